Background: an optimization exercise with open tools, aiming at small area. Do not read the settings as production practice. RTL that was checked went through simulation tests only; none was proved equivalent to the original. Runs are listed by start time; runs that overlapped did not see each other's results, and the first one shown may already differ from the original design. Some runs may be left out. An edit can pass the tests and still lose a function that they never use. The RTL of runs 1 to 6 and 16 was laid out without a check of its function. No activity file was given, so power comes from the tool's default toggle rates.

### config.mk
export PLATFORM = sky130hd
export DESIGN_NAME = cgra_tile
export DESIGN_NICKNAME = cgra_tile
export VERILOG_FILES = /design/flow/design.v
export SDC_FILE = /design/flow/constraint.sdc
export NUM_CORES = 4
export LEC_CHECK = 0
export CAP_MARGIN = 20
export CORE_MARGIN = 2
export CORE_UTILIZATION = 40
export SLEW_MARGIN = 20
### constraint.sdc
create_clock -name core_clock -period 5.5 [get_ports {clk}]
set_input_delay 1.1000 -clock core_clock [delete_from_list [all_inputs] [get_ports {clk}]]
set_output_delay 1.1000 -clock core_clock [all_outputs]
set_load 0.01 [all_outputs]
### design.v
`default_nettype none
package cgra_tile_pkg;
    localparam int DATA_W = 32;
    localparam int LOOP_W = 5;
    typedef struct packed {
        logic              valid;
        logic [DATA_W-1:0] data;
    } flit_t;
    localparam int FLIT_W = DATA_W + 1;
    typedef enum logic [4:0] {
        ADD, SUB, AND, OR, XOR, SHL, SHR, SELECT,
        LOAD_W, LOAD_H, LOAD_B,
        STORE_W, STORE_H, STORE_B,
        SET_LOOP, NOP
    } opcode_e;
    typedef enum logic [2:0] {
        SRC_NORTH  = 3'd0,
        SRC_EAST   = 3'd1,
        SRC_SOUTH  = 3'd2,
        SRC_WEST   = 3'd3,
        SRC_TREG   = 3'd4,
        SRC_UNUSED = 3'd7
    } src_e;
    typedef struct packed {
        logic [30:0] reserved;
        logic [15:0] constant;
        logic        pred_inv;
        logic        const_flag;
        opcode_e     opcode;
        logic        treg_we;
        src_e        pred_src;
        src_e        lhs_src;
        src_e        rhs_src;
    } ctrl_alu_t;
    typedef struct packed {
        logic [36:0]       reserved;
        logic [LOOP_W-1:0] loop_end;
        logic [LOOP_W-1:0] loop_start;
        logic              pred_inv;
        logic              const_flag;
        opcode_e           opcode;
        logic              treg_we;
        src_e              pred_src;
        src_e              lhs_src;
        src_e              rhs_src;
    } ctrl_loop_t;
    typedef union packed {
        ctrl_alu_t  alu;
        ctrl_loop_t loop;
    } ctrl_word_u;
    typedef struct packed {
        logic              valid;
        logic              fire;
        opcode_e           opcode;
        flit_t             rhs;
        flit_t             lhs;
        logic              use_const;
        logic [DATA_W-1:0] constant;
        logic              treg_we;
    } exec_t;
endpackage
`default_nettype wire
`default_nettype none
package cgra_mem_pkg;
    localparam int MEM_ADDR_W = 9;
    localparam int MEM_DATA_W = 32;
    localparam int MEM_BE_W   = MEM_DATA_W / 8;
    localparam logic [MEM_BE_W-1:0] BE_NONE = 4'b0000;
    localparam logic [MEM_BE_W-1:0] BE_WORD = 4'b1111;
    localparam logic [MEM_BE_W-1:0] BE_HALF = 4'b0011;
    localparam logic [MEM_BE_W-1:0] BE_BYTE = 4'b0001;
    typedef enum logic [1:0] {
        WORD = 2'd0,
        HALF = 2'd1,
        BYTE = 2'd2
    } mem_size_e;
    typedef struct packed {
        logic                  read;
        logic                  write;
        logic [MEM_ADDR_W-1:0] addr;
        logic [MEM_BE_W-1:0]   be;
        logic [MEM_DATA_W-1:0] wdata;
    } mem_req_t;
endpackage
`default_nettype wire
`timescale 1ns/1ps
`default_nettype none
module cgra_tile
(
    input  logic         clk,
    input  logic         reset,
    input  logic         i_start_exec,
    input  logic [63:0]  i_ctrl,
    input  logic [3:0]   i_flit_valid,
    input  logic [127:0] i_flit_data,
    input  logic [31:0]  i_mem_rdata,
    output logic         o_result_valid,
    output logic [31:0]  o_result_data,
    output logic         o_mem_read,
    output logic         o_mem_write,
    output logic [8:0]   o_mem_addr,
    output logic [3:0]   o_mem_be,
    output logic [31:0]  o_mem_wdata,
    output logic [4:0]   o_loop_start,
    output logic [4:0]   o_loop_end
);
    logic [2:0]  rs, ls, ps;
    logic [4:0]  op;
    logic        cf, pinv, twe;
    logic [15:0] k;
    assign rs   = i_ctrl[2:0];
    assign ls   = i_ctrl[5:3];
    assign ps   = i_ctrl[8:6];
    assign twe  = i_ctrl[9];
    assign op   = i_ctrl[14:10];
    assign cf   = i_ctrl[15];
    assign pinv = i_ctrl[16];
    assign k    = i_ctrl[32:17];
    logic        treg_v;
    logic [31:0] treg_d;
    function automatic logic [31:0] pick_data(input logic [2:0] src,
                                              input logic [127:0] fd,
                                              input logic [31:0] td);
        if (src[2])
            pick_data = src[0] ? 32'd0 : td;
        else
            pick_data = fd[32*src[1:0] +: 32];
    endfunction
    function automatic logic pick_valid(input logic [2:0] src,
                                        input logic [3:0] fv,
                                        input logic tv);
        if (src[2])
            pick_valid = (src[1:0] == 2'd0) & tv;
        else
            pick_valid = fv[src[1:0]];
    endfunction
    logic [31:0] rhs_d, lhs_d;
    logic        rv, lv, pv, pnz;
    logic [3:0]  fnz;
    assign rhs_d = pick_data(rs, i_flit_data, treg_d);
    assign lhs_d = pick_data(ls, i_flit_data, treg_d);
    assign rv    = pick_valid(rs, i_flit_valid, treg_v);
    assign lv    = pick_valid(ls, i_flit_valid, treg_v);
    assign pv    = pick_valid(ps, i_flit_valid, treg_v);
    assign fnz[0] = |i_flit_data[31:0];
    assign fnz[1] = |i_flit_data[63:32];
    assign fnz[2] = |i_flit_data[95:64];
    assign fnz[3] = |i_flit_data[127:96];
    assign pnz    = ps[2] ? (|treg_d) : fnz[ps[1:0]];
    logic is_sel, pred_ok, fire;
    assign is_sel  = (op == 5'd7);
    assign pred_ok = (ps == 3'd7) | (pv & (pnz ^ pinv));
    assign fire    = i_start_exec & pred_ok &
                     (is_sel ? (rv | lv | cf)
                             : (((rs == 3'd7) | rv) & (cf | (ls == 3'd7) | lv)));
    logic [31:0] a, b;
    assign a = cf ? {{16{k[15]}}, k} : lhs_d;
    assign b = rhs_d;
    logic        op_add, op_sub, op_and, op_or, op_xor, op_shl, op_shr;
    logic        op_ld, op_st, sz_h, sz_b;
    assign op_add = (op == 5'd0);
    assign op_sub = (op == 5'd1);
    assign op_and = (op == 5'd2);
    assign op_or  = (op == 5'd3);
    assign op_xor = (op == 5'd4);
    assign op_shl = (op == 5'd5);
    assign op_shr = (op == 5'd6);
    assign op_ld  = (op == 5'd8) | (op == 5'd9) | (op == 5'd10);
    assign op_st  = (op == 5'd11) | (op == 5'd12) | (op == 5'd13);
    assign sz_h   = (op == 5'd9) | (op == 5'd12);
    assign sz_b   = (op == 5'd10) | (op == 5'd13);
    logic [31:0] sum;
    assign sum = a + (b ^ {32{op_sub}}) + {31'd0, op_sub};
    logic [31:0] a_rev, sh_in, sh_out, sh_rev;
    always_comb
        for (int i = 0; i < 32; i++)
            a_rev[i] = a[31-i];
    assign sh_in  = op_shl ? a_rev : a;
    assign sh_out = sh_in >> b[4:0];
    always_comb
        for (int i = 0; i < 32; i++)
            sh_rev[i] = sh_out[31-i];
    logic [31:0] st_data;
    assign st_data = sz_b ? {4{b[7:0]}} : sz_h ? {2{b[15:0]}} : b;
    logic [31:0] p_next;
    assign p_next = ({32{op_add | op_sub}} & sum)
                  | ({32{op_and}} & (a & b))
                  | ({32{op_or}}  & (a | b))
                  | ({32{op_xor}} & (a ^ b))
                  | ({32{op_shl}} & sh_rev)
                  | ({32{op_shr}} & sh_out)
                  | ({32{is_sel}} & (rv ? b : a))
                  | ({32{op_st}}  & st_data);
    logic        fire1, twe1, ld1, st1, h1, b1;
    logic [31:0] p1;
    logic [10:0] a1;
    always_ff @(posedge clk)
    begin
        if (reset)
        begin
            fire1 <= 1'b0;
            twe1  <= 1'b0;
        end
        else
        begin
            fire1 <= fire;
            twe1  <= i_start_exec & twe;
        end
        ld1 <= op_ld;
        st1 <= op_st;
        h1  <= sz_h;
        b1  <= sz_b;
        p1  <= p_next;
        a1  <= a[10:0];
    end
    always_ff @(posedge clk)
    begin
        if (reset)
        begin
            o_loop_start <= '0;
            o_loop_end   <= '0;
        end
        else if (i_start_exec && op == 5'd14)
        begin
            o_loop_start <= i_ctrl[21:17];
            o_loop_end   <= i_ctrl[26:22];
        end
    end
    logic [3:0] be1;
    logic       acc1;
    always_comb
    begin
        if (b1)
            be1 = 4'b0001 << a1[1:0];
        else if (h1)
            be1 = a1[0] ? 4'b0000 : (a1[1] ? 4'b1100 : 4'b0011);
        else
            be1 = 4'b1111;
    end
    assign acc1 = fire1 & ~(h1 & a1[0]);
    logic fire2, twe2, ld2, st2;
    always_ff @(posedge clk)
    begin
        if (reset)
        begin
            o_mem_read  <= 1'b0;
            o_mem_write <= 1'b0;
            fire2       <= 1'b0;
            twe2        <= 1'b0;
        end
        else
        begin
            o_mem_read  <= acc1 & ld1;
            o_mem_write <= acc1 & st1;
            fire2       <= fire1;
            twe2        <= twe1;
        end
        ld2         <= ld1;
        st2         <= st1;
        o_mem_addr  <= a1[10:2];
        o_mem_be    <= be1;
        o_mem_wdata <= p1;
    end
    logic        fire3, twe3, ld3, st3;
    logic [3:0]  be3;
    logic [31:0] p3;
    always_ff @(posedge clk)
    begin
        if (reset)
        begin
            fire3 <= 1'b0;
            twe3  <= 1'b0;
        end
        else
        begin
            fire3 <= fire2;
            twe3  <= twe2;
        end
        ld3 <= ld2;
        st3 <= st2;
        be3 <= o_mem_be;
        p3  <= o_mem_wdata;
    end
    logic [31:0] ld_val, res;
    always_comb
    begin
        case (be3)
            4'b1111: ld_val = i_mem_rdata;
            4'b0011: ld_val = {16'd0, i_mem_rdata[15:0]};
            4'b1100: ld_val = {16'd0, i_mem_rdata[31:16]};
            4'b0001: ld_val = {24'd0, i_mem_rdata[7:0]};
            4'b0010: ld_val = {24'd0, i_mem_rdata[15:8]};
            4'b0100: ld_val = {24'd0, i_mem_rdata[23:16]};
            4'b1000: ld_val = {24'd0, i_mem_rdata[31:24]};
            default: ld_val = 32'd0;
        endcase
    end
    assign res = ld3 ? ld_val : (st3 ? 32'd0 : p3);
    always_ff @(posedge clk)
    begin
        if (reset)
        begin
            o_result_valid <= 1'b0;
            treg_v         <= 1'b0;
        end
        else
        begin
            o_result_valid <= fire3;
            if (twe3)
                treg_v <= fire3;
        end
        o_result_data <= res;
        if (twe3)
            treg_d <= res;
    end
endmodule
`default_nettype wire
### run.sh
#!/bin/bash
# synth_recipe.tcl (not shown) runs the flow's synth.tcl, then flattens the netlist and writes it again
# the make line also repeats each setting of config.mk as NAME=value (left out here)
make -C /OpenROAD-flow-scripts/flow DESIGN_CONFIG=/design/flow/config.mk WORK_HOME=/design/flow/orfs CLKGATE_MAP_FILE= SYNTH_SCRIPT=/design/flow/synth_recipe.tcl finish
==> results.yml, run 1 <==
logic_synthesis:
  yosys.area_share.simple_pct: 13.3
  synthMuxAreaShare_pct: 17.7
  synth-compound-area-share_pct: 24.6
  synth_top_area_share_pct: 22.6
  yosys.cell_count.top_type: "dfxtp_1"
  synthAdderAreaFrac_pct: 7.34
  synth_top_area_cell: "dfxtp_1"
  synth_comb_area_leader: "compound AO/OA/AOI/OAI gates"
  yosysSeqAreaShare_pct: 28.5
  syn_area_um2: 16300
  async_reset_ff_share_pct: 0
  synth_seq_cells: 216
  syn-num-nets: 2159
  synth.top_cells.by_area: "dfxtp_1 (23%), mux2i_1 (9.0%), ha_1 (7.2%)"
  yosysWarnings: 1
  synthCells: 1833
  synth_commonest_cells: "dfxtp_1 (184), mux2i_1 (147), nand2_1 (138), nor2_1 (132), ha_1 (94)"
  syn_avg_cell_area_um2: 8.89
  synth-edff-count: 32
  ys.flop_type: "dfxtp_1"
  synth-xor-area-share_pct: 3.12
  synth_cell_types: 81
detailed_routing:
  vias_per_cell: 6.33
  drt_first_iter_violations: 2192
  routedWlPerCell_um: 29.4
  drtAntennaViolNets: 0
  dr.pass1.iters: 9
  remaining_drc_errors: 0
  vias: 17701
  drt_wl_total_um: 82300
sta:
  min_period_over_period_pct: 93.2
  fmax_mhz: 195
  tns_ns: 0
  whs_ns: 0.316
  maxSlewViolCount: 0
  tightest_slew_ns: 1.11
  rsz0062_at_grt: "no"
  setup_viol: 0
  relSlewSlack_pct: 25.4
  final-hold-violation-count: 0
  setup_ws_ns: 0.372
  clock_skew_ns: 0.0131
  post-route-min-period_ns: 5.13
power:
  pwr-share-seq_pct: 32.2
  p_sw_share_pct: 35.9
  power_frac_comb_pct: 39.7
  p_leak_nw: 9.05
  clockPowerShare_pct: 28.1
  power.total_mw: 5.68
  power.density_nw_per_um2: 260
  intPower_mw: 3.64
  p_sw_mw: 2.04
  ir_worst_vdd_mv: 0.310
cts:
  cts_resized: 0
  clock_path_buffers: 3
  cts_tree: "done"
  path_clk_slew_ns: 0.06
  clock_sinks: 216
  post-cts-setup-buffers: 0
  clock_latency_ns: 0.55
  htreeDepth: 1
  cts_buffers: 23
  cts_root_buffer: "clkbuf_16"
  ctsHoldBuffers: 0
global_route:
  grt_antenna_before_repair: 3
  grt_max_degree: 63
  grt_overflow: 0
  gr-usage-all-layers_pct: 37.7
  grt_pass1_vias: 16524
  grt_pass1_wl_um: 116000
floorplan:
  dieArea_um2: 42400
  die_h_um: 206
  fp.coreArea_um2: 40000
  rows: 73
  die_w_um: 206
  ioPinCount: 321
  start_util_pct: 40.7
finish:
  nNetsFinal: 2578
  final_cell_area_um2: 21800
  multi_input_area_um2: 10800
  fin_util_pct: 54.6
  n_fill_cell: 3736
  seqCellArea_um2: 4640
  syn_to_final_growth_pct: 33.9
  stdcell_count: 2796
  drive_above_1_share_pct: 16.5
worst_setup_path:
  arrival_ns: 5.53
  crit_path_start_kind: "input pin"
  cp.required_ns: 5.90
  cp_max_fo: 20
  cp-end-kind: "flop"
  path_class: "in2reg"
run:
  cap_violations: 0
placement:
  hpwl_um: 66600
  dpl_worst_slack_ns: -0.0789
  dpl_cell_area_um2: 21000
  dp_cells: 2751
  globalplace.congestion: 1.05
  portBuffers: 289
worst_hold_path:
  hp-class: "reg2reg"
status:
  run_status: "no timing/DRC/antenna violations"
## power groups by stage
stage | combinational, mW | clock (mW) | sequential [mW]
finish | 2.26 | 1.60 | 1.83
global route | 2.36 | 1.68 | 1.84
CTS | 2.20 | 1.62 | 1.83
detailed placement | 2.18 | 0 | 1.86
global placement | 2.18 | 0 | 1.86
floorplan | 1.08 | 0 | 1.86
## flip-flops by register name, indices dropped and copies added (netlist names), 5 cells and up
register / cells
a1: 11
o_loop_end: 5
o_loop_start: 5
o_mem_addr: 9
o_mem_wdata: 32
o_result_data: 32
p1: 32
p3: 32
treg_d: 32
## cell families (layout without fill, tap and decap cells)
group / count (synthesis) / after routing
adder cells (fa/ha/maj): 95 / 95
multiplexers: 227 / 227
other: 0 / 2
buffers and inverters: 209 / 645
XOR/XNOR: 58 / 58
flip-flops: 216 / 216
AND/OR/NAND/NOR: 455 / 455
AO/OA/AOI/OAI: 573 / 573
## critical path, cell delays in order
cell             delay (ns)
clkdlybuf4s50_1        0.56
buf_4                  0.15
buf_4                  0.21
nor2b_1                0.16
a211oi_1               0.06
o22ai_1                0.26
buf_4                  0.19
inv_1                  0.05
ha_1                   0.30
and3_1                 0.18
a221o_1                0.36
o211ai_1               0.17
buf_4                  0.15
o211ai_1               0.19
o31ai_1                0.32
buf_4                  0.18
o21ai_0                0.16
xnor2_1                0.18
nor2_1                 0.05
or4_1                  0.55
## final timing paths
path                            startpoint             to  slack (ns)  depth (start not counted)
worst max-delay path             i_ctrl[5]         p1[26]        0.37                         20
worst min-delay path                 a1[2]  o_mem_addr[0]        0.32                          0
worst max register to register   treg_d[0]         p1[26]        0.92                         17
worst min register to register       a1[2]  o_mem_addr[0]        0.32                          0
## per-layer routing
metal	vias up	share of wire (%)	wire length [µm]	global-route usage (%)
li1	7820	-	-	-
met1	8529	41	33500	50.3
met2	1128	43	35500	57.8
met3	220	10	8200	7.35
met4	4	6.2	5070	19.7
met5	-	0.039	32	0
## layout make-up
cell class / count / area share, %
timing repair buffer: 517 / 21.2
inverter: 86 / 1.48
multi-input combinational: 1408 / 49.5
tap: 525 / 3.01
clock buffer: 32 / 2.93
antenna: 2 / 0.0229
clock inverter: 10 / 0.579
sequential: 216 / 21.3
## cell usage in the layout (no fill, tap or decap), types with 31 or more instances in the layout
| cell | netlist | final |
|---|---|---|
| clkdlybuf4s50_1 | 0 | 285 |
| buf_4 | 9 | 226 |
| dfxtp_1 | 184 | 184 |
| mux2i_1 | 147 | 147 |
| nand2_1 | 138 | 138 |
| nor2_1 | 132 | 130 |
| ha_1 | 94 | 94 |
| a21oi_1 | 91 | 91 |
| o21ai_0 | 89 | 88 |
| inv_1 | 79 | 79 |
| mux4_2 | 45 | 45 |
| o22ai_1 | 44 | 44 |
| nor4_1 | 36 | 35 |
| a211oi_1 | 34 | 34 |
| a21o_1 | 32 | 32 |
| edfxtp_1 | 32 | 32 |
| mux2_2 | 31 | 31 |
==> run 2: changes to the inputs <==
--- a/config.mk
+++ b/config.mk
@@ -9,3 +9,5 @@
 export CORE_MARGIN = 2
 export CORE_UTILIZATION = 40
+export CTS_BUF_LIST = sky130_fd_sc_hd__clkbuf_4
+export GPL_TIMING_DRIVEN = 0
 export SLEW_MARGIN = 20
==> results.yml, run 2 <==
logic_synthesis:
  yosysSeqAreaShare_pct: 28.5
  synth.top_cells.by_area: "dfxtp_1 (23%), mux2i_1 (9.0%), ha_1 (7.2%)"
  synthCells: 1833
  async_reset_ff_share_pct: 0
  yosys.cell_count.top_type: "dfxtp_1"
  synth_top_area_cell: "dfxtp_1"
  synth_commonest_cells: "dfxtp_1 (184), mux2i_1 (147), nand2_1 (138), nor2_1 (132), ha_1 (94)"
  synth_seq_cells: 216
  ys.flop_type: "dfxtp_1"
  syn-num-nets: 2159
  synth_cell_types: 81
  yosysWarnings: 1
  synth_top_area_share_pct: 22.6
  syn_avg_cell_area_um2: 8.89
  syn_area_um2: 16300
  synth-edff-count: 32
worst_setup_path:
  cp_max_fo: 10
  crit_path_start_kind: "input pin"
  arrival_ns: 6.10
  cp-end-kind: "flop"
  path_class: "in2reg"
  cp.required_ns: 6.06
floorplan:
  fp.coreArea_um2: 40000
  dieArea_um2: 42400
  rows: 73
  die_w_um: 206
  ioPinCount: 321
  die_h_um: 206
  start_util_pct: 40.7
finish:
  drive_above_1_share_pct: 12.7
  stdcell_count: 2742
  nNetsFinal: 2500
  n_fill_cell: 3809
  layout_commonest_cell: "clkdlybuf4s50_1"
  final_cell_mix: "clkdlybuf4s50_1 (283), dfxtp_1 (183), mux2i_1 (146)"
  syn_to_final_growth_pct: 27.8
  final_cell_area_um2: 20800
global_route:
  grt_pass1_wl_um: 125000
  grt_antenna_before_repair: 6
  grt_use_met1_pct: 53.3
  use_met3_pct: 10.3
  grt_max_degree: 34
  grt_overflow: 0
  top_usage_layer: "met2"
  gr-usage-all-layers_pct: 41.7
  grt_pass1_vias: 17166
  gr-usage-met2_pct: 63.3
cts:
  cts_root_buffer: "clkbuf_4"
  htreeDepth: 2
  clock_path_buffers: 3
  clock_latency_ns: 0.80
  clock_sinks: 216
  cts_tree: "done"
  cts_buffers: 53
  path_clk_slew_ns: 0.06
  ctsHoldBuffers: 0
sta:
  rsz0062_at_grt: "no"
  whs_ns: 0.276
  setup_ws_ns: -0.0398
  setup_viol: 3
  final-hold-violation-count: 0
  fmax_mhz: 181
  post-route-min-period_ns: 5.54
  min_period_over_period_pct: 101
  clock_skew_ns: 0.105
  relSlewSlack_pct: 25.4
  maxSlewViolCount: 0
  tightest_slew_ns: 1.12
  tns_ns: -0.0561
run:
  cap_violations: 0
status:
  run_status: "complete, but fails checks"
  so.violations: "setup timing"
detailed_routing:
  routedWlPerCell_um: 33.1
  vias: 18306
  drt_wl_total_um: 90900
  remaining_drc_errors: 0
  drtAntennaViolNets: 0
  vias_per_cell: 6.68
  dr.pass1.iters: 7
  drt_first_iter_violations: 2726
power:
  p_leak_nw: 8.36
  ir_worst_vdd_mv: 0.281
  power.density_nw_per_um2: 257
placement:
  portBuffers: 284
  globalplace.congestion: 1.07
  dp_cells: 2645
  hpwl_um: 74100
  dpl_cell_area_um2: 19900
worst_hold_path:
  hp-class: "reg2reg"
[run 2: cell counts after synthesis]
No cell type changed its count.
[run 2: metrics by stage]
| stage | util [%] | setup WS [ns] | total power, mW |
|---|---|---|---|
| floorplan | - | 0.0188 | 2.93 |
| detailed placement | 49.6 | -2.49 | 3.90 |
| global route | 52.1 | 0.000592 | 5.55 |
| global placement | 49.5 | -2.39 | 3.88 |
| CTS | 51.8 | 0.0151 | 5.29 |
| finish | 52.1 | -0.0398 | 5.36 |
[run 2: cell families after synthesis]
logic type	count (synthesis)	synth area share [%]
mux	227	17.7
compound gates	573	24.6
simple gates	455	13.3
xor+xnor	58	3.12
fa+ha+maj	95	7.34
buf+inv	209	5.44
flops	216	28.5
[run 2: what timing repair did]
item,4_1_cts,5_1_grt
endpoints found under the setup margin,26,10
resized for setup,41,40
setup buffers,5,1
pin swaps,5,5
[run 2: critical path, cell delays in order]
cell and delay, ns:
buf_2 0.31, buf_4 0.33, clkbuf_4 0.35, mux4_2 0.59, a22oi_1 0.86, xor2_1 0.15
ha_1 0.39, inv_1 0.10, nand2_1 0.07, o31ai_1 0.16, a221o_1 0.36, a211oi_1 0.55
o2111ai_1 0.29, or3_1 0.44
[run 2: worst paths after layout]
check,from,to,slack [ns],cells past startpoint
max reg2reg,treg_d[0],p1[26],0.55,18
min,o_mem_wdata[9],p3[9],0.28,0
min reg2reg,o_mem_wdata[9],p3[9],0.28,0
max,i_ctrl[0],p1[25],-0.04,14
[run 2: layout make-up]
type / instances / area (µm²) / area share [%]
multi-input combinational: 1408 / 11000 / 52.9
sequential: 216 / 4650 / 22.3
timing repair buffer: 293 / 2910 / 14.0
tap: 525 / 657 / 3.15
buffer: 116 / 583 / 2.80
clock buffer: 77 / 578 / 2.77
inverter: 86 / 327 / 1.57
clock inverter: 19 / 109 / 0.523
antenna: 2 / 5.00 / 0.0240
[run 2: report_power, final]
group	internal (mW)	switching (mW)	total [mW]
clock network	0.690	0.673	1.36
registers	1.75	0.0796	1.83
logic	0.826	1.34	2.16
[run 2: routing by layer]
layer  vias up  part of all wire [%]
li1       7716                     -
met5         -                 0.050
met2      1416                    42
met4         8                   7.2
met1      8842                    39
met3       324                    12
==> run 3: changes to the inputs <==
==> flow/run.sh (new file) <==
#!/bin/bash
# The standard layout, with the port buffers made from the smallest buffer cell
set -euo pipefail
export BUFFER_PORTS_ARGS="-buffer_cell sky130_fd_sc_hd__buf_1"
bash standard.sh finish > make_finish.log 2>&1
==> standard.sh (new file) <==
#!/bin/bash
# synth_recipe.tcl (not shown) runs the flow's synth.tcl, then flattens the netlist and writes it again
# the make line also repeats each setting of config.mk as NAME=value (left out here)
make -C /OpenROAD-flow-scripts/flow DESIGN_CONFIG=/design/flow/config.mk WORK_HOME=/design/flow/orfs CLKGATE_MAP_FILE= SYNTH_SCRIPT=/design/flow/synth_recipe.tcl "${@:-finish}"
--- a/config.mk
+++ b/config.mk
@@ -9,5 +9,3 @@
 export CORE_MARGIN = 2
 export CORE_UTILIZATION = 40
-export CTS_BUF_LIST = sky130_fd_sc_hd__clkbuf_4
-export GPL_TIMING_DRIVEN = 0
 export SLEW_MARGIN = 20
removed: run.sh
==> results.yml, run 3 <==
worst_hold_path:
  worst_hold_path.num_cells: 0
  hp-class: "reg2reg"
  hold_path.startpoint: "p1[21]"
placement:
  globalplace.congestion: 1.05
  dp_cells: 2773
  dpl_cell_area_um2: 19400
  hpwl_um: 68200
  portBuffers: 289
  dpl_worst_slack_ns: -0.188
detailed_routing:
  drt_first_iter_violations: 2309
  dr.pass1.iters: 7
  routedWlPerCell_um: 29.8
  remaining_drc_errors: 0
  vias: 17826
  drtAntennaViolNets: 0
  vias_per_cell: 6.32
  drt_wl_total_um: 84100
cts:
  clock_latency_ns: 0.58
  cts_root_buffer: "clkbuf_16"
  htreeDepth: 1
  clock_path_buffers: 3
  cts_resized: 0
  clock_sinks: 216
  cts_buffers: 24
  path_clk_slew_ns: 0.07
  ctsHoldBuffers: 0
  post-cts-setup-buffers: 0
  cts_tree: "done"
logic_synthesis:
  synth_top_area_cell: "dfxtp_1"
  async_reset_ff_share_pct: 0
  yosysSeqAreaShare_pct: 28.5
  synth_seq_cells: 216
  ys.flop_type: "dfxtp_1"
  syn_area_um2: 16300
  syn_avg_cell_area_um2: 8.89
  synth.top_cells.by_area: "dfxtp_1 (23%), mux2i_1 (9.0%), ha_1 (7.2%)"
  synth-edff-count: 32
  yosys.cell_count.top_type: "dfxtp_1"
  synth_top_area_share_pct: 22.6
  syn-num-nets: 2159
  synth_cell_types: 81
  synthCells: 1833
  yosysWarnings: 1
  synth_commonest_cells: "dfxtp_1 (184), mux2i_1 (147), nand2_1 (138), nor2_1 (132), ha_1 (94)"
global_route:
  grt_pass1_wl_um: 117000
  grt_overflow: 0
  grt_pass1_vias: 16648
  grt_max_degree: 63
  grt_antenna_before_repair: 3
  gr-usage-all-layers_pct: 38.5
finish:
  syn_to_final_growth_pct: 24.3
  layout_commonest_cell: "buf_1"
  n_fill_cell: 3927
  final_cell_area_um2: 20300
  final_cell_mix: "buf_1 (285), buf_4 (245), dfxtp_1 (184)"
  nNetsFinal: 2601
  drive_above_1_share_pct: 17.5
  stdcell_count: 2819
sta:
  relSlewSlack_pct: 31.6
  tns_ns: 0
  setup_ws_ns: 0.203
  clock_skew_ns: 0.0470
  maxSlewViolCount: 0
  final-hold-violation-count: 0
  post-route-min-period_ns: 5.30
  min_period_over_period_pct: 96.3
  setup_viol: 0
  rsz0062_at_grt: "no"
  whs_ns: 0.286
  fmax_mhz: 189
  tightest_slew_ns: 1.03
power:
  ir_worst_vdd_mv: 0.351
  power.density_nw_per_um2: 276
  p_leak_nw: 8.44
floorplan:
  die_w_um: 206
  rows: 73
  die_h_um: 206
  ioPinCount: 321
  fp.coreArea_um2: 40000
  dieArea_um2: 42400
  start_util_pct: 40.7
worst_setup_path:
  crit_path_start_kind: "input pin"
  cp-end-kind: "flop"
  rrSetupSlack_ns: 0.59
  timing.rr.start: "treg_d[0]"
  cp.required_ns: 5.92
  arrival_ns: 5.71
  timing.rr.end: "p1[30]"
  cp_max_fo: 25
  path_class: "in2reg"
  cp-endpoint: "p1[30]"
  crit_start: "i_ctrl[4]"
  r2r.worst_path.cells: 17
status:
  run_status: "no timing/DRC/antenna violations"
run:
  cap_violations: 0
-- run 3: worst min path at each step --
| stage | to | slack (ns) |
|---|---|---|
| 6_report | o_mem_wdata[21] | 0.29 |
| 5_1_grt | o_mem_wdata[21] | 0.32 |
| 4_1_cts | o_mem_wdata[21] | 0.31 |
| 3_5_place_dp | o_mem_wdata[10] | 0.31 |
| 3_3_place_gp | o_mem_addr[2] | 0.31 |
| 2_1_floorplan | ld3 | 0.31 |
-- run 3: kinds of logic after synthesis --
| logic type | count (synthesis) | synth area share [%] |
|---|---|---|
| mux | 227 | 17.7 |
| compound gates | 573 | 24.6 |
| flops | 216 | 28.5 |
| buf+inv | 209 | 5.44 |
| fa+ha+maj | 95 | 7.34 |
| xor+xnor | 58 | 3.12 |
| simple gates | 455 | 13.3 |
-- run 3: final cells by class --
class                           count  area, µm²  share of cell area, %
Multi-Input combinational cell   1408      10800                   53.3
Sequential cell                   216       4640                   22.9
Timing Repair Buffer              539       3030                   14.9
Tap cell                          525        657                   3.24
Clock buffer                       26        618                   3.05
Inverter                           86        323                   1.59
Clock inverter                     17        186                  0.920
Antenna cell                        2       5.00                 0.0247
-- run 3: power breakdown --
group | switching, mW | total (mW) | internal (mW)
clock | 0.725 | 1.65 | 0.926
sequential | 0.0774 | 1.83 | 1.75
combinational | 1.30 | 2.12 | 0.818
-- run 3: routing by layer --
| layer | track usage, % | up-vias | share of wire, % |
|---|---|---|---|
| li1 | - | 7865 | - |
| met1 | 51.0 | 8518 | 40 |
| met2 | 58.5 | 1196 | 42 |
| met3 | 8.12 | 245 | 11 |
| met4 | 20.6 | 2 | 6.6 |
| met5 | 0 | - | 0.015 |
-- run 3: critical path, cell delays in order --
cell      delay [ns]
clkbuf_4        0.14
buf_4           0.39
mux2i_1         0.24
o22ai_1         0.10
o22ai_1         0.32
buf_4           0.19
inv_1           0.05
ha_1            0.33
a21o_1          0.20
a221o_1         0.37
o211ai_1        0.36
o211ai_1        0.16
buf_4           0.18
o31ai_1         0.37
buf_4           0.20
o21ai_1         0.10
a311oi_1        0.34
mux2i_1         0.14
or3_1           0.39
-- run 3: per-stage QoR --
stage	power [mW]	util [%]
after detailed placement	3.91	48.6
after global placement	3.91	48.6
final	5.60	50.7
after floorplan	2.93	-
after global routing	5.81	50.6
after CTS	5.56	50.6
==> run 4: changes to the inputs <==
--- a/config.mk
+++ b/config.mk
@@ -9,3 +9,4 @@
 export CORE_MARGIN = 2
 export CORE_UTILIZATION = 40
+export GPL_TIMING_DRIVEN = 0
 export SLEW_MARGIN = 20
==> results.yml, run 4 <==
sta:
  setup_viol: 2
  tightest_slew_ns: 1.19
  min_period_over_period_pct: 101
  maxSlewViolCount: 0
  fmax_mhz: 181
  whs_ns: 0.319
  clock_skew_ns: 0.0185
  post-route-min-period_ns: 5.54
  final-hold-violation-count: 0
  relSlewSlack_pct: 20.0
  setup_ws_ns: -0.0401
cts:
  ctsHoldBuffers: 0
  clock_path_buffers: 3
  path_clk_slew_ns: 0.07
  cts_root_buffer: "clkbuf_16"
  cts_tree: "done"
  clock_sinks: 216
  htreeDepth: 1
  cts_buffers: 23
  clock_latency_ns: 0.54
global_route:
  grt_antenna_before_repair: 4
  gr-usage-all-layers_pct: 40.4
  grt_pass1_vias: 16350
  grt_overflow: 0
  grt_pass1_wl_um: 121000
  grt_max_degree: 34
logic_synthesis:
  synth-compound-area-share_pct: 24.6
  yosysWarnings: 1
  synth-edff-count: 32
  synth_cell_types: 81
  syn_avg_cell_area_um2: 8.89
  yosys.area_share.simple_pct: 13.3
  synth_commonest_cells: "dfxtp_1 (184), mux2i_1 (147), nand2_1 (138), nor2_1 (132), ha_1 (94)"
  synthCells: 1833
  yosys.cell_count.top_type: "dfxtp_1"
  synthAdderAreaFrac_pct: 7.34
  syn_area_um2: 16300
  ys.flop_type: "dfxtp_1"
  synthMuxAreaShare_pct: 17.7
  synth_seq_cells: 216
  syn-num-nets: 2159
  async_reset_ff_share_pct: 0
  synth_top_area_cell: "dfxtp_1"
  synth.top_cells.by_area: "dfxtp_1 (23%), mux2i_1 (9.0%), ha_1 (7.2%)"
  synth_comb_area_leader: "compound AO/OA/AOI/OAI gates"
  synth-xor-area-share_pct: 3.12
  synth_top_area_share_pct: 22.6
  yosysSeqAreaShare_pct: 28.5
finish:
  fin_util_pct: 47.9
  multi_input_area_um2: 11000
  final_cell_mix: "buf_1 (294), dfxtp_1 (183), mux2i_1 (145)"
  drive_above_1_share_pct: 11.1
  syn_to_final_growth_pct: 17.5
  nNetsFinal: 2475
  n_fill_cell: 4018
  layout_commonest_cell: "buf_1"
  seqCellArea_um2: 4650
worst_setup_path:
  cp.required_ns: 5.90
  arrival_ns: 5.94
  cp-endpoint: "p1[30]"
  crit_start: "i_ctrl[1]"
  timing.rr.start: "treg_d[2]"
  path_class: "in2reg"
  cp-end-kind: "flop"
  cp_max_fo: 10
  timing.rr.end: "p1[30]"
  crit_path_start_kind: "input pin"
  r2r.worst_path.cells: 16
  rrSetupSlack_ns: 0.38
floorplan:
  dieArea_um2: 42400
  die_w_um: 206
  fp.coreArea_um2: 40000
  start_util_pct: 40.7
  ioPinCount: 321
  rows: 73
  die_h_um: 206
detailed_routing:
  drtAntennaViolNets: 0
  dr.pass1.iters: 7
  remaining_drc_errors: 0
  routedWlPerCell_um: 32.9
  drt_wl_total_um: 88600
  drt_first_iter_violations: 2515
  vias: 17939
  vias_per_cell: 6.67
power:
  p_leak_nw: 7.57
  ir_worst_vdd_mv: 0.295
  power.total_mw: 5.33
  power.density_nw_per_um2: 278
placement:
  dpl_worst_slack_ns: -2.04
  hpwl_um: 72700
  globalplace.congestion: 1.04
  portBuffers: 284
worst_hold_path:
  hp-class: "reg2reg"
status:
  run_status: "complete, but fails checks"
  so.violations: "setup timing"
run:
  cap_violations: 0
## run 4: changes by cell type in the layout (fill, tap and decap cells not counted), sizes merged
cell      delta
clkinv       -3
buf        -195
inv          +2
bufinv       -1
clkinvlp     -2
clkbuf      +71
## run 4: through the flow
step           std cells  cell area (µm²)  TNS, ns
2_1_floorplan       1833            16300        0
3_3_place_gp        2642            18000   -29.78
3_5_place_dp        2645            18100   -29.92
4_1_cts             2685            19000        0
5_1_grt             2690            19100  -0.0613
6_report            2691            19100  -0.0442
## run 4: how the worst min path moves through the flow
stage | from | to | slack [ns] | cells past startpoint
5_1_grt | p1[31] | o_mem_wdata[31] | 0.33 | 0
2_1_floorplan | ld2 | ld3 | 0.31 | 0
3_3_place_gp | a1[7] | o_mem_addr[5] | 0.31 | 0
4_1_cts | p1[17] | o_mem_wdata[17] | 0.33 | 0
3_5_place_dp | p1[25] | o_mem_wdata[25] | 0.31 | 0
6_report | a1[6] | o_mem_addr[4] | 0.32 | 0
## run 4: timing repair
| item | CTS | global route |
|---|---|---|
| setup buffers | 5 | 4 |
| cloned | 0 | 0 |
| endpoints found under the setup margin | 25 | 10 |
| resized for setup | 48 | 42 |
| pin swaps | 6 | 7 |
## run 4: cells by family after synthesis
logic type	count (synthesis)
adders and majority gates	95
muxes	227
xor gates and xnor gates	58
AOI/OAI and AO/OA	573
and+or+nand+nor	455
DFF	216
buffers and inverters	209
## run 4: worst max-delay path, cell delays in order
cell and delay [ns]:
clkbuf_4 0.21, clkbuf_4 0.30, buf_4 0.27, mux4_2 0.39, a2bb2oi_4 0.30, xor2_1 0.19, ha_1 0.24, clkbuf_1 0.19
and3_1 0.22, a221o_1 0.35, o211ai_1 0.32, o211ai_1 0.25, o31ai_4 0.37, o21ai_1 0.19, a311oi_2 0.40, mux2i_2 0.19
or3_1 0.42
## run 4: cell type report
cell class	count	share of cell area [%]
Inverter	86	1.73
Buffer	116	3.10
Sequential cell	216	24.3
Multi-Input combinational cell	1408	57.6
Tap cell	525	3.43
Antenna cell	2	0.0261
Timing Repair Buffer	298	6.08
Clock buffer	27	3.14
Clock inverter	13	0.621
## run 4: per-layer routing
metal / vias up / track usage (%) / wire length (µm)
met2: 1338 / 61.3 / 37600
met3: 273 / 8.19 / 9650
met1: 8703 / 53.5 / 35100
met4: 6 / 22.8 / 6160
met5: - / 0 / 43
li1: 7619 / - / -
## run 4: power by group
group / leakage (nW) / internal, mW / switching (mW)
sequential: 1.81 / 1.75 / 0.0779
clock: 0.358 / 0.842 / 0.663
combinational: 5.40 / 0.657 / 1.33
total: 7.57 / 3.25 / 2.08
==> run 5: changes to the inputs <==
--- a/design.v
+++ b/design.v
@@ -171,25 +171,63 @@
     assign sz_b   = (op == 5'd10) | (op == 5'd13);
     logic [31:0] sum;
-    assign sum = a + (b ^ {32{op_sub}}) + {31'd0, op_sub};
-    logic [31:0] a_rev, sh_in, sh_out, sh_rev;
+    logic [31:0] bx, pp, gg;
+    logic [31:0] G, P;
+    logic [32:0] cc;
+    assign bx = b ^ {32{op_sub}};
+    assign pp = a ^ bx;
+    always_comb
+    begin
+        gg = a & bx;
+        gg[0] = (a[0] & bx[0]) | (pp[0] & op_sub);
+        G = gg; P = pp;
+        for (int d = 1; d < 32; d = d * 2)
+            for (int i = 2*d - 1; i < 32; i = i + 2*d)
+            begin
+                G[i] = G[i] | (P[i] & G[i-d]);
+                P[i] = P[i] & P[i-d];
+            end
+        for (int d = 8; d >= 1; d = d / 2)
+            for (int i = 3*d - 1; i < 32; i = i + 2*d)
+            begin
+                G[i] = G[i] | (P[i] & G[i-d]);
+                P[i] = P[i] & P[i-d];
+            end
+        cc[0] = op_sub;
+        for (int i = 0; i < 32; i++) cc[i+1] = G[i];
+    end
+    assign sum = pp ^ cc[31:0];
+    logic [31:0] a_rev, sh_in, s0, s1, s2, s3, sh_out, sh_rev;
     always_comb
         for (int i = 0; i < 32; i++)
             a_rev[i] = a[31-i];
     assign sh_in  = op_shl ? a_rev : a;
-    assign sh_out = sh_in >> b[4:0];
+    assign s0     = b[4] ? {16'd0, sh_in[31:16]} : sh_in;
+    assign s1     = b[3] ? {8'd0,  s0[31:8]}     : s0;
+    assign s2     = b[2] ? {4'd0,  s1[31:4]}     : s1;
+    assign s3     = b[1] ? {2'd0,  s2[31:2]}     : s2;
+    assign sh_out = b[0] ? {1'd0,  s3[31:1]}     : s3;
     always_comb
         for (int i = 0; i < 32; i++)
             sh_rev[i] = sh_out[31-i];
-    logic [31:0] st_data;
-    assign st_data = sz_b ? {4{b[7:0]}} : sz_h ? {2{b[15:0]}} : b;
+    logic [3:0]  tt;
+    logic [31:0] lu;
+    always_comb
+    begin
+        case (op)
+            5'd2:                 tt = 4'b1000;             
+            5'd3:                 tt = 4'b1110;             
+            5'd4:                 tt = 4'b0110;             
+            5'd7:                 tt = rv ? 4'b1010 : 4'b1100;
+            5'd11, 5'd12, 5'd13:  tt = 4'b1010;             
+            default:              tt = 4'b0000;
+        endcase
+        for (int i = 0; i < 32; i++)
+            lu[i] = tt[{a[i], b[i]}];
+    end
     logic [31:0] p_next;
     assign p_next = ({32{op_add | op_sub}} & sum)
-                  | ({32{op_and}} & (a & b))
-                  | ({32{op_or}}  & (a | b))
-                  | ({32{op_xor}} & (a ^ b))
                   | ({32{op_shl}} & sh_rev)
                   | ({32{op_shr}} & sh_out)
-                  | ({32{is_sel}} & (rv ? b : a))
-                  | ({32{op_st}}  & st_data);
+                  | lu;
     logic        fire1, twe1, ld1, st1, h1, b1;
     logic [31:0] p1;
@@ -260,5 +298,5 @@
         o_mem_addr  <= a1[10:2];
         o_mem_be    <= be1;
-        o_mem_wdata <= p1;
+        o_mem_wdata <= b1 ? {4{p1[7:0]}} : h1 ? {2{p1[15:0]}} : p1;
     end
     logic        fire3, twe3, ld3, st3;
--- a/config.mk
+++ b/config.mk
@@ -9,4 +9,3 @@
 export CORE_MARGIN = 2
 export CORE_UTILIZATION = 40
-export GPL_TIMING_DRIVEN = 0
 export SLEW_MARGIN = 20
==> results.yml, run 5 <==
status:
  run_status: "no timing/DRC/antenna violations"
worst_setup_path:
  timing.rr.start: "treg_d[4]"
  crit_chain: "buf_4 > buf_4 > nor2b_2 > a222oi_1 > buf_4 > xnor2_2 > inv_1 > ha_1 > o2111ai_1 > a21oi_2 > o21ai_1 > and2_4 > o31a_1 > nor4b_4 > nor2_1 > fa_1 > xor2_1 > o221ai_1 > a221o_1 > a221o_1"
  rrSetupSlack_ns: 0.80
  cp_max_fo: 14
  crit_path_start_kind: "input pin"
  r2r.worst_path.cells: 17
  arrival_ns: 5.66
  cpMaxStageDelayCell: "a222oi_1"
  path_class: "in2reg"
  cp_slowest_stage_delay_ns: 0.53
  cp-end-kind: "flop"
  path_common_cell: "buf_4"
  timing.rr.end: "p1[27]"
  cp.required_ns: 5.92
logic_synthesis:
  synth_cell_types: 77
  synth-edff-count: 32
  synth_commonest_cells: "dfxtp_1 (184), nand2_1 (118), nor2_1 (111), mux2i_1 (109), o21ai_0 (85)"
  synthCells: 1549
  syn_avg_cell_area_um2: 9.17
  synth.top_cells.by_area: "dfxtp_1 (26%), mux2i_1 (7.7%), edfxtp_1 (6.8%)"
  yosys.cell_count.top_type: "dfxtp_1"
  syn_area_um2: 14200
  synth_seq_cells: 216
  async_reset_ff_share_pct: 0
  synth_top_area_cell: "dfxtp_1"
  yosysWarnings: 1
  syn-num-nets: 1824
  ys.flop_type: "dfxtp_1"
  synth_top_area_share_pct: 25.9
  yosysSeqAreaShare_pct: 32.7
placement:
  portBuffers: 289
  dpl_worst_slack_ns: -0.415
  globalplace.congestion: 1.03
  dpl_cell_area_um2: 17200
  hpwl_um: 57500
floorplan:
  fp.coreArea_um2: 35300
  start_util_pct: 40.2
  dieArea_um2: 37100
  rows: 69
  die_w_um: 192
  die_h_um: 192
  ioPinCount: 321
detailed_routing:
  vias: 15405
  vias_per_cell: 6.27
  drtAntennaViolNets: 0
  dr.pass1.iters: 7
  drt_wl_total_um: 70500
  drt_first_iter_violations: 1528
  remaining_drc_errors: 0
  routedWlPerCell_um: 28.7
global_route:
  grt_pass1_vias: 14395
  grt_antenna_before_repair: 5
  grt_pass1_wl_um: 98200
  gr-usage-all-layers_pct: 36.8
  grt_overflow: 0
  grt_max_degree: 36
sta:
  whs_ns: 0.319
  relSlewSlack_pct: 32.8
  post-route-min-period_ns: 5.24
  final-hold-violation-count: 0
  min_period_over_period_pct: 95.3
  setup_ws_ns: 0.258
  maxSlewViolCount: 0
  setup_viol: 0
  tightest_slew_ns: 0.998
  fmax_mhz: 191
  rsz0062_at_grt: "no"
  clock_skew_ns: 0.0121
worst_hold_path:
  worst_hold_path.num_cells: 0
  hp-class: "reg2reg"
  hold_path.startpoint: "a1[3]"
  whs_endpoint: "o_mem_addr[1]"
cts:
  htreeDepth: 1
  cts_tree: "done"
  clock_path_buffers: 3
  path_clk_slew_ns: 0.06
  cts_buffers: 23
  cts_root_buffer: "clkbuf_16"
  clock_sinks: 216
  post-cts-setup-buffers: 0
  clock_latency_ns: 0.54
power:
  ir_worst_vdd_mv: 0.276
  power.density_nw_per_um2: 289
  p_leak_nw: 7.13
finish:
  drive_above_1_share_pct: 19.0
  fin_util_pct: 51.2
  nNetsFinal: 2251
  n_fill_cell: 3442
  final_cell_mix: "buf_1 (286), buf_4 (216), dfxtp_1 (184)"
  syn_to_final_growth_pct: 27.3
  final_cell_area_um2: 18100
  layout_commonest_cell: "buf_1"
run:
  cap_violations: 0
run 5: final cells by class:
class | instances | area, µm² | share of cell area [%]
Inverter | 50 | 188 | 1.04
Clock inverter | 10 | 154 | 0.850
Tap cell | 461 | 577 | 3.19
Sequential cell | 216 | 4640 | 25.7
Antenna cell | 4 | 10.0 | 0.0553
Clock buffer | 31 | 656 | 3.62
Timing Repair Buffer | 510 | 2820 | 15.6
Multi-Input combinational cell | 1175 | 9050 | 50.0
run 5: per-layer routing:
metal | global-route usage, % | routed length, µm | vias up
li1 | - | - | 6812
met1 | 49.1 | 29500 | 7518
met2 | 57.6 | 31200 | 904
met3 | 7.07 | 6320 | 165
met4 | 16.8 | 3530 | 6
met5 | 0 | 43 | -
run 5: worst max-delay path, delay by kind of cell:
kind                     cells  cell delay, ns
buffers and inverters        4            0.73
adder cells (fa/ha/maj)      2            0.73
AO/OA/AOI/OAI                8            2.10
XOR/XNOR                     2            0.28
AND/OR/NAND/NOR              4            0.71
run 5: kinds of logic after synthesis:
group | Yosys count | share of synthesized area, %
compound gates | 480 | 24.1
simple gates | 409 | 13.9
flops | 216 | 32.7
mux | 193 | 17.0
buf+inv | 158 | 4.59
xor+xnor | 49 | 3.02
fa+ha+maj | 44 | 4.72
run 5: power breakdown:
group / leakage [nW] / switching, mW / internal [mW]
registers: 1.81 / 0.0834 / 1.76
logic: 4.92 / 1.05 / 0.690
clock network: 0.402 / 0.656 / 0.989
run 5: what timing repair did:
action | 4_1_cts | 5_1_grt
setup endpoints to repair | 0 | 7
hold buffers | 0 | 0
gates resized for setup | 0 | 9
run 5: per-stage QoR:
stage               cells  power [mW]  TNS, ns
floorplan            1549        2.76  -0.0572
global placement     2412        3.54    -2.39
detailed placement   2412        3.54    -2.77
CTS                  2453        5.19        0
global route         2455        5.41        0
finish               2457        5.22        0
run 5: worst max path at each step:
stage | slack [ns] | endpoint | start
final | 0.26 | p1[27] | i_ctrl[0]
after global routing | 0.005 | p1[31] | i_ctrl[0]
after CTS | 0.12 | p1[31] | i_ctrl[0]
after detailed placement | -0.42 | p1[31] | i_ctrl[0]
after global placement | -0.37 | p1[30] | i_ctrl[0]
after floorplan | -0.03 | p1[30] | i_ctrl[0]
==> run 6: changes to the inputs <==
--- a/config.mk
+++ b/config.mk
@@ -9,3 +9,4 @@
 export CORE_MARGIN = 2
 export CORE_UTILIZATION = 40
+export GPL_TIMING_DRIVEN = 0
 export SLEW_MARGIN = 20
==> results.yml, run 6 <==
sta:
  relSlewSlack_pct: 16.6
  fmax_mhz: 179
  tightest_slew_ns: 1.24
  post-route-min-period_ns: 5.60
  final-hold-violation-count: 0
  setup_ws_ns: -0.0966
  setup_viol: 2
  clock_skew_ns: 0.0201
  min_period_over_period_pct: 102
  maxSlewViolCount: 0
  rsz0062_at_grt: "yes"
cts:
  clock_sinks: 216
  clock_path_buffers: 3
  htreeDepth: 1
  path_clk_slew_ns: 0.07
  cts_tree: "done"
  cts_buffers: 22
  clock_latency_ns: 0.52
  cts_root_buffer: "clkbuf_16"
detailed_routing:
  vias: 15329
  remaining_drc_errors: 0
  drt_wl_total_um: 74300
  drtAntennaViolNets: 0
  dr.pass1.iters: 5
  vias_per_cell: 6.47
  routedWlPerCell_um: 31.4
  drt_first_iter_violations: 1775
worst_setup_path:
  crit_path_start_kind: "input pin"
  crit_chain: "buf_6 > buf_12 > buf_4 > buf_4 > mux4_2 > a22oi_1 > xor2_1 > ha_1 > a21oi_1 > o21bai_1 > a21oi_1 > nor2b_1 > o21ai_0 > nand2b_1 > o41ai_4 > o21ai_2 > fa_2 > xnor2_2 > xnor2_1 > xnor2_1 > nand2_1 > o211ai_1 > a221o_1"
  path_class: "in2reg"
  cpMaxStageDelayCell: "mux4_2"
  cp_slowest_stage_delay_ns: 0.59
  cp_max_fo: 7
  arrival_ns: 5.99
  r2r.worst_path.cells: 19
  cp-end-kind: "flop"
  rrSetupSlack_ns: 0.42
  timing.rr.start: "treg_d[3]"
  timing.rr.end: "p1[25]"
  cp.required_ns: 5.90
logic_synthesis:
  yosys.cell_count.top_type: "dfxtp_1"
  synth-edff-count: 32
  yosysSeqAreaShare_pct: 32.7
  synth_top_area_share_pct: 25.9
  syn_avg_cell_area_um2: 9.17
  synth_top_area_cell: "dfxtp_1"
  synthCells: 1549
  synth.top_cells.by_area: "dfxtp_1 (26%), mux2i_1 (7.7%), edfxtp_1 (6.8%)"
  synth_seq_cells: 216
  synth_commonest_cells: "dfxtp_1 (184), nand2_1 (118), nor2_1 (111), mux2i_1 (109), o21ai_0 (85)"
  ys.flop_type: "dfxtp_1"
  async_reset_ff_share_pct: 0
  synth_cell_types: 77
  syn_area_um2: 14200
  yosysWarnings: 1
  syn-num-nets: 1824
placement:
  globalplace.congestion: 1.02
  portBuffers: 284
  hpwl_um: 60600
global_route:
  grt_max_degree: 34
  gr-usage-all-layers_pct: 38.8
  grt_antenna_before_repair: 2
  grt_overflow: 0
  grt_pass1_wl_um: 102000
  grt_pass1_vias: 14347
power:
  ir_worst_vdd_mv: 0.259
  p_leak_nw: 6.61
  power.total_mw: 5.07
  power.density_nw_per_um2: 287
finish:
  syn_to_final_growth_pct: 24.1
  final_cell_mix: "buf_1 (284), dfxtp_1 (183), nand2_1 (118)"
  n_fill_cell: 3472
  drive_above_1_share_pct: 14.9
  fin_util_pct: 49.9
  layout_commonest_cell: "buf_1"
  nNetsFinal: 2164
worst_hold_path:
  hold_path.startpoint: "st2"
  worst_hold_path.num_cells: 0
  hp-class: "reg2reg"
  whs_endpoint: "st3"
floorplan:
  die_h_um: 192
  die_w_um: 192
  start_util_pct: 40.2
  ioPinCount: 321
  dieArea_um2: 37100
  fp.coreArea_um2: 35300
  rows: 69
status:
  run_status: "complete, but fails checks"
  so.violations: "setup timing"
run:
  cap_violations: 0
## run 6: area by class of cell
type / count / area [µm²] / share of cell area [%]
multi-input combinational: 1175 / 9400 / 53.3
sequential: 216 / 4650 / 26.3
timing repair buffer: 320 / 1370 / 7.79
buffer: 104 / 708 / 4.02
clock buffer: 36 / 676 / 3.83
tap: 461 / 577 / 3.27
inverter: 50 / 188 / 1.06
clock inverter: 4 / 55.1 / 0.312
antenna: 3 / 7.51 / 0.0426
## run 6: what timing repair did
| action | CTS | global route |
|---|---|---|
| hold buffers | 0 | 0 |
| pin swaps | 25 | 12 |
| endpoints found under the setup margin | 22 | 8 |
| gates resized for setup | 110 | 27 |
| gates cloned | 0 | 0 |
| setup buffers | 29 | 6 |
| endpoints found under the hold margin | 0 | 0 |
## run 6: per-layer routing
layer	vias to the layer above	GRT usage (%)	share of wire, %
met5	-	0	0.027
met4	4	19.4	6.1
met3	208	6.71	9.6
met2	1017	62.3	45
met1	7474	50.3	40
li1	6626	-	-
## run 6: report_power, final
group | switching (mW) | internal (mW) | total [mW] | leakage [nW]
logic | 1.10 | 0.621 | 1.72 | 4.44
clock network | 0.615 | 0.891 | 1.51 | 0.357
registers | 0.0790 | 1.76 | 1.84 | 1.81
total | 1.80 | 3.27 | 5.07 | 6.61
## run 6: through the flow
stage                     std cells  hold slack, ns  instance area [µm²]  setup WS [ns]  TNS (ns)
after floorplan                1549           0.310                14300        -0.0307   -0.0572
after global placement         2294           0.310                16000          -1.63    -26.58
after detailed placement       2295           0.312                16000          -1.67    -27.02
after CTS                      2360           0.327                17500         0.0110         0
after global routing           2366           0.330                17600         -0.142    -0.451
final                          2369           0.324                17600        -0.0966    -0.166
## run 6: logic make-up after synthesis
family | synth area share [%]
compound gates | 24.1
xor+xnor | 3.02
fa+ha+maj | 4.72
buf+inv | 4.59
flops | 32.7
mux | 17.0
simple gates | 13.9
## run 6: how the worst max path moves through the flow
stage          slack, ns  startpoint      to  cells past startpoint
2_1_floorplan      -0.03   i_ctrl[0]  p1[30]                     22
3_3_place_gp       -1.63   i_ctrl[0]  p1[26]                     22
3_5_place_dp       -1.67   i_ctrl[0]  p1[31]                     25
4_1_cts             0.01   i_ctrl[0]  p1[31]                     24
5_1_grt            -0.14   i_ctrl[0]  p1[31]                     24
6_report            -0.1   i_ctrl[0]  p1[31]                     23
## run 6: critical path: cells and delay by family
family | cells | cell delay, ns
AO/OA/AOI/OAI | 9 | 2.03
XOR/XNOR | 4 | 0.63
adder cells (fa/ha/maj) | 2 | 0.81
buffers and inverters | 4 | 0.51
multiplexers | 1 | 0.59
AND/OR/NAND/NOR | 3 | 0.32
==> run 7: changes to the inputs <==
--- a/design.v
+++ b/design.v
@@ -157,59 +157,5 @@
     assign a = cf ? {{16{k[15]}}, k} : lhs_d;
     assign b = rhs_d;
-    logic        op_add, op_sub, op_and, op_or, op_xor, op_shl, op_shr;
-    logic        op_ld, op_st, sz_h, sz_b;
-    assign op_add = (op == 5'd0);
-    assign op_sub = (op == 5'd1);
-    assign op_and = (op == 5'd2);
-    assign op_or  = (op == 5'd3);
-    assign op_xor = (op == 5'd4);
-    assign op_shl = (op == 5'd5);
-    assign op_shr = (op == 5'd6);
-    assign op_ld  = (op == 5'd8) | (op == 5'd9) | (op == 5'd10);
-    assign op_st  = (op == 5'd11) | (op == 5'd12) | (op == 5'd13);
-    assign sz_h   = (op == 5'd9) | (op == 5'd12);
-    assign sz_b   = (op == 5'd10) | (op == 5'd13);
-    logic [31:0] sum;
-    logic [31:0] bx, pp, gg;
-    logic [31:0] G, P;
-    logic [32:0] cc;
-    assign bx = b ^ {32{op_sub}};
-    assign pp = a ^ bx;
-    always_comb
-    begin
-        gg = a & bx;
-        gg[0] = (a[0] & bx[0]) | (pp[0] & op_sub);
-        G = gg; P = pp;
-        for (int d = 1; d < 32; d = d * 2)
-            for (int i = 2*d - 1; i < 32; i = i + 2*d)
-            begin
-                G[i] = G[i] | (P[i] & G[i-d]);
-                P[i] = P[i] & P[i-d];
-            end
-        for (int d = 8; d >= 1; d = d / 2)
-            for (int i = 3*d - 1; i < 32; i = i + 2*d)
-            begin
-                G[i] = G[i] | (P[i] & G[i-d]);
-                P[i] = P[i] & P[i-d];
-            end
-        cc[0] = op_sub;
-        for (int i = 0; i < 32; i++) cc[i+1] = G[i];
-    end
-    assign sum = pp ^ cc[31:0];
-    logic [31:0] a_rev, sh_in, s0, s1, s2, s3, sh_out, sh_rev;
-    always_comb
-        for (int i = 0; i < 32; i++)
-            a_rev[i] = a[31-i];
-    assign sh_in  = op_shl ? a_rev : a;
-    assign s0     = b[4] ? {16'd0, sh_in[31:16]} : sh_in;
-    assign s1     = b[3] ? {8'd0,  s0[31:8]}     : s0;
-    assign s2     = b[2] ? {4'd0,  s1[31:4]}     : s1;
-    assign s3     = b[1] ? {2'd0,  s2[31:2]}     : s2;
-    assign sh_out = b[0] ? {1'd0,  s3[31:1]}     : s3;
-    always_comb
-        for (int i = 0; i < 32; i++)
-            sh_rev[i] = sh_out[31-i];
-    logic [3:0]  tt;
-    logic [31:0] lu;
+    logic [3:0] tt;
     always_comb
     begin
@@ -222,15 +168,9 @@
             default:              tt = 4'b0000;
         endcase
-        for (int i = 0; i < 32; i++)
-            lu[i] = tt[{a[i], b[i]}];
     end
-    logic [31:0] p_next;
-    assign p_next = ({32{op_add | op_sub}} & sum)
-                  | ({32{op_shl}} & sh_rev)
-                  | ({32{op_shr}} & sh_out)
-                  | lu;
     logic        fire1, twe1, ld1, st1, h1, b1;
-    logic [31:0] p1;
-    logic [10:0] a1;
+    logic        add1, sub1, shl1, shr1;
+    logic [3:0]  tt1;
+    logic [31:0] a1, b1d;
     always_ff @(posedge clk)
     begin
@@ -245,10 +185,15 @@
             twe1  <= i_start_exec & twe;
         end
-        ld1 <= op_ld;
-        st1 <= op_st;
-        h1  <= sz_h;
-        b1  <= sz_b;
-        p1  <= p_next;
-        a1  <= a[10:0];
+        add1 <= (op == 5'd0) | (op == 5'd1);
+        sub1 <= (op == 5'd1);
+        shl1 <= (op == 5'd5);
+        shr1 <= (op == 5'd6);
+        ld1  <= (op == 5'd8) | (op == 5'd9) | (op == 5'd10);
+        st1  <= (op == 5'd11) | (op == 5'd12) | (op == 5'd13);
+        h1   <= (op == 5'd9) | (op == 5'd12);
+        b1   <= (op == 5'd10) | (op == 5'd13);
+        tt1  <= tt;
+        a1   <= a;
+        b1d  <= b;
     end
     always_ff @(posedge clk)
@@ -265,4 +210,52 @@
         end
     end
+    logic [31:0] bx, pp, gg, G, P, sum;
+    logic [32:0] cc;
+    assign bx = b1d ^ {32{sub1}};
+    assign pp = a1 ^ bx;
+    always_comb
+    begin
+        gg = a1 & bx;
+        G = gg;
+        P = pp;
+        G[0] = gg[0] | (pp[0] & sub1);
+        for (int d = 1; d < 32; d = d * 2)
+            for (int i = 2*d - 1; i < 32; i = i + 2*d)
+            begin
+                G[i] = G[i] | (P[i] & G[i-d]);
+                P[i] = P[i] & P[i-d];
+            end
+        for (int d = 8; d >= 1; d = d / 2)
+            for (int i = 3*d - 1; i < 32; i = i + 2*d)
+            begin
+                G[i] = G[i] | (P[i] & G[i-d]);
+                P[i] = P[i] & P[i-d];
+            end
+        cc[0] = sub1;
+        for (int i = 0; i < 32; i++)
+            cc[i+1] = G[i];
+    end
+    assign sum = pp ^ cc[31:0];
+    logic [31:0] a_rev, sh_in, s0, s1, s2, s3, sh_out, sh_rev;
+    always_comb
+        for (int i = 0; i < 32; i++)
+            a_rev[i] = a1[31-i];
+    assign sh_in  = shl1 ? a_rev : a1;
+    assign s0     = b1d[4] ? {16'd0, sh_in[31:16]} : sh_in;
+    assign s1     = b1d[3] ? {8'd0,  s0[31:8]}     : s0;
+    assign s2     = b1d[2] ? {4'd0,  s1[31:4]}     : s1;
+    assign s3     = b1d[1] ? {2'd0,  s2[31:2]}     : s2;
+    assign sh_out = b1d[0] ? {1'd0,  s3[31:1]}     : s3;
+    always_comb
+        for (int i = 0; i < 32; i++)
+            sh_rev[i] = sh_out[31-i];
+    logic [31:0] lu, p1;
+    always_comb
+        for (int i = 0; i < 32; i++)
+            lu[i] = tt1[{a1[i], b1d[i]}];
+    assign p1 = ({32{add1}} & sum)
+              | ({32{shl1}} & sh_rev)
+              | ({32{shr1}} & sh_out)
+              | lu;
     logic [3:0] be1;
     logic       acc1;
--- a/config.mk
+++ b/config.mk
@@ -9,4 +9,3 @@
 export CORE_MARGIN = 2
 export CORE_UTILIZATION = 40
-export GPL_TIMING_DRIVEN = 0
 export SLEW_MARGIN = 20
==> results.yml, run 7 <==
status:
  run_status: "no timing/DRC/antenna violations"
logic_synthesis:
  async_reset_ff_share_pct: 0
  syn-num-nets: 1789
  synth_top_area_cell: "dfxtp_1"
  synthCells: 1514
  yosysSeqAreaShare_pct: 34.3
  synth.top_cells.by_area: "dfxtp_1 (28%), mux4_2 (15%), edfxtp_1 (6.3%)"
  ys.flop_type: "dfxtp_1"
  synth_commonest_cells: "dfxtp_1 (212), nand2_1 (127), mux4_2 (104), a21oi_1 (96), o21ai_0 (93)"
  synth_top_area_share_pct: 28.0
  yosysWarnings: 1
  synth-edff-count: 32
  yosys.cell_count.top_type: "dfxtp_1"
  synth_seq_cells: 244
  syn_avg_cell_area_um2: 10.0
  syn_area_um2: 15200
  synth_cell_types: 78
finish:
  drive_above_1_share_pct: 13.7
  final_cell_mix: "buf_1 (283), dfxtp_1 (210), nand2_1 (127)"
  n_fill_cell: 3647
  nNetsFinal: 2019
  multi_input_area_um2: 9220
  syn_to_final_growth_pct: 15.7
  layout_commonest_cell: "buf_1"
  seqCellArea_um2: 5210
  antennaDiodeCount: 0
worst_setup_path:
  crit_chain: "buf_4 > xor2_1 > ha_1 > nand2_1 > nor3_1 > or4_1 > a31oi_1 > o21ai_1 > a31oi_1 > a21oi_1 > fa_1 > xnor2_1 > xnor2_1 > nand2_1 > o21ai_0 > a2111oi_2 > a221oi_1"
  cp-end-kind: "flop"
  cp_slowest_stage_delay_ns: 0.70
  timing.rr.start: "sub1"
  path_class: "reg2reg"
  cpMaxStageDelayCell: "dfxtp_1"
  cp_max_fo: 22
  arrival_ns: 5.26
  crit_start: "sub1"
  crit_family: "compound AO/OA/AOI/OAI gates"
  critical_path_buf_inv_count: 1
  crit_path_start_kind: "flop"
  cp.required_ns: 5.92
detailed_routing:
  drtAntennaViolNets: 0
  drt_first_iter_violations: 1456
  dr.pass1.iters: 6
  vias_per_cell: 6.08
  drt_wl_total_um: 57800
  vias: 13829
  routedWlPerCell_um: 25.4
  remaining_drc_errors: 0
cts:
  clock_path_buffers: 3
  clock_sinks: 244
  ctsHoldBuffers: 0
  cts_tree: "done"
  post-cts-setup-buffers: 0
  cts_root_buffer: "clkbuf_16"
  clock_latency_ns: 0.57
  cts_buffers: 27
  htreeDepth: 1
  path_clk_slew_ns: 0.07
  cts_resized: 0
floorplan:
  die_h_um: 199
  ioPinCount: 321
  die_w_um: 199
  start_util_pct: 40.4
  fp.coreArea_um2: 37500
  rows: 71
  dieArea_um2: 39500
placement:
  portBuffers: 289
  globalplace.congestion: 0.992
  hpwl_um: 44700
sta:
  fmax_mhz: 207
  tightest_slew_ns: 1.06
  relSlewSlack_pct: 29.4
  rsz0062_at_grt: "no"
  post-route-min-period_ns: 4.84
  tns_ns: 0
  clock_skew_ns: 0.0288
  final-hold-violation-count: 0
  min_period_over_period_pct: 88.0
  maxSlewViolCount: 0
  setup_viol: 0
global_route:
  grt_overflow: 0
  grt_pass1_vias: 13227
  grt_pass1_wl_um: 84600
  grt_antenna_before_repair: 1
  gr-usage-all-layers_pct: 28.9
  grt_max_degree: 68
power:
  ir_worst_vdd_mv: 0.238
  power.total_mw: 5.45
  power.density_nw_per_um2: 311
  p_leak_nw: 6.60
run:
  cap_violations: 0
worst_hold_path:
  hold_path.startpoint: "st2"
  hp-class: "reg2reg"
## run 7: cell types whose count changed after synthesis, sizes merged, moves of 14 or more
| cell | delta |
|---|---|
| xnor2 | -19 |
| a21oi | +16 |
| a221o | -18 |
| mux2 | -15 |
| mux4 | +71 |
| nor2 | -48 |
| o221ai | -21 |
| inv | +14 |
| xor2 | +19 |
| a22oi | -22 |
| a31oi | +33 |
| mux2i | -35 |
| dfxtp | +28 |
## run 7: cell type report
type,instances,area share [%]
Multi-Input combinational cell,1090,52.6
Sequential cell,244,29.7
Timing Repair Buffer,317,7.44
Clock buffer,29,3.95
Tap cell,511,3.65
Inverter,64,1.37
Clock inverter,21,1.27
## run 7: worst paths after layout
| kind | to | slack [ns] | depth (start not counted) |
|---|---|---|---|
| max | o_mem_wdata[31] | 0.66 | 17 |
| min reg2reg | st3 | 0.33 | 0 |
| max reg2reg | o_mem_wdata[31] | 0.66 | 17 |
| min | st3 | 0.33 | 0 |
## run 7: routing by layer
metal,global-route usage [%],vias to the layer above,part of all wire (%)
met5,0,-,0
met3,3.66,111,7.6
met2,45.5,751,46
li1,-,6219,-
met4,12.2,0,4.5
met1,40.0,6748,42
## run 7: report_power, final
group / internal [mW] / switching [mW]
clock: 1.07 / 0.782
sequential: 1.99 / 0.195
combinational: 0.578 / 0.832
## run 7: cells by family (layout without fill, tap and decap cells)
family,count (synthesis),in the layout,synth area share [%]
AO/OA/AOI/OAI,413,413,18.3
XOR/XNOR,49,49,2.83
adder cells (fa/ha/maj),44,44,4.43
buffers and inverters,180,431,4.95
flip-flops,244,244,34.3
multiplexers,214,214,23.1
AND/OR/NAND/NOR,370,370,12.0
## run 7: metrics by stage
step	std cells	hold slack [ns]	area, µm²	utilization [%]	worst slack [ns]
finish	2276	0.327	17500	46.8	0.660
global route	2276	0.331	17500	46.8	0.425
CTS	2275	0.329	17500	46.7	0.672
global placement	2224	0.313	16600	44.3	0.717
detailed placement	2225	0.316	16600	44.3	0.696
floorplan	1514	0.310	15200	-	0.846
==> run 8: changes to the inputs <==
--- a/config.mk
+++ b/config.mk
@@ -9,3 +9,4 @@
 export CORE_MARGIN = 2
 export CORE_UTILIZATION = 40
+export GPL_TIMING_DRIVEN = 0
 export SLEW_MARGIN = 20
==> results.yml, run 8 <==
placement:
  globalplace.congestion: 0.964
  portBuffers: 282
  dpl_cell_area_um2: 16900
  hpwl_um: 52200
sta:
  relSlewSlack_pct: 28.4
  min_period_over_period_pct: 96.1
  clock_skew_ns: 0.0163
  fmax_mhz: 189
  rsz0062_at_grt: "no"
  whs_ns: 0.347
  setup_viol: 0
  post-route-min-period_ns: 5.29
  tightest_slew_ns: 1.07
  final-hold-violation-count: 0
  maxSlewViolCount: 0
cts:
  htreeDepth: 1
  clock_sinks: 244
  clock_path_buffers: 3
  post-cts-setup-buffers: 0
  ctsHoldBuffers: 0
  cts_tree: "done"
  clock_latency_ns: 0.56
  path_clk_slew_ns: 0.07
  cts_root_buffer: "clkbuf_16"
  cts_buffers: 27
logic_synthesis:
  synth_top_area_cell: "dfxtp_1"
  synth.top_cells.by_area: "dfxtp_1 (28%), mux4_2 (15%), edfxtp_1 (6.3%)"
  syn_area_um2: 15200
  syn_avg_cell_area_um2: 10.0
  synth-edff-count: 32
  synth_commonest_cells: "dfxtp_1 (212), nand2_1 (127), mux4_2 (104), a21oi_1 (96), o21ai_0 (93)"
  syn-num-nets: 1789
  ys.flop_type: "dfxtp_1"
  synth_cell_types: 78
  synth_top_area_share_pct: 28.0
  synthCells: 1514
  yosysSeqAreaShare_pct: 34.3
  async_reset_ff_share_pct: 0
  yosys.cell_count.top_type: "dfxtp_1"
  synth_seq_cells: 244
  yosysWarnings: 1
floorplan:
  rows: 71
  die_h_um: 199
  fp.coreArea_um2: 37500
  start_util_pct: 40.4
  ioPinCount: 321
  die_w_um: 199
  dieArea_um2: 39500
detailed_routing:
  drt_wl_total_um: 63800
  drtAntennaViolNets: 0
  wl_met2_um: 29500
  met1Wirelength_um: 25800
  vias_per_cell: 6.16
  routedWlPerCell_um: 27.1
  vias: 14506
  remaining_drc_errors: 0
  dr_wl_met3_um: 4800
  drt_first_iter_violations: 1465
  dr.pass1.iters: 6
  top_layer: "met5"
finish:
  drive_above_1_share_pct: 12.5
  nNetsFinal: 2098
  n_fill_cell: 3678
  final_cell_area_um2: 17800
  final_cell_mix: "buf_1 (297), dfxtp_1 (211), nand2_1 (127)"
  layout_commonest_cell: "buf_1"
  syn_to_final_growth_pct: 17.5
worst_setup_path:
  cp_slowest_stage_delay_ns: 0.85
  arrival_ns: 5.60
  crit_chain: "clkbuf_1 > buf_1 > xor2_1 > ha_1 > a21o_1 > or3_1 > or4_1 > a31oi_2 > o21ai_2 > fa_1 > a2111oi_1 > a32oi_1"
  path_class: "reg2reg"
  cp.required_ns: 5.82
  crit_path_start_kind: "flop"
  cp_max_fo: 10
  cpMaxStageDelayCell: "a2111oi_1"
  cp-end-kind: "flop"
global_route:
  grt_pass1_wl_um: 92500
  grt_antenna_before_repair: 2
  grt_overflow: 0
  grt_max_degree: 33
  gr-usage-all-layers_pct: 32.0
  grt_pass1_vias: 14040
worst_hold_path:
  hp-class: "reg2reg"
power:
  ir_worst_vdd_mv: 0.210
  power.density_nw_per_um2: 307
  p_leak_nw: 6.65
  power.total_mw: 5.47
status:
  run_status: "no timing/DRC/antenna violations"
run:
  cap_violations: 0
==> run 8: cell count changes in the layout (fill, tap and decap cells not counted), moves of 5 or more <==
cell | before | now
buf_1 | 283 | 297
buf_2 | 0 | 11
buf_4 | 29 | 2
buf_6 | 0 | 5
clkbuf_1 | 1 | 78
==> run 8: critical path: cells and delay by family, from the launching register on <==
family	cells	cell delay, ns
AOI/OAI and AO/OA	5	1.95
adders and majority gates	2	0.79
and+or+nand+nor	2	0.78
DFF	1	0.32
xor gates and xnor gates	1	0.22
buffers and inverters	2	0.97
==> run 8: area by class of cell <==
type,instances,area [µm²],share of cell area [%]
diodes,1,2.50,0.0140
plain buffers,112,500,2.81
clock inverters,21,216,1.22
repair buffers,284,1080,6.08
well taps,511,639,3.59
inverters,64,240,1.35
clock buffers,29,683,3.84
multi-input cells,1090,9240,51.9
flip-flops and latches,244,5210,29.2
==> run 8: cells by family after synthesis <==
group	synth area share, %
fa+ha+maj	4.43
flops	34.3
mux	23.1
xor+xnor	2.83
compound gates	18.3
buf+inv	4.95
simple gates	12.0
==> run 8: timing repair <==
| action | CTS | global route |
|---|---|---|
| endpoints found under the hold margin | 0 | 0 |
| pin swaps | 0 | 1 |
| resized for setup | 2 | 10 |
| endpoints found under the setup margin | 14 | 11 |
==> run 8: worst paths after layout <==
kind | startpoint | to | slack [ns] | cells past startpoint
max | sub1 | o_mem_wdata[16] | 0.21 | 12
min | st2 | st3 | 0.35 | 0
max reg2reg | sub1 | o_mem_wdata[16] | 0.21 | 12
min reg2reg | st2 | st3 | 0.35 | 0
==> run 8: metal layers <==
layer | global-route usage (%) | vias up
met5 | 0 | -
met4 | 15.8 | 2
met3 | 4.80 | 169
met2 | 52.1 | 813
met1 | 41.7 | 7133
li1 | - | 6389
==> run 8: where the power goes <==
part           switching (mW)  internal, mW  leakage (nW)
combinational           0.905         0.586          4.16
sequential              0.203          1.99          2.06
clock                   0.797         0.987         0.432
total                    1.91          3.56          6.65
==> run 8: through the flow <==
stage / setup slack [ns] / std cells / utilization, % / setup TNS [ns]
after floorplan: 0.846 / 1514 / - / 0
after global placement: -0.788 / 2307 / 45.0 / -5.10
after detailed placement: -0.594 / 2309 / 45.0 / -3.79
after CTS: 0.0293 / 2356 / 47.4 / 0
after global routing: 0.115 / 2355 / 47.5 / 0
final: 0.212 / 2356 / 47.5 / 0
==> run 9: changes to the inputs <==
==> flow/run.sh (replaced) <==
#!/bin/bash
# The standard layout (standard.sh) with three changes to how it is made:
#  - port buffers use the smallest buffer cell,
#  - CTS adds no dummy loads to balance the tree,
#  - after global route, gates off the critical paths are downsized.
set -euo pipefail
export BUFFER_PORTS_ARGS="-buffer_cell sky130_fd_sc_hd__buf_1"
export CTS_ARGS="-sink_clustering_enable -repair_clock_nets -dont_use_dummy_load"
export RECOVER_POWER=100
bash standard.sh finish > make_finish.log 2>&1
--- a/config.mk
+++ b/config.mk
@@ -9,4 +9,3 @@
 export CORE_MARGIN = 2
 export CORE_UTILIZATION = 40
-export GPL_TIMING_DRIVEN = 0
 export SLEW_MARGIN = 20
==> results.yml, run 9 <==
global_route:
  gr-usage-all-layers_pct: 28.8
  grt_max_degree: 68
  grt_pass1_vias: 13200
  grt_overflow: 0
  grt_pass1_wl_um: 84500
  grt_antenna_before_repair: 1
finish:
  stdcell_count: 2253
  drive_above_1_share_pct: 11.9
  layout_commonest_cell: "buf_1"
  fin_util_pct: 46.0
  antennaDiodeCount: 0
  syn_to_final_growth_pct: 13.8
  nNetsFinal: 2019
  final_cell_mix: "buf_1 (280), dfxtp_1 (210), nand2_1 (127)"
  n_fill_cell: 3683
cts:
  post-cts-setup-buffers: 0
  ctsHoldBuffers: 0
  htreeDepth: 1
  path_clk_slew_ns: 0.06
  clock_sinks: 244
  cts_tree: "done"
  cts_buffers: 27
  cts_root_buffer: "clkbuf_16"
  cts_resized: 0
  clock_latency_ns: 0.56
  clock_path_buffers: 3
worst_hold_path:
  whs_endpoint: "ld3"
  worst_hold_path.num_cells: 0
  hp-class: "reg2reg"
  hold_path.startpoint: "ld2"
worst_setup_path:
  path_class: "reg2reg"
  cp_max_fo: 22
  timing.rr.start: "sub1"
  r2r.worst_path.cells: 17
  crit_chain: "buf_4 > xor2_1 > ha_1 > nand2_1 > nor3_1 > or4_1 > a31oi_1 > o21ai_0 > a31oi_1 > a21oi_1 > fa_1 > xnor2_1 > xnor2_1 > nand2_1 > o21ai_0 > a2111oi_2 > a221oi_1"
  arrival_ns: 5.39
  cpMaxStageDelayCell: "dfxtp_1"
  rrSetupSlack_ns: 0.49
  timing.rr.end: "o_mem_wdata[31]"
  cp_slowest_stage_delay_ns: 0.71
  cp.required_ns: 5.89
  critical_path_buf_inv_count: 1
  crit_path_start_kind: "flop"
  cp-end-kind: "flop"
  crit_family: "compound AO/OA/AOI/OAI gates"
power:
  ir_worst_vdd_mv: 0.216
  power.density_nw_per_um2: 296
  p_leak_nw: 6.45
placement:
  hpwl_um: 44700
  dp_cells: 2225
  portBuffers: 289
  globalplace.congestion: 0.992
detailed_routing:
  routedWlPerCell_um: 25.6
  vias: 13779
  remaining_drc_errors: 0
  dr.pass1.iters: 5
  drtAntennaViolNets: 0
  vias_per_cell: 6.12
  drt_wl_total_um: 57600
  drt_first_iter_violations: 1444
floorplan:
  dieArea_um2: 39500
  die_h_um: 199
  start_util_pct: 40.4
  die_w_um: 199
  fp.coreArea_um2: 37500
  ioPinCount: 321
  rows: 71
logic_synthesis:
  yosysWarnings: 1
  syn_area_um2: 15200
  syn_avg_cell_area_um2: 10.0
  ys.flop_type: "dfxtp_1"
  synth_seq_cells: 244
  synth.top_cells.by_area: "dfxtp_1 (28%), mux4_2 (15%), edfxtp_1 (6.3%)"
  synthCells: 1514
  syn-num-nets: 1789
  async_reset_ff_share_pct: 0
  synth-edff-count: 32
  yosysSeqAreaShare_pct: 34.3
  synth_top_area_share_pct: 28.0
  synth_top_area_cell: "dfxtp_1"
  synth_cell_types: 78
  yosys.cell_count.top_type: "dfxtp_1"
  synth_commonest_cells: "dfxtp_1 (212), nand2_1 (127), mux4_2 (104), a21oi_1 (96), o21ai_0 (93)"
run:
  cap_violations: 3
sta:
  min_period_over_period_pct: 91.0
  tightest_slew_ns: 2.89
  clock_skew_ns: 0.0688
  tns_ns: 0
  relSlewSlack_pct: -92.7
  setup_viol: 0
  final-hold-violation-count: 0
  rsz0062_at_grt: "no"
  post-route-min-period_ns: 5.01
  maxSlewViolCount: 101
  fmax_mhz: 200
status:
  run_status: "complete, but fails checks"
  so.violations: "capacitance limit, slew limit"
run 9: cell type report:
cell class,count,area (µm²),area share [%]
multi-input cells,1090,9200,53.3
inverters,64,240,1.39
repair buffers,317,1280,7.43
well taps,511,639,3.71
flip-flops and latches,244,5210,30.2
clock buffers,27,676,3.92
run 9: report_power, final:
part | switching [mW] | internal [mW] | total (mW)
Clock | 0.653 | 0.854 | 1.51
Combinational | 0.831 | 0.575 | 1.41
Sequential | 0.194 | 1.99 | 2.19
Total | 1.68 | 3.42 | 5.10
run 9: kinds of logic after synthesis:
group,synth area share [%]
AO/OA/AOI/OAI,18.3
buffers and inverters,4.95
flip-flops,34.3
XOR/XNOR,2.83
multiplexers,23.1
AND/OR/NAND/NOR,12.0
adder cells (fa/ha/maj),4.43
run 9: worst reg2reg max path: cells and delay by family (launching register included):
kind | cells | cell delay, ns
buf+inv | 1 | 0.48
fa+ha+maj | 2 | 0.70
simple gates | 4 | 0.72
xor+xnor | 3 | 0.49
compound gates | 7 | 1.78
flops | 1 | 0.71
run 9: worst max-delay path by stage:
stage               cells after the start              end   start
finish                                 17  o_mem_wdata[31]    sub1
CTS                                    17  o_mem_wdata[31]    sub1
global placement                       17  o_mem_wdata[31]    sub1
detailed placement                     17  o_mem_wdata[31]    sub1
floorplan                              18  o_mem_wdata[23]  b1d[1]
global route                           17  o_mem_wdata[31]    sub1
run 9: layer usage:
| layer | share of wire (%) | global-route usage [%] | vias to the layer above |
|---|---|---|---|
| li1 | - | - | 6187 |
| met1 | 42 | 40.0 | 6752 |
| met2 | 46 | 45.4 | 728 |
| met3 | 7.1 | 3.54 | 112 |
| met4 | 4.4 | 12.2 | 0 |
| met5 | 0 | 0 | - |
run 9: through the flow:
step	hold slack, ns	power (mW)	worst slack (ns)	cell area [µm²]
after floorplan	0.310	3.04	0.846	15200
after global placement	0.313	3.58	0.717	16600
after detailed placement	0.316	3.59	0.696	16600
after CTS	0.329	5.10	0.713	17300
after global routing	0.330	5.32	0.293	17200
final	0.327	5.10	0.493	17200
==> run 10: changes to the inputs <==
--- a/flow/run.sh
+++ b/flow/run.sh
@@ -6,5 +6,5 @@
 set -euo pipefail
 export BUFFER_PORTS_ARGS="-buffer_cell sky130_fd_sc_hd__buf_1"
-export CTS_ARGS="-sink_clustering_enable -repair_clock_nets -dont_use_dummy_load"
+export CTS_ARGS="-sink_clustering_enable -repair_clock_nets -dont_use_dummy_load -sink_clustering_size 30 -sink_clustering_max_diameter 100"
 export RECOVER_POWER=100
 bash standard.sh finish > make_finish.log 2>&1
==> results.yml, run 10 <==
detailed_routing:
  vias: 13643
  routedWlPerCell_um: 25.6
  drtAntennaViolNets: 0
  dr.pass1.iters: 6
  drt_wl_total_um: 57300
  remaining_drc_errors: 0
  vias_per_cell: 6.10
  drt_first_iter_violations: 1560
logic_synthesis:
  synth_cell_types: 78
  async_reset_ff_share_pct: 0
  synthCells: 1514
  syn-num-nets: 1789
  yosysSeqAreaShare_pct: 34.3
  yosys.cell_count.top_type: "dfxtp_1"
  synth_top_area_cell: "dfxtp_1"
  syn_area_um2: 15200
  yosysWarnings: 1
  synth.top_cells.by_area: "dfxtp_1 (28%), mux4_2 (15%), edfxtp_1 (6.3%)"
  synth-edff-count: 32
  synth_top_area_share_pct: 28.0
  ys.flop_type: "dfxtp_1"
  synth_commonest_cells: "dfxtp_1 (212), nand2_1 (127), mux4_2 (104), a21oi_1 (96), o21ai_0 (93)"
  synth_seq_cells: 244
  syn_avg_cell_area_um2: 10.0
floorplan:
  ioPinCount: 321
  start_util_pct: 40.4
  dieArea_um2: 39500
  die_h_um: 199
  die_w_um: 199
  rows: 71
  fp.coreArea_um2: 37500
sta:
  fmax_mhz: 198
  maxSlewViolCount: 101
  min_period_over_period_pct: 91.8
  rsz0062_at_grt: "no"
  clock_skew_ns: 0.0574
  post-route-min-period_ns: 5.05
  setup_ws_ns: 0.452
  tns_ns: 0
  relSlewSlack_pct: -89.0
  setup_viol: 0
  final-hold-violation-count: 0
  tightest_slew_ns: 2.84
finish:
  multi_input_area_um2: 9200
  stdcell_count: 2238
  seqCellArea_um2: 5210
  nNetsFinal: 2004
  layout_commonest_cell: "buf_1"
  final_cell_area_um2: 16900
  drive_above_1_share_pct: 11.2
  final_cell_mix: "buf_1 (280), dfxtp_1 (210), nand2_1 (127)"
  syn_to_final_growth_pct: 11.3
  antennaDiodeCount: 0
  n_fill_cell: 3706
cts:
  cts_buffers: 12
  clock_path_buffers: 3
  cts_resized: 0
  clock_sinks: 244
  cts_root_buffer: "clkbuf_16"
  path_clk_slew_ns: 0.11
  post-cts-setup-buffers: 0
  htreeDepth: 1
  clock_latency_ns: 0.50
  cts_tree: "done"
  ctsHoldBuffers: 0
placement:
  hpwl_um: 44700
  portBuffers: 289
  dpl_worst_slack_ns: 0.696
  dp_cells: 2225
  dpl_cell_area_um2: 16600
  globalplace.congestion: 0.992
global_route:
  use_met3_pct: 3.10
  top_usage_layer: "met2"
  grt_antenna_before_repair: 0
  grt_pass1_vias: 13062
  grt_max_degree: 68
  grt_use_met1_pct: 40.1
  grt_pass1_wl_um: 84100
  gr-usage-all-layers_pct: 28.6
  gr-usage-met2_pct: 45.8
  grt_overflow: 0
run:
  cap_violations: 3
status:
  run_status: "complete, but fails checks"
  so.violations: "capacitance limit, slew limit"
power:
  power_frac_comb_pct: 31.1
  p_leak_nw: 6.27
  p_sw_share_pct: 34.6
  power.density_nw_per_um2: 268
  ir_worst_vdd_mv: 0.172
  intPower_mw: 2.96
  pwr-share-seq_pct: 48.2
  p_sw_mw: 1.57
  clockPowerShare_pct: 20.7
worst_setup_path:
  cp.required_ns: 5.84
  crit_path_start_kind: "flop"
  cp_slowest_stage_delay_ns: 0.74
  arrival_ns: 5.39
  cp-end-kind: "flop"
  path_class: "reg2reg"
  cpMaxStageDelayCell: "dfxtp_1"
  crit_chain: "buf_4 > xor2_1 > ha_1 > nand2_1 > nor3_1 > or4_1 > a31oi_1 > o21ai_0 > a31oi_1 > a21oi_1 > fa_1 > xnor2_1 > xnor2_1 > nand2_1 > o21ai_0 > a2111oi_2 > a221oi_1"
  cp_max_fo: 22
worst_hold_path:
  hp-class: "reg2reg"
[run 10: cell types whose count changed in the layout (fill, tap and decap cells not counted), sizes merged]
| cell | delta |
|---|---|
| clkbuf | -15 |
[run 10: cell type report]
class / instances / area share [%]
inverters: 64 / 1.42
flip-flops and latches: 244 / 30.9
clock buffers: 12 / 1.78
well taps: 511 / 3.79
multi-input cells: 1090 / 54.5
repair buffers: 317 / 7.59
[run 10: routing by layer]
metal / vias to the layer above / routed length, µm
li1: 6161 / -
met1: 6681 / 24200
met2: 703 / 26700
met3: 98 / 4210
met4: 0 / 2220
met5: - / 0
[run 10: power by group through the flow]
stage / registers, mW / logic (mW) / clock network (mW)
after floorplan: 2.16 / 0.885 / 0
after global placement: 2.22 / 1.37 / 0
after detailed placement: 2.21 / 1.38 / 0
after CTS: 2.18 / 1.38 / 0.962
after global routing: 2.20 / 1.52 / 1.02
final: 2.18 / 1.41 / 0.936
[run 10: metrics by stage]
step	hold slack, ns	utilization (%)	power, mW
floorplan	0.310	-	3.04
global placement	0.313	44.3	3.58
detailed placement	0.316	44.3	3.59
CTS	0.341	45.1	4.52
global route	0.344	45.0	4.74
finish	0.337	45.0	4.52
[run 10: cells by family after synthesis]
family,Yosys count,synth area share (%)
flops,244,34.3
xor+xnor,49,2.83
mux,214,23.1
fa+ha+maj,44,4.43
buf+inv,180,4.95
simple gates,370,12.0
compound gates,413,18.3
[run 10: final timing paths]
path	start	depth (start not counted)	slack [ns]	to
hold / removal	st2	0	0.34	st3
hold reg to reg	st2	0	0.34	st3
setup reg to reg	sub1	17	0.45	o_mem_wdata[31]
setup / recovery	sub1	17	0.45	o_mem_wdata[31]
[run 10: worst max-delay path, delay by kind of cell, from the launching register on]
family | cells | cell delay [ns]
adder cells (fa/ha/maj) | 2 | 0.70
XOR/XNOR | 3 | 0.48
buffers and inverters | 1 | 0.48
AND/OR/NAND/NOR | 4 | 0.72
AO/OA/AOI/OAI | 7 | 1.76
flip-flops | 1 | 0.74
==> run 11: changes to the inputs <==
==> flow/run.sh (replaced) <==
#!/bin/bash
# The standard layout (standard.sh) with these changes to how it is made:
#  - port buffers use the smallest buffer cell,
#  - CTS adds no dummy loads and clusters up to 20 sinks per leaf buffer.
# Each tool's output goes to the logs under orfs/logs; make's own output
# goes to make_finish.log here.
set -euo pipefail
here=$(pwd)
export BUFFER_PORTS_ARGS="-buffer_cell sky130_fd_sc_hd__buf_1"
export CTS_ARGS="-sink_clustering_enable -repair_clock_nets -dont_use_dummy_load -sink_clustering_size 20 -sink_clustering_max_diameter 80"
bash standard.sh finish > make_finish.log 2>&1
==> results.yml, run 11 <==
cts:
  htreeDepth: 1
  cts_tree: "done"
  path_clk_slew_ns: 0.08
  clock_sinks: 244
  clock_path_buffers: 3
  post-cts-setup-buffers: 0
  cts_root_buffer: "clkbuf_16"
  ctsHoldBuffers: 0
  cts_resized: 0
  cts_buffers: 16
  clock_latency_ns: 0.48
finish:
  layout_commonest_cell: "buf_1"
  seqCellArea_um2: 5210
  antennaDiodeCount: 0
  fin_util_pct: 45.4
  n_fill_cell: 3687
  syn_to_final_growth_pct: 12.3
  drive_above_1_share_pct: 12.2
  nNetsFinal: 2008
  multi_input_area_um2: 9220
  final_cell_mix: "buf_1 (283), dfxtp_1 (210), nand2_1 (127)"
floorplan:
  ioPinCount: 321
  die_w_um: 199
  die_h_um: 199
  rows: 71
  dieArea_um2: 39500
  fp.coreArea_um2: 37500
  start_util_pct: 40.4
logic_synthesis:
  synthCells: 1514
  synth_commonest_cells: "dfxtp_1 (212), nand2_1 (127), mux4_2 (104), a21oi_1 (96), o21ai_0 (93)"
  syn_avg_cell_area_um2: 10.0
  synth_top_area_share_pct: 28.0
  ys.flop_type: "dfxtp_1"
  synth_top_area_cell: "dfxtp_1"
  yosys.area_share.simple_pct: 12.0
  synth.top_cells.by_area: "dfxtp_1 (28%), mux4_2 (15%), edfxtp_1 (6.3%)"
  synth-xor-area-share_pct: 2.83
  synthAdderAreaFrac_pct: 4.42
  synth_cell_types: 78
  yosysWarnings: 1
  syn-num-nets: 1789
  synth-edff-count: 32
  synth_comb_area_leader: "multiplexers"
  yosys.cell_count.top_type: "dfxtp_1"
  async_reset_ff_share_pct: 0
  synthMuxAreaShare_pct: 23.1
  synth-compound-area-share_pct: 18.3
  syn_area_um2: 15200
  synth_seq_cells: 244
  yosysSeqAreaShare_pct: 34.3
worst_hold_path:
  hp-class: "reg2reg"
sta:
  fmax_mhz: 205
  tightest_slew_ns: 1.05
  maxSlewViolCount: 0
  clock_skew_ns: 0.0160
  post-route-min-period_ns: 4.88
  tns_ns: 0
  relSlewSlack_pct: 29.9
  final-hold-violation-count: 0
  rsz0062_at_grt: "no"
  setup_viol: 0
  min_period_over_period_pct: 88.8
global_route:
  grt_pass1_vias: 13108
  grt_overflow: 0
  gr-usage-all-layers_pct: 28.6
  grt_max_degree: 68
  grt_antenna_before_repair: 0
  grt_pass1_wl_um: 84100
worst_setup_path:
  cp_slowest_stage_delay_ns: 0.72
  arrival_ns: 5.23
  cp.required_ns: 5.85
  path_class: "reg2reg"
  crit_family: "compound AO/OA/AOI/OAI gates"
  cp-end-kind: "flop"
  crit_chain: "buf_4 > xor2_1 > ha_1 > nand2_1 > nor3_1 > or4_1 > a31oi_1 > o21ai_1 > a31oi_1 > a21oi_1 > fa_1 > xnor2_1 > xnor2_1 > nand2_1 > o21ai_0 > a2111oi_2 > a221oi_1"
  critical_path_buf_inv_count: 1
  crit_path_start_kind: "flop"
  cp_max_fo: 22
  cpMaxStageDelayCell: "dfxtp_1"
power:
  power.density_nw_per_um2: 275
  ir_worst_vdd_mv: 0.183
  p_leak_nw: 6.35
detailed_routing:
  dr.pass1.iters: 5
  routedWlPerCell_um: 25.5
  drt_first_iter_violations: 1470
  vias: 13823
  vias_per_cell: 6.17
  drtAntennaViolNets: 0
  remaining_drc_errors: 0
  drt_wl_total_um: 57300
placement:
  globalplace.congestion: 0.992
  portBuffers: 289
  hpwl_um: 44700
status:
  run_status: "no timing/DRC/antenna violations"
run:
  cap_violations: 0
[run 11: final timing paths]
path / cells after the start / from / slack (ns) / end
worst min register to register: 0 / ld2 / 0.32 / ld3
worst max register to register: 17 / sub1 / 0.62 / o_mem_wdata[31]
worst min-delay path: 0 / ld2 / 0.32 / ld3
worst max-delay path: 17 / sub1 / 0.62 / o_mem_wdata[31]
[run 11: layer usage]
metal,up-vias,share of wire (%),track usage (%)
met1,6776,42,40.0
met3,131,7.4,3.27
met2,748,46,45.1
li1,6168,-,-
met4,0,4.6,12.0
met5,-,0,0
[run 11: cell type report]
cell class                      count  share of cell area [%]
Sequential cell                   244                    30.6
Inverter                           64                    1.41
Timing Repair Buffer              317                    7.67
Tap cell                          511                    3.76
Clock buffer                       16                    2.35
Multi-Input combinational cell   1090                    54.2
[run 11: logic make-up (layout without fill, tap and decap cells)]
family                   Yosys count  count (layout)
AO/OA/AOI/OAI                    413             413
buffers and inverters            180             397
flip-flops                       244             244
AND/OR/NAND/NOR                  370             370
adder cells (fa/ha/maj)           44              44
multiplexers                     214             214
XOR/XNOR                          49              49
[run 11: per-stage QoR]
stage / worst slack (ns) / cell area (µm²) / total power [mW] / cells / hold slack (ns)
floorplan: 0.846 / 15200 / 3.04 / 1514 / 0.310
global placement: 0.717 / 16600 / 3.58 / 2224 / 0.313
detailed placement: 0.696 / 16600 / 3.59 / 2225 / 0.316
CTS: 0.676 / 17000 / 4.68 / 2241 / 0.318
global route: 0.422 / 17000 / 4.89 / 2242 / 0.314
finish: 0.618 / 17000 / 4.67 / 2242 / 0.318
[run 11: where the power goes]
group / leakage (nW) / switching, mW / internal (mW)
registers: 2.06 / 0.195 / 1.99
logic: 4.10 / 0.831 / 0.577
clock network: 0.197 / 0.564 / 0.519
total: 6.35 / 1.59 / 3.08
==> run 12: changes to the inputs <==
--- a/flow/run.sh
+++ b/flow/run.sh
@@ -1,4 +1,7 @@
 #!/bin/bash
 # The standard layout (standard.sh) with these changes to how it is made:
+#  - abc maps with a relaxed delay target (&nf -R 100) and without its final
+#    buffering and upsizing, so the netlist starts small; the flow's own
+#    timing repair then sizes what the timing needs,
 #  - port buffers use the smallest buffer cell,
 #  - CTS adds no dummy loads and clusters up to 20 sinks per leaf buffer.
@@ -7,4 +10,8 @@
 set -euo pipefail
 here=$(pwd)
+rm -rf "$here/scripts_mod"
+cp -r "$FLOW_HOME/scripts" "$here/scripts_mod"
+sed -i 's/^&nf$/\&nf -R 100/; /^buffer -c$/d; /^upsize -c$/d' "$here/scripts_mod/abc_speed.script"
+export SCRIPTS_DIR="$here/scripts_mod"
 export BUFFER_PORTS_ARGS="-buffer_cell sky130_fd_sc_hd__buf_1"
 export CTS_ARGS="-sink_clustering_enable -repair_clock_nets -dont_use_dummy_load -sink_clustering_size 20 -sink_clustering_max_diameter 80"
==> results.yml, run 12 <==
status:
  run_status: "no timing/DRC/antenna violations"
detailed_routing:
  vias: 13607
  met1Wirelength_um: 24000
  dr.pass1.iters: 5
  routedWlPerCell_um: 24.8
  drt_wl_total_um: 55800
  wl_met2_um: 25500
  top_layer: "met4"
  drtAntennaViolNets: 0
  vias_per_cell: 6.06
  dr_wl_met3_um: 3740
  remaining_drc_errors: 0
  drt_first_iter_violations: 1121
floorplan:
  rows: 68
  ioPinCount: 321
  die_h_um: 192
  fp.coreArea_um2: 34600
  dieArea_um2: 36700
  start_util_pct: 40.7
  die_w_um: 192
global_route:
  grt_max_degree: 64
  grt_overflow: 0
  gr-usage-all-layers_pct: 30.1
  grt_antenna_before_repair: 0
  grt_pass1_wl_um: 82600
  grt_pass1_vias: 13207
logic_synthesis:
  synth_seq_cells: 244
  syn-num-nets: 1717
  synth_commonest_cells: "dfxtp_1 (212), nand2_1 (166), a21oi_1 (132), o21ai_0 (121), nor2_1 (91)"
  yosys.cell_count.top_type: "dfxtp_1"
  synth_cell_types: 54
  synthCells: 1442
  synth_top_area_share_pct: 30.1
  syn_area_um2: 14100
  async_reset_ff_share_pct: 0
  synth-edff-count: 32
  yosysWarnings: 1
  synth_top_area_cell: "dfxtp_1"
  yosysSeqAreaShare_pct: 37.0
  ys.flop_type: "dfxtp_1"
  synth.top_cells.by_area: "dfxtp_1 (30%), mux4_2 (12%), edfxtp_1 (6.8%)"
  syn_avg_cell_area_um2: 9.76
worst_setup_path:
  rrSetupSlack_ns: 0.55
  path_class: "reg2reg"
  cp.required_ns: 5.92
  cp-end-kind: "flop"
  timing.rr.start: "sub1"
  cp_max_fo: 12
  crit_path_start_kind: "flop"
  timing.rr.end: "o_mem_wdata[31]"
  r2r.worst_path.cells: 23
  arrival_ns: 5.36
placement:
  dpl_worst_slack_ns: 0.564
  hpwl_um: 43700
  portBuffers: 289
  dp_cells: 2226
  dpl_cell_area_um2: 16100
  globalplace.congestion: 0.985
cts:
  cts_resized: 0
  cts_root_buffer: "clkbuf_16"
  clock_path_buffers: 3
  clock_sinks: 244
  htreeDepth: 1
  clock_latency_ns: 0.52
  cts_tree: "done"
  post-cts-setup-buffers: 0
  ctsHoldBuffers: 0
  cts_buffers: 19
  path_clk_slew_ns: 0.09
power:
  p_leak_nw: 6.03
  power.density_nw_per_um2: 286
  power.total_mw: 4.73
  ir_worst_vdd_mv: 0.192
sta:
  whs_ns: 0.323
  post-route-min-period_ns: 4.95
  tns_ns: 0
  clock_skew_ns: 0.0733
  min_period_over_period_pct: 90.0
  tightest_slew_ns: 1.15
  fmax_mhz: 202
  rsz0062_at_grt: "no"
  setup_ws_ns: 0.551
  relSlewSlack_pct: 23.1
  final-hold-violation-count: 0
  setup_viol: 0
  maxSlewViolCount: 0
finish:
  nNetsFinal: 2068
  final_cell_mix: "buf_1 (283), dfxtp_1 (210), nand2_1 (166)"
  fin_util_pct: 47.8
  stdcell_count: 2246
  antennaDiodeCount: 0
  drive_above_1_share_pct: 8.21
  syn_to_final_growth_pct: 17.5
  final_cell_area_um2: 16500
  n_fill_cell: 3389
  layout_commonest_cell: "buf_1"
worst_hold_path:
  hp-class: "reg2reg"
  worst_hold_path.num_cells: 0
  whs_endpoint: "ld3"
  hold_path.startpoint: "ld2"
run:
  cap_violations: 0
## run 12: cell count changes after synthesis, sizes merged, moves of 6 or more
cell and change:
a21oi +36, mux4 -29, buf -39, a221oi -8, o21ai +26, nand2 +39, nor2 +27, clkinv +59
a221o +6, a22oi -8, clkbuf -77, or3 -6, inv -63, mux2i -15
## run 12: worst max-delay path by stage
stage           start         endpoint  slack, ns  cells after the start
3_5_place_dp     sub1  o_mem_wdata[31]       0.56                     23
4_1_cts          sub1  o_mem_wdata[31]       0.53                     23
6_report         sub1  o_mem_wdata[31]       0.55                     23
5_1_grt          sub1  o_mem_wdata[31]       0.09                     23
2_1_floorplan  b1d[1]  o_mem_wdata[31]       0.41                     21
3_3_place_gp     sub1  o_mem_wdata[31]       0.57                     23
## run 12: routing by layer
metal / vias to the layer above / global-route usage (%)
met5: - / 0
met4: 0 / 11.6
met3: 111 / 3.89
met2: 644 / 48.2
met1: 6607 / 41.6
li1: 6245 / -
## run 12: cells by family (layout without fill, tap and decap cells)
family          Yosys count  count (layout)  share of synthesized area, %
compound gates          457             457                          20.5
flops                   244             244                          37.0
xor+xnor                 50              50                          3.11
mux                     173             173                          19.3
fa+ha+maj                44              44                          4.76
simple gates            414             414                          13.8
buf+inv                  60             409                          1.60
## run 12: power by group
part | internal (mW) | switching [mW] | total [mW]
registers | 1.99 | 0.149 | 2.14
clock network | 0.609 | 0.607 | 1.22
logic | 0.529 | 0.849 | 1.38
## run 12: final cells by class
| type | count | area, µm² | share of cell area (%) |
|---|---|---|---|
| flip-flops and latches | 244 | 5210 | 31.5 |
| inverters | 60 | 225 | 1.36 |
| clock buffers | 19 | 475 | 2.87 |
| multi-input cells | 1138 | 8660 | 52.4 |
| repair buffers | 330 | 1410 | 8.51 |
| well taps | 455 | 569 | 3.44 |
## run 12: worst max-delay path, stage by stage, from the launching register on
cell       delay [ns]
dfxtp_1          0.39
buf_4            0.27
xor2_1           0.21
fa_1             0.26
a21oi_1          0.10
o31ai_1          0.52
a211o_1          0.16
o2111ai_1        0.14
nand3b_1         0.12
a21o_1           0.16
and2_0           0.16
nand4_1          0.10
nand2_1          0.20
nand3b_1         0.11
o211ai_1         0.13
nor4_1           0.07
nor3_1           0.44
fa_1             0.29
xnor2_1          0.13
xnor2_1          0.09
a22o_1           0.18
a2111oi_0        0.38
buf_4            0.19
nor2_1           0.03
==> run 13: changes to the inputs <==
--- a/design.v
+++ b/design.v
@@ -138,6 +138,20 @@
     logic        rv, lv, pv, pnz;
     logic [3:0]  fnz;
-    assign rhs_d = pick_data(rs, i_flit_data, treg_d);
-    assign lhs_d = pick_data(ls, i_flit_data, treg_d);
+    logic [4:0] rsel, lsel;
+    always_comb
+    begin
+        for (int j = 0; j < 5; j++)
+        begin
+            rsel[j] = (rs == j[2:0]);
+            lsel[j] = (ls == j[2:0]) & ~cf;
+        end
+        rhs_d = {32{rsel[4]}} & treg_d;
+        lhs_d = {32{lsel[4]}} & treg_d;
+        for (int j = 0; j < 4; j++)
+        begin
+            rhs_d = rhs_d | ({32{rsel[j]}} & i_flit_data[32*j +: 32]);
+            lhs_d = lhs_d | ({32{lsel[j]}} & i_flit_data[32*j +: 32]);
+        end
+    end
     assign rv    = pick_valid(rs, i_flit_valid, treg_v);
     assign lv    = pick_valid(ls, i_flit_valid, treg_v);
@@ -155,5 +169,5 @@
                              : (((rs == 3'd7) | rv) & (cf | (ls == 3'd7) | lv)));
     logic [31:0] a, b;
-    assign a = cf ? {{16{k[15]}}, k} : lhs_d;
+    assign a = ({32{cf}} & {{16{k[15]}}, k}) | lhs_d;
     assign b = rhs_d;
     logic [3:0] tt;
==> flow/run.sh (replaced) <==
#!/bin/bash
# The standard layout (standard.sh) with these changes to how it is made:
#  - abc maps with flow/abc_area_only.script: area-oriented rounds of
#    &dch and &nf with a relaxed delay target, and no buffering or upsizing
#    at the end; the flow's own timing repair then sizes what timing needs,
#  - port buffers use the smallest buffer cell,
#  - CTS adds no dummy loads and clusters up to 20 sinks per leaf buffer.
# The tools' logs are under orfs/logs; make's own output goes to
# make_finish.log here.
set -euo pipefail
here=$(pwd)
rm -rf "$here/scripts_mod"
cp -r "$FLOW_HOME/scripts" "$here/scripts_mod"
cp "$here/flow/abc_area_only.script" "$here/scripts_mod/abc_speed.script"
export SCRIPTS_DIR="$here/scripts_mod"
export BUFFER_PORTS_ARGS="-buffer_cell sky130_fd_sc_hd__buf_1"
export CTS_ARGS="-sink_clustering_enable -repair_clock_nets -dont_use_dummy_load -sink_clustering_size 20 -sink_clustering_max_diameter 80"
bash standard.sh finish > make_finish.log 2>&1
==> flow/abc_area_only.script (new file) <==
&get -n
&st
&dch
&nf -R 1000
&st
&dch -f
&nf -R 1000
&st
&dch -f
&nf -R 1000
&st
&dch -f
&nf -R 1000
&put
topo
stime -c
dnsize -c
==> results.yml, run 13 <==
status:
  run_status: "no timing/DRC/antenna violations"
sta:
  clock_skew_ns: 0.0415
  post-route-min-period_ns: 5.10
  final-hold-violation-count: 0
  maxSlewViolCount: 0
  rsz0062_at_grt: "no"
  min_period_over_period_pct: 92.7
  whs_ns: 0.330
  fmax_mhz: 196
  relSlewSlack_pct: 23.8
  tightest_slew_ns: 1.14
  setup_viol: 0
worst_setup_path:
  arrival_ns: 5.51
  crit_path_start_kind: "flop"
  cp_max_fo: 3
  rrSetupSlack_ns: 0.40
  timing.rr.end: "o_mem_wdata[31]"
  timing.rr.start: "b1d[0]"
  r2r.worst_path.cells: 27
  path_class: "reg2reg"
  cp-end-kind: "flop"
  cp.required_ns: 5.91
floorplan:
  die_h_um: 181
  rows: 64
  start_util_pct: 40.9
  ioPinCount: 321
  die_w_um: 181
  fp.coreArea_um2: 30800
  dieArea_um2: 32900
logic_synthesis:
  ys.flop_type: "dfxtp_1"
  synthCells: 1374
  syn_area_um2: 12600
  synth_cell_types: 56
  yosys.cell_count.top_type: "dfxtp_1"
  yosysSeqAreaShare_pct: 41.3
  synth_top_area_share_pct: 33.7
  synth.top_cells.by_area: "dfxtp_1 (34%), edfxtp_1 (7.6%), a222oi_1 (6.4%)"
  yosysWarnings: 1
  async_reset_ff_share_pct: 0
  syn-num-nets: 1649
  synth_seq_cells: 244
  synth-edff-count: 32
  synth_commonest_cells: "dfxtp_1 (212), nand2_1 (188), a21oi_1 (128), o21ai_0 (104), nor2_1 (103)"
  synth_top_area_cell: "dfxtp_1"
  syn_avg_cell_area_um2: 9.17
detailed_routing:
  remaining_drc_errors: 0
  drt_first_iter_violations: 2035
  drtAntennaViolNets: 0
  routedWlPerCell_um: 27.8
  vias: 13873
  dr.pass1.iters: 15
  vias_per_cell: 6.49
  drt_wl_total_um: 59400
finish:
  syn_to_final_growth_pct: 20.5
  n_fill_cell: 2969
  nNetsFinal: 2012
  final_cell_area_um2: 15200
  fin_util_pct: 49.2
  final_cell_mix: "buf_1 (289), dfxtp_1 (206), nand2_1 (187)"
  layout_commonest_cell: "buf_1"
  drive_above_1_share_pct: 5.76
global_route:
  grt_max_degree: 59
  gr-usage-all-layers_pct: 34.8
  grt_pass1_vias: 13150
  grt_overflow: 0
  grt_antenna_before_repair: 4
  grt_pass1_wl_um: 85600
cts:
  clock_sinks: 244
  cts_root_buffer: "clkbuf_16"
  cts_tree: "done"
  clock_path_buffers: 3
  cts_buffers: 19
  path_clk_slew_ns: 0.08
  clock_latency_ns: 0.51
  htreeDepth: 1
worst_hold_path:
  hold_path.startpoint: "ld2"
  whs_endpoint: "ld3"
  hp-class: "reg2reg"
  worst_hold_path.num_cells: 0
placement:
  portBuffers: 289
  globalplace.congestion: 1.02
  dpl_cell_area_um2: 14600
  hpwl_um: 45800
power:
  p_leak_nw: 5.59
  ir_worst_vdd_mv: 0.235
  power.density_nw_per_um2: 304
run:
  cap_violations: 0
## run 13: changes by cell type after synthesis, sizes merged, moves of 18 or more
cell    change
clkinv     -18
a22oi      +33
mux2i      -24
mux4       -71
nand2      +22
a222oi     +80
mux2       -29
nor2b      -18
## run 13: worst max-delay path: stages, from the launching register on
cell       delay [ns]
dfxtp_4          0.35
mux2_1           0.34
fa_1             0.43
nand3_1          0.10
nand2_1          0.06
nand3_1          0.10
nand2_2          0.09
a31oi_4          0.18
nor3_1           0.09
a2111oi_2        0.32
nor3_2           0.10
a2111oi_2        0.35
buf_4            0.19
nor3_1           0.06
a2111oi_2        0.26
buf_4            0.18
o211a_4          0.18
o211a_1          0.16
a21oi_1          0.08
nand3_1          0.11
nand2_1          0.08
fa_1             0.41
xor2_1           0.16
o21ai_0          0.14
a21oi_1          0.05
a21oi_1          0.12
o211ai_1         0.11
o22a_1           0.19
## run 13: routing by layer
| layer | global-route usage, % | vias up | share of wire (%) | wire (µm) |
|---|---|---|---|---|
| met1 | 45.4 | 6582 | 39 | 23300 |
| met4 | 13.8 | 2 | 4.5 | 2660 |
| met2 | 57.1 | 937 | 46 | 27300 |
| met3 | 6.52 | 163 | 10 | 6170 |
| met5 | 0 | - | 0.022 | 13 |
| li1 | - | 6189 | - | - |
## run 13: cell type report
cell class / instances / area, µm² / area share [%]
Multi-Input combinational cell: 1088 / 7340 / 48.4
Sequential cell: 244 / 5220 / 34.4
Timing Repair Buffer: 342 / 1480 / 9.77
Tap cell: 396 / 495 / 3.26
Clock buffer: 19 / 475 / 3.13
Inverter: 42 / 158 / 1.04
Antenna cell: 5 / 12.5 / 0.0824
## run 13: timing repair
item,4_1_cts,5_1_grt
gates resized for setup,0,7
pin swaps,1,4
setup buffers,0,3
hold buffers,0,0
setup endpoints to repair,1,7
## run 13: worst max path at each step
| stage | cells past startpoint | slack, ns | to | start |
|---|---|---|---|---|
| floorplan | 25 | 0.02 | o_mem_wdata[31] | b1d[0] |
| global placement | 26 | 0.04 | o_mem_wdata[31] | b1d[0] |
| detailed placement | 26 | -0.02 | o_mem_wdata[31] | b1d[0] |
| CTS | 26 | 0.05 | o_mem_wdata[31] | b1d[0] |
| global route | 27 | 0.01 | o_mem_wdata[31] | b1d[0] |
| finish | 27 | 0.40 | o_mem_wdata[31] | b1d[0] |
## run 13: logic make-up (layout without fill, tap and decap cells)
family	after synthesis	in the layout	synth area share, %
buffers and inverters	42	403	1.25
AO/OA/AOI/OAI	523	523	29.3
AND/OR/NAND/NOR	433	433	15.7
other	0	5	0
flip-flops	244	244	41.3
XOR/XNOR	39	39	2.71
adder cells (fa/ha/maj)	44	44	5.32
multiplexers	49	49	4.39
## run 13: report_power, final
group	internal (mW)	total (mW)	switching, mW
logic	0.420	1.23	0.806
clock network	0.612	1.23	0.618
registers	1.99	2.16	0.172
total	3.02	4.62	1.60
## run 13: metrics by stage
| stage | instances | total power, mW | setup slack, ns | TNS, ns |
|---|---|---|---|---|
| 2_1_floorplan | 1374 | 2.79 | 0.0158 | 0 |
| 3_3_place_gp | 2109 | 3.37 | 0.0384 | 0 |
| 3_5_place_dp | 2109 | 3.37 | -0.0213 | -0.0213 |
| 4_1_cts | 2128 | 4.59 | 0.0526 | 0 |
| 5_1_grt | 2133 | 4.81 | 0.0130 | 0 |
| 6_report | 2136 | 4.62 | 0.401 | 0 |
==> run 14: changes to the inputs <==
--- a/config.mk
+++ b/config.mk
@@ -7,4 +7,6 @@
 export LEC_CHECK = 0
 export CAP_MARGIN = 20
+export CELL_PAD_IN_SITES_DETAIL_PLACEMENT = 1
+export CELL_PAD_IN_SITES_GLOBAL_PLACEMENT = 1
 export CORE_MARGIN = 2
 export CORE_UTILIZATION = 40
==> results.yml, run 14 <==
status:
  run_status: "no timing/DRC/antenna violations"
worst_setup_path:
  cpMaxStageDelayCell: "fa_1"
  arrival_ns: 5.51
  crit_start: "b1d[0]"
  critical_path_buf_inv_count: 1
  cp_max_fo: 2
  cp.required_ns: 5.91
  crit_cells: 26
  crit_family: "compound AO/OA/AOI/OAI gates"
  crit_path_start_kind: "flop"
  rrSetupSlack_ns: 0.40
  cp-end-kind: "flop"
  timing.rr.start: "b1d[0]"
  r2r.worst_path.cells: 26
  cp_slowest_stage_delay_ns: 0.41
  path_class: "reg2reg"
detailed_routing:
  drt_wl_total_um: 63400
  routedWlPerCell_um: 29.7
  vias: 14093
  dr.pass1.iters: 8
  vias_per_cell: 6.61
  remaining_drc_errors: 0
  drt_first_iter_violations: 2004
  drtAntennaViolNets: 0
sta:
  rsz0062_at_grt: "no"
  min_period_over_period_pct: 92.8
  post-route-min-period_ns: 5.10
  tns_ns: 0
  setup_viol: 0
  relSlewSlack_pct: 29.3
  fmax_mhz: 196
  final-hold-violation-count: 0
  tightest_slew_ns: 1.06
  setup_ws_ns: 0.397
  clock_skew_ns: 0.0454
  maxSlewViolCount: 0
cts:
  cts_root_buffer: "clkbuf_16"
  clock_sinks: 244
  clock_latency_ns: 0.52
  path_clk_slew_ns: 0.08
  htreeDepth: 1
  clock_path_buffers: 3
  cts_tree: "done"
  cts_buffers: 19
global_route:
  use_met3_pct: 5.76
  gr-usage-all-layers_pct: 37.5
  gr-usage-met2_pct: 61.7
  grt_pass1_wl_um: 92600
  grt_max_degree: 59
  grt_use_met1_pct: 49.0
  grt_overflow: 0
  grt_antenna_before_repair: 3
  top_usage_layer: "met2"
  grt_pass1_vias: 14195
finish:
  final_cell_mix: "buf_1 (289), dfxtp_1 (206), nand2_1 (188)"
  nNetsFinal: 2012
  fin_util_pct: 49.1
  layout_commonest_cell: "buf_1"
  stdcell_count: 2133
  drive_above_1_share_pct: 5.59
  syn_to_final_growth_pct: 20.2
power:
  ir_worst_vdd_mv: 0.255
  power.total_mw: 4.67
  power.density_nw_per_um2: 308
  p_leak_nw: 5.59
logic_synthesis:
  synth_seq_cells: 244
  syn_area_um2: 12600
  synth_cell_types: 56
  yosysSeqAreaShare_pct: 41.3
  synth_commonest_cells: "dfxtp_1 (212), nand2_1 (188), a21oi_1 (128), o21ai_0 (104), nor2_1 (103)"
  yosysWarnings: 1
  synthCells: 1374
  synth_top_area_cell: "dfxtp_1"
  synth.top_cells.by_area: "dfxtp_1 (34%), edfxtp_1 (7.6%), a222oi_1 (6.4%)"
  syn_avg_cell_area_um2: 9.17
  synth_top_area_share_pct: 33.7
  synth-edff-count: 32
  async_reset_ff_share_pct: 0
  syn-num-nets: 1649
  ys.flop_type: "dfxtp_1"
  yosys.cell_count.top_type: "dfxtp_1"
floorplan:
  fp.coreArea_um2: 30800
  die_w_um: 181
  die_h_um: 181
  start_util_pct: 40.9
  dieArea_um2: 32900
  ioPinCount: 321
  rows: 64
placement:
  hpwl_um: 48900
  dpl_worst_slack_ns: -0.149
  portBuffers: 289
  dp_cells: 2110
  globalplace.congestion: 0.986
worst_hold_path:
  hold_path.startpoint: "ld2"
  worst_hold_path.num_cells: 0
  hp-class: "reg2reg"
run:
  cap_violations: 0
==> run 14: routing by layer <==
layer  part of all wire, %  vias to the layer above  wire, µm
met5                  0.14                        -        90
met4                   4.6                        2      2910
met3                   8.3                      151      5290
met2                    46                      784     29500
met1                    41                     6959     25700
li1                      -                     6197         -
==> run 14: cell type report <==
type,count,area (µm²)
clock buffer,19,475
multi-input combinational,1088,7320
timing repair buffer,342,1480
antenna,2,5.00
fill,3718,15700
inverter,42,158
tap,396,495
sequential,244,5220
==> run 14: timing repair <==
item                                    4_1_cts  5_1_grt
hold buffers                                  0        0
resized for setup                             1        2
setup buffers                                 0        2
pin swaps                                     1        5
endpoints found under the setup margin        2        3
==> run 14: worst paths after layout <==
check,to
worst max-delay path,o_mem_wdata[31]
worst min-delay path,ld3
worst max register to register,o_mem_wdata[31]
worst min register to register,ld3
==> run 14: power breakdown <==
group / switching, mW / total [mW] / internal, mW / leakage [nW]
Combinational: 0.832 / 1.25 / 0.420 / 3.30
Sequential: 0.173 / 2.16 / 1.99 / 2.05
Clock: 0.640 / 1.25 / 0.612 / 0.234
==> run 14: kinds of logic (layout without fill, tap and decap cells) <==
logic type / count (synthesis) / in the layout / synth area share [%]
AND/OR/NAND/NOR: 433 / 433 / 15.7
multiplexers: 49 / 49 / 4.39
AO/OA/AOI/OAI: 523 / 523 / 29.3
buffers and inverters: 42 / 403 / 1.25
XOR/XNOR: 39 / 39 / 2.71
other: 0 / 2 / 0
adder cells (fa/ha/maj): 44 / 44 / 5.32
flip-flops: 244 / 244 / 41.3
==> run 14: per-stage QoR <==
step	hold WS, ns	area, µm²
floorplan	0.310	12600
global placement	0.311	14600
detailed placement	0.320	14600
CTS	0.339	15100
global route	0.351	15100
finish	0.335	15100
==> run 14: worst reg2reg max path: stages, from the launching register on <==
cell and delay [ns]:
dfxtp_4 0.34, mux2_1 0.35, fa_2 0.38, nand3_1 0.10, nand2_1 0.12, nand3_1 0.11, nand2_1 0.11, a31oi_2 0.19
nor3_1 0.10, a2111oi_2 0.33, buf_4 0.18, nor3_1 0.07, a2111oi_2 0.27, nor3_1 0.12, a2111oi_2 0.32, o211a_1 0.25
o211a_1 0.18, a21oi_1 0.08, nand3_1 0.12, nand2_1 0.07, fa_1 0.41, xor2_1 0.16, o21ai_0 0.15, a21oi_1 0.06
a21oi_1 0.14, o211ai_1 0.11, o22a_1 0.19
==> run 15: changes to the inputs <==
--- a/flow/run.sh
+++ b/flow/run.sh
@@ -5,5 +5,5 @@
 #    at the end; the flow's own timing repair then sizes what timing needs,
 #  - port buffers use the smallest buffer cell,
-#  - CTS adds no dummy loads and clusters up to 20 sinks per leaf buffer.
+#  - CTS adds no dummy loads and clusters up to 14 sinks per leaf clkbuf_8.
 # The tools' logs are under orfs/logs; make's own output goes to
 # make_finish.log here.
@@ -15,4 +15,4 @@
 export SCRIPTS_DIR="$here/scripts_mod"
 export BUFFER_PORTS_ARGS="-buffer_cell sky130_fd_sc_hd__buf_1"
-export CTS_ARGS="-sink_clustering_enable -repair_clock_nets -dont_use_dummy_load -sink_clustering_size 20 -sink_clustering_max_diameter 80"
+export CTS_ARGS="-sink_clustering_enable -repair_clock_nets -dont_use_dummy_load -sink_clustering_size 14 -sink_clustering_max_diameter 60 -buf_list sky130_fd_sc_hd__clkbuf_8"
 bash standard.sh finish > make_finish.log 2>&1
==> results.yml, run 15 <==
worst_setup_path:
  cp.required_ns: 5.98
  crit_path_start_kind: "flop"
  r2r.worst_path.cells: 26
  rrSetupSlack_ns: 0.38
  cp_max_fo: 2
  timing.rr.start: "b1d[0]"
  timing.rr.end: "o_mem_wdata[31]"
  path_class: "reg2reg"
  arrival_ns: 5.61
  cp-end-kind: "flop"
cts:
  path_clk_slew_ns: 0.09
  clock_path_buffers: 3
  cts_buffers: 29
  cts_tree: "done"
  htreeDepth: 1
  clock_latency_ns: 0.61
  clock_sinks: 244
  cts_root_buffer: "clkbuf_8"
run:
  cap_violations: 0
sta:
  post-route-min-period_ns: 5.12
  tns_ns: 0
  min_period_over_period_pct: 93.2
  maxSlewViolCount: 0
  fmax_mhz: 195
  tightest_slew_ns: 1.10
  setup_viol: 0
  clock_skew_ns: 0.0606
  relSlewSlack_pct: 26.5
  final-hold-violation-count: 0
global_route:
  grt_max_degree: 59
  grt_pass1_vias: 14281
  top_usage_layer: "met2"
  grt_use_met1_pct: 48.8
  grt_antenna_before_repair: 2
  gr-usage-all-layers_pct: 37.5
  grt_pass1_wl_um: 92700
  grt_overflow: 0
  use_met3_pct: 6.38
  gr-usage-met2_pct: 61.9
finish:
  multi_input_area_um2: 7320
  final_cell_mix: "buf_1 (289), dfxtp_1 (206), nand2_1 (187)"
  syn_to_final_growth_pct: 19.7
  layout_commonest_cell: "buf_1"
  drive_above_1_share_pct: 6.19
  nNetsFinal: 2022
  n_fill_cell: 3739
  seqCellArea_um2: 5220
logic_synthesis:
  synth_commonest_cells: "dfxtp_1 (212), nand2_1 (188), a21oi_1 (128), o21ai_0 (104), nor2_1 (103)"
  syn-num-nets: 1649
  ys.flop_type: "dfxtp_1"
  synth_seq_cells: 244
  syn_avg_cell_area_um2: 9.17
  synth-edff-count: 32
  yosys.cell_count.top_type: "dfxtp_1"
  async_reset_ff_share_pct: 0
  synthCells: 1374
  syn_area_um2: 12600
  synth_top_area_cell: "dfxtp_1"
  synth_top_area_share_pct: 33.7
  yosysSeqAreaShare_pct: 41.3
  synth_cell_types: 56
  yosysWarnings: 1
  synth.top_cells.by_area: "dfxtp_1 (34%), edfxtp_1 (7.6%), a222oi_1 (6.4%)"
status:
  run_status: "no timing/DRC/antenna violations"
floorplan:
  ioPinCount: 321
  fp.coreArea_um2: 30800
  die_w_um: 181
  start_util_pct: 40.9
  die_h_um: 181
  rows: 64
  dieArea_um2: 32900
placement:
  portBuffers: 289
  hpwl_um: 48900
  globalplace.congestion: 0.986
worst_hold_path:
  whs_endpoint: "ld3"
  hp-class: "reg2reg"
  hold_path.startpoint: "ld2"
  worst_hold_path.num_cells: 0
detailed_routing:
  vias_per_cell: 6.54
  dr.pass1.iters: 9
  drt_wl_total_um: 63600
  routedWlPerCell_um: 29.7
  drtAntennaViolNets: 0
  vias: 14026
  drt_first_iter_violations: 1981
  remaining_drc_errors: 0
power:
  power.density_nw_per_um2: 300
  power.total_mw: 4.52
  ir_worst_vdd_mv: 0.249
  p_leak_nw: 5.57
==> run 15: worst max-delay path, cell delays in order, from the launching register on <==
cell	delay [ns]
dfxtp_4	0.35
mux2_1	0.35
fa_2	0.38
nand3_1	0.10
nand2_1	0.12
nand3_1	0.13
nand2_2	0.08
a31oi_2	0.17
nor3_1	0.10
a2111oi_2	0.34
buf_4	0.18
nor3_1	0.06
a2111oi_2	0.27
nor3_1	0.13
a2111oi_2	0.32
o211a_1	0.26
o211a_1	0.18
a21oi_1	0.08
nand3_1	0.12
nand2_1	0.07
fa_1	0.41
xor2_1	0.16
o21ai_0	0.15
a21oi_1	0.05
a21oi_1	0.14
o211ai_1	0.10
o22a_1	0.19
==> run 15: worst max-delay path by stage <==
stage	start	slack (ns)	end	cells past startpoint
floorplan	b1d[0]	0.02	o_mem_wdata[31]	25
global placement	b1d[0]	-0.02	o_mem_wdata[31]	25
detailed placement	b1d[0]	-0.15	o_mem_wdata[31]	25
CTS	b1d[0]	0.04	o_mem_wdata[31]	25
global route	b1d[0]	-0.01	o_mem_wdata[31]	26
finish	b1d[0]	0.38	o_mem_wdata[31]	26
==> run 15: routing by layer <==
metal | part of all wire (%) | vias to the layer above
li1 | - | 6217
met1 | 41 | 6884
met2 | 46 | 781
met3 | 8.4 | 144
met4 | 4.4 | 0
met5 | 0 | -
==> run 15: stage by stage <==
stage / std cells / setup WS, ns / hold slack (ns) / instance area (µm²) / utilization [%]
floorplan: 1374 / 0.0158 / 0.310 / 12600 / -
global placement: 2110 / -0.0153 / 0.311 / 14600 / 47.5
detailed placement: 2110 / -0.149 / 0.320 / 14600 / 47.5
CTS: 2139 / 0.0404 / 0.341 / 15000 / 48.8
global route: 2143 / -0.0132 / 0.353 / 15100 / 48.9
finish: 2144 / 0.376 / 0.341 / 15100 / 48.9
==> run 15: timing repair <==
action / CTS / global route
endpoints found under the hold margin: 0 / 0
hold buffers: 0 / 0
pin swaps: 1 / 5
setup buffers: 0 / 2
gates resized for setup: 1 / 3
endpoints found under the setup margin: 2 / 6
==> run 15: kinds of logic (layout without fill, tap and decap cells) <==
family | after synthesis | in the layout | synth area share, %
AO/OA/AOI/OAI | 523 | 523 | 29.3
XOR/XNOR | 39 | 39 | 2.71
adder cells (fa/ha/maj) | 44 | 44 | 5.32
buffers and inverters | 42 | 413 | 1.25
flip-flops | 244 | 244 | 41.3
multiplexers | 49 | 49 | 4.39
other | 0 | 3 | 0
AND/OR/NAND/NOR | 433 | 433 | 15.7
==> run 15: report_power, final <==
| part | switching [mW] | internal, mW |
|---|---|---|
| registers | 0.173 | 1.99 |
| logic | 0.833 | 0.420 |
| clock network | 0.640 | 0.464 |
| total | 1.65 | 2.88 |
==> run 15: cell type report <==
type                       count  area share, %
multi-input combinational   1088           48.5
sequential                   244           34.6
timing repair buffer         342           9.83
tap                          396           3.29
clock buffer                  29           2.65
inverter                      42           1.05
antenna                        3         0.0498
==> run 16: changes to the inputs <==
--- a/design.v
+++ b/design.v
@@ -119,12 +119,4 @@
     logic        treg_v;
     logic [31:0] treg_d;
-    function automatic logic [31:0] pick_data(input logic [2:0] src,
-                                              input logic [127:0] fd,
-                                              input logic [31:0] td);
-        if (src[2])
-            pick_data = src[0] ? 32'd0 : td;
-        else
-            pick_data = fd[32*src[1:0] +: 32];
-    endfunction
     function automatic logic pick_valid(input logic [2:0] src,
                                         input logic [3:0] fv,
@@ -171,5 +163,58 @@
     assign a = ({32{cf}} & {{16{k[15]}}, k}) | lhs_d;
     assign b = rhs_d;
-    logic [3:0] tt;
+    logic        op_add, op_sub, op_and, op_or, op_xor, op_shl, op_shr;
+    logic        op_ld, op_st, sz_h, sz_b;
+    assign op_add = (op == 5'd0);
+    assign op_sub = (op == 5'd1);
+    assign op_and = (op == 5'd2);
+    assign op_or  = (op == 5'd3);
+    assign op_xor = (op == 5'd4);
+    assign op_shl = (op == 5'd5);
+    assign op_shr = (op == 5'd6);
+    assign op_ld  = (op == 5'd8) | (op == 5'd9) | (op == 5'd10);
+    assign op_st  = (op == 5'd11) | (op == 5'd12) | (op == 5'd13);
+    assign sz_h   = (op == 5'd9) | (op == 5'd12);
+    assign sz_b   = (op == 5'd10) | (op == 5'd13);
+    logic [31:0] bx;
+    logic [15:0] pp, gg, G, P, sum_lo;
+    logic        c16;
+    assign bx = b ^ {32{op_sub}};
+    assign pp = a[15:0] ^ bx[15:0];
+    always_comb
+    begin
+        gg = a[15:0] & bx[15:0];
+        G = gg;
+        P = pp;
+        G[0] = gg[0] | (pp[0] & op_sub);
+        for (int d = 1; d < 16; d = d * 2)
+            for (int i = 2*d - 1; i < 16; i = i + 2*d)
+            begin
+                G[i] = G[i] | (P[i] & G[i-d]);
+                P[i] = P[i] & P[i-d];
+            end
+        for (int d = 4; d >= 1; d = d / 2)
+            for (int i = 3*d - 1; i < 16; i = i + 2*d)
+            begin
+                G[i] = G[i] | (P[i] & G[i-d]);
+                P[i] = P[i] & P[i-d];
+            end
+    end
+    assign sum_lo = pp ^ {G[14:0], op_sub};
+    assign c16    = G[15];
+    logic [31:0] a_rev, sh_in, s0, s1, s2, s3, sh_out, sh_rev;
+    always_comb
+        for (int i = 0; i < 32; i++)
+            a_rev[i] = a[31-i];
+    assign sh_in  = op_shl ? a_rev : a;
+    assign s0     = b[4] ? {16'd0, sh_in[31:16]} : sh_in;
+    assign s1     = b[3] ? {8'd0,  s0[31:8]}     : s0;
+    assign s2     = b[2] ? {4'd0,  s1[31:4]}     : s1;
+    assign s3     = b[1] ? {2'd0,  s2[31:2]}     : s2;
+    assign sh_out = b[0] ? {1'd0,  s3[31:1]}     : s3;
+    always_comb
+        for (int i = 0; i < 32; i++)
+            sh_rev[i] = sh_out[31-i];
+    logic [3:0]  tt;
+    logic [31:0] lu;
     always_comb
     begin
@@ -182,9 +227,15 @@
             default:              tt = 4'b0000;
         endcase
+        for (int i = 0; i < 32; i++)
+            lu[i] = tt[{a[i], b[i]}];
     end
-    logic        fire1, twe1, ld1, st1, h1, b1;
-    logic        add1, sub1, shl1, shr1;
-    logic [3:0]  tt1;
-    logic [31:0] a1, b1d;
+    logic [31:0] p_next;
+    assign p_next = ({32{op_add | op_sub}} & {a[31:16], sum_lo})
+                  | ({32{op_shl}} & sh_rev)
+                  | ({32{op_shr}} & sh_out)
+                  | lu;
+    logic        fire1, twe1, ld1, st1, h1, b1, add1;
+    logic [31:0] p1;
+    logic [16:0] y1;
     always_ff @(posedge clk)
     begin
@@ -199,15 +250,11 @@
             twe1  <= i_start_exec & twe;
         end
-        add1 <= (op == 5'd0) | (op == 5'd1);
-        sub1 <= (op == 5'd1);
-        shl1 <= (op == 5'd5);
-        shr1 <= (op == 5'd6);
-        ld1  <= (op == 5'd8) | (op == 5'd9) | (op == 5'd10);
-        st1  <= (op == 5'd11) | (op == 5'd12) | (op == 5'd13);
-        h1   <= (op == 5'd9) | (op == 5'd12);
-        b1   <= (op == 5'd10) | (op == 5'd13);
-        tt1  <= tt;
-        a1   <= a;
-        b1d  <= b;
+        ld1 <= op_ld;
+        st1 <= op_st;
+        h1  <= sz_h;
+        b1  <= sz_b;
+        add1 <= op_add | op_sub;
+        p1  <= p_next;
+        y1  <= (op_add | op_sub) ? {c16, bx[31:16]} : {6'd0, a[10:0]};
     end
     always_ff @(posedge clk)
@@ -224,52 +271,4 @@
         end
     end
-    logic [31:0] bx, pp, gg, G, P, sum;
-    logic [32:0] cc;
-    assign bx = b1d ^ {32{sub1}};
-    assign pp = a1 ^ bx;
-    always_comb
-    begin
-        gg = a1 & bx;
-        G = gg;
-        P = pp;
-        G[0] = gg[0] | (pp[0] & sub1);
-        for (int d = 1; d < 32; d = d * 2)
-            for (int i = 2*d - 1; i < 32; i = i + 2*d)
-            begin
-                G[i] = G[i] | (P[i] & G[i-d]);
-                P[i] = P[i] & P[i-d];
-            end
-        for (int d = 8; d >= 1; d = d / 2)
-            for (int i = 3*d - 1; i < 32; i = i + 2*d)
-            begin
-                G[i] = G[i] | (P[i] & G[i-d]);
-                P[i] = P[i] & P[i-d];
-            end
-        cc[0] = sub1;
-        for (int i = 0; i < 32; i++)
-            cc[i+1] = G[i];
-    end
-    assign sum = pp ^ cc[31:0];
-    logic [31:0] a_rev, sh_in, s0, s1, s2, s3, sh_out, sh_rev;
-    always_comb
-        for (int i = 0; i < 32; i++)
-            a_rev[i] = a1[31-i];
-    assign sh_in  = shl1 ? a_rev : a1;
-    assign s0     = b1d[4] ? {16'd0, sh_in[31:16]} : sh_in;
-    assign s1     = b1d[3] ? {8'd0,  s0[31:8]}     : s0;
-    assign s2     = b1d[2] ? {4'd0,  s1[31:4]}     : s1;
-    assign s3     = b1d[1] ? {2'd0,  s2[31:2]}     : s2;
-    assign sh_out = b1d[0] ? {1'd0,  s3[31:1]}     : s3;
-    always_comb
-        for (int i = 0; i < 32; i++)
-            sh_rev[i] = sh_out[31-i];
-    logic [31:0] lu, p1;
-    always_comb
-        for (int i = 0; i < 32; i++)
-            lu[i] = tt1[{a1[i], b1d[i]}];
-    assign p1 = ({32{add1}} & sum)
-              | ({32{shl1}} & sh_rev)
-              | ({32{shr1}} & sh_out)
-              | lu;
     logic [3:0] be1;
     logic       acc1;
@@ -277,11 +276,13 @@
     begin
         if (b1)
-            be1 = 4'b0001 << a1[1:0];
+            be1 = 4'b0001 << y1[1:0];
         else if (h1)
-            be1 = a1[0] ? 4'b0000 : (a1[1] ? 4'b1100 : 4'b0011);
+            be1 = y1[0] ? 4'b0000 : (y1[1] ? 4'b1100 : 4'b0011);
         else
             be1 = 4'b1111;
     end
-    assign acc1 = fire1 & ~(h1 & a1[0]);
+    assign acc1 = fire1 & ~(h1 & y1[0]);
+    logic [15:0] sum_hi;
+    assign sum_hi = p1[31:16] + y1[15:0] + {15'd0, y1[16]};
     logic fire2, twe2, ld2, st2;
     always_ff @(posedge clk)
@@ -303,7 +304,8 @@
         ld2         <= ld1;
         st2         <= st1;
-        o_mem_addr  <= a1[10:2];
+        o_mem_addr  <= y1[10:2];
         o_mem_be    <= be1;
-        o_mem_wdata <= b1 ? {4{p1[7:0]}} : h1 ? {2{p1[15:0]}} : p1;
+        o_mem_wdata <= add1 ? {sum_hi, p1[15:0]} :
+                       b1   ? {4{p1[7:0]}} : h1 ? {2{p1[15:0]}} : p1;
     end
     logic        fire3, twe3, ld3, st3;
--- a/flow/run.sh
+++ b/flow/run.sh
@@ -5,5 +5,5 @@
 #    at the end; the flow's own timing repair then sizes what timing needs,
 #  - port buffers use the smallest buffer cell,
-#  - CTS adds no dummy loads and clusters up to 14 sinks per leaf clkbuf_8.
+#  - CTS adds no dummy loads and clusters up to 20 sinks per leaf buffer.
 # The tools' logs are under orfs/logs; make's own output goes to
 # make_finish.log here.
@@ -15,4 +15,4 @@
 export SCRIPTS_DIR="$here/scripts_mod"
 export BUFFER_PORTS_ARGS="-buffer_cell sky130_fd_sc_hd__buf_1"
-export CTS_ARGS="-sink_clustering_enable -repair_clock_nets -dont_use_dummy_load -sink_clustering_size 14 -sink_clustering_max_diameter 60 -buf_list sky130_fd_sc_hd__clkbuf_8"
+export CTS_ARGS="-sink_clustering_enable -repair_clock_nets -dont_use_dummy_load -sink_clustering_size 20 -sink_clustering_max_diameter 80"
 bash standard.sh finish > make_finish.log 2>&1
==> results.yml, run 16 <==
worst_setup_path:
  arrival_ns: 5.38
  cp_max_fo: 13
  timing.rr.end: "p1[15]"
  crit_start: "i_ctrl[15]"
  r2r.worst_path.cells: 21
  cp-end-kind: "flop"
  cpMaxStageDelayCell: "fa_1"
  path_common_cell: "a21oi_2"
  timing.rr.start: "treg_d[0]"
  crit_chain: "buf_1 > buf_4 > nor2_2 > a222oi_1 > nand3_2 > o21ai_2 > fa_2 > clkinv_1 > a21o_1 > a21oi_2 > o21bai_1 > a21oi_2 > o21bai_1 > a21oi_2 > nor2_1 > a211oi_2 > buf_4 > o21ai_1 > nand3_1 > nand2_1 > fa_1 > xnor2_1 > o32a_1 > o221ai_1"
  cp-endpoint: "p1[15]"
  cp.required_ns: 5.79
  rrSetupSlack_ns: 1.28
  cp_slowest_stage_delay_ns: 0.46
  path_class: "in2reg"
  crit_path_start_kind: "input pin"
sta:
  fmax_mhz: 197
  relSlewSlack_pct: 27.3
  maxSlewViolCount: 0
  tightest_slew_ns: 1.09
  tns_ns: 0
  whs_ns: 0.332
  min_period_over_period_pct: 92.4
  clock_skew_ns: 0.0353
  post-route-min-period_ns: 5.08
  final-hold-violation-count: 0
  setup_viol: 0
  rsz0062_at_grt: "no"
logic_synthesis:
  synth-edff-count: 32
  syn_avg_cell_area_um2: 8.72
  async_reset_ff_share_pct: 0
  synth-compound-area-share_pct: 28.1
  synth_commonest_cells: "nand2_1 (242), dfxtp_1 (191), a21oi_1 (139), o21ai_0 (125), nor2_1 (87)"
  ys.flop_type: "dfxtp_1"
  synth.top_cells.by_area: "dfxtp_1 (31%), edfxtp_1 (7.7%), nand2_1 (7.3%)"
  synthAdderAreaFrac_pct: 4.44
  yosysSeqAreaShare_pct: 38.6
  yosysWarnings: 1
  synth_top_area_share_pct: 30.8
  synth_cell_types: 55
  synth-xor-area-share_pct: 2.97
  syn_area_um2: 12400
  yosys.area_share.simple_pct: 18.8
  syn-num-nets: 1692
  synthCells: 1423
  synth_seq_cells: 223
  synthMuxAreaShare_pct: 6.05
  synth_comb_area_leader: "compound AO/OA/AOI/OAI gates"
  synth_top_area_cell: "dfxtp_1"
  yosys.cell_count.top_type: "nand2_1"
placement:
  portBuffers: 289
  globalplace.congestion: 0.998
  dpl_cell_area_um2: 14900
  hpwl_um: 53700
floorplan:
  rows: 64
  die_h_um: 180
  die_w_um: 180
  start_util_pct: 40.5
  dieArea_um2: 32400
  ioPinCount: 321
  fp.coreArea_um2: 30600
cts:
  clock_sinks: 223
  post-cts-setup-buffers: 0
  clock_latency_ns: 0.49
  cts_buffers: 16
  path_clk_slew_ns: 0.08
  ctsHoldBuffers: 0
  clock_path_buffers: 3
  cts_root_buffer: "clkbuf_16"
  htreeDepth: 1
  cts_tree: "done"
  cts_resized: 0
global_route:
  gr-usage-all-layers_pct: 39.6
  grt_overflow: 0
  grt_max_degree: 55
  grt_pass1_wl_um: 96700
  grt_antenna_before_repair: 2
  grt_pass1_vias: 14497
finish:
  final_cell_area_um2: 15300
  n_fill_cell: 3795
  seqCellArea_um2: 4780
  final_cell_mix: "buf_1 (289), nand2_1 (239), dfxtp_1 (191)"
  fin_util_pct: 50.0
  drive_above_1_share_pct: 7.68
  syn_to_final_growth_pct: 23.4
  nNetsFinal: 2094
  layout_commonest_cell: "buf_1"
  multi_input_area_um2: 7650
detailed_routing:
  dr.pass1.iters: 11
  vias_per_cell: 6.63
  vias: 14715
  remaining_drc_errors: 0
  drt_wl_total_um: 66700
  drt_first_iter_violations: 2215
  drtAntennaViolNets: 0
  routedWlPerCell_um: 30.0
run:
  cap_violations: 0
power:
  ir_worst_vdd_mv: 0.262
  power.density_nw_per_um2: 294
  p_leak_nw: 5.60
status:
  run_status: "no timing/DRC/antenna violations"
worst_hold_path:
  hp-class: "reg2reg"
run 16: report_power, final:
group	internal, mW	switching (mW)
Combinational	0.496	0.978
Sequential	1.84	0.131
Clock	0.518	0.536
Total	2.86	1.64
run 16: worst min path at each step:
| stage | to | slack (ns) | cells past startpoint | start |
|---|---|---|---|---|
| floorplan | ld3 | 0.31 | 0 | ld2 |
| global placement | ld3 | 0.31 | 0 | ld2 |
| detailed placement | st3 | 0.32 | 0 | st2 |
| CTS | ld3 | 0.33 | 0 | ld2 |
| global route | ld3 | 0.34 | 0 | ld2 |
| finish | ld3 | 0.33 | 0 | ld2 |
run 16: critical path: cells and delay by family:
family	cells	cell delay, ns
XOR/XNOR	1	0.15
AO/OA/AOI/OAI	12	1.92
adder cells (fa/ha/maj)	2	0.68
AND/OR/NAND/NOR	5	0.62
buffers and inverters	4	0.88
run 16: logic make-up (layout without fill, tap and decap cells):
group / count (synthesis) / count (layout)
simple gates: 507 / 507
compound gates: 506 / 506
flops: 223 / 223
mux: 71 / 71
xor+xnor: 42 / 42
fa+ha+maj: 38 / 38
buf+inv: 36 / 436
other cells: 0 / 2
run 16: metal layers:
metal	GRT usage (%)	routed length, µm	up-vias
met5	0	0	-
met1	52.1	27000	7258
met3	7.84	6600	133
li1	-	-	6408
met2	64.3	30200	916
met4	14.7	2960	0
run 16: stage by stage:
step | std cells | power, mW | worst slack [ns]
finish | 2221 | 4.50 | 0.417
global route | 2219 | 4.68 | 0.211
CTS | 2218 | 4.46 | 0.475
detailed placement | 2202 | 3.43 | 0.0156
global placement | 2202 | 3.39 | 0.0879
floorplan | 1423 | 2.74 | 0.0161
run 16: area by class of cell:
cell class                 count  area share (%)
timing repair buffer         384            12.0
multi-input combinational   1164            50.0
sequential                   223            31.3
tap                          396            3.24
inverter                      36           0.883
clock buffer                  16            2.62
antenna                        2          0.0327
==> run 17: changes to the inputs <==
==> design.v: back to that of run 13 <==
--- a/config.mk
+++ b/config.mk
@@ -11,3 +11,4 @@
 export CORE_MARGIN = 2
 export CORE_UTILIZATION = 40
+export GPL_TIMING_DRIVEN = 0
 export SLEW_MARGIN = 20
==> results.yml, run 17 <==
status:
  run_status: "no timing/DRC/antenna violations"
cts:
  cts_tree: "done"
  cts_buffers: 20
  path_clk_slew_ns: 0.08
  clock_path_buffers: 3
  htreeDepth: 1
  clock_sinks: 244
  cts_root_buffer: "clkbuf_16"
  clock_latency_ns: 0.54
power:
  p_sw_share_pct: 34.9
  ir_worst_vdd_mv: 0.279
  power_frac_comb_pct: 26.8
  p_sw_mw: 1.64
  power.total_mw: 4.71
  p_leak_nw: 5.71
  power.density_nw_per_um2: 304
  pwr-share-seq_pct: 46.4
  intPower_mw: 3.07
  clockPowerShare_pct: 26.8
sta:
  tightest_slew_ns: 1.31
  whs_ns: 0.332
  fmax_mhz: 190
  tns_ns: 0
  relSlewSlack_pct: 10.7
  setup_ws_ns: 0.227
  post-route-min-period_ns: 5.27
  setup_viol: 0
  min_period_over_period_pct: 95.9
  clock_skew_ns: 0.0919
  maxSlewViolCount: 0
  final-hold-violation-count: 0
finish:
  fin_util_pct: 50.2
  nNetsFinal: 2014
  stdcell_count: 2137
  n_fill_cell: 3707
  drive_above_1_share_pct: 6.85
  layout_commonest_cell: "buf_1"
  final_cell_area_um2: 15500
  final_cell_mix: "buf_1 (288), dfxtp_1 (199), nand2_1 (187)"
  syn_to_final_growth_pct: 22.9
run:
  cap_violations: 0
placement:
  dpl_cell_area_um2: 14700
  portBuffers: 289
  dp_cells: 2097
  dpl_worst_slack_ns: -1.37
  hpwl_um: 48900
  globalplace.congestion: 0.954
floorplan:
  start_util_pct: 40.9
  dieArea_um2: 32900
  fp.coreArea_um2: 30800
  ioPinCount: 321
  die_w_um: 181
  rows: 64
  die_h_um: 181
worst_setup_path:
  arrival_ns: 5.65
  cp-end-kind: "flop"
  cp_max_fo: 7
  cp-endpoint: "o_mem_wdata[21]"
  crit_chain: "mux2_1 > fa_2 > nand3_1 > nand2_1 > nand3_2 > nand2_4 > a31oi_4 > nor3_1 > a2111oi_2 > buf_4 > nor3_1 > a2111oi_4 > nor3_2 > a2111oi_2 > clkinv_1 > fa_1 > o21ai_0 > a21oi_1 > a2111oi_1 > mux2i_1"
  path_class: "reg2reg"
  timing.rr.start: "sub1"
  crit_start: "sub1"
  crit_path_start_kind: "flop"
  timing.rr.end: "o_mem_wdata[21]"
  cp_slowest_stage_delay_ns: 0.91
  cp.required_ns: 5.87
  rrSetupSlack_ns: 0.23
  cpMaxStageDelayCell: "a2111oi_1"
  r2r.worst_path.cells: 20
detailed_routing:
  drtAntennaViolNets: 0
  vias_per_cell: 6.65
  dr.pass1.iters: 10
  remaining_drc_errors: 0
  drt_wl_total_um: 64000
  vias: 14201
  routedWlPerCell_um: 30.0
  drt_first_iter_violations: 1906
logic_synthesis:
  yosysSeqAreaShare_pct: 41.3
  synth_seq_cells: 244
  synth.top_cells.by_area: "dfxtp_1 (34%), edfxtp_1 (7.6%), a222oi_1 (6.4%)"
  synthCells: 1374
  syn_avg_cell_area_um2: 9.17
  synth_top_area_cell: "dfxtp_1"
  synth_top_area_share_pct: 33.7
  synth_commonest_cells: "dfxtp_1 (212), nand2_1 (188), a21oi_1 (128), o21ai_0 (104), nor2_1 (103)"
  ys.flop_type: "dfxtp_1"
  async_reset_ff_share_pct: 0
  synth_cell_types: 56
  synth-edff-count: 32
  syn_area_um2: 12600
  syn-num-nets: 1649
  yosys.cell_count.top_type: "dfxtp_1"
  yosysWarnings: 1
global_route:
  grt_overflow: 0
  grt_antenna_before_repair: 5
  grt_pass1_wl_um: 92200
  gr-usage-all-layers_pct: 37.5
  grt_max_degree: 65
  grt_pass1_vias: 14082
worst_hold_path:
  hp-class: "reg2reg"
[run 17: cell families (layout without fill, tap and decap cells)]
kind of cell               count (synthesis)  after routing  share of synthesized area [%]
AOI/OAI and AO/OA                        523            523                           29.3
and+or+nand+nor                          433            433                           15.7
DFF                                      244            244                           41.3
muxes                                     49             49                           4.39
adders and majority gates                 44             44                           5.32
buffers and inverters                     42            405                           1.25
xor gates and xnor gates                  39             39                           2.71
other                                      0              4                              0
[run 17: area by class of cell]
cell class	count	area [µm²]	share of cell area (%)
Antenna cell	4	10.0	0.0647
Inverter	42	158	1.02
Sequential cell	244	5240	33.8
Timing Repair Buffer	343	1690	10.9
Multi-Input combinational cell	1088	7390	47.8
Clock buffer	20	500	3.23
Tap cell	396	495	3.20
[run 17: how the worst min path moves through the flow]
stage / cells past startpoint / slack [ns] / start / end
2_1_floorplan: 0 / 0.31 / ld2 / ld3
3_3_place_gp: 0 / 0.31 / st2 / st3
3_5_place_dp: 0 / 0.31 / ld2 / ld3
4_1_cts: 0 / 0.33 / ld2 / ld3
5_1_grt: 0 / 0.35 / ld2 / ld3
6_report: 0 / 0.33 / ld2 / ld3
[run 17: worst max-delay path, delay by kind of cell (launching register included)]
family          cells  cell delay [ns]
compound gates      7             2.25
fa+ha+maj           2             0.82
buf+inv             2             0.39
flops               1             0.41
mux                 2             0.51
simple gates        7             0.72
[run 17: per-layer routing]
layer | track usage (%) | up-vias | wire length [µm]
met1 | 47.9 | 7010 | 25200
met5 | 0 | - | 0
met2 | 62.3 | 852 | 29600
met4 | 14.5 | 0 | 2950
li1 | - | 6208 | -
met3 | 7.58 | 131 | 6270
[run 17: power by group through the flow]
stage	clock (mW)	sequential (mW)	combinational (mW)
after floorplan	0	2.21	0.588
after global placement	0	2.26	1.08
after detailed placement	0	2.25	1.13
after CTS	1.28	2.19	1.19
after global routing	1.34	2.20	1.35
final	1.26	2.19	1.26
[run 17: timing repair]
item / in CTS / in global routing
gates resized for setup: 11 / 9
gates cloned: 0 / 0
hold buffers: 0 / 0
setup endpoints to repair: 16 / 9
setup buffers: 8 / 8
pin swaps: 4 / 3
==> run 18: changes to the inputs <==
--- a/flow/run.sh
+++ b/flow/run.sh
@@ -5,5 +5,5 @@
 #    at the end; the flow's own timing repair then sizes what timing needs,
 #  - port buffers use the smallest buffer cell,
-#  - CTS adds no dummy loads and clusters up to 20 sinks per leaf buffer.
+#  - CTS adds no dummy loads and clusters up to 25 sinks per leaf buffer.
 # The tools' logs are under orfs/logs; make's own output goes to
 # make_finish.log here.
@@ -15,4 +15,4 @@
 export SCRIPTS_DIR="$here/scripts_mod"
 export BUFFER_PORTS_ARGS="-buffer_cell sky130_fd_sc_hd__buf_1"
-export CTS_ARGS="-sink_clustering_enable -repair_clock_nets -dont_use_dummy_load -sink_clustering_size 20 -sink_clustering_max_diameter 80"
+export CTS_ARGS="-sink_clustering_enable -repair_clock_nets -dont_use_dummy_load -sink_clustering_size 25 -sink_clustering_max_diameter 100"
 bash standard.sh finish > make_finish.log 2>&1
--- a/config.mk
+++ b/config.mk
@@ -11,4 +11,3 @@
 export CORE_MARGIN = 2
 export CORE_UTILIZATION = 40
-export GPL_TIMING_DRIVEN = 0
 export SLEW_MARGIN = 20
==> results.yml, run 18 <==
finish:
  fin_util_pct: 48.7
  stdcell_count: 2128
  syn_to_final_growth_pct: 19.3
  drive_above_1_share_pct: 5.43
  layout_commonest_cell: "buf_1"
  nNetsFinal: 2007
  final_cell_mix: "buf_1 (289), dfxtp_1 (206), nand2_1 (187)"
  final_cell_area_um2: 15000
placement:
  dpl_worst_slack_ns: -0.149
  dpl_cell_area_um2: 14600
  globalplace.congestion: 0.986
  portBuffers: 289
  hpwl_um: 48900
  dp_cells: 2110
floorplan:
  die_w_um: 181
  rows: 64
  ioPinCount: 321
  start_util_pct: 40.9
  dieArea_um2: 32900
  die_h_um: 181
  fp.coreArea_um2: 30800
sta:
  tightest_slew_ns: 1.10
  post-route-min-period_ns: 5.13
  setup_ws_ns: 0.372
  final-hold-violation-count: 0
  clock_skew_ns: 0.0497
  relSlewSlack_pct: 26.6
  maxSlewViolCount: 0
  min_period_over_period_pct: 93.2
  fmax_mhz: 195
  setup_viol: 0
run:
  cap_violations: 0
cts:
  ctsHoldBuffers: 0
  clock_latency_ns: 0.50
  clock_path_buffers: 3
  cts_buffers: 14
  path_clk_slew_ns: 0.10
  clock_sinks: 244
  cts_root_buffer: "clkbuf_16"
  htreeDepth: 1
  cts_tree: "done"
logic_synthesis:
  synth_top_area_cell: "dfxtp_1"
  synth.top_cells.by_area: "dfxtp_1 (34%), edfxtp_1 (7.6%), a222oi_1 (6.4%)"
  yosys.cell_count.top_type: "dfxtp_1"
  synth_top_area_share_pct: 33.7
  ys.flop_type: "dfxtp_1"
  syn_area_um2: 12600
  synth-edff-count: 32
  syn-num-nets: 1649
  synthCells: 1374
  syn_avg_cell_area_um2: 9.17
  async_reset_ff_share_pct: 0
  yosysSeqAreaShare_pct: 41.3
  synth_seq_cells: 244
  synth_commonest_cells: "dfxtp_1 (212), nand2_1 (188), a21oi_1 (128), o21ai_0 (104), nor2_1 (103)"
  yosysWarnings: 1
  synth_cell_types: 56
detailed_routing:
  drt_wl_total_um: 63200
  remaining_drc_errors: 0
  drt_first_iter_violations: 1912
  routedWlPerCell_um: 29.7
  vias: 14009
  vias_per_cell: 6.58
  dr.pass1.iters: 10
  drtAntennaViolNets: 0
worst_hold_path:
  hp-class: "reg2reg"
power:
  power.total_mw: 4.47
  p_leak_nw: 5.53
  ir_worst_vdd_mv: 0.258
  power.density_nw_per_um2: 298
worst_setup_path:
  cp.required_ns: 5.87
  cp_slowest_stage_delay_ns: 0.41
  crit_path_start_kind: "flop"
  cp_max_fo: 2
  cp-end-kind: "flop"
  arrival_ns: 5.50
  path_class: "reg2reg"
  cpMaxStageDelayCell: "fa_1"
status:
  run_status: "no timing/DRC/antenna violations"
global_route:
  grt_max_degree: 59
  gr-usage-all-layers_pct: 37.5
  grt_overflow: 0
  grt_pass1_wl_um: 92400
  grt_pass1_vias: 14140
  grt_antenna_before_repair: 2
==> run 18: cell type report <==
cell class                 instances  area [µm²]
multi-input combinational       1088        7320
sequential                       244        5220
antenna                            2        5.00
inverter                          42         158
timing repair buffer             342        1480
tap                              396         495
fill                            3727       15800
clock buffer                      14         350
==> run 18: critical path, delay by kind of cell, from the launching register on <==
family / cells / cell delay (ns)
flip-flops: 1 / 0.36
AO/OA/AOI/OAI: 12 / 2.27
adder cells (fa/ha/maj): 2 / 0.78
multiplexers: 1 / 0.35
XOR/XNOR: 1 / 0.16
buffers and inverters: 1 / 0.18
AND/OR/NAND/NOR: 9 / 0.90
==> run 18: per-stage QoR <==
step / TNS, ns / hold slack, ns
final: 0 / 0.339
after global routing: -0.000983 / 0.351
after CTS: 0 / 0.342
after detailed placement: -0.175 / 0.320
after global placement: -0.0153 / 0.311
after floorplan: 0 / 0.310
==> run 18: worst paths after layout <==
check / from / endpoint / slack [ns] / cells past startpoint
max: b1d[0] / o_mem_wdata[31] / 0.37 / 26
min reg2reg: ld2 / ld3 / 0.34 / 0
max reg2reg: b1d[0] / o_mem_wdata[31] / 0.37 / 26
min: ld2 / ld3 / 0.34 / 0
==> run 18: cell families after synthesis <==
| kind of cell | synth area share, % |
|---|---|
| AND/OR/NAND/NOR | 15.7 |
| XOR/XNOR | 2.71 |
| buffers and inverters | 1.25 |
| flip-flops | 41.3 |
| AO/OA/AOI/OAI | 29.3 |
| adder cells (fa/ha/maj) | 5.32 |
| multiplexers | 4.39 |
==> run 18: timing repair <==
item | CTS | global route
endpoints found under the setup margin | 2 | 5
gates resized for setup | 1 | 4
pin swaps | 1 | 5
setup buffers | 0 | 2
hold endpoints to repair | 0 | 0
==> run 18: power breakdown <==
part / switching [mW] / internal, mW
clock: 0.595 / 0.459
combinational: 0.835 / 0.420
sequential: 0.173 / 1.99
==> run 18: routing by layer <==
metal / GRT usage, % / wire length (µm)
met5: 2.37 / 104
met4: 15.3 / 2760
met3: 6.42 / 5370
met2: 61.9 / 29400
met1: 48.5 / 25600
==> run 19: changes to the inputs <==
--- a/design.v
+++ b/design.v
@@ -176,8 +176,8 @@
         case (op)
             5'd2:                 tt = 4'b1000;             
-            5'd3:                 tt = 4'b1110;             
-            5'd4:                 tt = 4'b0110;             
-            5'd7:                 tt = rv ? 4'b1010 : 4'b1100;
-            5'd11, 5'd12, 5'd13:  tt = 4'b1010;             
+            5'd3:                 tt = 4'b1100;             
+            5'd4:                 tt = 4'b0100;             
+            5'd7:                 tt = rv ? 4'b0001 : 4'b0010;
+            5'd11, 5'd12, 5'd13:  tt = 4'b0001;             
             default:              tt = 4'b0000;
         endcase
@@ -265,7 +265,8 @@
             sh_rev[i] = sh_out[31-i];
     logic [31:0] lu, p1;
-    always_comb
-        for (int i = 0; i < 32; i++)
-            lu[i] = tt1[{a1[i], b1d[i]}];
+    assign lu = ({32{tt1[3]}} & gg)
+              | ({32{tt1[2]}} & pp)
+              | ({32{tt1[1]}} & a1)
+              | ({32{tt1[0]}} & b1d);
     assign p1 = ({32{add1}} & sum)
               | ({32{shl1}} & sh_rev)
==> results.yml, run 19 <==
global_route:
  grt_max_degree: 58
  gr-usage-all-layers_pct: 36.6
  grt_pass1_wl_um: 90000
  grt_overflow: 0
  grt_antenna_before_repair: 4
  grt_pass1_vias: 13981
cts:
  path_clk_slew_ns: 0.10
  cts_buffers: 15
  cts_tree: "done"
  post-cts-setup-buffers: 0
  clock_sinks: 245
  clock_path_buffers: 3
  clock_latency_ns: 0.50
  cts_root_buffer: "clkbuf_16"
  htreeDepth: 1
  ctsHoldBuffers: 0
floorplan:
  die_h_um: 181
  fp.coreArea_um2: 30700
  rows: 64
  dieArea_um2: 32800
  ioPinCount: 321
  start_util_pct: 40.9
  die_w_um: 181
worst_hold_path:
  whs_endpoint: "ld3"
  worst_hold_path.num_cells: 0
  hold_path.startpoint: "ld2"
  hp-class: "reg2reg"
finish:
  final_cell_mix: "buf_1 (289), dfxtp_1 (207), nand2_1 (187)"
  drive_above_1_share_pct: 4.97
  nNetsFinal: 1970
  syn_to_final_growth_pct: 19.2
  layout_commonest_cell: "buf_1"
sta:
  rsz0062_at_grt: "no"
  tightest_slew_ns: 0.979
  setup_viol: 0
  fmax_mhz: 192
  tns_ns: 0
  clock_skew_ns: 0.0418
  post-route-min-period_ns: 5.22
  min_period_over_period_pct: 94.9
  final-hold-violation-count: 0
  maxSlewViolCount: 0
  relSlewSlack_pct: 34.4
  setup_ws_ns: 0.279
logic_synthesis:
  synth_commonest_cells: "dfxtp_1 (213), nand2_1 (187), a21oi_1 (116), nor2_1 (105), a222oi_1 (100)"
  synthCells: 1341
  synth_top_area_share_pct: 33.9
  synth_top_area_cell: "dfxtp_1"
  synth_cell_types: 53
  synth_seq_cells: 245
  syn_area_um2: 12600
  syn-num-nets: 1620
  synth-edff-count: 32
  yosysSeqAreaShare_pct: 41.6
  ys.flop_type: "dfxtp_1"
  yosysWarnings: 1
  syn_avg_cell_area_um2: 9.37
  yosys.cell_count.top_type: "dfxtp_1"
  synth.top_cells.by_area: "dfxtp_1 (34%), a222oi_1 (8.0%), edfxtp_1 (7.6%)"
  async_reset_ff_share_pct: 0
placement:
  portBuffers: 289
  hpwl_um: 47400
  globalplace.congestion: 0.939
  dpl_worst_slack_ns: 0.0986
worst_setup_path:
  rrSetupSlack_ns: 0.28
  r2r.worst_path.cells: 23
  cp.required_ns: 5.88
  arrival_ns: 5.60
  timing.rr.end: "o_mem_wdata[31]"
  cp-end-kind: "flop"
  crit_path_start_kind: "flop"
  path_class: "reg2reg"
  timing.rr.start: "sub1"
  crit_start: "sub1"
  cp_max_fo: 10
detailed_routing:
  drt_first_iter_violations: 2056
  drtAntennaViolNets: 0
  vias_per_cell: 6.60
  vias: 13778
  dr.pass1.iters: 16
  routedWlPerCell_um: 29.6
  drt_wl_total_um: 61800
  remaining_drc_errors: 0
power:
  ir_worst_vdd_mv: 0.254
  power.density_nw_per_um2: 296
  p_leak_nw: 5.47
run:
  cap_violations: 0
status:
  run_status: "no timing/DRC/antenna violations"
-- run 19: worst max-delay path by stage --
stage               slack [ns]  depth (start not counted)              end
floorplan                 0.02                         19  o_mem_wdata[30]
global placement          0.15                         22  o_mem_wdata[30]
detailed placement         0.1                         22  o_mem_wdata[30]
CTS                       0.04                         22  o_mem_wdata[30]
global route              0.01                         23  o_mem_wdata[31]
finish                    0.28                         23  o_mem_wdata[31]
-- run 19: repair_timing --
action | in CTS | in global routing
endpoints found under the hold margin | 0 | 0
gates resized for setup | 0 | 7
setup endpoints to repair | 0 | 7
-- run 19: cell type report --
class,instances,area (µm²)
clock buffers,15,375
well taps,396,495
inverters,40,150
multi-input cells,1056,7290
flip-flops and latches,245,5240
repair buffers,333,1430
diodes,4,10.0
fillers,3717,15800
-- run 19: metal layers --
layer / vias up / part of all wire [%] / GRT usage (%)
li1: 6092 / - / -
met1: 6775 / 40 / 46.4
met2: 772 / 46 / 59.7
met3: 139 / 9.7 / 8.06
met4: 0 / 4.9 / 16.6
met5: - / 0 / 0
-- run 19: worst max-delay path, cell delays in order, from the launching register on --
cell,delay (ns)
dfxtp_2,0.52
xor2_1,0.29
fa_1,0.30
a211oi_1,0.09
nor2_1,0.20
nand3_1,0.11
nand2_1,0.14
a31oi_2,0.14
nor3_1,0.28
a2111oi_2,0.09
buf_4,0.16
nor3_1,0.20
a2111oi_1,0.09
buf_4,0.16
o31ai_2,0.46
a21oi_2,0.16
nor2_1,0.24
o21ai_1,0.13
buf_4,0.16
o21a_1,0.19
fa_1,0.42
a21o_1,0.17
a221oi_1,0.28
a31oi_1,0.13
-- run 19: cell families after synthesis --
logic type      Yosys count  synth area share [%]
mux                      51                  4.58
xor+xnor                 42                  2.93
simple gates            424                  15.3
compound gates          491                  28.7
flops                   245                  41.6
buf+inv                  40                  1.20
fa+ha+maj                48                  5.74
-- run 19: where the power goes --
| group | leakage (nW) | internal, mW | switching (mW) |
|---|---|---|---|
| clock | 0.185 | 0.490 | 0.596 |
| combinational | 3.23 | 0.409 | 0.797 |
| sequential | 2.06 | 1.98 | 0.153 |
| total | 5.47 | 2.88 | 1.55 |
-- run 19: metrics by stage --
stage	cells	total power [mW]	area (µm²)	hold slack (ns)	utilization (%)
finish	2089	4.43	15000	0.336	48.7
global route	2085	4.62	15000	0.336	48.7
CTS	2085	4.42	14900	0.338	48.6
detailed placement	2070	3.34	14600	0.316	47.4
global placement	2070	3.32	14500	0.312	47.3
floorplan	1341	2.77	12600	0.310	-

## port drivers added, routing unchanged
In the flow no input, the clock included, has a driving cell. The finished layouts below were timed again as built, in two steps. Step 1 sets driving cells, clkbuf_16 on the clock port and buf_2 on the other inputs (assumed; they add their load-dependent delay and slew). Step 2 times the ports against the registers' clock, not the clock port: input delays grow and output delays shrink by t, the midpoint of the rising clock arrivals with the driver on. a / b / c = ideal / step 1 / step 2; a / b = the first two.
run	t (ns)	setup slack, ns	worst hold slack (ns)	slew at the worst register clock pin (ns)	worst data-port slew with drivers (ns)
run 1	0.599	0.372 / 0.378 / -0.220	0.316 / 0.316 / 0.316	0.08 / 0.08	0.09
run 2	0.804	-0.040 / -0.003 / -0.807	0.276 / 0.276 / 0.276	0.08 / 0.08	0.09
run 3	0.613	0.203 / 0.235 / -0.378	0.286 / 0.286 / 0.286	0.07 / 0.07	0.07
run 4	0.591	-0.040 / -0.027 / -0.617	0.319 / 0.319 / 0.319	0.08 / 0.08	0.05
run 5	0.584	0.258 / 0.286 / -0.298	0.319 / 0.319 / 0.319	0.06 / 0.06	0.12
run 6	0.565	-0.097 / -0.098 / -0.663	0.324 / 0.324 / 0.324	0.07 / 0.07	0.14
run 7	0.604	0.660 / 0.660 / 0.660	0.327 / 0.327 / 0.327	0.07 / 0.07	0.07
run 8	0.601	0.212 / 0.212 / 0.212	0.347 / 0.347 / 0.347	0.07 / 0.07	0.06
run 9	0.578	0.493 / 0.493 / 0.434	0.327 / 0.327 / 0.327	0.06 / 0.06	0.07
run 10	0.522	0.452 / 0.452 / 0.452	0.337 / 0.337 / 0.337	0.12 / 0.12	0.07
run 11	0.528	0.618 / 0.618 / 0.618	0.318 / 0.318 / 0.318	0.08 / 0.08	0.07
run 12	0.538	0.551 / 0.551 / 0.551	0.323 / 0.323 / 0.323	0.09 / 0.09	0.07
run 13	0.542	0.401 / 0.401 / 0.401	0.330 / 0.330 / 0.330	0.09 / 0.09	0.09
run 14	0.551	0.397 / 0.397 / 0.397	0.335 / 0.335 / 0.335	0.09 / 0.09	0.11
run 15	0.627	0.376 / 0.376 / 0.376	0.341 / 0.341 / 0.341	0.11 / 0.11	0.10
run 16	0.518	0.417 / 0.438 / -0.079	0.332 / 0.332 / 0.332	0.08 / 0.08	0.05
run 17	0.548	0.227 / 0.227 / 0.227	0.332 / 0.332 / 0.332	0.08 / 0.08	0.08
run 18	0.531	0.372 / 0.372 / 0.372	0.339 / 0.339 / 0.339	0.10 / 0.10	0.13
run 19	0.534	0.279 / 0.279 / 0.279	0.336 / 0.336 / 0.336	0.10 / 0.10	0.09
Met with ideal ports but missed after step 2: setup timing in run 1, run 3, run 5 and run 16. For run 2, which loses most, drivers alone change the setup slack by +0.037 ns; drivers and shift together by -0.767 ns.
